What follows belongs to an exercise in optimizing a design on an open flow for small area, a short achievable clock period and few clock cycles; a production flow would make more cautious choices. Where RTL was checked, it was by simulation tests only, not by an equivalence proof against the original. The runs stand in the order in which they began. Some may have run side by side, so a run need not build on the results above it, and the first need not be the original design. The series may have gaps, and a smaller design here may also do less where the tests do not look. Function not checked in runs 1, 3 to 7, 11, 16, 19 and 20: the RTL went through the layout flow alone. Power figures rest on the tool's default switching activity, not on a simulated workload.

==> flow/design.v <==
`timescale 1ns / 1ps
`default_nettype none
package ngga_pkg;
	function automatic logic [7:0] head_char(input logic [2:0] n);
		logic [7:0] r;
		case (n)
			3'd0: r = 8'h24;
			3'd1: r = 8'h47;
			3'd2: r = 8'h50;
			3'd3: r = 8'h47;
			3'd4: r = 8'h47;
			3'd5: r = 8'h41;
			default: r = 8'h00;
		endcase
		head_char = r;
	endfunction
	function automatic logic is_digit(input logic [7:0] c);
		is_digit = (c >= 8'h30) && (c <= 8'h39);
	endfunction
	function automatic logic is_space(input logic [7:0] c);
		is_space = c == 8'h20 || (c >= 8'h09 && c <= 8'h0d) || c == 8'h2b;
	endfunction
	function automatic logic [6:0] pair_code(input logic [7:0] a);
		pair_code = {1'b0, is_space(a), is_digit(a), a[3:0]};
	endfunction
	function automatic logic [6:0] pair_value(input logic [6:0] code, input logic [7:0] b);
		logic [6:0] da;
		logic [6:0] db;
		logic [6:0] r;
		da = 7'(code[3:0]);
		db = 7'(b[3:0]);
		r = 7'd0;
		if (code[4]) begin
			r = is_digit(b) ? 7'(da * 7'd10 + db) : da;
		end else if (code[5]) begin
			r = is_digit(b) ? db : 7'd0;
		end
		pair_value = r;
	endfunction
	function automatic logic [9:0] min_step(input logic [1:0] rr, input logic [3:0] d);
		logic [7:0] t;
		logic [1:0] r;
		case ({rr, d})
			6'd0: begin t = 8'd0; r = 2'd0; end
			6'd1: begin t = 8'd16; r = 2'd2; end
			6'd2: begin t = 8'd33; r = 2'd1; end
			6'd3: begin t = 8'd50; r = 2'd0; end
			6'd4: begin t = 8'd66; r = 2'd2; end
			6'd5: begin t = 8'd83; r = 2'd1; end
			6'd6: begin t = 8'd100; r = 2'd0; end
			6'd7: begin t = 8'd116; r = 2'd2; end
			6'd8: begin t = 8'd133; r = 2'd1; end
			6'd9: begin t = 8'd150; r = 2'd0; end
			6'd16: begin t = 8'd3; r = 2'd1; end
			6'd17: begin t = 8'd20; r = 2'd0; end
			6'd18: begin t = 8'd36; r = 2'd2; end
			6'd19: begin t = 8'd53; r = 2'd1; end
			6'd20: begin t = 8'd70; r = 2'd0; end
			6'd21: begin t = 8'd86; r = 2'd2; end
			6'd22: begin t = 8'd103; r = 2'd1; end
			6'd23: begin t = 8'd120; r = 2'd0; end
			6'd24: begin t = 8'd136; r = 2'd2; end
			6'd25: begin t = 8'd153; r = 2'd1; end
			6'd32: begin t = 8'd6; r = 2'd2; end
			6'd33: begin t = 8'd23; r = 2'd1; end
			6'd34: begin t = 8'd40; r = 2'd0; end
			6'd35: begin t = 8'd56; r = 2'd2; end
			6'd36: begin t = 8'd73; r = 2'd1; end
			6'd37: begin t = 8'd90; r = 2'd0; end
			6'd38: begin t = 8'd106; r = 2'd2; end
			6'd39: begin t = 8'd123; r = 2'd1; end
			6'd40: begin t = 8'd140; r = 2'd0; end
			6'd41: begin t = 8'd156; r = 2'd2; end
			default: begin t = 8'd0; r = 2'd0; end
		endcase
		min_step = {r, t};
	endfunction
endpackage
`default_nettype wire
`timescale 1ns / 1ps
`default_nettype none
module ngga_back (
	input wire logic clk,
	input wire logic clr,
	input wire logic hi,
	input wire logic [1:0] feed,
	input wire logic [1:0] close,
	input wire logic [7:0] c,
	input wire logic dig,
	output logic need1,
	output logic flushing0,
	output logic [1:0] rdy,
	output logic [1:0] ov,
	output logic [31:0] q0,
	output logic [31:0] q1
);
	localparam logic [1:0] PH_INT = 2'd0;
	localparam logic [1:0] PH_FRAC = 2'd1;
	localparam logic [1:0] PH_DONE = 2'd2;
	logic [1:0] ph_q [2];
	logic [1:0] ph_n [2];
	logic [2:0] cn_q [2];
	logic [2:0] cn_n [2];
	logic [7:0] win_q [2];
	logic [7:0] win_n [2];
	logic [1:0] r_q [2];
	logic [1:0] r_n [2];
	logic [31:0] q_q [2];
	logic [31:0] q_n [2];
	logic ov_q [2];
	logic ov_n [2];
	logic rdy_q [2];
	logic rdy_n [2];
	logic [1:0] flush;
	logic sel;
	logic deg;
	logic [3:0] dout;
	logic [9:0] ms;
	logic [7:0] t;
	logic [31:0] qs;
	logic [35:0] sum;
	assign q0 = q_q[0];
	assign q1 = q_q[1];
	assign ov = {ov_q[1], ov_q[0]};
	assign rdy = {rdy_q[1], rdy_q[0]};
	assign flushing0 = flush[0];
	always_comb begin
		for (int k = 0; k < 2; k++) begin
			flush[k] = (ph_q[k] == PH_DONE) && (cn_q[k] != 3'd6);
		end
		sel = !flush[0] && (flush[1] || hi);
		qs = sel ? q_q[1] : q_q[0];
		deg = sel ? (ph_q[1] == PH_INT) : (ph_q[0] == PH_INT);
		dout = sel ? win_q[1][7:4] : win_q[0][7:4];
		ms = ngga_pkg::min_step(sel ? r_q[1] : r_q[0], dout);
		t = deg ? 8'({dout, 3'b000} + {dout, 1'b0}) : ms[7:0];
		sum = {qs, 3'b000} + {qs, 1'b0} + 36'(t);
		need1 = dig && ((ph_q[1] == PH_INT && cn_q[1] >= 3'd2 && cn_q[1] < 3'd5) ||
			(ph_q[1] == PH_FRAC && cn_q[1] < 3'd4));
	end
	always_comb begin
		logic step;
		for (int k = 0; k < 2; k++) begin
			ph_n[k] = ph_q[k];
			cn_n[k] = cn_q[k];
			win_n[k] = win_q[k];
			r_n[k] = r_q[k];
			q_n[k] = q_q[k];
			ov_n[k] = ov_q[k];
			step = 1'b0;
			case (ph_q[k])
				PH_INT: begin
					if (feed[k]) begin
						if (dig) begin
							if (cn_q[k] >= 3'd5) begin
								q_n[k] = 32'd9990;
								win_n[k] = 8'h99;
							end else begin
								step = cn_q[k] >= 3'd2;
								win_n[k] = {win_q[k][3:0], c[3:0]};
								cn_n[k] = (cn_q[k] == 3'd0 && c[3:0] == 4'd0) ? 3'd0 : cn_q[k] + 3'd1;
							end
						end else if (c == 8'h2e) begin
							ph_n[k] = PH_FRAC;
							cn_n[k] = 3'd0;
						end else begin
							ph_n[k] = PH_DONE;
							cn_n[k] = 3'd0;
						end
					end
				end
				PH_FRAC: begin
					if (feed[k]) begin
						if (dig) begin
							if (cn_q[k] < 3'd4) begin
								step = 1'b1;
								win_n[k] = {win_q[k][3:0], c[3:0]};
								cn_n[k] = cn_q[k] + 3'd1;
							end
						end else begin
							ph_n[k] = PH_DONE;
						end
					end
				end
				default: begin
					if (flush[k] && (sel == (k == 1))) begin
						step = 1'b1;
						win_n[k] = {win_q[k][3:0], 4'd0};
						cn_n[k] = cn_q[k] + 3'd1;
					end
				end
			endcase
			if (step) begin
				q_n[k] = sum[31:0];
				r_n[k] = deg ? 2'd0 : ms[9:8];
				ov_n[k] = ov_q[k] | (|sum[35:32]);
			end
			if (close[k] && ph_n[k] != PH_DONE) begin
				cn_n[k] = (ph_n[k] == PH_INT && cn_n[k] == 3'd0) ? 3'd6 :
					(ph_n[k] == PH_INT ? 3'd0 : cn_n[k]);
				ph_n[k] = PH_DONE;
			end
			if (clr) begin
				ph_n[k] = PH_INT;
				cn_n[k] = 3'd0;
				win_n[k] = 8'h00;
				r_n[k] = 2'd0;
				q_n[k] = 32'd0;
				ov_n[k] = 1'b0;
			end
			rdy_n[k] = (ph_n[k] == PH_DONE) && (cn_n[k] == 3'd6);
		end
	end
	always_ff @(posedge clk) begin
		for (int k = 0; k < 2; k++) begin
			ph_q[k] <= ph_n[k];
			cn_q[k] <= cn_n[k];
			win_q[k] <= win_n[k];
			r_q[k] <= r_n[k];
			q_q[k] <= q_n[k];
			ov_q[k] <= ov_n[k];
			rdy_q[k] <= rdy_n[k];
		end
	end
endmodule
`default_nettype wire
`timescale 1ns / 1ps
`default_nettype none
module nmea_gga_sentence_parser (
	input wire logic clk,
	input wire logic arst_n,
	input wire logic char_valid,
	output logic char_stall,
	input wire logic [7:0] char_byte,
	input wire logic char_last,
	output logic res_valid,
	input wire logic res_stall,
	output logic [2:0] res_status,
	output logic [6:0] res_hours,
	output logic [6:0] res_mins,
	output logic [6:0] res_secs,
	output logic [31:0] res_lat_e7,
	output logic [7:0] res_lat_hemi,
	output logic [31:0] res_lon_e7,
	output logic [7:0] res_lon_hemi
);
	logic iv_q;
	logic [7:0] ib_q;
	logic il_q;
	logic idig_q;
	logic icom_q;
	logic init_q;
	logic clr_q;
	logic done_q;
	logic [7:0] cnt_q, cnt_n;
	logic long_q, long_n;
	logic prefix_q, prefix_n;
	logic [3:0] comma_q, comma_n;
	logic [2:0] tidx_q, tidx_n;
	logic intok_q, intok_n;
	logic [2:0] tlen_q, tlen_n;
	logic tbad_q, tbad_n;
	logic [7:0] hnew_q [2];
	logic [7:0] hnew_n [2];
	logic hseen_q [2];
	logic hseen_n [2];
	logic [6:0] pair_q [3];
	logic [6:0] pair_n [3];
	logic [2:0] st_q, st_n;
	logic tm_q, tm_n;
	logic cm_q, cm_n;
	logic [7:0] hemi_q [2];
	logic [7:0] hemi_n [2];
	logic consume;
	logic block;
	logic busy;
	logic take;
	logic hi;
	logic need1;
	logic flushing0;
	logic [1:0] fcoord;
	logic [1:0] feed;
	logic [1:0] close;
	logic [1:0] rdy;
	logic [1:0] ov;
	logic [31:0] q0;
	logic [31:0] q1;
	assign busy = done_q | clr_q;
	assign consume = iv_q & ~block;
	assign char_stall = iv_q & block;
	assign res_valid = done_q & rdy[0] & rdy[1];
	assign take = res_valid & ~res_stall;
	assign feed = fcoord & {2{consume}};
	assign hi = tidx_q >= 3'd4;
	always_comb begin
		logic [7:0] c;
		logic comma;
		logic tstart;
		logic [2:0] tok;
		logic ftime;
		logic [6:0] pv;
		logic [6:0] lim;
		c = ib_q;
		comma = icom_q;
		tstart = !comma && !intok_q;
		tidx_n = (tstart && tidx_q != 3'd7) ? tidx_q + 3'd1 : tidx_q;
		tok = intok_q ? tidx_q - 3'd1 : (tidx_q == 3'd7 ? 3'd6 : tidx_q);
		ftime = !comma && tok == 3'd1 && tlen_q < 3'd6;
		fcoord[0] = !comma && tok == 3'd2;
		fcoord[1] = !comma && tok == 3'd4;
		block = (busy && (il_q || (!comma && tok != 3'd0))) || (fcoord[1] && need1 && flushing0);
		close[0] = consume && (il_q || (comma && tidx_q == 3'd3));
		close[1] = consume && (il_q || (comma && tidx_q == 3'd5));
		cnt_n = cnt_q;
		long_n = long_q;
		if (!long_q) begin
			if (cnt_q == 8'd255) begin
				long_n = 1'b1;
			end else begin
				cnt_n = cnt_q + 8'd1;
			end
		end
		prefix_n = prefix_q;
		if (cnt_q < 8'd6 && c != ngga_pkg::head_char(cnt_q[2:0])) begin
			prefix_n = 1'b0;
		end
		comma_n = (comma && comma_q != 4'd15) ? comma_q + 4'd1 : comma_q;
		intok_n = !comma;
		for (int k = 0; k < 2; k++) begin
			hnew_n[k] = hnew_q[k];
			hseen_n[k] = hseen_q[k];
			hemi_n[k] = hemi_q[k];
		end
		if (tstart && tok == 3'd3) begin
			hnew_n[0] = c;
			hseen_n[0] = 1'b1;
		end
		if (tstart && tok == 3'd5) begin
			hnew_n[1] = c;
			hseen_n[1] = 1'b1;
		end
		for (int k = 0; k < 3; k++) begin
			pair_n[k] = pair_q[k];
		end
		tlen_n = tlen_q;
		tbad_n = tbad_q;
		pv = ngga_pkg::pair_value(pair_q[2], c);
		lim = (tlen_q[2:1] == 2'd0) ? 7'd23 : 7'd59;
		if (ftime) begin
			tlen_n = tlen_q + 3'd1;
			if (!tlen_q[0]) begin
				pair_n[0] = pair_q[1];
				pair_n[1] = pair_q[2];
				pair_n[2] = ngga_pkg::pair_code(c);
			end else begin
				pair_n[2] = pv;
				if (pv > lim) begin
					tbad_n = 1'b1;
				end
			end
		end
		if (cnt_n < 8'd6 || !prefix_n) begin
			st_n = 3'd1;
		end else if (comma_n < 4'd14) begin
			st_n = 3'd2;
		end else if (long_n) begin
			st_n = 3'd5;
		end else if (tlen_n < 3'd6) begin
			st_n = 3'd3;
		end else if (tbad_n) begin
			st_n = 3'd4;
		end else begin
			st_n = 3'd0;
		end
		tm_n = (st_n == 3'd0) || (st_n == 3'd4);
		cm_n = tm_n || (st_n == 3'd3);
		if (cm_n) begin
			for (int k = 0; k < 2; k++) begin
				if (hseen_n[k]) begin
					hemi_n[k] = hnew_n[k];
				end
			end
		end
		if (il_q) begin
			cnt_n = '0;
			long_n = 1'b0;
			prefix_n = 1'b1;
			comma_n = '0;
			tidx_n = '0;
			intok_n = 1'b0;
			tlen_n = '0;
			tbad_n = 1'b0;
			for (int k = 0; k < 2; k++) begin
				hnew_n[k] = '0;
				hseen_n[k] = 1'b0;
			end
		end
	end
	always_ff @(posedge clk or negedge arst_n) begin
		if (!arst_n) begin
			iv_q <= 1'b0;
			init_q <= 1'b1;
			clr_q <= 1'b1;
			done_q <= 1'b0;
		end else begin
			if (!char_stall) begin
				iv_q <= char_valid;
			end
			init_q <= 1'b0;
			clr_q <= take;
			if (take) begin
				done_q <= 1'b0;
			end else if (consume && il_q) begin
				done_q <= 1'b1;
			end
		end
	end
	always_ff @(posedge clk) begin
		if (!char_stall) begin
			ib_q <= char_byte;
			il_q <= char_last;
			idig_q <= ngga_pkg::is_digit(char_byte);
			icom_q <= (char_byte == 8'h2c);
		end
		if (init_q) begin
			cnt_q <= '0;
			long_q <= 1'b0;
			prefix_q <= 1'b1;
			comma_q <= '0;
			tidx_q <= '0;
			intok_q <= 1'b0;
			tlen_q <= '0;
			tbad_q <= 1'b0;
			for (int k = 0; k < 2; k++) begin
				hnew_q[k] <= '0;
				hseen_q[k] <= 1'b0;
				hemi_q[k] <= '0;
			end
		end else if (consume) begin
			cnt_q <= cnt_n;
			long_q <= long_n;
			prefix_q <= prefix_n;
			comma_q <= comma_n;
			tidx_q <= tidx_n;
			intok_q <= intok_n;
			tlen_q <= tlen_n;
			tbad_q <= tbad_n;
			for (int k = 0; k < 2; k++) begin
				hnew_q[k] <= hnew_n[k];
				hseen_q[k] <= hseen_n[k];
			end
			for (int k = 0; k < 3; k++) begin
				pair_q[k] <= pair_n[k];
			end
			if (il_q) begin
				st_q <= st_n;
				tm_q <= tm_n;
				cm_q <= cm_n;
				for (int k = 0; k < 2; k++) begin
					hemi_q[k] <= hemi_n[k];
				end
			end
		end
	end
	ngga_back u_back (
		.clk(clk),
		.clr(clr_q),
		.hi(hi),
		.feed(feed),
		.close(close),
		.c(ib_q),
		.dig(idig_q),
		.need1(need1),
		.flushing0(flushing0),
		.rdy(rdy),
		.ov(ov),
		.q0(q0),
		.q1(q1)
	);
	assign res_status = st_q;
	assign res_hours = tm_q ? pair_q[0] : 7'd0;
	assign res_mins = tm_q ? pair_q[1] : 7'd0;
	assign res_secs = tm_q ? pair_q[2] : 7'd0;
	assign res_lat_e7 = cm_q ? (q0 | {32{ov[0]}}) : 32'd0;
	assign res_lon_e7 = cm_q ? (q1 | {32{ov[1]}}) : 32'd0;
	assign res_lat_hemi = hemi_q[0];
	assign res_lon_hemi = hemi_q[1];
endmodule
`default_nettype wire
==> flow/run.sh <==
#!/bin/bash
# synth_recipe.tcl (not shown) runs the flow's synth.tcl, then flattens the netlist and writes it again
# the make line also repeats each setting of config.mk as NAME=value (left out here)
make -C /OpenROAD-flow-scripts/flow DESIGN_CONFIG=/design/flow/config.mk WORK_HOME=/design/flow/orfs CLKGATE_MAP_FILE= SYNTH_SCRIPT=/design/flow/synth_recipe.tcl finish
==> flow/config.mk <==
export PLATFORM = sky130hd
export DESIGN_NAME = nmea_gga_sentence_parser
export DESIGN_NICKNAME = nmea_gga_sentence_parser
export VERILOG_FILES = /design/flow/design.v
export SDC_FILE = /design/flow/constraint.sdc
export NUM_CORES = 4
export LEC_CHECK = 0
export CAP_MARGIN = 20
export CORE_MARGIN = 2
export CORE_UTILIZATION = 40
export SLEW_MARGIN = 20
==> flow/constraint.sdc <==
create_clock -name core_clock -period 11.0 [get_ports {clk}]
set_input_delay 2.2000 -clock core_clock [delete_from_list [all_inputs] [get_ports {clk}]]
set_output_delay 2.2000 -clock core_clock [all_outputs]
set_load 0.01 [all_outputs]
==> impl_metrics.py, run 1 <==
metrics = {
    "synth": {
        "yosysMostFrequentCell": "nor2_1",
        "synth_area_um2": 13300,
        "synth.area.top_cells": "dfxtp_1, ha_1, edfxtp_1, nor2_1, o21a_1",
        "combinational_family_with_the_most_area_after_synthesis": "compound AO/OA/AOI/OAI gates",
        "mappedNetlistNets": 1689,
        "synth.top_cells.by_count": "nor2_1, dfxtp_1, ha_1",
        "synth_cell_type_count": 86,
        "synth_xor_xnor_area_share_pct": 2.25,
        "syn_area_per_cell_um2": 8.44,
        "synth_edf_count": 37,
        "synth-warning-count": 24,
        "synthArstFlopShare_pct": 2.05,
        "ys_seq_elements": 195,
        "ys_dominant_reg_cell": "dfxtp_1",
        "synth_top_cell_by_area": "dfxtp_1",
        "muxShareOfSynthArea_pct": 5.25,
        "syn-instance-count": 1571,
        "synth_sequential_area_ratio_pct": 32.4,
        "synth_adder_area_share_pct": 10.4,
        "synth-simple-area-share_pct": 19.3,
        "netlist.area_leader.share_pct": 23.2,
        "synth_compound_gate_area_share_pct": 25.0,
    },
    "global_routing": {
        "grt_antenna_before_repair": 0,
        "grt_pass1_vias": 11300,
        "grt_pass1_wl_um": 59500,
        "globalRouteTotalUtil_pct": 21.6,
        "pin_count_of_the_biggest_net_entering_global_routing": 65,
        "globalRouteOverflowTotal": 0,
    },
    "layout": {
        "flow.area_growth_from_synthesis_pct": 15.3,
        "num_antenna_cells": 0,
        "final_nets": 1740,
        "drive_gt1_share_pct": 7.28,
    },
    "detailed_routing": {
        "ant_nets": 0,
        "drtPass1Iterations": 5,
        "detail_route.vias_per_cell": 5.76,
        "drt_iter0_drc": 799,
        "number_of_remaining_drc_errors": 0,
        "num_vias": 12000,
        "routedWlPerCell_um": 17.8,
        "final_wirelength_um": 37000,
    },
    "timing": {
        "finalHoldViolCount": 0,
        "max-slew-margin-rel_pct": 35.6,
        "setup_viol_count_final": 0,
        "clock-skew-final_ns": 0.0137,
        "finalWorstPathRequiredPeriod_ns": 7.00,
        "timing.setup.tns_ns": 0,
        "worst_pin_slew_ns": 0.964,
        "fmax_mhz": 143,
        "report.final.slew_viol_count": 0,
        "setup_repair_after_global_routing_missed_its_margin": "no",
        "period_share_pct": 63.7,
    },
    "worst_setup_path": {
        "r2r_slack_ns": 4.00,
        "timing.setup.critical_path_class": "register to register",
        "critPathLaunchType": "register",
        "reg_to_reg_start": "u_back.cn_q[1][0]",
        "cp.required_ns": 11.30,
        "critical_path_peak_fanout": 42,
        "startpoint": "u_back.cn_q[1][0]",
        "crit_path_end_kind": "register",
        "worstReg2RegEnd": "u_back.ov_q[0]",
        "critical_path.endpoint": "u_back.ov_q[0]",
        "reg2regPathDepth": 26,
        "cp_data_arrival_time_ns": 7.31,
    },
    "place": {
        "place.detailed.hpwl_um": 25900,
        "io_buffers": 118,
        "gp_congestion": 0.877,
    },
    "status": {
        "status": "finished clean",
    },
    "worst_hold_path": {
        "hold_class": "register to register",
    },
    "clocking": {
        "cts_tree": "done",
        "clock_tree.htree_level_count": 4,
        "hold_fix_buffers_cts": 0,
        "cts.sinks": 195,
        "clk-insertion-delay-late_ns": 0.46,
        "cts_buffers": 17,
        "cts.reportedPaths.clkPinSlew_ns": 0.08,
        "ctsRootBufferMaster": "clkbuf_16",
        "max_buffers_root_to_sink": 2,
        "postCtsResizedCells": 0,
        "cts.repair_timing.setup_buffer_count": 0,
    },
    "die": {
        "die_width_um": 186,
        "initial_core_util_pct": 40.7,
        "fp-row-count": 66,
        "height_of_the_die_um": 186,
        "design.core.area_um2": 32600,
        "design.portCount": 119,
        "die_outline_area_um2": 34600,
    },
    "run": {
        "maxCapViolCount": 0,
    },
}
==> worst min-delay path by stage <==
| stage | to | startpoint | slack [ns] | cells after the start |
|---|---|---|---|---|
| after floorplan | pair_q[0][0] | pair_q[1][0] | 0.42 | 0 |
| after global placement | pair_q[1][6] | pair_q[2][6] | 0.42 | 0 |
| after detailed placement | pair_q[0][1] | pair_q[1][1] | 0.43 | 0 |
| after CTS | pair_q[0][1] | pair_q[1][1] | 0.44 | 0 |
| after global routing | pair_q[0][2] | pair_q[1][2] | 0.45 | 0 |
| final | pair_q[0][1] | pair_q[1][1] | 0.44 | 0 |
==> layout by cell type, fill, tap and decap left out, types with 44 or more instances in the layout <==
cell	n
inv_1	69
dfxtp_1	154
nor3_1	44
a21oi_1	76
o21a_1	82
nor2_1	181
o21ai_0	87
ha_1	97
nand2_1	86
clkdlybuf4s50_1	118
==> state kept, by name, summed over array words and instances, names as in the netlist, 3 cells and up <==
signal	flops
u_back.q_q	64
pair_q	21
hemi_q	16
hnew_q	16
u_back.win_q	16
cnt_q	8
ib_q	8
u_back.cn_q	6
comma_q	4
u_back.ph_q	4
u_back.r_q	4
st_q	3
tidx_q	3
tlen_q	3
==> layout make-up <==
| class | count | area, um2 |
|---|---|---|
| tap | 442 | 553 |
| timing repair buffer | 138 | 1340 |
| clock inverter | 15 | 143 |
| clock buffer | 17 | 425 |
| sequential | 195 | 4300 |
| inverter | 69 | 259 |
| multi-input combinational | 1201 | 8290 |
| fill | 3171 | 17300 |
==> per-stage QoR <==
stage / hold WS (ns) / worst slack [ns] / utilization, % / instances / instance area (um2)
global placement: 0.425 / 4.33 / 45.1 / 2043 / 14700
global route: 0.447 / 3.46 / 46.9 / 2077 / 15300
floorplan: 0.418 / 5.21 / - / 1571 / 13300
finish: 0.441 / 4.00 / 46.9 / 2077 / 15300
CTS: 0.443 / 4.05 / 46.9 / 2076 / 15300
detailed placement: 0.426 / 4.07 / 45.1 / 2044 / 14700
==> per-layer routing <==
layer  up-vias  wire [um]  GRT usage, %
li1       5872          -             -
met1      5732      18000          30.4
met2       311      16400          33.8
met3        48       1920          3.25
met4         0        740          7.28
met5         -          0             0
==> critical path, cell delays in order, from the launching register on <==
cell and delay [ns]:
dfxtp_1 0.53, inv_1 0.12, ha_1 0.23, nand2_1 0.08
a21oi_1 0.16, nor2_4 0.13, buf_4 0.53, mux2i_1 0.73
inv_1 0.22, ha_1 0.27, or3b_2 0.19, a21oi_1 0.05
o21a_1 0.18, o21ai_0 0.19, a22oi_1 0.12, ha_1 0.24
ha_1 0.21, inv_1 0.09, fa_1 0.22, nor2b_1 0.07
o31ai_1 0.47, a211oi_1 0.27, o211ai_1 0.37, and2_1 0.21
o21ai_0 0.14, a2111oi_0 0.65, o32ai_1 0.17
==> cells by family after synthesis <==
family / after synthesis
AOI/OAI and AO/OA: 479
DFF: 195
muxes: 65
buffers and inverters: 175
and+or+nand+nor: 517
other: 1
xor gates and xnor gates: 34
adders and majority gates: 105
Power of run 1 is not shown: the default activity estimate is doubtful for this run.
==> run 2: changes to the inputs <==
--- a/flow/design.v
+++ b/flow/design.v
@@ -79,148 +79,115 @@
 `default_nettype wire
 `timescale 1ns / 1ps
 `default_nettype none
-module ngga_back (
+module ngga_coord (
 	input wire logic clk,
 	input wire logic clr,
-	input wire logic hi,
-	input wire logic [1:0] feed,
-	input wire logic [1:0] close,
+	input wire logic feed,
 	input wire logic [7:0] c,
-	input wire logic dig,
-	output logic need1,
-	output logic flushing0,
-	output logic [1:0] rdy,
-	output logic [1:0] ov,
-	output logic [31:0] q0,
-	output logic [31:0] q1
+	input wire logic close,
+	output logic rdy,
+	output logic [31:0] e7
 );
 	localparam logic [1:0] PH_INT = 2'd0;
 	localparam logic [1:0] PH_FRAC = 2'd1;
 	localparam logic [1:0] PH_DONE = 2'd2;
-	logic [1:0] ph_q [2];
-	logic [1:0] ph_n [2];
-	logic [2:0] cn_q [2];
-	logic [2:0] cn_n [2];
-	logic [7:0] win_q [2];
-	logic [7:0] win_n [2];
-	logic [1:0] r_q [2];
-	logic [1:0] r_n [2];
-	logic [31:0] q_q [2];
-	logic [31:0] q_n [2];
-	logic ov_q [2];
-	logic ov_n [2];
-	logic rdy_q [2];
-	logic rdy_n [2];
-	logic [1:0] flush;
-	logic sel;
-	logic deg;
-	logic [3:0] dout;
-	logic [9:0] ms;
-	logic [7:0] t;
-	logic [31:0] qs;
-	logic [35:0] sum;
-	assign q0 = q_q[0];
-	assign q1 = q_q[1];
-	assign ov = {ov_q[1], ov_q[0]};
-	assign rdy = {rdy_q[1], rdy_q[0]};
-	assign flushing0 = flush[0];
-	always_comb begin
-		for (int k = 0; k < 2; k++) begin
-			flush[k] = (ph_q[k] == PH_DONE) && (cn_q[k] != 3'd6);
-		end
-		sel = !flush[0] && (flush[1] || hi);
-		qs = sel ? q_q[1] : q_q[0];
-		deg = sel ? (ph_q[1] == PH_INT) : (ph_q[0] == PH_INT);
-		dout = sel ? win_q[1][7:4] : win_q[0][7:4];
-		ms = ngga_pkg::min_step(sel ? r_q[1] : r_q[0], dout);
-		t = deg ? 8'({dout, 3'b000} + {dout, 1'b0}) : ms[7:0];
-		sum = {qs, 3'b000} + {qs, 1'b0} + 36'(t);
-		need1 = dig && ((ph_q[1] == PH_INT && cn_q[1] >= 3'd2 && cn_q[1] < 3'd5) ||
-			(ph_q[1] == PH_FRAC && cn_q[1] < 3'd4));
-	end
+	logic [1:0] ph_q, ph_n;
+	logic [2:0] cn_q, cn_n;
+	logic [7:0] win_q, win_n;
+	logic [1:0] r_q, r_n;
+	logic [31:0] q_q, q_n;
+	logic ov_q, ov_n;
+	assign rdy = (ph_q == PH_DONE) && (cn_q == 3'd6);
+	assign e7 = ov_q ? 32'hffffffff : q_q;
 	always_comb begin
+		logic dig;
 		logic step;
-		for (int k = 0; k < 2; k++) begin
-			ph_n[k] = ph_q[k];
-			cn_n[k] = cn_q[k];
-			win_n[k] = win_q[k];
-			r_n[k] = r_q[k];
-			q_n[k] = q_q[k];
-			ov_n[k] = ov_q[k];
-			step = 1'b0;
-			case (ph_q[k])
-				PH_INT: begin
-					if (feed[k]) begin
-						if (dig) begin
-							if (cn_q[k] >= 3'd5) begin
-								q_n[k] = 32'd9990;
-								win_n[k] = 8'h99;
-							end else begin
-								step = cn_q[k] >= 3'd2;
-								win_n[k] = {win_q[k][3:0], c[3:0]};
-								cn_n[k] = (cn_q[k] == 3'd0 && c[3:0] == 4'd0) ? 3'd0 : cn_q[k] + 3'd1;
-							end
-						end else if (c == 8'h2e) begin
-							ph_n[k] = PH_FRAC;
-							cn_n[k] = 3'd0;
+		logic deg;
+		logic [3:0] dout;
+		logic [9:0] ms;
+		logic [7:0] t;
+		logic [35:0] sum;
+		dig = ngga_pkg::is_digit(c);
+		ph_n = ph_q;
+		cn_n = cn_q;
+		win_n = win_q;
+		r_n = r_q;
+		q_n = q_q;
+		ov_n = ov_q;
+		step = 1'b0;
+		deg = 1'b0;
+		dout = win_q[7:4];
+		ms = ngga_pkg::min_step(r_q, dout);
+		case (ph_q)
+			PH_INT: begin
+				if (feed) begin
+					if (dig) begin
+						if (cn_q >= 3'd5) begin
+							q_n = 32'd9990;
+							win_n = 8'h99;
 						end else begin
-							ph_n[k] = PH_DONE;
-							cn_n[k] = 3'd0;
+							step = 1'b1;
+							deg = 1'b1;
+							win_n = {win_q[3:0], c[3:0]};
+							cn_n = (cn_q == 3'd0 && c[3:0] == 4'd0) ? 3'd0 : cn_q + 3'd1;
 						end
+					end else if (c == 8'h2e) begin
+						ph_n = PH_FRAC;
+						cn_n = 3'd0;
+					end else begin
+						ph_n = PH_DONE;
+						cn_n = 3'd0;
 					end
 				end
-				PH_FRAC: begin
-					if (feed[k]) begin
-						if (dig) begin
-							if (cn_q[k] < 3'd4) begin
-								step = 1'b1;
-								win_n[k] = {win_q[k][3:0], c[3:0]};
-								cn_n[k] = cn_q[k] + 3'd1;
-							end
-						end else begin
-							ph_n[k] = PH_DONE;
+			end
+			PH_FRAC: begin
+				if (feed) begin
+					if (dig) begin
+						if (cn_q < 3'd4) begin
+							step = 1'b1;
+							win_n = {win_q[3:0], c[3:0]};
+							cn_n = cn_q + 3'd1;
 						end
+					end else begin
+						ph_n = PH_DONE;
 					end
 				end
-				default: begin
-					if (flush[k] && (sel == (k == 1))) begin
-						step = 1'b1;
-						win_n[k] = {win_q[k][3:0], 4'd0};
-						cn_n[k] = cn_q[k] + 3'd1;
-					end
+			end
+			default: begin
+				if (cn_q != 3'd6) begin
+					step = 1'b1;
+					win_n = {win_q[3:0], 4'd0};
+					cn_n = cn_q + 3'd1;
 				end
-			endcase
-			if (step) begin
-				q_n[k] = sum[31:0];
-				r_n[k] = deg ? 2'd0 : ms[9:8];
-				ov_n[k] = ov_q[k] | (|sum[35:32]);
-			end
-			if (close[k] && ph_n[k] != PH_DONE) begin
-				cn_n[k] = (ph_n[k] == PH_INT && cn_n[k] == 3'd0) ? 3'd6 :
-					(ph_n[k] == PH_INT ? 3'd0 : cn_n[k]);
-				ph_n[k] = PH_DONE;
-			end
-			if (clr) begin
-				ph_n[k] = PH_INT;
-				cn_n[k] = 3'd0;
-				win_n[k] = 8'h00;
-				r_n[k] = 2'd0;
-				q_n[k] = 32'd0;
-				ov_n[k] = 1'b0;
 			end
-			rdy_n[k] = (ph_n[k] == PH_DONE) && (cn_n[k] == 3'd6);
+		endcase
+		t = deg ? 8'(dout * 4'd10) : ms[7:0];
+		sum = 36'(q_q) * 36'd10 + 36'(t);
+		if (step) begin
+			q_n = sum[31:0];
+			r_n = deg ? 2'd0 : ms[9:8];
+			ov_n = ov_q | (|sum[35:32]);
+		end
+		if (close && ph_n != PH_DONE) begin
+			cn_n = (ph_n == PH_INT && cn_n == 3'd0) ? 3'd6 : (ph_n == PH_INT ? 3'd0 : cn_n);
+			ph_n = PH_DONE;
+		end
+		if (clr) begin
+			ph_n = PH_INT;
+			cn_n = 3'd0;
+			win_n = 8'h00;
+			r_n = 2'd0;
+			q_n = 32'd0;
+			ov_n = 1'b0;
 		end
 	end
 	always_ff @(posedge clk) begin
-		for (int k = 0; k < 2; k++) begin
-			ph_q[k] <= ph_n[k];
-			cn_q[k] <= cn_n[k];
-			win_q[k] <= win_n[k];
-			r_q[k] <= r_n[k];
-			q_q[k] <= q_n[k];
-			ov_q[k] <= ov_n[k];
-			rdy_q[k] <= rdy_n[k];
-		end
+		ph_q <= ph_n;
+		cn_q <= cn_n;
+		win_q <= win_n;
+		r_q <= r_n;
+		q_q <= q_n;
+		ov_q <= ov_n;
 	end
 endmodule
 `default_nettype wire
@@ -247,8 +214,6 @@
 	logic iv_q;
 	logic [7:0] ib_q;
 	logic il_q;
-	logic idig_q;
-	logic icom_q;
 	logic init_q;
 	logic clr_q;
 	logic done_q;
@@ -267,48 +232,46 @@
 	logic [6:0] pair_q [3];
 	logic [6:0] pair_n [3];
 	logic [2:0] st_q, st_n;
-	logic tm_q, tm_n;
-	logic cm_q, cm_n;
 	logic [7:0] hemi_q [2];
 	logic [7:0] hemi_n [2];
 	logic consume;
 	logic block;
 	logic busy;
 	logic take;
-	logic hi;
-	logic need1;
-	logic flushing0;
-	logic [1:0] fcoord;
 	logic [1:0] feed;
+	logic [1:0] fcoord;
 	logic [1:0] close;
 	logic [1:0] rdy;
-	logic [1:0] ov;
-	logic [31:0] q0;
-	logic [31:0] q1;
+	logic [31:0] e7 [2];
+	logic tmask;
+	logic cmask;
 	assign busy = done_q | clr_q;
 	assign consume = iv_q & ~block;
 	assign char_stall = iv_q & block;
 	assign res_valid = done_q & rdy[0] & rdy[1];
 	assign take = res_valid & ~res_stall;
 	assign feed = fcoord & {2{consume}};
-	assign hi = tidx_q >= 3'd4;
 	always_comb begin
 		logic [7:0] c;
 		logic comma;
 		logic tstart;
 		logic [2:0] tok;
 		logic ftime;
+		logic fc0;
+		logic fc1;
+		logic [1:0] pi;
 		logic [6:0] pv;
 		logic [6:0] lim;
 		c = ib_q;
-		comma = icom_q;
+		comma = (c == 8'h2c);
 		tstart = !comma && !intok_q;
 		tidx_n = (tstart && tidx_q != 3'd7) ? tidx_q + 3'd1 : tidx_q;
-		tok = intok_q ? tidx_q - 3'd1 : (tidx_q == 3'd7 ? 3'd6 : tidx_q);
+		tok = tidx_n - 3'd1;
 		ftime = !comma && tok == 3'd1 && tlen_q < 3'd6;
-		fcoord[0] = !comma && tok == 3'd2;
-		fcoord[1] = !comma && tok == 3'd4;
-		block = (busy && (il_q || (!comma && tok != 3'd0))) || (fcoord[1] && need1 && flushing0);
+		fc0 = !comma && tok == 3'd2;
+		fc1 = !comma && tok == 3'd4;
+		block = busy && (il_q || ftime || fc0 || fc1);
+		fcoord = {fc1, fc0};
 		close[0] = consume && (il_q || (comma && tidx_q == 3'd3));
 		close[1] = consume && (il_q || (comma && tidx_q == 3'd5));
 		cnt_n = cnt_q;
@@ -344,16 +307,15 @@
 		end
 		tlen_n = tlen_q;
 		tbad_n = tbad_q;
-		pv = ngga_pkg::pair_value(pair_q[2], c);
-		lim = (tlen_q[2:1] == 2'd0) ? 7'd23 : 7'd59;
+		pi = tlen_q[2:1];
+		pv = ngga_pkg::pair_value(pair_q[pi], c);
+		lim = (pi == 2'd0) ? 7'd23 : 7'd59;
 		if (ftime) begin
 			tlen_n = tlen_q + 3'd1;
 			if (!tlen_q[0]) begin
-				pair_n[0] = pair_q[1];
-				pair_n[1] = pair_q[2];
-				pair_n[2] = ngga_pkg::pair_code(c);
+				pair_n[pi] = ngga_pkg::pair_code(c);
 			end else begin
-				pair_n[2] = pv;
+				pair_n[pi] = pv;
 				if (pv > lim) begin
 					tbad_n = 1'b1;
 				end
@@ -372,9 +334,7 @@
 		end else begin
 			st_n = 3'd0;
 		end
-		tm_n = (st_n == 3'd0) || (st_n == 3'd4);
-		cm_n = tm_n || (st_n == 3'd3);
-		if (cm_n) begin
+		if (st_n == 3'd0 || st_n == 3'd3 || st_n == 3'd4) begin
 			for (int k = 0; k < 2; k++) begin
 				if (hseen_n[k]) begin
 					hemi_n[k] = hnew_n[k];
@@ -419,8 +379,6 @@
 		if (!char_stall) begin
 			ib_q <= char_byte;
 			il_q <= char_last;
-			idig_q <= ngga_pkg::is_digit(char_byte);
-			icom_q <= (char_byte == 8'h2c);
 		end
 		if (init_q) begin
 			cnt_q <= '0;
@@ -454,35 +412,31 @@
 			end
 			if (il_q) begin
 				st_q <= st_n;
-				tm_q <= tm_n;
-				cm_q <= cm_n;
 				for (int k = 0; k < 2; k++) begin
 					hemi_q[k] <= hemi_n[k];
 				end
 			end
 		end
 	end
-	ngga_back u_back (
-		.clk(clk),
-		.clr(clr_q),
-		.hi(hi),
-		.feed(feed),
-		.close(close),
-		.c(ib_q),
-		.dig(idig_q),
-		.need1(need1),
-		.flushing0(flushing0),
-		.rdy(rdy),
-		.ov(ov),
-		.q0(q0),
-		.q1(q1)
-	);
+	for (genvar k = 0; k < 2; k++) begin : g_coord
+		ngga_coord u_coord (
+			.clk(clk),
+			.clr(clr_q),
+			.feed(feed[k]),
+			.c(ib_q),
+			.close(close[k]),
+			.rdy(rdy[k]),
+			.e7(e7[k])
+		);
+	end
+	assign tmask = (st_q == 3'd0) || (st_q == 3'd4);
+	assign cmask = tmask || (st_q == 3'd3);
 	assign res_status = st_q;
-	assign res_hours = tm_q ? pair_q[0] : 7'd0;
-	assign res_mins = tm_q ? pair_q[1] : 7'd0;
-	assign res_secs = tm_q ? pair_q[2] : 7'd0;
-	assign res_lat_e7 = cm_q ? (q0 | {32{ov[0]}}) : 32'd0;
-	assign res_lon_e7 = cm_q ? (q1 | {32{ov[1]}}) : 32'd0;
+	assign res_hours = tmask ? pair_q[0] : 7'd0;
+	assign res_mins = tmask ? pair_q[1] : 7'd0;
+	assign res_secs = tmask ? pair_q[2] : 7'd0;
+	assign res_lat_e7 = cmask ? e7[0] : 32'd0;
+	assign res_lon_e7 = cmask ? e7[1] : 32'd0;
 	assign res_lat_hemi = hemi_q[0];
 	assign res_lon_hemi = hemi_q[1];
 endmodule
==> run 2 against run 1 <==
Compared with the run above: critical path type unchanged; utilization is 1.4 points lower; maximum frequency is 4.1% higher; critical endpoint is now g_coord[1].u_coord.q_q[31]; critical path depth is 4 lower.
==> impl_metrics.py, run 2 <==
metrics = {
    "detailed_routing": {
        "num_vias": 15000,
        "ant_nets": 0,
        "drtPass1Iterations": 5,
        "number_of_remaining_drc_errors": 0,
        "detail_route.vias_per_cell": 5.71,
        "drt_iter0_drc": 1022,
        "routedWlPerCell_um": 16.7,
        "final_wirelength_um": 43700,
    },
    "timing": {
        "report.final.slew_viol_count": 0,
        "worst_pin_slew_ns": 1.06,
        "clock-skew-final_ns": 0.0155,
        "setup_viol_count_final": 0,
        "finalHoldViolCount": 0,
        "timing.setup.tns_ns": 0,
        "max-slew-margin-rel_pct": 28.6,
        "setup_repair_after_global_routing_missed_its_margin": "no",
        "fmax_mhz": 149,
        "finalWorstPathRequiredPeriod_ns": 6.73,
        "period_share_pct": 61.2,
    },
    "place": {
        "place.detailed.hpwl_um": 31900,
        "io_buffers": 118,
        "gp_congestion": 0.931,
        "dpl.cell_count": 2591,
    },
    "worst_setup_path": {
        "crit_path_max_incr_delay_ns": 0.64,
        "crit_path_top_delay_cell": "nor4_1",
        "critical_path_peak_fanout": 13,
        "cell_chain_critical_path": "ha_1 > ha_1 > or2_2 > nor4b_1 > a41o_1 > nand4_1 > nor2_1 > nand4_1 > a21oi_1 > ha_1 > fa_1 > a21o_1 > a21oi_1 > nand2b_1 > nor4b_1 > nor4_1 > nand4_1 > nor4_2 > nor3b_2 > nand4_1 > or3_1 > nand3_1",
        "cp.required_ns": 11.39,
        "crit_path_end_kind": "register",
        "timing.setup.critical_path_class": "register to register",
        "cp_data_arrival_time_ns": 7.12,
        "critPathLaunchType": "register",
        "crit_path_most_repeated_cell": "nand4_1",
    },
    "worst_hold_path": {
        "hold_class": "register to register",
    },
    "clocking": {
        "postCtsResizedCells": 0,
        "clock_tree.htree_level_count": 4,
        "hold_fix_buffers_cts": 0,
        "cts.repair_timing.setup_buffer_count": 0,
        "cts_tree": "done",
        "cts.sinks": 189,
        "clk-insertion-delay-late_ns": 0.45,
        "cts_buffers": 17,
        "cts.reportedPaths.clkPinSlew_ns": 0.08,
        "max_buffers_root_to_sink": 2,
        "ctsRootBufferMaster": "clkbuf_16",
    },
    "die": {
        "initial_core_util_pct": 40.3,
        "die_outline_area_um2": 42500,
        "height_of_the_die_um": 206,
        "design.portCount": 119,
        "die_width_um": 206,
        "fp-row-count": 74,
        "design.core.area_um2": 40600,
    },
    "layout": {
        "final_util_pct": 45.5,
        "num_antenna_cells": 0,
        "most-common-layout-cells": "nor2_1, ha_1, a21oi_1, nand2_1, dfxtp_1",
        "largest_registers_in_the_final_layout": "g_coord.u_coord.q_q (64), pair_q (21)",
        "drive_gt1_share_pct": 4.02,
        "largest-register": "g_coord.u_coord.q_q",
        "final_nets": 2288,
        "mostFrequentLayoutCell": "nor2_1",
        "flow.area_growth_from_synthesis_pct": 12.8,
        "max_reg_flops": 64,
        "final_cells": 2623,
    },
    "synth": {
        "syn_area_per_cell_um2": 7.99,
        "synth.top_cells.by_count": "nor2_1, ha_1, a21oi_1",
        "synth_edf_count": 33,
        "ys_dominant_reg_cell": "dfxtp_1",
        "synth.area.top_cells": "dfxtp_1, ha_1, edfxtp_1, nor2_1, a21oi_1",
        "synth_top_cell_by_area": "dfxtp_1",
        "syn-instance-count": 2047,
        "synthArstFlopShare_pct": 2.12,
        "synth_cell_type_count": 93,
        "ys_seq_elements": 189,
        "netlist.area_leader.share_pct": 18.6,
        "synth_sequential_area_ratio_pct": 25.3,
        "synth_area_um2": 16400,
        "synth-warning-count": 19,
        "yosysMostFrequentCell": "nor2_1",
        "mappedNetlistNets": 2257,
    },
    "run": {
        "maxCapViolCount": 0,
    },
    "global_routing": {
        "grt_pass1_vias": 14100,
        "grt_antenna_before_repair": 0,
        "pin_count_of_the_biggest_net_entering_global_routing": 86,
        "globalRouteOverflowTotal": 0,
        "grt_pass1_wl_um": 71400,
        "globalRouteTotalUtil_pct": 20.5,
    },
    "status": {
        "status": "finished clean",
    },
}
[run 2: cell count changes after synthesis, moves of 18 or more]
cell     before  now
a21oi_1      78  159
ha_1         97  189
mux2_2       37    4
nand2_1      86  151
nand3_1      39   63
nor2_1      182  234
nor3_1       44   62
xnor2_1      20   75
xor2_1       14   42
[run 2: critical path: cells and delay by family, from the launching register on]
kind	cells	cell delay [ns]
fa+ha+maj	4	0.92
compound gates	4	0.65
flops	1	0.44
simple gates	14	4.64
[run 2: final cells by class]
| type | instances | area (um2) |
|---|---|---|
| clock buffers | 19 | 443 |
| fillers | 4003 | 22100 |
| clock inverters | 13 | 150 |
| well taps | 532 | 666 |
| inverters | 66 | 248 |
| repair buffers | 132 | 1290 |
| flip-flops and latches | 189 | 4140 |
| multi-input cells | 1672 | 11500 |
[run 2: per-stage QoR]
stage	hold slack (ns)	area (um2)	setup WS [ns]
2_1_floorplan	0.427	16400	5.55
3_3_place_gp	0.437	17800	4.64
3_5_place_dp	0.447	17900	4.39
4_1_cts	0.459	18400	4.31
5_1_grt	0.487	18500	3.60
6_report	0.456	18500	4.27
[run 2: final timing paths]
path	start	endpoint	cells past startpoint	slack [ns]
worst max-delay path	tidx_q[0]	g_coord[1].u_coord.q_q[31]	22	4.27
worst min register to register	g_coord[1].u_coord.win_q[1]	g_coord[1].u_coord.win_q[1]	2	0.46
min in group asynchronous	arst_n	iv_q	1	1.97
worst max register to register	tidx_q[0]	g_coord[1].u_coord.q_q[31]	22	4.27
max in group asynchronous	arst_n	clr_q	1	8.75
worst min-delay path	g_coord[1].u_coord.win_q[1]	g_coord[1].u_coord.win_q[1]	2	0.46
[run 2: cell families after synthesis]
family	share of synthesized area (%)
fa+ha+maj	15.4
flops	25.3
buf+inv	4.43
other cells	0.0229
compound gates	23.1
xor+xnor	6.26
simple gates	22.4
mux	3.11
[run 2: per-layer routing]
metal | share of wire (%) | vias up | global-route usage, %
met3 | 3.7 | 57 | 2.78
li1 | - | 7538 | -
met5 | 0 | - | 0
met1 | 48 | 7054 | 28.6
met2 | 46 | 333 | 33.2
met4 | 1.8 | 0 | 5.77
Testbench counts for the RTL of run 2, summed over its fixed seeds: cycles 25,024.
Power of run 2 is left out: the tool's default activity adds up to more than one toggle a clock period on the data nets, which glitch-free logic cannot reach.
==> run 3: changes to the inputs <==
--- a/flow/design.v
+++ b/flow/design.v
@@ -79,115 +79,165 @@
 `default_nettype wire
 `timescale 1ns / 1ps
 `default_nettype none
-module ngga_coord (
+module ngga_back (
 	input wire logic clk,
 	input wire logic clr,
-	input wire logic feed,
+	input wire logic hi_n,
+	input wire logic [1:0] feed,
+	input wire logic [1:0] close,
 	input wire logic [7:0] c,
-	input wire logic close,
-	output logic rdy,
-	output logic [31:0] e7
+	input wire logic dig,
+	output logic need1,
+	output logic flushing0,
+	output logic [1:0] rdy,
+	output logic [1:0] ov,
+	output logic [1:0] qv,
+	output logic [31:0] q0,
+	output logic [31:0] q1
 );
 	localparam logic [1:0] PH_INT = 2'd0;
 	localparam logic [1:0] PH_FRAC = 2'd1;
 	localparam logic [1:0] PH_DONE = 2'd2;
-	logic [1:0] ph_q, ph_n;
-	logic [2:0] cn_q, cn_n;
-	logic [7:0] win_q, win_n;
-	logic [1:0] r_q, r_n;
-	logic [31:0] q_q, q_n;
-	logic ov_q, ov_n;
-	assign rdy = (ph_q == PH_DONE) && (cn_q == 3'd6);
-	assign e7 = ov_q ? 32'hffffffff : q_q;
+	logic [1:0] ph_q [2];
+	logic [1:0] ph_n [2];
+	logic [2:0] cn_q [2];
+	logic [2:0] cn_n [2];
+	logic [7:0] win_q [2];
+	logic [7:0] win_n [2];
+	logic [1:0] r_q [2];
+	logic [1:0] r_n [2];
+	logic [31:0] q_q [2];
+	logic [31:0] q_n [2];
+	logic ov_q [2];
+	logic ov_n [2];
+	logic qv_q [2];
+	logic qv_n [2];
+	logic rdy_q [2];
+	logic rdy_n [2];
+	logic [1:0] flush;
+	logic [1:0] flush_n;
+	logic sel_q;
+	logic sel;
+	logic deg;
+	logic [3:0] dout;
+	logic [9:0] ms;
+	logic [7:0] t;
+	logic [31:0] qs;
+	logic [34:0] csa_s;
+	logic [34:0] csa_c;
+	logic [34:0] u;
+	logic [35:0] sum;
+	assign q0 = q_q[0];
+	assign q1 = q_q[1];
+	assign ov = {ov_q[1], ov_q[0]};
+	assign qv = {qv_q[1], qv_q[0]};
+	assign rdy = {rdy_q[1], rdy_q[0]};
+	assign flushing0 = flush[0];
+	always_comb begin
+		for (int k = 0; k < 2; k++) begin
+			flush[k] = (ph_q[k] == PH_DONE) && (cn_q[k] != 3'd6);
+		end
+		sel = sel_q;
+		qs = sel ? (q_q[1] & {32{qv_q[1]}}) : (q_q[0] & {32{qv_q[0]}});
+		deg = sel ? (ph_q[1] == PH_INT) : (ph_q[0] == PH_INT);
+		dout = sel ? win_q[1][7:4] : win_q[0][7:4];
+		ms = ngga_pkg::min_step(sel ? r_q[1] : r_q[0], dout);
+		t = deg ? 8'({dout, 3'b000} + {dout, 1'b0}) : ms[7:0];
+		csa_s = {1'b0, qs, 2'b00} ^ {3'b000, qs} ^ {28'd0, t[7:1]};
+		csa_c = ({1'b0, qs, 2'b00} & {3'b000, qs}) | ({1'b0, qs, 2'b00} & {28'd0, t[7:1]}) |
+			({3'b000, qs} & {28'd0, t[7:1]});
+		u = csa_s + {csa_c[33:0], 1'b0};
+		sum = {u, t[0]};
+		need1 = dig && ((ph_q[1] == PH_INT && cn_q[1] >= 3'd2 && cn_q[1] < 3'd5) ||
+			(ph_q[1] == PH_FRAC && cn_q[1] < 3'd4));
+	end
 	always_comb begin
-		logic dig;
 		logic step;
-		logic deg;
-		logic [3:0] dout;
-		logic [9:0] ms;
-		logic [7:0] t;
-		logic [35:0] sum;
-		dig = ngga_pkg::is_digit(c);
-		ph_n = ph_q;
-		cn_n = cn_q;
-		win_n = win_q;
-		r_n = r_q;
-		q_n = q_q;
-		ov_n = ov_q;
-		step = 1'b0;
-		deg = 1'b0;
-		dout = win_q[7:4];
-		ms = ngga_pkg::min_step(r_q, dout);
-		case (ph_q)
-			PH_INT: begin
-				if (feed) begin
-					if (dig) begin
-						if (cn_q >= 3'd5) begin
-							q_n = 32'd9990;
-							win_n = 8'h99;
+		for (int k = 0; k < 2; k++) begin
+			ph_n[k] = ph_q[k];
+			cn_n[k] = cn_q[k];
+			win_n[k] = win_q[k];
+			r_n[k] = r_q[k];
+			q_n[k] = q_q[k];
+			ov_n[k] = ov_q[k];
+			qv_n[k] = qv_q[k];
+			step = 1'b0;
+			case (ph_q[k])
+				PH_INT: begin
+					if (feed[k]) begin
+						if (dig) begin
+							if (cn_q[k] >= 3'd5) begin
+								ov_n[k] = 1'b1;
+							end else begin
+								step = cn_q[k] >= 3'd2;
+								win_n[k] = {win_q[k][3:0], c[3:0]};
+								cn_n[k] = (cn_q[k] == 3'd0 && c[3:0] == 4'd0) ? 3'd0 : cn_q[k] + 3'd1;
+							end
+						end else if (c == 8'h2e) begin
+							ph_n[k] = PH_FRAC;
+							cn_n[k] = 3'd0;
 						end else begin
-							step = 1'b1;
-							deg = 1'b1;
-							win_n = {win_q[3:0], c[3:0]};
-							cn_n = (cn_q == 3'd0 && c[3:0] == 4'd0) ? 3'd0 : cn_q + 3'd1;
+							ph_n[k] = PH_DONE;
+							cn_n[k] = 3'd0;
 						end
-					end else if (c == 8'h2e) begin
-						ph_n = PH_FRAC;
-						cn_n = 3'd0;
-					end else begin
-						ph_n = PH_DONE;
-						cn_n = 3'd0;
 					end
 				end
-			end
-			PH_FRAC: begin
-				if (feed) begin
-					if (dig) begin
-						if (cn_q < 3'd4) begin
-							step = 1'b1;
-							win_n = {win_q[3:0], c[3:0]};
-							cn_n = cn_q + 3'd1;
+				PH_FRAC: begin
+					if (feed[k]) begin
+						if (dig) begin
+							if (cn_q[k] < 3'd4) begin
+								step = 1'b1;
+								win_n[k] = {win_q[k][3:0], c[3:0]};
+								cn_n[k] = cn_q[k] + 3'd1;
+							end
+						end else begin
+							ph_n[k] = PH_DONE;
 						end
-					end else begin
-						ph_n = PH_DONE;
 					end
 				end
-			end
-			default: begin
-				if (cn_q != 3'd6) begin
-					step = 1'b1;
-					win_n = {win_q[3:0], 4'd0};
-					cn_n = cn_q + 3'd1;
+				default: begin
+					if (flush[k] && (sel == (k == 1))) begin
+						step = 1'b1;
+						win_n[k] = {win_q[k][3:0], 4'd0};
+						cn_n[k] = cn_q[k] + 3'd1;
+					end
 				end
+			endcase
+			if (step) begin
+				q_n[k] = sum[31:0];
+				qv_n[k] = 1'b1;
+				r_n[k] = deg ? 2'd0 : ms[9:8];
+				ov_n[k] = ov_q[k] | (|sum[35:32]);
+			end
+			if (close[k] && ph_n[k] != PH_DONE) begin
+				cn_n[k] = (ph_n[k] == PH_INT && cn_n[k] == 3'd0) ? 3'd6 :
+					(ph_n[k] == PH_INT ? 3'd0 : cn_n[k]);
+				ph_n[k] = PH_DONE;
+			end
+			if (clr) begin
+				ph_n[k] = PH_INT;
+				cn_n[k] = 3'd0;
+				win_n[k] = 8'h00;
+				r_n[k] = 2'd0;
+				qv_n[k] = 1'b0;
+				ov_n[k] = 1'b0;
 			end
-		endcase
-		t = deg ? 8'(dout * 4'd10) : ms[7:0];
-		sum = 36'(q_q) * 36'd10 + 36'(t);
-		if (step) begin
-			q_n = sum[31:0];
-			r_n = deg ? 2'd0 : ms[9:8];
-			ov_n = ov_q | (|sum[35:32]);
-		end
-		if (close && ph_n != PH_DONE) begin
-			cn_n = (ph_n == PH_INT && cn_n == 3'd0) ? 3'd6 : (ph_n == PH_INT ? 3'd0 : cn_n);
-			ph_n = PH_DONE;
-		end
-		if (clr) begin
-			ph_n = PH_INT;
-			cn_n = 3'd0;
-			win_n = 8'h00;
-			r_n = 2'd0;
-			q_n = 32'd0;
-			ov_n = 1'b0;
+			rdy_n[k] = (ph_n[k] == PH_DONE) && (cn_n[k] == 3'd6);
+			flush_n[k] = (ph_n[k] == PH_DONE) && (cn_n[k] != 3'd6);
 		end
 	end
 	always_ff @(posedge clk) begin
-		ph_q <= ph_n;
-		cn_q <= cn_n;
-		win_q <= win_n;
-		r_q <= r_n;
-		q_q <= q_n;
-		ov_q <= ov_n;
+		sel_q <= !flush_n[0] && (flush_n[1] || hi_n);
+		for (int k = 0; k < 2; k++) begin
+			ph_q[k] <= ph_n[k];
+			cn_q[k] <= cn_n[k];
+			win_q[k] <= win_n[k];
+			r_q[k] <= r_n[k];
+			q_q[k] <= q_n[k];
+			ov_q[k] <= ov_n[k];
+			qv_q[k] <= qv_n[k];
+			rdy_q[k] <= rdy_n[k];
+		end
 	end
 endmodule
 `default_nettype wire
@@ -214,6 +264,8 @@
 	logic iv_q;
 	logic [7:0] ib_q;
 	logic il_q;
+	logic idig_q;
+	logic icom_q;
 	logic init_q;
 	logic clr_q;
 	logic done_q;
@@ -232,46 +284,53 @@
 	logic [6:0] pair_q [3];
 	logic [6:0] pair_n [3];
 	logic [2:0] st_q, st_n;
+	logic tm_q, tm_n;
+	logic cm_q, cm_n;
 	logic [7:0] hemi_q [2];
 	logic [7:0] hemi_n [2];
 	logic consume;
+	logic [1:0] hnew_w;
+	logic [7:0] c_w;
 	logic block;
 	logic busy;
 	logic take;
-	logic [1:0] feed;
+	logic hi_n;
+	logic need1;
+	logic flushing0;
 	logic [1:0] fcoord;
+	logic [1:0] feed;
 	logic [1:0] close;
 	logic [1:0] rdy;
-	logic [31:0] e7 [2];
-	logic tmask;
-	logic cmask;
+	logic [1:0] ov;
+	logic [1:0] qv;
+	logic [1:0] cmk;
+	logic [31:0] q0;
+	logic [31:0] q1;
 	assign busy = done_q | clr_q;
 	assign consume = iv_q & ~block;
 	assign char_stall = iv_q & block;
 	assign res_valid = done_q & rdy[0] & rdy[1];
 	assign take = res_valid & ~res_stall;
 	assign feed = fcoord & {2{consume}};
+	assign hi_n = init_q ? 1'b0 : (consume ? tidx_n >= 3'd4 : tidx_q >= 3'd4);
 	always_comb begin
 		logic [7:0] c;
 		logic comma;
 		logic tstart;
 		logic [2:0] tok;
 		logic ftime;
-		logic fc0;
-		logic fc1;
-		logic [1:0] pi;
 		logic [6:0] pv;
 		logic [6:0] lim;
 		c = ib_q;
-		comma = (c == 8'h2c);
+		c_w = ib_q;
+		comma = icom_q;
 		tstart = !comma && !intok_q;
 		tidx_n = (tstart && tidx_q != 3'd7) ? tidx_q + 3'd1 : tidx_q;
-		tok = tidx_n - 3'd1;
+		tok = intok_q ? tidx_q - 3'd1 : (tidx_q == 3'd7 ? 3'd6 : tidx_q);
 		ftime = !comma && tok == 3'd1 && tlen_q < 3'd6;
-		fc0 = !comma && tok == 3'd2;
-		fc1 = !comma && tok == 3'd4;
-		block = busy && (il_q || ftime || fc0 || fc1);
-		fcoord = {fc1, fc0};
+		fcoord[0] = !comma && tok == 3'd2;
+		fcoord[1] = !comma && tok == 3'd4;
+		block = (busy && (il_q || (!comma && tok != 3'd0))) || (fcoord[1] && need1 && flushing0);
 		close[0] = consume && (il_q || (comma && tidx_q == 3'd3));
 		close[1] = consume && (il_q || (comma && tidx_q == 3'd5));
 		cnt_n = cnt_q;
@@ -294,28 +353,29 @@
 			hseen_n[k] = hseen_q[k];
 			hemi_n[k] = hemi_q[k];
 		end
-		if (tstart && tok == 3'd3) begin
-			hnew_n[0] = c;
-			hseen_n[0] = 1'b1;
-		end
-		if (tstart && tok == 3'd5) begin
-			hnew_n[1] = c;
-			hseen_n[1] = 1'b1;
+		hnew_w[0] = tstart && tok == 3'd3;
+		hnew_w[1] = tstart && tok == 3'd5;
+		for (int k = 0; k < 2; k++) begin
+			if (hnew_w[k]) begin
+				hnew_n[k] = c;
+				hseen_n[k] = 1'b1;
+			end
 		end
 		for (int k = 0; k < 3; k++) begin
 			pair_n[k] = pair_q[k];
 		end
 		tlen_n = tlen_q;
 		tbad_n = tbad_q;
-		pi = tlen_q[2:1];
-		pv = ngga_pkg::pair_value(pair_q[pi], c);
-		lim = (pi == 2'd0) ? 7'd23 : 7'd59;
+		pv = ngga_pkg::pair_value(pair_q[2], c);
+		lim = (tlen_q[2:1] == 2'd0) ? 7'd23 : 7'd59;
 		if (ftime) begin
 			tlen_n = tlen_q + 3'd1;
 			if (!tlen_q[0]) begin
-				pair_n[pi] = ngga_pkg::pair_code(c);
+				pair_n[0] = pair_q[1];
+				pair_n[1] = pair_q[2];
+				pair_n[2] = ngga_pkg::pair_code(c);
 			end else begin
-				pair_n[pi] = pv;
+				pair_n[2] = pv;
 				if (pv > lim) begin
 					tbad_n = 1'b1;
 				end
@@ -334,7 +394,9 @@
 		end else begin
 			st_n = 3'd0;
 		end
-		if (st_n == 3'd0 || st_n == 3'd3 || st_n == 3'd4) begin
+		tm_n = (st_n == 3'd0) || (st_n == 3'd4);
+		cm_n = tm_n || (st_n == 3'd3);
+		if (cm_n) begin
 			for (int k = 0; k < 2; k++) begin
 				if (hseen_n[k]) begin
 					hemi_n[k] = hnew_n[k];
@@ -351,7 +413,6 @@
 			tlen_n = '0;
 			tbad_n = 1'b0;
 			for (int k = 0; k < 2; k++) begin
-				hnew_n[k] = '0;
 				hseen_n[k] = 1'b0;
 			end
 		end
@@ -379,6 +440,8 @@
 		if (!char_stall) begin
 			ib_q <= char_byte;
 			il_q <= char_last;
+			idig_q <= ngga_pkg::is_digit(char_byte);
+			icom_q <= (char_byte == 8'h2c);
 		end
 		if (init_q) begin
 			cnt_q <= '0;
@@ -390,7 +453,6 @@
 			tlen_q <= '0;
 			tbad_q <= 1'b0;
 			for (int k = 0; k < 2; k++) begin
-				hnew_q[k] <= '0;
 				hseen_q[k] <= 1'b0;
 				hemi_q[k] <= '0;
 			end
@@ -404,7 +466,9 @@
 			tlen_q <= tlen_n;
 			tbad_q <= tbad_n;
 			for (int k = 0; k < 2; k++) begin
-				hnew_q[k] <= hnew_n[k];
+				if (hnew_w[k]) begin
+					hnew_q[k] <= c_w;
+				end
 				hseen_q[k] <= hseen_n[k];
 			end
 			for (int k = 0; k < 3; k++) begin
@@ -412,31 +476,37 @@
 			end
 			if (il_q) begin
 				st_q <= st_n;
+				tm_q <= tm_n;
+				cm_q <= cm_n;
 				for (int k = 0; k < 2; k++) begin
 					hemi_q[k] <= hemi_n[k];
 				end
 			end
 		end
 	end
-	for (genvar k = 0; k < 2; k++) begin : g_coord
-		ngga_coord u_coord (
-			.clk(clk),
-			.clr(clr_q),
-			.feed(feed[k]),
-			.c(ib_q),
-			.close(close[k]),
-			.rdy(rdy[k]),
-			.e7(e7[k])
-		);
-	end
-	assign tmask = (st_q == 3'd0) || (st_q == 3'd4);
-	assign cmask = tmask || (st_q == 3'd3);
+	ngga_back u_back (
+		.clk(clk),
+		.clr(clr_q),
+		.hi_n(hi_n),
+		.feed(feed),
+		.close(close),
+		.c(ib_q),
+		.dig(idig_q),
+		.need1(need1),
+		.flushing0(flushing0),
+		.rdy(rdy),
+		.ov(ov),
+		.qv(qv),
+		.q0(q0),
+		.q1(q1)
+	);
 	assign res_status = st_q;
-	assign res_hours = tmask ? pair_q[0] : 7'd0;
-	assign res_mins = tmask ? pair_q[1] : 7'd0;
-	assign res_secs = tmask ? pair_q[2] : 7'd0;
-	assign res_lat_e7 = cmask ? e7[0] : 32'd0;
-	assign res_lon_e7 = cmask ? e7[1] : 32'd0;
+	assign res_hours = tm_q ? pair_q[0] : 7'd0;
+	assign res_mins = tm_q ? pair_q[1] : 7'd0;
+	assign res_secs = tm_q ? pair_q[2] : 7'd0;
+	assign cmk = {2{cm_q}} & (qv | ov);
+	assign res_lat_e7 = cmk[0] ? (q0 | {32{ov[0]}}) : 32'd0;
+	assign res_lon_e7 = cmk[1] ? (q1 | {32{ov[1]}}) : 32'd0;
 	assign res_lat_hemi = hemi_q[0];
 	assign res_lon_hemi = hemi_q[1];
 endmodule
==> run 3 against run 2 <==
Compared with the run above: global-route usage shrank 1.9 points; maximum frequency increased by 9.4%; first-iteration DRC count decreased by 27%; area after synthesis shrank 23%; sequential cell count rose by 9; via count shrank 32%; synthesized cell count is 33% lower; utilization grew 1.5 points; critical endpoint is now u_back.ov_q[0].
==> impl_metrics.py, run 3 <==
metrics = {
    "worst_setup_path": {
        "timing.critical_path.max_delay_family": "compound AO/OA/AOI/OAI gates",
        "timing.setup.critical_path_class": "register to register",
        "crit_path_end_kind": "register",
        "cell_chain_critical_path": "mux2i_1 > inv_1 > ha_1 > mux2i_1 > o21ai_0 > nand2_1 > a21oi_1 > a311oi_1 > a21oi_1 > ha_1 > ha_1 > fa_1 > a21oi_1 > o211ai_1 > a311o_1 > a21oi_1 > nor3_1 > or4_1 > a2111oi_0 > nand3_1 > a31o_2",
        "crit_buf_inv": 1,
        "crit_path_cell_count": 21,
        "cp_data_arrival_time_ns": 6.49,
        "crit_path_max_incr_delay_ns": 0.76,
        "reg2regPathDepth": 21,
        "critical_path_peak_fanout": 15,
        "crit_path_top_delay_cell": "dfxtp_1",
        "critPathLaunchType": "register",
        "crit_path_most_repeated_cell": "a21oi_1",
        "cp.required_ns": 11.34,
    },
    "synth": {
        "combinational_family_with_the_most_area_after_synthesis": "simple AND/OR/NAND/NOR gates",
        "synth_xor_xnor_area_share_pct": 3.67,
        "synth.top_cells.by_count": "nor2_1, edfxtp_1, ha_1",
        "synth_top_cell_by_area": "edfxtp_1",
        "syn-instance-count": 1371,
        "netlist.area_leader.share_pct": 27.8,
        "syn_area_per_cell_um2": 9.22,
        "mappedNetlistNets": 1492,
        "synth-warning-count": 26,
        "synth_area_um2": 12600,
        "synth_compound_gate_area_share_pct": 15.5,
        "synth.area.top_cells": "edfxtp_1, dfxtp_1, ha_1, nor2_1, mux2i_1",
        "muxShareOfSynthArea_pct": 4.58,
        "synth_adder_area_share_pct": 11.3,
        "yosysMostFrequentCell": "nor2_1",
        "ys_dominant_reg_cell": "edfxtp_1",
        "synth_edf_count": 117,
        "synth_sequential_area_ratio_pct": 40.8,
        "ys_seq_elements": 198,
        "synth-simple-area-share_pct": 20.3,
        "synth_cell_type_count": 88,
        "synthArstFlopShare_pct": 2.02,
    },
    "detailed_routing": {
        "wl_met3_um": 1180,
        "num_vias": 10200,
        "drtPass1Iterations": 5,
        "routedWlPerCell_um": 16.3,
        "number_of_remaining_drc_errors": 0,
        "drt_iter0_drc": 744,
        "detail_route.vias_per_cell": 5.44,
        "final_wirelength_um": 30300,
        "met2_wirelength_um": 13700,
        "met1_length_um": 14800,
        "routed.top_layer": "met4",
        "ant_nets": 0,
    },
    "die": {
        "height_of_the_die_um": 182,
        "die_outline_area_um2": 33000,
        "design.portCount": 119,
        "die_width_um": 182,
        "design.core.area_um2": 31300,
        "initial_core_util_pct": 40.4,
        "fp-row-count": 65,
    },
    "clocking": {
        "cts_buffers": 17,
        "ctsRootBufferMaster": "clkbuf_16",
        "hold_fix_buffers_cts": 0,
        "clock_tree.htree_level_count": 4,
        "cts.reportedPaths.clkPinSlew_ns": 0.07,
        "cts.sinks": 198,
        "clk-insertion-delay-late_ns": 0.45,
        "max_buffers_root_to_sink": 2,
        "postCtsResizedCells": 0,
        "cts.repair_timing.setup_buffer_count": 0,
        "cts_tree": "done",
    },
    "layout": {
        "num_antenna_cells": 0,
        "final_util_pct": 47.0,
        "mostFrequentLayoutCell": "nor2_1",
        "most-common-layout-cells": "nor2_1, clkdlybuf4s50_1, edfxtp_1, ha_1, nand2_1",
        "largest-register": "u_back.q_q",
        "final_nets": 1572,
        "max_reg_flops": 64,
        "flow.area_growth_from_synthesis_pct": 16.4,
        "drive_gt1_share_pct": 5.67,
        "final_cell_area_um2": 14700,
        "largest_registers_in_the_final_layout": "u_back.q_q (64), pair_q (21)",
    },
    "timing": {
        "hold-worst-slack_ns": 0.444,
        "setup_repair_after_global_routing_missed_its_margin": "no",
        "finalHoldViolCount": 0,
        "timing.setup.tns_ns": 0,
        "max-slew-margin-rel_pct": 32.6,
        "worst_pin_slew_ns": 1.00,
        "finalWorstPathRequiredPeriod_ns": 6.15,
        "fmax_mhz": 163,
        "report.final.slew_viol_count": 0,
        "clock-skew-final_ns": 0.0138,
        "setup_viol_count_final": 0,
        "period_share_pct": 55.9,
    },
    "global_routing": {
        "grt_antenna_before_repair": 0,
        "pin_count_of_the_biggest_net_entering_global_routing": 36,
        "globalRouteTotalUtil_pct": 18.6,
        "grt_pass1_vias": 9790,
        "grt_pass1_wl_um": 50100,
        "globalRouteOverflowTotal": 0,
    },
    "place": {
        "io_buffers": 118,
        "detailed_place.area_um2": 14200,
        "gp_congestion": 0.877,
        "place.detailed.hpwl_um": 21900,
    },
    "run": {
        "maxCapViolCount": 0,
    },
    "worst_hold_path": {
        "hold_class": "register to register",
        "min_delay_path_depth": 0,
    },
    "status": {
        "status": "finished clean",
    },
}
-- run 3: cell types whose count changed after synthesis, sizes merged, moves of 60 or more --
cell    change
ha         -90
edfxtp     +84
a21oi      -81
dfxtp      -75
o21a       -71
nand2      -60
-- run 3: worst paths after layout --
check / to / slack [ns] / from
worst min register to register: pair_q[0][1] / 0.44 / pair_q[1][1]
worst min-delay path: pair_q[0][1] / 0.44 / pair_q[1][1]
max in group asynchronous: clr_q / 8.81 / arst_n
worst max-delay path: u_back.ov_q[0] / 4.85 / u_back.sel_q
worst max register to register: u_back.ov_q[0] / 4.85 / u_back.sel_q
min in group asynchronous: iv_q / 1.95 / arst_n
-- run 3: cells by family (layout without fill, tap and decap cells) --
kind of cell	after synthesis	in the layout
AND/OR/NAND/NOR	540	540
AO/OA/AOI/OAI	290	290
flip-flops	198	198
multiplexers	56	56
adder cells (fa/ha/maj)	109	109
buffers and inverters	124	217
XOR/XNOR	53	53
other	1	1
-- run 3: area by class of cell --
cell class                      instances  area (um2)
Fill cell                            2969       16600
Multi-Input combinational cell       1049        7020
Sequential cell                       198        5160
Timing Repair Buffer                  129        1260
Tap cell                              402         503
Clock buffer                           19         437
Inverter                               56         210
Clock inverter                         13         113
-- run 3: per-layer routing --
metal	track usage, %	vias up
met1	25.7	4794
met3	2.99	37
met4	6.08	0
met5	0	-
met2	29.9	237
li1	-	5091
-- run 3: per-stage QoR --
step	cells	setup WS, ns
CTS	1866	4.90
floorplan	1371	5.59
global route	1866	4.34
global placement	1834	5.10
finish	1866	4.85
detailed placement	1834	4.92
Power of run 3 is not shown: the default activity estimate is doubtful for this run.
==> run 4: changes to the inputs <==
--- a/flow/design.v
+++ b/flow/design.v
@@ -116,6 +116,8 @@
 	logic rdy_n [2];
 	logic [1:0] flush;
 	logic [1:0] flush_n;
+	logic [1:0] flush_q;
+	logic n1_q;
 	logic sel_q;
 	logic sel;
 	logic deg;
@@ -135,7 +137,7 @@
 	assign flushing0 = flush[0];
 	always_comb begin
 		for (int k = 0; k < 2; k++) begin
-			flush[k] = (ph_q[k] == PH_DONE) && (cn_q[k] != 3'd6);
+			flush[k] = flush_q[k];
 		end
 		sel = sel_q;
 		qs = sel ? (q_q[1] & {32{qv_q[1]}}) : (q_q[0] & {32{qv_q[0]}});
@@ -148,8 +150,7 @@
 			({3'b000, qs} & {28'd0, t[7:1]});
 		u = csa_s + {csa_c[33:0], 1'b0};
 		sum = {u, t[0]};
-		need1 = dig && ((ph_q[1] == PH_INT && cn_q[1] >= 3'd2 && cn_q[1] < 3'd5) ||
-			(ph_q[1] == PH_FRAC && cn_q[1] < 3'd4));
+		need1 = dig && n1_q;
 	end
 	always_comb begin
 		logic step;
@@ -228,6 +229,9 @@
 	end
 	always_ff @(posedge clk) begin
 		sel_q <= !flush_n[0] && (flush_n[1] || hi_n);
+		flush_q <= flush_n;
+		n1_q <= (ph_n[1] == PH_INT && cn_n[1] >= 3'd2 && cn_n[1] < 3'd5) ||
+			(ph_n[1] == PH_FRAC && cn_n[1] < 3'd4);
 		for (int k = 0; k < 2; k++) begin
 			ph_q[k] <= ph_n[k];
 			cn_q[k] <= cn_n[k];
@@ -319,6 +323,8 @@
 		logic tstart;
 		logic [2:0] tok;
 		logic ftime;
+		logic tg;
+		logic t4;
 		logic [6:0] pv;
 		logic [6:0] lim;
 		c = ib_q;
@@ -330,7 +336,9 @@
 		ftime = !comma && tok == 3'd1 && tlen_q < 3'd6;
 		fcoord[0] = !comma && tok == 3'd2;
 		fcoord[1] = !comma && tok == 3'd4;
-		block = (busy && (il_q || (!comma && tok != 3'd0))) || (fcoord[1] && need1 && flushing0);
+		tg = tidx_q[2] || tidx_q[1] || (tidx_q[0] && !intok_q);
+		t4 = tidx_q[2] && !tidx_q[1] && (tidx_q[0] == intok_q);
+		block = (busy && (il_q || (!comma && tg))) || (!comma && t4 && need1 && flushing0);
 		close[0] = consume && (il_q || (comma && tidx_q == 3'd3));
 		close[1] = consume && (il_q || (comma && tidx_q == 3'd5));
 		cnt_n = cnt_q;
==> flow/flow/run.sh (new file) <==
#!/bin/bash
# Standard layout, run through the standard flow's own standard.sh; keep its full output.
set -e
bash standard.sh > standard.log 2>&1
==> flow/standard.sh (new file) <==
#!/bin/bash
# synth_recipe.tcl (not shown) runs the flow's synth.tcl, then flattens the netlist and writes it again
# the make line also repeats each setting of config.mk as NAME=value (left out here)
make -C /OpenROAD-flow-scripts/flow DESIGN_CONFIG=/design/flow/config.mk WORK_HOME=/design/flow/orfs CLKGATE_MAP_FILE= SYNTH_SCRIPT=/design/flow/synth_recipe.tcl "${@:-finish}"
removed: flow/run.sh
==> run 4 against run 3 <==
Compared with the run above: maximum frequency fell by 3.6%; sequential share of layout area shrank 0.78 points; sequential cell count increased by 3; non-clock buffer count is 3 higher; synthesized cell count rose by 1.2%; via count up 3.6%; largest cell class unchanged.
==> impl_metrics.py, run 4 <==
metrics = {
    "die": {
        "design.portCount": 119,
        "die_width_um": 183,
        "fp-row-count": 65,
        "die_outline_area_um2": 33600,
        "height_of_the_die_um": 183,
        "design.core.area_um2": 31600,
        "initial_core_util_pct": 40.7,
    },
    "worst_setup_path": {
        "r2r_slack_ns": 4.62,
        "critPathLaunchType": "register",
        "reg_to_reg_start": "u_back.sel_q",
        "crit_path_end_kind": "register",
        "worstReg2RegEnd": "u_back.ov_q[0]",
        "cp_data_arrival_time_ns": 6.82,
        "cp.required_ns": 11.44,
        "critical_path_peak_fanout": 16,
        "reg2regPathDepth": 17,
        "timing.setup.critical_path_class": "register to register",
    },
    "layout": {
        "final_nets": 1592,
        "most-common-layout-cells": "nor2_1, clkdlybuf4s50_1, edfxtp_1, ha_1, a21oi_1",
        "largest-register": "u_back.q_q",
        "largest_registers_in_the_final_layout": "u_back.q_q (64), pair_q (21)",
        "mostFrequentLayoutCell": "nor2_1",
        "num_antenna_cells": 0,
        "drive_gt1_share_pct": 7.92,
        "filler_cell_count": 3043,
        "max_reg_flops": 64,
        "flow.area_growth_from_synthesis_pct": 18.2,
    },
    "timing": {
        "finalWorstPathRequiredPeriod_ns": 6.38,
        "worst_pin_slew_ns": 0.981,
        "report.final.slew_viol_count": 0,
        "timing.setup.tns_ns": 0,
        "setup_viol_count_final": 0,
        "period_share_pct": 58.0,
        "final_critical_path_setup_slack_ns": 4.62,
        "setup_repair_after_global_routing_missed_its_margin": "no",
        "max-slew-margin-rel_pct": 32.7,
        "fmax_mhz": 157,
        "finalHoldViolCount": 0,
        "clock-skew-final_ns": 0.0295,
    },
    "global_routing": {
        "grt_pass1_vias": 10100,
        "globalRouteTotalUtil_pct": 18.8,
        "pin_count_of_the_biggest_net_entering_global_routing": 38,
        "grt_antenna_before_repair": 0,
        "globalRouteOverflowTotal": 0,
        "grt_pass1_wl_um": 51900,
    },
    "worst_hold_path": {
        "hold_end": "pair_q[0][4]",
        "min_delay_path_depth": 0,
        "hp-start": "pair_q[1][4]",
        "hold_class": "register to register",
    },
    "place": {
        "place.detailed.hpwl_um": 22900,
        "io_buffers": 118,
        "gp_congestion": 0.859,
        "pre_cts_slack_ns": 4.69,
    },
    "clocking": {
        "clock_tree.htree_level_count": 1,
        "hold_fix_buffers_cts": 0,
        "cts_tree": "done",
        "cts_buffers": 24,
        "clk-insertion-delay-late_ns": 0.55,
        "cts.repair_timing.setup_buffer_count": 0,
        "ctsRootBufferMaster": "clkbuf_16",
        "max_buffers_root_to_sink": 3,
        "cts.sinks": 201,
        "postCtsResizedCells": 0,
        "cts.reportedPaths.clkPinSlew_ns": 0.06,
    },
    "synth": {
        "ys_dominant_reg_cell": "edfxtp_1",
        "synth_top_cell_by_area": "edfxtp_1",
        "synth_edf_count": 117,
        "netlist.area_leader.share_pct": 27.3,
        "synthArstFlopShare_pct": 1.99,
        "synth_sequential_area_ratio_pct": 40.5,
        "syn_area_per_cell_um2": 9.28,
        "synth_cell_type_count": 90,
        "synth_area_um2": 12900,
        "synth-warning-count": 26,
        "synth.top_cells.by_count": "nor2_1, edfxtp_1, ha_1",
        "syn-instance-count": 1387,
        "ys_seq_elements": 201,
        "synth.area.top_cells": "edfxtp_1, dfxtp_1, ha_1, nor2_1, a21oi_1",
        "mappedNetlistNets": 1507,
        "yosysMostFrequentCell": "nor2_1",
    },
    "detailed_routing": {
        "drt_iter0_drc": 559,
        "detail_route.vias_per_cell": 5.56,
        "ant_nets": 0,
        "routedWlPerCell_um": 16.9,
        "drtPass1Iterations": 5,
        "num_vias": 10500,
        "number_of_remaining_drc_errors": 0,
        "final_wirelength_um": 31900,
    },
    "status": {
        "status": "finished clean",
    },
    "run": {
        "maxCapViolCount": 0,
    },
}
## run 4: changes by cell type in the layout (fill, tap and decap cells not counted), moves of 8 or more
cell	delta
a21oi_1	+14
clkbuf_16	+8
mux2_2	+9
nand2_1	-15
nand2b_1	-10
nand3_1	-24
nand4_1	+9
nor2_1	+25
o211ai_1	-9
o21ai_0	+9
## run 4: layout make-up
| type | instances | area [um2] | share of cell area [%] |
|---|---|---|---|
| timing repair buffer | 132 | 1290 | 8.45 |
| multi-input combinational | 1056 | 7170 | 47.1 |
| clock inverter | 17 | 194 | 1.27 |
| clock buffer | 27 | 633 | 4.16 |
| tap | 402 | 503 | 3.31 |
| inverter | 57 | 214 | 1.41 |
| sequential | 201 | 5220 | 34.3 |
## run 4: critical path, cell delays in order, from the launching register on
cell,delay (ns)
dfxtp_1,0.82
mux2i_1,0.77
inv_1,0.38
ha_1,0.34
fa_1,0.48
a22oi_1,0.09
fa_1,0.51
inv_1,0.04
ha_1,0.33
a211oi_1,0.34
o21ai_0,0.23
nand4_1,0.14
o211ai_2,0.17
a211oi_2,0.34
o21ai_1,0.15
a41o_1,0.25
or4b_1,0.52
a221o_1,0.35
## run 4: layer usage
metal	part of all wire (%)	global-route usage [%]	vias to the layer above
met5	0	0	-
met4	2.0	4.90	0
met3	4.0	2.42	48
met2	45	30.4	241
met1	48	26.5	5030
li1	-	-	5202
## run 4: how the worst max path moves through the flow
stage / to / start / slack [ns]
final: u_back.ov_q[0] / u_back.sel_q / 4.62
after global routing: u_back.ov_q[0] / u_back.sel_q / 4.21
after CTS: u_back.ov_q[0] / u_back.sel_q / 4.62
after detailed placement: u_back.ov_q[0] / u_back.sel_q / 4.69
after global placement: u_back.ov_q[1] / u_back.sel_q / 4.91
after floorplan: u_back.ov_q[0] / u_back.sel_q / 5.46
## run 4: logic make-up after synthesis
kind of cell    after synthesis  synth area share (%)
fa+ha+maj                   107                  10.9
buf+inv                     130                  4.01
mux                          61                  4.94
flops                       201                  40.5
xor+xnor                     46                  3.13
other cells                   1                0.0291
compound gates              315                  16.7
simple gates                526                  19.8
## run 4: through the flow
stage	instances	hold slack [ns]	area, um2	util [%]
after detailed placement	1847	0.428	14400	45.4
after global placement	1847	0.425	14400	45.4
after global routing	1892	0.462	15200	48.1
final	1892	0.442	15200	48.1
after CTS	1891	0.445	15200	48.0
after floorplan	1387	0.418	12900	-
Power of run 4 is not shown: the default activity estimate is doubtful for this run.
==> run 5: changes to the inputs <==
==> flow/flow/run.sh (replaced) <==
#!/bin/bash
# The standard layout (standard.sh: standard synthesis, floorplan, placement,
# CTS, routing) with timing repair aiming for more setup slack than the clock needs.
set -e
bash standard.sh SETUP_SLACK_MARGIN=8 finish > standard.log 2>&1
==> run 5 against run 4 <==
Compared with the run above: still clean on timing, DRC and antenna; critical path depth increased by 3; first-iteration DRC count up 54%; synthesized cell count did not move; sequential share of layout area is 6.8 points lower; area after synthesis did not move; via count up 12%; critical path type unchanged; largest cell class unchanged; highest routed layer unchanged.
==> impl_metrics.py, run 5 <==
metrics = {
    "status": {
        "status": "finished clean",
    },
    "worst_setup_path": {
        "startpoint": "u_back.sel_q",
        "timing.setup.critical_path_class": "register to register",
        "reg_to_reg_start": "u_back.sel_q",
        "cp.required_ns": 11.41,
        "critical_path_peak_fanout": 7,
        "reg2regPathDepth": 20,
        "cp_data_arrival_time_ns": 5.13,
        "critPathLaunchType": "register",
        "crit_path_end_kind": "register",
    },
    "die": {
        "die_width_um": 183,
        "die_outline_area_um2": 33600,
        "design.core.area_um2": 31600,
        "design.portCount": 119,
        "height_of_the_die_um": 183,
        "fp-row-count": 65,
        "initial_core_util_pct": 40.7,
    },
    "layout": {
        "mostFrequentLayoutCell": "buf_6",
        "max_reg_flops": 64,
        "drive_gt1_share_pct": 40.4,
        "filler_cell_count": 2569,
        "largest_registers_in_the_final_layout": "u_back.q_q (64), pair_q (21)",
        "final_nets": 1796,
        "largest-register": "u_back.q_q",
        "most-common-layout-cells": "buf_6, nor2_1, edfxtp_1, buf_4, ha_1",
        "num_antenna_cells": 0,
        "flow.area_growth_from_synthesis_pct": 48.9,
    },
    "global_routing": {
        "grt_antenna_before_repair": 0,
        "grt_pass1_wl_um": 59800,
        "globalRouteTotalUtil_pct": 22.1,
        "globalRouteOverflowTotal": 0,
        "grt_pass1_vias": 11000,
        "pin_count_of_the_biggest_net_entering_global_routing": 35,
    },
    "clocking": {
        "clk-insertion-delay-late_ns": 0.54,
        "max_buffers_root_to_sink": 3,
        "cts.sinks": 201,
        "clock_tree.htree_level_count": 1,
        "ctsRootBufferMaster": "clkbuf_16",
        "cts_tree": "done",
        "cts.reportedPaths.clkPinSlew_ns": 0.06,
        "cts_buffers": 24,
        "hold_fix_buffers_cts": 0,
    },
    "synth": {
        "syn_area_per_cell_um2": 9.28,
        "syn-instance-count": 1387,
        "mappedNetlistNets": 1507,
        "synth_edf_count": 117,
        "netlist.area_leader.share_pct": 27.3,
        "synth-warning-count": 26,
        "synth_area_um2": 12900,
        "synthArstFlopShare_pct": 1.99,
        "ys_dominant_reg_cell": "edfxtp_1",
        "synth_cell_type_count": 90,
        "synth.top_cells.by_count": "nor2_1, edfxtp_1, ha_1",
        "synth.area.top_cells": "edfxtp_1, dfxtp_1, ha_1, nor2_1, a21oi_1",
        "ys_seq_elements": 201,
        "yosysMostFrequentCell": "nor2_1",
        "synth_top_cell_by_area": "edfxtp_1",
        "synth_sequential_area_ratio_pct": 40.5,
    },
    "timing": {
        "timing.setup.tns_ns": 0,
        "clock-skew-final_ns": 0.0194,
        "setup_viol_count_final": 0,
        "finalHoldViolCount": 0,
        "fmax_mhz": 212,
        "worst_pin_slew_ns": 0.954,
        "finalWorstPathRequiredPeriod_ns": 4.72,
        "setup_repair_after_global_routing_missed_its_margin": "yes",
        "report.final.slew_viol_count": 0,
        "max-slew-margin-rel_pct": 36.1,
        "period_share_pct": 42.9,
    },
    "place": {
        "place.detailed.hpwl_um": 23500,
        "io_buffers": 118,
        "gp_congestion": 0.846,
    },
    "detailed_routing": {
        "number_of_remaining_drc_errors": 0,
        "detail_route.vias_per_cell": 5.61,
        "num_vias": 11800,
        "ant_nets": 0,
        "routedWlPerCell_um": 18.7,
        "final_wirelength_um": 39200,
        "drt_iter0_drc": 861,
        "drtPass1Iterations": 5,
    },
    "run": {
        "maxCapViolCount": 0,
    },
    "worst_hold_path": {
        "hold_class": "register to register",
        "min_delay_path_depth": 0,
        "hp-start": "pair_q[1][6]",
    },
}
-- run 5: kinds of logic (layout without fill, tap and decap cells) --
family | count (synthesis) | count (layout) | synth area share [%]
xor+xnor | 46 | 46 | 3.13
flops | 201 | 201 | 40.5
simple gates | 526 | 527 | 19.8
buf+inv | 130 | 435 | 4.01
mux | 61 | 61 | 4.94
fa+ha+maj | 107 | 107 | 10.9
other cells | 1 | 1 | 0.0291
compound gates | 315 | 316 | 16.7
-- run 5: metal layers --
layer  vias to the layer above  wire [um]  GRT usage [%]
met5                         -          0              0
met4                         0       1200           6.78
met3                        83       2020           3.08
met2                       347      18400           35.4
met1                      5708      17600           31.0
li1                       5617          -              -
-- run 5: final timing paths --
path,to,slack (ns)
max,u_back.ov_q[0],6.28
min,pair_q[0][6],0.45
max reg2reg,u_back.ov_q[0],6.28
min reg2reg,pair_q[0][6],0.45
max in group asynchronous,init_q,8.90
min in group asynchronous,iv_q,1.87
-- run 5: timing repair --
| action | 4_1_cts | 5_1_grt |
|---|---|---|
| resized for setup | 663 | 193 |
| pin swaps | 54 | 61 |
| setup endpoints to repair | 312 | 217 |
| setup buffers | 129 | 61 |
| cloned | 13 | 2 |
-- run 5: metrics by stage --
step | std cells | hold WS, ns | utilization, % | worst slack, ns | area, um2
after floorplan | 1387 | 0.418 | - | 6.40 | 13800
after global placement | 1846 | 0.430 | 47.8 | 5.00 | 15100
after detailed placement | 1847 | 0.428 | 47.8 | 4.89 | 15100
after CTS | 2033 | 0.441 | 56.8 | 6.23 | 18000
after global routing | 2096 | 0.454 | 60.6 | 6.10 | 19200
final | 2096 | 0.451 | 60.6 | 6.28 | 19200
-- run 5: final cells by class --
type	instances	area (um2)	area share, %
Clock buffer	28	626	3.26
Sequential cell	201	5270	27.5
Multi-Input combinational cell	1058	8690	45.3
Clock inverter	16	165	0.862
Timing Repair inverter	2	15.0	0.0783
Inverter	57	230	1.20
Tap cell	402	503	2.62
Timing Repair Buffer	332	3670	19.2
-- run 5: worst max-delay path: stages (launching register included) --
cell	delay, ns
dfxtp_4	0.43
mux2i_4	0.34
clkinv_4	0.11
buf_4	0.15
buf_6	0.12
fa_2	0.39
xnor2_1	0.13
a22o_1	0.22
fa_1	0.58
ha_4	0.24
o21ai_1	0.19
o21ai_2	0.11
nand4_1	0.09
o211ai_2	0.13
buf_4	0.17
buf_6	0.12
a21oi_2	0.11
a31oi_1	0.10
xor2_1	0.16
or3_1	0.40
a221o_1	0.32
Power of run 5 is not shown: the default activity estimate is doubtful for this run.
==> run 6: changes to the inputs <==
--- a/flow/design.v
+++ b/flow/design.v
@@ -119,6 +119,11 @@
 	logic [1:0] flush_q;
 	logic n1_q;
 	logic sel_q;
+	logic sel_n;
+	logic [7:0] t_q;
+	logic [7:0] t_n;
+	logic [1:0] rs_q;
+	logic [1:0] rs_n;
 	logic sel;
 	logic deg;
 	logic [3:0] dout;
@@ -141,10 +146,7 @@
 		end
 		sel = sel_q;
 		qs = sel ? (q_q[1] & {32{qv_q[1]}}) : (q_q[0] & {32{qv_q[0]}});
-		deg = sel ? (ph_q[1] == PH_INT) : (ph_q[0] == PH_INT);
-		dout = sel ? win_q[1][7:4] : win_q[0][7:4];
-		ms = ngga_pkg::min_step(sel ? r_q[1] : r_q[0], dout);
-		t = deg ? 8'({dout, 3'b000} + {dout, 1'b0}) : ms[7:0];
+		t = t_q;
 		csa_s = {1'b0, qs, 2'b00} ^ {3'b000, qs} ^ {28'd0, t[7:1]};
 		csa_c = ({1'b0, qs, 2'b00} & {3'b000, qs}) | ({1'b0, qs, 2'b00} & {28'd0, t[7:1]}) |
 			({3'b000, qs} & {28'd0, t[7:1]});
@@ -207,7 +209,7 @@
 			if (step) begin
 				q_n[k] = sum[31:0];
 				qv_n[k] = 1'b1;
-				r_n[k] = deg ? 2'd0 : ms[9:8];
+				r_n[k] = rs_q;
 				ov_n[k] = ov_q[k] | (|sum[35:32]);
 			end
 			if (close[k] && ph_n[k] != PH_DONE) begin
@@ -226,9 +228,17 @@
 			rdy_n[k] = (ph_n[k] == PH_DONE) && (cn_n[k] == 3'd6);
 			flush_n[k] = (ph_n[k] == PH_DONE) && (cn_n[k] != 3'd6);
 		end
+		sel_n = !flush_n[0] && (flush_n[1] || hi_n);
+		deg = sel_n ? (ph_n[1] == PH_INT) : (ph_n[0] == PH_INT);
+		dout = sel_n ? win_n[1][7:4] : win_n[0][7:4];
+		ms = ngga_pkg::min_step(sel_n ? r_n[1] : r_n[0], dout);
+		t_n = deg ? 8'({dout, 3'b000} + {dout, 1'b0}) : ms[7:0];
+		rs_n = deg ? 2'd0 : ms[9:8];
 	end
 	always_ff @(posedge clk) begin
-		sel_q <= !flush_n[0] && (flush_n[1] || hi_n);
+		sel_q <= sel_n;
+		t_q <= t_n;
+		rs_q <= rs_n;
 		flush_q <= flush_n;
 		n1_q <= (ph_n[1] == PH_INT && cn_n[1] >= 3'd2 && cn_n[1] < 3'd5) ||
 			(ph_n[1] == PH_FRAC && cn_n[1] < 3'd4);
@@ -288,8 +298,10 @@
 	logic [6:0] pair_q [3];
 	logic [6:0] pair_n [3];
 	logic [2:0] st_q, st_n;
-	logic tm_q, tm_n;
-	logic cm_q, cm_n;
+	logic tm_n;
+	logic cm_n;
+	logic tm;
+	logic cm;
 	logic [7:0] hemi_q [2];
 	logic [7:0] hemi_n [2];
 	logic consume;
@@ -484,8 +496,6 @@
 			end
 			if (il_q) begin
 				st_q <= st_n;
-				tm_q <= tm_n;
-				cm_q <= cm_n;
 				for (int k = 0; k < 2; k++) begin
 					hemi_q[k] <= hemi_n[k];
 				end
@@ -509,10 +519,12 @@
 		.q1(q1)
 	);
 	assign res_status = st_q;
-	assign res_hours = tm_q ? pair_q[0] : 7'd0;
-	assign res_mins = tm_q ? pair_q[1] : 7'd0;
-	assign res_secs = tm_q ? pair_q[2] : 7'd0;
-	assign cmk = {2{cm_q}} & (qv | ov);
+	assign res_hours = tm ? pair_q[0] : 7'd0;
+	assign res_mins = tm ? pair_q[1] : 7'd0;
+	assign res_secs = tm ? pair_q[2] : 7'd0;
+	assign tm = !st_q[1] && !st_q[0];
+	assign cm = st_q[1] == st_q[0];
+	assign cmk = {2{cm}} & (qv | ov);
 	assign res_lat_e7 = cmk[0] ? (q0 | {32{ov[0]}}) : 32'd0;
 	assign res_lon_e7 = cmk[1] ? (q1 | {32{ov[1]}}) : 32'd0;
 	assign res_lat_hemi = hemi_q[0];
==> flow/flow/run.sh (replaced) <==
#!/bin/bash
# The standard layout (standard.sh: standard synthesis, floorplan, placement,
# CTS, routing) with timing repair aiming for more setup slack than the clock needs.
set -e
bash standard.sh SETUP_SLACK_MARGIN=6 finish > standard.log 2>&1
==> run 6 against run 5 <==
Compared with the run above: register-to-register slack lost 0.03 ns; clock skew shrank 0.0033 ns; global-route usage shrank 2.9 points; cell area shrank 18%; utilization shrank 12 points; synthesized cell count grew 1.3%; area after synthesis grew 2.0%; routed wire length shrank 16%; maximum frequency shrank 2.8%; critical path depth shrank 14; die area grew 2.0%.
==> impl_metrics.py, run 6 <==
metrics = {
    "status": {
        "status": "finished clean",
    },
    "worst_setup_path": {
        "cp.required_ns": 8.80,
        "critPathLaunchType": "register",
        "cp_data_arrival_time_ns": 2.65,
        "crit_path_end_kind": "output pin",
        "timing.setup.critical_path_class": "register to output pin",
        "critical_path_peak_fanout": 13,
    },
    "die": {
        "die_width_um": 185,
        "design.portCount": 119,
        "height_of_the_die_um": 185,
        "design.core.area_um2": 32500,
        "die_outline_area_um2": 34300,
        "initial_core_util_pct": 40.5,
        "fp-row-count": 66,
    },
    "timing": {
        "clock-skew-final_ns": 0.0162,
        "period_share_pct": 44.1,
        "finalHoldViolCount": 0,
        "setup_repair_after_global_routing_missed_its_margin": "no",
        "report.final.slew_viol_count": 0,
        "timing.setup.tns_ns": 0,
        "finalWorstPathRequiredPeriod_ns": 4.85,
        "setup_viol_count_final": 0,
        "max-slew-margin-rel_pct": 48.8,
        "fmax_mhz": 206,
        "worst_pin_slew_ns": 0.763,
    },
    "layout": {
        "num_antenna_cells": 0,
        "largest-register": "u_back.q_q",
        "drive_gt1_share_pct": 9.38,
        "final_util_pct": 48.7,
        "max_reg_flops": 64,
        "flow.area_growth_from_synthesis_pct": 20.3,
        "final_cells": 1977,
        "final_nets": 1641,
        "mostFrequentLayoutCell": "nor2_1",
        "most-common-layout-cells": "nor2_1, clkdlybuf4s50_1, edfxtp_1, ha_1, a21oi_1",
        "largest_registers_in_the_final_layout": "u_back.q_q (64), pair_q (21)",
    },
    "synth": {
        "synth_sequential_area_ratio_pct": 40.6,
        "synthArstFlopShare_pct": 1.92,
        "yosysMostFrequentCell": "nor2_1",
        "synth_edf_count": 115,
        "synth_area_um2": 13100,
        "synth_top_cell_by_area": "edfxtp_1",
        "synth.top_cells.by_count": "nor2_1, edfxtp_1, ha_1",
        "mappedNetlistNets": 1529,
        "netlist.area_leader.share_pct": 26.3,
        "synth-warning-count": 26,
        "synth_cell_type_count": 99,
        "ys_seq_elements": 208,
        "syn-instance-count": 1405,
        "syn_area_per_cell_um2": 9.35,
        "synth.area.top_cells": "edfxtp_1, dfxtp_1, ha_1, nor2_1, a21oi_1",
        "ys_dominant_reg_cell": "edfxtp_1",
    },
    "clocking": {
        "hold_fix_buffers_cts": 0,
        "clk-insertion-delay-late_ns": 0.52,
        "ctsRootBufferMaster": "clkbuf_16",
        "cts.reportedPaths.clkPinSlew_ns": 0.06,
        "max_buffers_root_to_sink": 3,
        "cts_tree": "done",
        "cts_buffers": 24,
        "clock_tree.htree_level_count": 1,
        "cts.sinks": 208,
    },
    "run": {
        "maxCapViolCount": 0,
    },
    "global_routing": {
        "grt_antenna_before_repair": 0,
        "grt_pass1_wl_um": 53700,
        "globalRouteTotalUtil_pct": 19.2,
        "globalRouteOverflowTotal": 0,
        "pin_count_of_the_biggest_net_entering_global_routing": 47,
        "grt_pass1_vias": 10300,
    },
    "place": {
        "io_buffers": 118,
        "place.detailed.hpwl_um": 23300,
        "dpl.cell_count": 1921,
        "gp_congestion": 0.885,
    },
    "detailed_routing": {
        "drt_iter0_drc": 641,
        "num_vias": 10700,
        "drtPass1Iterations": 5,
        "final_wirelength_um": 33000,
        "ant_nets": 0,
        "number_of_remaining_drc_errors": 0,
        "routedWlPerCell_um": 16.7,
        "detail_route.vias_per_cell": 5.39,
    },
    "worst_hold_path": {
        "hold_class": "register to register",
    },
}
run 6: cell types whose count changed in the layout (fill, tap and decap cells not counted), moves of 18 or more:
| cell | before | now |
|---|---|---|
| dfxtp_1 | 54 | 84 |
| clkdlybuf4s50_1 | 12 | 118 |
| nor2_4 | 69 | 0 |
| buf_4 | 94 | 28 |
| buf_6 | 180 | 2 |
| nor2_2 | 19 | 1 |
| and2_4 | 23 | 0 |
| and2_1 | 3 | 28 |
| nand3_1 | 11 | 30 |
| nor2_1 | 172 | 262 |
| a21oi_1 | 75 | 97 |
run 6: cell type report:
type                       instances  area, um2
fill                            3026      16700
clock inverter                     8        103
inverter                          57        216
sequential                       208       5350
clock buffer                      36        718
multi-input combinational       1078       7440
timing repair buffer             148       1410
tap                              442        553
run 6: stage by stage:
stage	setup WS (ns)	cell area (um2)	hold slack (ns)
after floorplan	6.17	13100	0.418
after global placement	5.48	14800	0.423
after detailed placement	5.29	14800	0.425
after CTS	6.02	15700	0.444
after global routing	5.98	15800	0.451
final	6.15	15800	0.442
run 6: layer usage:
layer / GRT usage, % / vias up / part of all wire [%] / wire length, um
met5: 0 / - / 0 / 0
met4: 3.81 / 0 / 1.4 / 448
met3: 2.58 / 29 / 4.8 / 1590
met2: 30.7 / 270 / 44 / 14700
met1: 27.8 / 5046 / 49 / 16300
li1: - / 5313 / - / -
run 6: logic make-up (layout without fill, tap and decap cells):
family,after synthesis,count (layout),synth area share (%)
flip-flops,208,208,40.6
multiplexers,73,73,5.91
adder cells (fa/ha/maj),112,112,11.2
AO/OA/AOI/OAI,323,324,17.3
buffers and inverters,120,249,3.65
XOR/XNOR,42,42,2.80
other,1,1,0.0286
AND/OR/NAND/NOR,526,526,18.5
run 6: critical path: stages (launching register included):
cell             delay (ns)
edfxtp_1               0.63
nand3_1                0.31
nor4_2                 0.26
o311ai_2               0.11
buf_4                  0.22
inv_1                  0.06
clkdlybuf4s50_1        0.53
run 6: timing repair:
item	in CTS	in global routing
resized for setup	4	18
gates cloned	1	0
hold endpoints to repair	0	0
setup buffers	3	8
endpoints found under the setup margin	10	33
pin swaps	1	2
run 6: final timing paths:
path / startpoint / to / slack, ns / depth (start not counted)
max: idig_q / char_stall / 6.15 / 6
min: pair_q[1][5] / pair_q[0][5] / 0.44 / 0
max reg2reg: tidx_q[1] / u_back.rs_q[0] / 6.25 / 16
min reg2reg: pair_q[1][5] / pair_q[0][5] / 0.44 / 0
max in group asynchronous: arst_n / clr_q / 8.87 / 1
min in group asynchronous: arst_n / iv_q / 1.89 / 1
Power of run 6 is not shown: the default activity estimate is doubtful for this run.
==> run 7: changes to the inputs <==
==> flow/run.sh (new file) <==
#!/bin/bash
# synth_recipe.tcl (not shown) runs the flow's synth.tcl, then flattens the netlist and writes it again
# the make line also repeats each setting of config.mk as NAME=value (left out here)
make -C /OpenROAD-flow-scripts/flow DESIGN_CONFIG=/design/flow/config.mk WORK_HOME=/design/flow/orfs CLKGATE_MAP_FILE= SYNTH_SCRIPT=/design/flow/synth_recipe.tcl finish
removed: flow/flow/run.sh
removed: flow/standard.sh
==> run 7 against run 6 <==
Compared with the run above: still clean on timing, DRC and antenna; sequential cell count is the same; synthesized cell count unchanged; hold slack about the same; maximum frequency is 16% lower; routed wire length down 2.0%; utilization down 0.66 points; die area unchanged; cell area decreased by 1.4%; final cell count shrank 0.51%; critical path depth up 8; area after synthesis is the same; first-iteration DRC count rose by 23%; critical endpoint is now u_back.rs_q[1].
==> impl_metrics.py, run 7 <==
metrics = {
    "status": {
        "status": "finished clean",
    },
    "synth": {
        "synth_area_um2": 13100,
        "mappedNetlistNets": 1529,
        "synth_sequential_area_ratio_pct": 40.6,
        "synth_top_cell_by_area": "edfxtp_1",
        "synth.top_cells.by_count": "nor2_1, edfxtp_1, ha_1",
        "synth.area.top_cells": "edfxtp_1, dfxtp_1, ha_1, nor2_1, a21oi_1",
        "synth-warning-count": 26,
        "synth_cell_type_count": 99,
        "synth_edf_count": 115,
        "ys_dominant_reg_cell": "edfxtp_1",
        "syn-instance-count": 1405,
        "syn_area_per_cell_um2": 9.35,
        "yosysMostFrequentCell": "nor2_1",
        "netlist.area_leader.share_pct": 26.3,
        "synthArstFlopShare_pct": 1.92,
        "ys_seq_elements": 208,
    },
    "clocking": {
        "clock_tree.htree_level_count": 1,
        "max_buffers_root_to_sink": 3,
        "cts_tree": "done",
        "cts_buffers": 25,
        "ctsRootBufferMaster": "clkbuf_16",
        "postCtsResizedCells": 0,
        "cts.sinks": 208,
        "hold_fix_buffers_cts": 0,
        "cts.reportedPaths.clkPinSlew_ns": 0.06,
        "clk-insertion-delay-late_ns": 0.53,
        "cts.repair_timing.setup_buffer_count": 0,
    },
    "worst_setup_path": {
        "cell_chain_critical_path": "ha_1 > nor3b_1 > or3_1 > a211o_1 > or4_1 > a21oi_2 > o221ai_2 > a22oi_4 > mux2i_1 > inv_1 > ha_1 > mux2i_1 > o22ai_1 > o311a_1",
        "crit_path_max_incr_delay_ns": 0.84,
        "crit_path_top_delay_cell": "mux2i_1",
        "cp.required_ns": 11.40,
        "critPathLaunchType": "register",
        "crit_path_end_kind": "register",
        "cp_data_arrival_time_ns": 6.16,
        "timing.setup.critical_path_class": "register to register",
        "crit_buf_inv": 1,
        "timing.critical_path.max_delay_family": "compound AO/OA/AOI/OAI gates",
        "critical_path_peak_fanout": 25,
    },
    "layout": {
        "filler_cell_count": 3066,
        "drive_gt1_share_pct": 7.87,
        "final_cell_area_um2": 15600,
        "num_antenna_cells": 0,
        "largest-register": "u_back.q_q",
        "final_cells": 1967,
        "mostFrequentLayoutCell": "nor2_1",
        "flow.area_growth_from_synthesis_pct": 18.6,
        "largest_registers_in_the_final_layout": "u_back.q_q (64), pair_q (21)",
        "max_reg_flops": 64,
        "most-common-layout-cells": "nor2_1, clkdlybuf4s50_1, edfxtp_1, ha_1, a21oi_1",
        "final_nets": 1630,
    },
    "power": {
        "ir_worst_vdd_mv": 0.155,
        "net_load_switching_power_w": 0.00219,
        "comb_power_share_pct": 55.7,
        "leakage_nw": 6.04,
        "power_density_nw_per_um2": 328,
        "seqPwrFrac_pct": 28.8,
        "p_int_w": 0.00293,
        "sw_frac_of_total_pct": 42.7,
        "power.share.clock_pct": 15.5,
    },
    "die": {
        "fp-row-count": 66,
        "design.portCount": 119,
        "design.core.area_um2": 32500,
        "die_width_um": 185,
        "die_outline_area_um2": 34300,
        "initial_core_util_pct": 40.5,
        "height_of_the_die_um": 185,
    },
    "timing": {
        "worst_pin_slew_ns": 0.902,
        "setup_viol_count_final": 0,
        "setup_repair_after_global_routing_missed_its_margin": "no",
        "timing.setup.tns_ns": 0,
        "final_critical_path_setup_slack_ns": 5.24,
        "fmax_mhz": 174,
        "finalWorstPathRequiredPeriod_ns": 5.76,
        "max-slew-margin-rel_pct": 38.1,
        "report.final.slew_viol_count": 0,
        "clock-skew-final_ns": 0.0185,
        "period_share_pct": 52.4,
        "hold-worst-slack_ns": 0.442,
        "finalHoldViolCount": 0,
    },
    "place": {
        "place.detailed.hpwl_um": 23200,
        "io_buffers": 118,
        "detailed_place.area_um2": 14800,
        "dpl.cell_count": 1921,
        "pre_cts_slack_ns": 5.29,
        "gp_congestion": 0.891,
    },
    "global_routing": {
        "grt_antenna_before_repair": 0,
        "grt_pass1_vias": 10100,
        "globalRouteTotalUtil_pct": 19.1,
        "grt_pass1_wl_um": 52900,
        "globalRouteOverflowTotal": 0,
        "pin_count_of_the_biggest_net_entering_global_routing": 47,
    },
    "detailed_routing": {
        "number_of_remaining_drc_errors": 0,
        "final_wirelength_um": 32400,
        "drt_iter0_drc": 786,
        "drtPass1Iterations": 8,
        "ant_nets": 0,
        "num_vias": 10600,
        "detail_route.vias_per_cell": 5.39,
        "routedWlPerCell_um": 16.5,
    },
    "run": {
        "maxCapViolCount": 0,
    },
    "worst_hold_path": {
        "hold_class": "register to register",
    },
}
-- run 7: cell counts after synthesis --
No cell type changed its count.
-- run 7: path summary, 6_finish.rpt --
kind / start / slack (ns) / endpoint / depth (start not counted)
hold reg to reg: pair_q[1][5] / 0.44 / pair_q[0][5] / 0
setup / recovery: tidx_q[2] / 5.24 / u_back.rs_q[1] / 14
hold / removal: pair_q[1][5] / 0.44 / pair_q[0][5] / 0
setup reg to reg: tidx_q[2] / 5.24 / u_back.rs_q[1] / 14
max in group asynchronous: arst_n / 8.85 / init_q / 1
min in group asynchronous: arst_n / 1.89 / iv_q / 1
-- run 7: cells by family after synthesis --
logic type	after synthesis	share of synthesized area (%)
AOI/OAI and AO/OA	323	17.3
xor gates and xnor gates	42	2.80
adders and majority gates	112	11.2
buffers and inverters	120	3.65
DFF	208	40.6
muxes	73	5.91
other	1	0.0286
and+or+nand+nor	526	18.5
-- run 7: layer usage --
metal / track usage, % / part of all wire (%) / vias to the layer above / routed length [um]
met1: 28.1 / 50 / 4984 / 16100
li1: - / - / 5292 / -
met5: 0 / 0 / - / 0
met2: 29.9 / 44 / 286 / 14100
met3: 2.08 / 4.8 / 39 / 1570
met4: 4.76 / 1.7 / 0 / 537
-- run 7: metrics by stage --
stage               total power [W]  util (%)
global placement            0.00428      45.5
detailed placement          0.00432      45.5
floorplan                   0.00355         -
global route                0.00554      48.0
CTS                         0.00513      48.0
finish                      0.00511      48.0
-- run 7: power by group through the flow --
stage	clock (W)	combinational, W	sequential, W
after floorplan	0	0.00215	0.00141
after global placement	0	0.00280	0.00148
after detailed placement	0	0.00283	0.00148
after CTS	0.000812	0.00285	0.00147
after global routing	0.000846	0.00319	0.00150
final	0.000794	0.00285	0.00147
-- run 7: layout make-up --
cell class	count	area, um2	area share (%)
clock buffer	32	683	4.39
clock inverter	14	116	0.747
inverter	57	216	1.39
multi-input combinational	1077	7350	47.2
sequential	208	5340	34.3
tap	442	553	3.55
timing repair buffer	137	1320	8.50
==> run 8: changes to the inputs <==
--- a/flow/design.v
+++ b/flow/design.v
@@ -120,6 +120,8 @@
 	logic n1_q;
 	logic sel_q;
 	logic sel_n;
+	logic qs0_q;
+	logic qs1_q;
 	logic [7:0] t_q;
 	logic [7:0] t_n;
 	logic [1:0] rs_q;
@@ -145,7 +147,7 @@
 			flush[k] = flush_q[k];
 		end
 		sel = sel_q;
-		qs = sel ? (q_q[1] & {32{qv_q[1]}}) : (q_q[0] & {32{qv_q[0]}});
+		qs = (q_q[1] & {32{qs1_q}}) | (q_q[0] & {32{qs0_q}});
 		t = t_q;
 		csa_s = {1'b0, qs, 2'b00} ^ {3'b000, qs} ^ {28'd0, t[7:1]};
 		csa_c = ({1'b0, qs, 2'b00} & {3'b000, qs}) | ({1'b0, qs, 2'b00} & {28'd0, t[7:1]}) |
@@ -237,6 +239,8 @@
 	end
 	always_ff @(posedge clk) begin
 		sel_q <= sel_n;
+		qs0_q <= !sel_n && qv_n[0];
+		qs1_q <= sel_n && qv_n[1];
 		t_q <= t_n;
 		rs_q <= rs_n;
 		flush_q <= flush_n;
==> flow/flow/run.sh (new file) <==
#!/bin/bash
# The standard layout (standard.sh: standard synthesis, floorplan, placement,
# CTS, routing) with timing repair aiming for more setup slack than the clock needs.
set -e
bash standard.sh SETUP_SLACK_MARGIN=7 finish > standard.log 2>&1
==> flow/standard.sh (new file) <==
#!/bin/bash
# synth_recipe.tcl (not shown) runs the flow's synth.tcl, then flattens the netlist and writes it again
# the make line also repeats each setting of config.mk as NAME=value (left out here)
make -C /OpenROAD-flow-scripts/flow DESIGN_CONFIG=/design/flow/config.mk WORK_HOME=/design/flow/orfs CLKGATE_MAP_FILE= SYNTH_SCRIPT=/design/flow/synth_recipe.tcl "${@:-finish}"
removed: flow/run.sh
==> run 8 against run 7 <==
Compared with the run above: routed wire length rose by 14%; synthesized cell count fell by 0.36%; sequential share of layout area fell by 4.1 points; still clean on timing, DRC and antenna; utilization rose by 7.2 points; area after synthesis fell by 0.28%; first-iteration DRC count rose by 20%; sequential cell count rose by 2; clock-buffer cell count fell by 4; critical path type unchanged; die area fell by 0.27%; critical path depth rose by 5.
==> impl_metrics.py, run 8 <==
metrics = {
    "place": {
        "place.detailed.hpwl_um": 23500,
        "pre_cts_slack_ns": 5.51,
        "io_buffers": 118,
        "gp_congestion": 0.883,
    },
    "synth": {
        "synth.area.top_cells": "edfxtp_1, dfxtp_1, ha_1, nor2_1, mux2i_1",
        "yosysMostFrequentCell": "nor2_1",
        "synth-warning-count": 26,
        "syn-instance-count": 1400,
        "synth_sequential_area_ratio_pct": 41.1,
        "synth_top_cell_by_area": "edfxtp_1",
        "netlist.area_leader.share_pct": 26.4,
        "synth.top_cells.by_count": "nor2_1, edfxtp_1, ha_1",
        "synth_edf_count": 115,
        "ys_dominant_reg_cell": "edfxtp_1",
        "synth_cell_type_count": 99,
        "synthArstFlopShare_pct": 1.90,
        "syn_area_per_cell_um2": 9.35,
        "synth_area_um2": 13100,
        "ys_seq_elements": 210,
        "mappedNetlistNets": 1524,
    },
    "timing": {
        "worst_pin_slew_ns": 0.889,
        "max-slew-margin-rel_pct": 40.6,
        "finalWorstPathRequiredPeriod_ns": 4.42,
        "setup_viol_count_final": 0,
        "clock-skew-final_ns": 0.0234,
        "period_share_pct": 40.1,
        "finalHoldViolCount": 0,
        "fmax_mhz": 226,
        "setup_repair_after_global_routing_missed_its_margin": "yes",
        "report.final.slew_viol_count": 0,
        "timing.setup.tns_ns": 0,
        "final_critical_path_setup_slack_ns": 6.58,
    },
    "worst_setup_path": {
        "critical_path_peak_fanout": 6,
        "crit_buf_inv": 5,
        "crit_path_top_delay_cell": "o41a_4",
        "timing.setup.critical_path_class": "register to register",
        "crit_path_max_incr_delay_ns": 0.48,
        "cp.required_ns": 11.42,
        "critPathLaunchType": "register",
        "crit_path_end_kind": "register",
        "timing.critical_path.max_delay_family": "compound AO/OA/AOI/OAI gates",
        "cp_data_arrival_time_ns": 4.83,
        "cell_chain_critical_path": "inv_4 > ha_4 > nand4_1 > buf_4 > o41a_4 > o21ai_4 > buf_6 > nor2_2 > o311a_1 > and3b_2 > o31a_4 > a21oi_4 > mux2i_1 > buf_6 > clkinvlp_4 > ha_1 > mux2i_1 > o22ai_1 > o311a_1",
    },
    "die": {
        "height_of_the_die_um": 185,
        "die_width_um": 185,
        "initial_core_util_pct": 40.5,
        "die_outline_area_um2": 34200,
        "design.portCount": 119,
        "design.core.area_um2": 32400,
        "fp-row-count": 66,
    },
    "layout": {
        "final_nets": 1746,
        "max_reg_flops": 64,
        "filler_cell_count": 2871,
        "flow.area_growth_from_synthesis_pct": 36.5,
        "drive_gt1_share_pct": 27.1,
        "most-common-layout-cells": "nor2_1, edfxtp_1, buf_4, nand2_1, ha_1",
        "largest-register": "u_back.q_q",
        "largest_registers_in_the_final_layout": "u_back.q_q (64), pair_q (21)",
        "num_antenna_cells": 0,
        "mostFrequentLayoutCell": "nor2_1",
    },
    "global_routing": {
        "pin_count_of_the_biggest_net_entering_global_routing": 46,
        "globalRouteOverflowTotal": 0,
        "grt_antenna_before_repair": 0,
        "globalRouteTotalUtil_pct": 21.1,
        "grt_pass1_vias": 11000,
        "grt_pass1_wl_um": 58200,
    },
    "detailed_routing": {
        "routedWlPerCell_um": 17.7,
        "detail_route.vias_per_cell": 5.48,
        "ant_nets": 0,
        "number_of_remaining_drc_errors": 0,
        "final_wirelength_um": 36900,
        "drt_iter0_drc": 942,
        "drtPass1Iterations": 6,
        "num_vias": 11400,
    },
    "clocking": {
        "cts.reportedPaths.clkPinSlew_ns": 0.06,
        "cts_tree": "done",
        "ctsRootBufferMaster": "clkbuf_16",
        "max_buffers_root_to_sink": 3,
        "cts_buffers": 25,
        "clock_tree.htree_level_count": 1,
        "cts.sinks": 210,
        "clk-insertion-delay-late_ns": 0.53,
    },
    "run": {
        "maxCapViolCount": 0,
    },
    "worst_hold_path": {
        "hold_class": "register to register",
    },
    "status": {
        "status": "finished clean",
    },
}
## run 8: layout make-up
cell class              count  area (um2)  share of cell area (%)
well taps                 442         553                    3.09
clock inverters            17         191                    1.07
inverters                  53         216                    1.21
flip-flops and latches    210        5390                    30.2
clock buffers              28         647                    3.62
multi-input cells        1071        8280                    46.3
repair buffers            261        2600                    14.6
## run 8: path summary, 6_finish.rpt
kind / start / endpoint / slack [ns] / depth (start not counted)
min in group asynchronous: arst_n / done_q / 1.87 / 1
max: intok_q / u_back.rs_q[1] / 6.58 / 19
max in group asynchronous: arst_n / clr_q / 8.89 / 1
min reg2reg: pair_q[1][6] / pair_q[0][6] / 0.44 / 0
min: pair_q[1][6] / pair_q[0][6] / 0.44 / 0
max reg2reg: intok_q / u_back.rs_q[1] / 6.58 / 19
## run 8: worst register-to-register path: cells and delay by family (launching register included)
family                   cells  cell delay [ns]
multiplexers                 2             0.45
AO/OA/AOI/OAI                7             1.97
buffers and inverters        5             0.65
AND/OR/NAND/NOR              3             0.40
adder cells (fa/ha/maj)      2             0.47
flip-flops                   1             0.36
## run 8: cell families after synthesis
group | Yosys count | synth area share, %
AND/OR/NAND/NOR | 539 | 19.1
multiplexers | 63 | 5.13
XOR/XNOR | 42 | 2.81
other | 1 | 0.0286
AO/OA/AOI/OAI | 314 | 17.2
flip-flops | 210 | 41.1
adder cells (fa/ha/maj) | 111 | 11.1
buffers and inverters | 120 | 3.58
## run 8: repair_timing
action	in CTS	in global routing
setup buffers	83	34
pin swaps	56	76
hold buffers	0	0
gates resized for setup	359	231
endpoints found under the setup margin	118	104
cloned	5	3
## run 8: layer usage
layer / up-vias / GRT usage (%) / wire length, um
met4: 0 / 6.51 / 947
met1: 5489 / 28.9 / 16800
met2: 331 / 35.1 / 17400
met5: - / 0 / 0
met3: 66 / 2.28 / 1870
li1: 5521 / - / -
## run 8: stage by stage
| stage | hold slack (ns) | std cells | instance area, um2 | util, % |
|---|---|---|---|---|
| 2_1_floorplan | 0.418 | 1400 | 13200 | - |
| 3_3_place_gp | 0.423 | 1912 | 14800 | 45.9 |
| 3_5_place_dp | 0.425 | 1912 | 14800 | 45.9 |
| 4_1_cts | 0.439 | 2045 | 16700 | 51.5 |
| 5_1_grt | 0.458 | 2082 | 17900 | 55.2 |
| 6_report | 0.440 | 2082 | 17900 | 55.2 |
Testbench counts for the RTL of run 8, summed over its fixed seeds: cycles 25,028.
Power of run 8 is not shown: the default activity estimate is doubtful for this run.
==> run 9: changes to the inputs <==
==> flow/flow/run.sh (replaced) <==
#!/bin/bash
# The standard layout (standard.sh: standard synthesis, floorplan, placement,
# CTS, routing) with timing repair aiming for more setup slack than the clock needs.
set -e
bash standard.sh SETUP_SLACK_MARGIN=6.5 finish > standard.log 2>&1
==> run 9 against run 8 <==
Compared with the run above: critical path depth is 1 lower; clock-buffer cell count is 7 higher; non-clock buffer count is 68 lower; clock skew is 0.013 ns lower; final cell count is 3.2% lower; synthesized cell count stayed put; hold slack better by 0.0028 ns; highest routed layer unchanged.
==> impl_metrics.py, run 9 <==
metrics = {
    "status": {
        "status": "finished clean",
    },
    "die": {
        "die_width_um": 185,
        "die_outline_area_um2": 34200,
        "design.core.area_um2": 32400,
        "fp-row-count": 66,
        "height_of_the_die_um": 185,
        "initial_core_util_pct": 40.5,
        "design.portCount": 119,
    },
    "timing": {
        "final_critical_path_setup_slack_ns": 6.55,
        "finalWorstPathRequiredPeriod_ns": 4.45,
        "hold-worst-slack_ns": 0.443,
        "setup_viol_count_final": 0,
        "fmax_mhz": 225,
        "max-slew-margin-rel_pct": 32.3,
        "period_share_pct": 40.5,
        "setup_repair_after_global_routing_missed_its_margin": "yes",
        "clock-skew-final_ns": 0.0101,
        "timing.setup.tns_ns": 0,
        "report.final.slew_viol_count": 0,
        "worst_pin_slew_ns": 1.01,
        "finalHoldViolCount": 0,
    },
    "synth": {
        "synth.area.top_cells": "edfxtp_1, dfxtp_1, ha_1, nor2_1, mux2i_1",
        "synthArstFlopShare_pct": 1.90,
        "synth_sequential_area_ratio_pct": 41.1,
        "mappedNetlistNets": 1524,
        "ys_seq_elements": 210,
        "synth_area_um2": 13100,
        "synth_edf_count": 115,
        "synth-warning-count": 26,
        "ys_dominant_reg_cell": "edfxtp_1",
        "netlist.area_leader.share_pct": 26.4,
        "synth.top_cells.by_count": "nor2_1, edfxtp_1, ha_1",
        "syn_area_per_cell_um2": 9.35,
        "synth_top_cell_by_area": "edfxtp_1",
        "synth_cell_type_count": 99,
        "syn-instance-count": 1400,
        "yosysMostFrequentCell": "nor2_1",
    },
    "layout": {
        "regArea_um2": 5390,
        "multi_input_comb_area_um2": 7710,
        "final_nets": 1678,
        "largest_registers_in_the_final_layout": "u_back.q_q (64), pair_q (21)",
        "most-common-layout-cells": "nor2_1, edfxtp_1, nand2_1, ha_1, dfxtp_1",
        "num_antenna_cells": 0,
        "flow.area_growth_from_synthesis_pct": 25.3,
        "final_util_pct": 50.7,
        "filler_cell_count": 3063,
        "max_reg_flops": 64,
        "largest-register": "u_back.q_q",
        "mostFrequentLayoutCell": "nor2_1",
        "drive_gt1_share_pct": 14.7,
    },
    "detailed_routing": {
        "met1_length_um": 16600,
        "detail_route.vias_per_cell": 5.41,
        "ant_nets": 0,
        "final_wirelength_um": 34500,
        "num_vias": 10900,
        "wl_met3_um": 1680,
        "met2_wirelength_um": 15700,
        "drtPass1Iterations": 5,
        "drt_iter0_drc": 860,
        "routedWlPerCell_um": 17.1,
        "routed.top_layer": "met4",
        "number_of_remaining_drc_errors": 0,
    },
    "clocking": {
        "clk-insertion-delay-late_ns": 0.54,
        "cts_buffers": 25,
        "cts_tree": "done",
        "cts.reportedPaths.clkPinSlew_ns": 0.06,
        "cts.sinks": 210,
        "clock_tree.htree_level_count": 1,
        "ctsRootBufferMaster": "clkbuf_16",
        "max_buffers_root_to_sink": 3,
    },
    "worst_setup_path": {
        "crit_path_most_repeated_cell": "ha_4",
        "crit_path_end_kind": "register",
        "cell_chain_critical_path": "ha_4 > ha_4 > or3_4 > a221oi_4 > o2111a_1 > mux2i_2 > a311oi_4 > o31a_1 > o31a_4 > a21oi_4 > buf_6 > mux2i_4 > buf_6 > ha_4 > inv_2 > mux2_4 > and2_4 > o311a_1",
        "startpoint": "tidx_q[0]",
        "cp_data_arrival_time_ns": 4.86,
        "reg2regPathDepth": 18,
        "crit_buf_inv": 3,
        "reg_to_reg_start": "tidx_q[0]",
        "timing.setup.critical_path_class": "register to register",
        "r2r_slack_ns": 6.55,
        "crit_path_max_incr_delay_ns": 0.46,
        "critical_path_peak_fanout": 8,
        "timing.critical_path.max_delay_family": "compound AO/OA/AOI/OAI gates",
        "crit_path_top_delay_cell": "a221oi_4",
        "cp.required_ns": 11.41,
        "worstReg2RegEnd": "u_back.rs_q[1]",
        "critPathLaunchType": "register",
    },
    "worst_hold_path": {
        "hp-start": "pair_q[1][4]",
        "hold_end": "pair_q[0][4]",
        "min_delay_path_depth": 0,
        "hold_class": "register to register",
    },
    "global_routing": {
        "globalRouteTotalUtil_pct": 19.9,
        "pin_count_of_the_biggest_net_entering_global_routing": 45,
        "grt_antenna_before_repair": 0,
        "globalRouteOverflowTotal": 0,
        "grt_pass1_vias": 10400,
        "grt_pass1_wl_um": 55100,
    },
    "place": {
        "place.detailed.hpwl_um": 23500,
        "gp_congestion": 0.911,
        "io_buffers": 118,
        "pre_cts_slack_ns": 5.49,
    },
    "run": {
        "maxCapViolCount": 0,
    },
}
## run 9: cell counts after synthesis
Identical to the previous run, type by type.
## run 9: logic make-up after synthesis
kind of cell	synth area share (%)
mux	5.13
fa+ha+maj	11.1
xor+xnor	2.81
compound gates	17.2
other cells	0.0286
simple gates	19.1
buf+inv	3.58
flops	41.1
## run 9: per-stage QoR
step	cells	cell area [um2]
global placement	1915	14800
finish	2015	16400
detailed placement	1915	14800
global route	2015	16400
CTS	1989	15900
floorplan	1400	13100
## run 9: metal layers
| layer | GRT usage, % | vias to the layer above |
|---|---|---|
| met4 | 4.79 | 0 |
| met2 | 32.6 | 289 |
| met5 | 0 | - |
| li1 | - | 5372 |
| met1 | 28.2 | 5200 |
| met3 | 2.38 | 45 |
## run 9: worst max path at each step
stage,cells past startpoint,end,slack [ns]
5_1_grt,17,u_back.t_q[6],6.41
3_3_place_gp,16,u_back.rs_q[1],5.65
2_1_floorplan,16,u_back.rs_q[1],6.50
3_5_place_dp,16,u_back.rs_q[1],5.49
6_report,18,u_back.rs_q[1],6.55
4_1_cts,17,u_back.rs_q[1],6.45
## run 9: layout make-up
type,instances,area share (%)
clock buffers,35,4.48
clock inverters,11,0.412
inverters,53,1.27
multi-input cells,1071,47.0
flip-flops and latches,210,32.9
well taps,442,3.37
repair buffers,193,10.6
## run 9: what timing repair did
action / CTS / global route
pin swaps: 10 / 23
endpoints found under the setup margin: 86 / 20
endpoints found under the hold margin: 0 / 0
gates cloned: 1 / 0
setup buffers: 27 / 26
hold buffers: 0 / 0
gates resized for setup: 98 / 63
Power of run 9 is not shown: the default activity estimate is doubtful for this run.
==> run 10: changes to the inputs <==
==> flow/flow/run.sh (replaced) <==
#!/bin/bash
# The standard layout (standard.sh: standard synthesis, floorplan, placement,
# CTS, routing) with two changes to how it is made: timing repair aims for more setup
# slack than the clock needs, and the port buffers are the small sky130 buffer.
set -e
bash standard.sh SETUP_SLACK_MARGIN=6.5 'BUFFER_PORTS_ARGS=-buffer_cell sky130_fd_sc_hd__buf_1' finish > standard.log 2>&1
--- a/flow/config.mk
+++ b/flow/config.mk
@@ -8,4 +8,5 @@
 export CAP_MARGIN = 20
 export CORE_MARGIN = 2
 export CORE_UTILIZATION = 40
+export CTS_BUF_LIST = sky130_fd_sc_hd__clkbuf_4
 export SLEW_MARGIN = 20
==> run 10 against run 9 <==
Compared with the run above: global-route usage barely moved; utilization decreased by 2.3 points; non-clock buffer count did not move; still clean; sequential cell count unchanged; clock-buffer cell count increased by 52; sequential share of layout area grew 1.6 points; maximum frequency fell by 0.24%; setup slack got worse by 0.011 ns; first-iteration DRC count up 12%.
==> impl_metrics.py, run 10 <==
metrics = {
    "synth": {
        "synth_sequential_area_ratio_pct": 41.1,
        "yosysMostFrequentCell": "nor2_1",
        "synth.top_cells.by_count": "nor2_1, edfxtp_1, ha_1",
        "synth_cell_type_count": 99,
        "synth.area.top_cells": "edfxtp_1, dfxtp_1, ha_1, nor2_1, mux2i_1",
        "netlist.area_leader.share_pct": 26.4,
        "synth_area_um2": 13100,
        "mappedNetlistNets": 1524,
        "syn_area_per_cell_um2": 9.35,
        "synth_edf_count": 115,
        "ys_seq_elements": 210,
        "synth_top_cell_by_area": "edfxtp_1",
        "syn-instance-count": 1400,
        "ys_dominant_reg_cell": "edfxtp_1",
        "synthArstFlopShare_pct": 1.90,
        "synth-warning-count": 26,
    },
    "worst_setup_path": {
        "cp.required_ns": 11.59,
        "crit_path_end_kind": "register",
        "timing.critical_path.max_delay_family": "compound AO/OA/AOI/OAI gates",
        "critical_path_peak_fanout": 6,
        "crit_path_most_repeated_cell": "buf_4",
        "cell_chain_critical_path": "inv_4 > ha_4 > nand4_1 > buf_4 > o41a_4 > o21ai_4 > nor2_2 > o311a_1 > and3b_1 > o31a_4 > a21oi_4 > mux2i_1 > buf_4 > clkinvlp_4 > buf_4 > ha_1 > a21oi_1 > o21ai_0 > a31o_2",
        "crit_buf_inv": 5,
        "crit_path_max_incr_delay_ns": 0.47,
        "timing.setup.critical_path_class": "register to register",
        "critPathLaunchType": "register",
        "cp_data_arrival_time_ns": 5.05,
        "crit_path_top_delay_cell": "o41a_4",
    },
    "timing": {
        "timing.setup.tns_ns": 0,
        "period_share_pct": 40.6,
        "fmax_mhz": 224,
        "report.final.slew_viol_count": 0,
        "finalWorstPathRequiredPeriod_ns": 4.46,
        "clock-skew-final_ns": 0.0329,
        "setup_repair_after_global_routing_missed_its_margin": "yes",
        "worst_pin_slew_ns": 0.849,
        "setup_viol_count_final": 0,
        "max-slew-margin-rel_pct": 42.9,
        "finalHoldViolCount": 0,
        "hold-worst-slack_ns": 0.448,
    },
    "clocking": {
        "ctsRootBufferMaster": "clkbuf_4",
        "cts_buffers": 57,
        "hold_fix_buffers_cts": 0,
        "clk-insertion-delay-late_ns": 0.71,
        "cts.reportedPaths.clkPinSlew_ns": 0.06,
        "cts.sinks": 210,
        "clock_tree.htree_level_count": 2,
        "cts_tree": "done",
        "max_buffers_root_to_sink": 3,
    },
    "die": {
        "design.core.area_um2": 32400,
        "height_of_the_die_um": 185,
        "die_outline_area_um2": 34200,
        "design.portCount": 119,
        "fp-row-count": 66,
        "die_width_um": 185,
        "initial_core_util_pct": 40.5,
    },
    "layout": {
        "filler_cell_count": 3170,
        "final_util_pct": 48.4,
        "largest_registers_in_the_final_layout": "u_back.q_q (64), pair_q (21)",
        "mostFrequentLayoutCell": "nor2_1",
        "max_reg_flops": 64,
        "final_nets": 1709,
        "flow.area_growth_from_synthesis_pct": 19.6,
        "drive_gt1_share_pct": 17.3,
        "largest-register": "u_back.q_q",
        "most-common-layout-cells": "nor2_1, edfxtp_1, buf_1, ha_1, nand2_1",
    },
    "worst_hold_path": {
        "hold_class": "register to register",
    },
    "global_routing": {
        "grt_antenna_before_repair": 1,
        "grt_pass1_vias": 10400,
        "pin_count_of_the_biggest_net_entering_global_routing": 46,
        "globalRouteOverflowTotal": 0,
        "globalRouteTotalUtil_pct": 19.9,
        "grt_pass1_wl_um": 54500,
    },
    "detailed_routing": {
        "num_vias": 11100,
        "routedWlPerCell_um": 16.8,
        "drtPass1Iterations": 8,
        "final_wirelength_um": 34800,
        "drt_iter0_drc": 964,
        "detail_route.vias_per_cell": 5.37,
        "ant_nets": 0,
        "number_of_remaining_drc_errors": 0,
    },
    "place": {
        "gp_congestion": 0.882,
        "place.detailed.hpwl_um": 23200,
        "io_buffers": 118,
    },
    "run": {
        "maxCapViolCount": 0,
    },
    "status": {
        "status": "finished clean",
    },
}
==> run 10: cell type report <==
type | instances | area, um2 | area share, %
clock buffer | 87 | 653 | 4.17
tap | 442 | 553 | 3.53
antenna | 1 | 2.50 | 0.0160
clock inverter | 19 | 138 | 0.879
inverter | 53 | 210 | 1.34
timing repair buffer | 193 | 1080 | 6.90
multi-input combinational | 1070 | 7630 | 48.7
sequential | 210 | 5390 | 34.4
==> run 10: metrics by stage <==
stage	cell area [um2]	cells	worst slack [ns]
floorplan	13100	1400	6.50
global placement	14000	1914	5.66
detailed placement	14000	1914	5.48
CTS	15200	2045	6.50
global route	15700	2075	6.36
finish	15700	2075	6.54
==> run 10: repair_timing <==
action / CTS / global route
endpoints found under the setup margin: 67 / 63
pin swaps: 11 / 19
endpoints found under the hold margin: 0 / 0
setup buffers: 25 / 29
cloned: 0 / 0
resized for setup: 35 / 57
==> run 10: worst reg2reg max path: stages (launching register included) <==
cell        delay (ns)
dfxtp_4           0.37
inv_4             0.04
ha_4              0.25
nand4_1           0.11
buf_4             0.20
o41a_4            0.47
o21ai_4           0.25
nor2_2            0.05
o311a_1           0.33
and3b_1           0.21
o31a_4            0.39
a21oi_4           0.21
mux2i_1           0.24
buf_4             0.18
clkinvlp_4        0.17
buf_4             0.18
ha_1              0.18
a21oi_1           0.16
o21ai_0           0.10
a31o_2            0.26
==> run 10: worst paths after layout <==
check	from	endpoint	slack, ns	depth (start not counted)
hold / removal	pair_q[1][0]	pair_q[0][0]	0.45	0
setup reg to reg	intok_q	u_back.t_q[6]	6.54	19
setup / recovery	intok_q	u_back.t_q[6]	6.54	19
hold reg to reg	pair_q[1][0]	pair_q[0][0]	0.45	0
max in group asynchronous	arst_n	init_q	9.43	1
min in group asynchronous	arst_n	iv_q	1.30	1
==> run 10: routing by layer <==
layer  track usage [%]  up-vias  part of all wire, %
met5                 0        -                    0
met4              5.46        0                  2.1
met3              3.52       74                  6.2
met2              32.0      373                   45
met1              27.6     5221                   46
li1                  -     5480                    -
==> run 10: cells by family (layout without fill, tap and decap cells) <==
group | after synthesis | count (layout) | synth area share [%]
compound gates | 314 | 314 | 17.2
fa+ha+maj | 111 | 111 | 11.1
other cells | 1 | 2 | 0.0286
mux | 63 | 63 | 5.13
flops | 210 | 210 | 41.1
xor+xnor | 42 | 42 | 2.81
buf+inv | 120 | 352 | 3.58
simple gates | 539 | 539 | 19.1
Power of run 10 is not shown: the default activity estimate is doubtful for this run.
==> run 11: changes to the inputs <==
--- a/flow/design.v
+++ b/flow/design.v
@@ -87,8 +87,8 @@
 	input wire logic [1:0] close,
 	input wire logic [7:0] c,
 	input wire logic dig,
-	output logic need1,
-	output logic flushing0,
+	output logic lon_wait_n,
+	output logic [1:0] hold_n,
 	output logic [1:0] rdy,
 	output logic [1:0] ov,
 	output logic [1:0] qv,
@@ -117,7 +117,6 @@
 	logic [1:0] flush;
 	logic [1:0] flush_n;
 	logic [1:0] flush_q;
-	logic n1_q;
 	logic sel_q;
 	logic sel_n;
 	logic qs0_q;
@@ -141,7 +140,6 @@
 	assign ov = {ov_q[1], ov_q[0]};
 	assign qv = {qv_q[1], qv_q[0]};
 	assign rdy = {rdy_q[1], rdy_q[0]};
-	assign flushing0 = flush[0];
 	always_comb begin
 		for (int k = 0; k < 2; k++) begin
 			flush[k] = flush_q[k];
@@ -154,7 +152,6 @@
 			({3'b000, qs} & {28'd0, t[7:1]});
 		u = csa_s + {csa_c[33:0], 1'b0};
 		sum = {u, t[0]};
-		need1 = dig && n1_q;
 	end
 	always_comb begin
 		logic step;
@@ -230,6 +227,11 @@
 			rdy_n[k] = (ph_n[k] == PH_DONE) && (cn_n[k] == 3'd6);
 			flush_n[k] = (ph_n[k] == PH_DONE) && (cn_n[k] != 3'd6);
 		end
+		lon_wait_n = flush_n[0] && ((ph_n[1] == PH_INT && cn_n[1] >= 3'd2 && cn_n[1] < 3'd5) ||
+			(ph_n[1] == PH_FRAC && cn_n[1] < 3'd4));
+		for (int k = 0; k < 2; k++) begin
+			hold_n[k] = qv_n[k] || ov_n[k];
+		end
 		sel_n = !flush_n[0] && (flush_n[1] || hi_n);
 		deg = sel_n ? (ph_n[1] == PH_INT) : (ph_n[0] == PH_INT);
 		dout = sel_n ? win_n[1][7:4] : win_n[0][7:4];
@@ -244,8 +246,6 @@
 		t_q <= t_n;
 		rs_q <= rs_n;
 		flush_q <= flush_n;
-		n1_q <= (ph_n[1] == PH_INT && cn_n[1] >= 3'd2 && cn_n[1] < 3'd5) ||
-			(ph_n[1] == PH_FRAC && cn_n[1] < 3'd4);
 		for (int k = 0; k < 2; k++) begin
 			ph_q[k] <= ph_n[k];
 			cn_q[k] <= cn_n[k];
@@ -304,7 +304,19 @@
 	logic [2:0] st_q, st_n;
 	logic tm_n;
 	logic cm_n;
-	logic tm;
+	logic tm_q;
+	logic cm_q;
+	logic [1:0] cmk_q;
+	logic [1:0] hold_n;
+	logic busy_q;
+	logic tg_q;
+	logic lw_q;
+	logic lon_wait_n;
+	logic take_n;
+	logic done_n;
+	logic [2:0] tidx_x;
+	logic intok_x;
+	logic cm_x;
 	logic cm;
 	logic [7:0] hemi_q [2];
 	logic [7:0] hemi_n [2];
@@ -315,18 +327,15 @@
 	logic busy;
 	logic take;
 	logic hi_n;
-	logic need1;
-	logic flushing0;
 	logic [1:0] fcoord;
 	logic [1:0] feed;
 	logic [1:0] close;
 	logic [1:0] rdy;
 	logic [1:0] ov;
 	logic [1:0] qv;
-	logic [1:0] cmk;
 	logic [31:0] q0;
 	logic [31:0] q1;
-	assign busy = done_q | clr_q;
+	assign busy = busy_q;
 	assign consume = iv_q & ~block;
 	assign char_stall = iv_q & block;
 	assign res_valid = done_q & rdy[0] & rdy[1];
@@ -337,10 +346,7 @@
 		logic [7:0] c;
 		logic comma;
 		logic tstart;
-		logic [2:0] tok;
 		logic ftime;
-		logic tg;
-		logic t4;
 		logic [6:0] pv;
 		logic [6:0] lim;
 		c = ib_q;
@@ -348,13 +354,10 @@
 		comma = icom_q;
 		tstart = !comma && !intok_q;
 		tidx_n = (tstart && tidx_q != 3'd7) ? tidx_q + 3'd1 : tidx_q;
-		tok = intok_q ? tidx_q - 3'd1 : (tidx_q == 3'd7 ? 3'd6 : tidx_q);
-		ftime = !comma && tok == 3'd1 && tlen_q < 3'd6;
-		fcoord[0] = !comma && tok == 3'd2;
-		fcoord[1] = !comma && tok == 3'd4;
-		tg = tidx_q[2] || tidx_q[1] || (tidx_q[0] && !intok_q);
-		t4 = tidx_q[2] && !tidx_q[1] && (tidx_q[0] == intok_q);
-		block = (busy && (il_q || (!comma && tg))) || (!comma && t4 && need1 && flushing0);
+		ftime = !comma && (intok_q ? tidx_q == 3'd2 : tidx_q == 3'd1) && tlen_q < 3'd6;
+		fcoord[0] = !comma && (intok_q ? tidx_q == 3'd3 : tidx_q == 3'd2);
+		fcoord[1] = !comma && (intok_q ? tidx_q == 3'd5 : tidx_q == 3'd4);
+		block = (busy && (il_q || (!comma && tg_q))) || (!comma && idig_q && lw_q);
 		close[0] = consume && (il_q || (comma && tidx_q == 3'd3));
 		close[1] = consume && (il_q || (comma && tidx_q == 3'd5));
 		cnt_n = cnt_q;
@@ -377,8 +380,8 @@
 			hseen_n[k] = hseen_q[k];
 			hemi_n[k] = hemi_q[k];
 		end
-		hnew_w[0] = tstart && tok == 3'd3;
-		hnew_w[1] = tstart && tok == 3'd5;
+		hnew_w[0] = tstart && tidx_q == 3'd3;
+		hnew_w[1] = tstart && tidx_q == 3'd5;
 		for (int k = 0; k < 2; k++) begin
 			if (hnew_w[k]) begin
 				hnew_n[k] = c;
@@ -441,6 +444,19 @@
 			end
 		end
 	end
+	always_comb begin
+		take_n = res_valid & ~res_stall;
+		done_n = take_n ? 1'b0 : ((consume && il_q) ? 1'b1 : done_q);
+		tidx_x = init_q ? 3'd0 : (consume ? tidx_n : tidx_q);
+		intok_x = init_q ? 1'b0 : (consume ? intok_n : intok_q);
+		cm_x = (consume && il_q) ? cm_n : cm_q;
+	end
+	always_ff @(posedge clk) begin
+		busy_q <= done_n || take_n;
+		tg_q <= tidx_x[2] || tidx_x[1] || (tidx_x[0] && !intok_x);
+		lw_q <= lon_wait_n && tidx_x[2] && !tidx_x[1] && (tidx_x[0] == intok_x);
+		cmk_q <= {2{cm_x}} & hold_n;
+	end
 	always_ff @(posedge clk or negedge arst_n) begin
 		if (!arst_n) begin
 			iv_q <= 1'b0;
@@ -500,6 +516,8 @@
 			end
 			if (il_q) begin
 				st_q <= st_n;
+				tm_q <= tm_n;
+				cm_q <= cm_n;
 				for (int k = 0; k < 2; k++) begin
 					hemi_q[k] <= hemi_n[k];
 				end
@@ -514,8 +532,8 @@
 		.close(close),
 		.c(ib_q),
 		.dig(idig_q),
-		.need1(need1),
-		.flushing0(flushing0),
+		.lon_wait_n(lon_wait_n),
+		.hold_n(hold_n),
 		.rdy(rdy),
 		.ov(ov),
 		.qv(qv),
@@ -523,14 +541,11 @@
 		.q1(q1)
 	);
 	assign res_status = st_q;
-	assign res_hours = tm ? pair_q[0] : 7'd0;
-	assign res_mins = tm ? pair_q[1] : 7'd0;
-	assign res_secs = tm ? pair_q[2] : 7'd0;
-	assign tm = !st_q[1] && !st_q[0];
-	assign cm = st_q[1] == st_q[0];
-	assign cmk = {2{cm}} & (qv | ov);
-	assign res_lat_e7 = cmk[0] ? (q0 | {32{ov[0]}}) : 32'd0;
-	assign res_lon_e7 = cmk[1] ? (q1 | {32{ov[1]}}) : 32'd0;
+	assign res_hours = tm_q ? pair_q[0] : 7'd0;
+	assign res_mins = tm_q ? pair_q[1] : 7'd0;
+	assign res_secs = tm_q ? pair_q[2] : 7'd0;
+	assign res_lat_e7 = cmk_q[0] ? (q0 | {32{ov[0]}}) : 32'd0;
+	assign res_lon_e7 = cmk_q[1] ? (q1 | {32{ov[1]}}) : 32'd0;
 	assign res_lat_hemi = hemi_q[0];
 	assign res_lon_hemi = hemi_q[1];
 endmodule
==> run 11 against run 10 <==
Compared with the run above: still clean on timing, DRC and antenna; routed wire length is 0.36% lower; final cell count is 4.3% lower; clock-buffer cell count is 2 higher; utilization is 1.7 points lower; critical path depth is 4 lower; clock skew is 0.035 ns higher; register-to-register slack better by 0.04 ns; cell area is 2.7% lower; critical path type unchanged.
==> impl_metrics.py, run 11 <==
metrics = {
    "clocking": {
        "ctsRootBufferMaster": "clkbuf_4",
        "cts_tree": "done",
        "clk-insertion-delay-late_ns": 0.74,
        "cts_buffers": 57,
        "clock_tree.htree_level_count": 2,
        "cts.reportedPaths.clkPinSlew_ns": 0.07,
        "max_buffers_root_to_sink": 3,
        "hold_fix_buffers_cts": 0,
        "cts.sinks": 216,
    },
    "worst_setup_path": {
        "crit_buf_inv": 2,
        "timing.setup.critical_path_class": "register to register",
        "crit_path_end_kind": "register",
        "timing.critical_path.max_delay_family": "compound AO/OA/AOI/OAI gates",
        "cell_chain_critical_path": "ha_1 > ha_2 > and2_0 > o2111a_2 > a31oi_1 > a31oi_1 > nor3_2 > or4b_4 > a32o_4 > buf_4 > inv_2 > mux2i_1 > nor2_1 > o32a_1 > o22ai_1",
        "crit_path_most_repeated_cell": "a31oi_1",
        "reg2regPathDepth": 15,
        "critical_path_peak_fanout": 9,
        "cp.required_ns": 11.59,
        "cp_data_arrival_time_ns": 5.01,
        "crit_path_cell_count": 15,
        "critPathLaunchType": "register",
        "crit_path_top_delay_cell": "mux2i_1",
        "crit_path_max_incr_delay_ns": 0.70,
    },
    "detailed_routing": {
        "routed.top_layer": "met4",
        "detail_route.vias_per_cell": 5.53,
        "ant_nets": 0,
        "met2_wirelength_um": 15000,
        "drtPass1Iterations": 7,
        "final_wirelength_um": 34700,
        "wl_met3_um": 1840,
        "routedWlPerCell_um": 17.5,
        "number_of_remaining_drc_errors": 0,
        "drt_iter0_drc": 861,
        "met1_length_um": 17000,
        "num_vias": 11000,
    },
    "synth": {
        "syn_area_per_cell_um2": 9.82,
        "ys_seq_elements": 216,
        "netlist.area_leader.share_pct": 26.4,
        "synth_area_um2": 13300,
        "mappedNetlistNets": 1474,
        "synth_sequential_area_ratio_pct": 41.5,
        "synthArstFlopShare_pct": 1.85,
        "synth_edf_count": 117,
        "yosysMostFrequentCell": "nor2_1",
        "synth_cell_type_count": 91,
        "synth.area.top_cells": "edfxtp_1, dfxtp_1, ha_1, o21a_1, nor2_1",
        "ys_dominant_reg_cell": "edfxtp_1",
        "syn-instance-count": 1353,
        "synth-warning-count": 26,
        "synth_top_cell_by_area": "edfxtp_1",
        "synth.top_cells.by_count": "nor2_1, edfxtp_1, ha_1",
    },
    "timing": {
        "timing.setup.tns_ns": 0,
        "report.final.slew_viol_count": 0,
        "finalHoldViolCount": 0,
        "finalWorstPathRequiredPeriod_ns": 4.42,
        "fmax_mhz": 226,
        "period_share_pct": 40.2,
        "clock-skew-final_ns": 0.0681,
        "setup_viol_count_final": 0,
        "worst_pin_slew_ns": 1.03,
        "max-slew-margin-rel_pct": 31.1,
        "setup_repair_after_global_routing_missed_its_margin": "no",
        "hold-worst-slack_ns": 0.429,
    },
    "layout": {
        "largest-register": "u_back.q_q",
        "mostFrequentLayoutCell": "nor2_1",
        "largest_registers_in_the_final_layout": "u_back.q_q (64), pair_q (21)",
        "drive_gt1_share_pct": 13.8,
        "most-common-layout-cells": "nor2_1, buf_1, edfxtp_1, ha_1, clkbuf_4",
        "filler_cell_count": 3131,
        "final_nets": 1620,
        "flow.area_growth_from_synthesis_pct": 14.7,
        "max_reg_flops": 64,
    },
    "global_routing": {
        "globalRouteOverflowTotal": 0,
        "globalRouteTotalUtil_pct": 19.7,
        "grt_antenna_before_repair": 2,
        "grt_pass1_vias": 10300,
        "grt_pass1_wl_um": 54400,
        "pin_count_of_the_biggest_net_entering_global_routing": 46,
    },
    "worst_hold_path": {
        "hold_class": "register to register",
        "min_delay_path_depth": 0,
    },
    "place": {
        "place.detailed.hpwl_um": 23700,
        "gp_congestion": 0.897,
        "io_buffers": 118,
    },
    "die": {
        "die_width_um": 186,
        "design.portCount": 119,
        "height_of_the_die_um": 186,
        "fp-row-count": 66,
        "initial_core_util_pct": 40.7,
        "die_outline_area_um2": 34700,
        "design.core.area_um2": 32600,
    },
    "run": {
        "maxCapViolCount": 0,
    },
    "status": {
        "status": "finished clean",
    },
}
## run 11: cell count changes after synthesis, sizes merged, moves of 6 or more
cell	change
or3	+8
o21a	+60
a221oi	+6
nor2	-125
nand2	-21
mux2i	-6
mux2	+7
## run 11: per-layer routing
metal  vias to the layer above  track usage, %
met5                         -               0
met4                         0            6.65
li1                       5358               -
met2                       340            30.4
met3                        58            3.43
met1                      5233            27.9
## run 11: final cells by class
class,count,area (um2),share of cell area (%)
multi-input cells,1015,7480,49.1
repair buffers,152,698,4.58
diodes,1,2.50,0.0164
clock buffers,89,668,4.38
well taps,442,553,3.63
inverters,57,220,1.44
clock inverters,14,87.6,0.575
flip-flops and latches,216,5530,36.3
## run 11: through the flow
stage | util (%) | setup slack (ns) | cell area, um2 | instances
floorplan | - | 6.70 | 13300 | 1353
global placement | 43.4 | 5.76 | 14100 | 1863
detailed placement | 43.4 | 5.53 | 14100 | 1863
CTS | 46.1 | 6.46 | 15000 | 1975
global route | 46.7 | 6.45 | 15200 | 1986
finish | 46.7 | 6.58 | 15200 | 1986
## run 11: repair_timing
item / CTS / global route
setup buffers: 8 / 10
setup endpoints to repair: 20 / 14
gates resized for setup: 17 / 27
pin swaps: 1 / 12
gates cloned: 1 / 0
## run 11: cells by family (layout without fill, tap and decap cells)
| group | after synthesis | in the layout | synth area share (%) |
|---|---|---|---|
| buffers and inverters | 123 | 312 | 3.72 |
| AND/OR/NAND/NOR | 411 | 411 | 15.4 |
| AO/OA/AOI/OAI | 386 | 387 | 20.5 |
| multiplexers | 64 | 64 | 5.26 |
| flip-flops | 216 | 216 | 41.5 |
| other | 1 | 2 | 0.0282 |
| adder cells (fa/ha/maj) | 109 | 109 | 10.8 |
| XOR/XNOR | 43 | 43 | 2.83 |
## run 11: path summary, 6_finish.rpt
| kind | slack [ns] | startpoint | endpoint |
|---|---|---|---|
| max | 6.58 | tidx_q[1] | u_back.rs_q[1] |
| min | 0.43 | pair_q[1][5] | pair_q[0][5] |
| max reg2reg | 6.58 | tidx_q[1] | u_back.rs_q[1] |
| min reg2reg | 0.43 | pair_q[1][5] | pair_q[0][5] |
| max in group asynchronous | 9.47 | arst_n | clr_q |
| min in group asynchronous | 1.29 | arst_n | done_q |
Power of run 11 is not shown: the default activity estimate is doubtful for this run.
==> run 12: changes to the inputs <==
--- a/flow/design.v
+++ b/flow/design.v
@@ -341,7 +341,8 @@
 	assign res_valid = done_q & rdy[0] & rdy[1];
 	assign take = res_valid & ~res_stall;
 	assign feed = fcoord & {2{consume}};
-	assign hi_n = init_q ? 1'b0 : (consume ? tidx_n >= 3'd4 : tidx_q >= 3'd4);
+	assign hi_n = !init_q && !(consume && il_q) &&
+		(tidx_q[2] || (consume && !icom_q && !intok_q && tidx_q == 3'd3));
 	always_comb begin
 		logic [7:0] c;
 		logic comma;
--- a/flow/config.mk
+++ b/flow/config.mk
@@ -8,5 +8,4 @@
 export CAP_MARGIN = 20
 export CORE_MARGIN = 2
 export CORE_UTILIZATION = 40
-export CTS_BUF_LIST = sky130_fd_sc_hd__clkbuf_4
 export SLEW_MARGIN = 20
==> run 12 against run 11 <==
Compared with the run above: sequential cell count is the same; sequential share of layout area grew 0.22 points; critical path type unchanged; hold slack gained 0.017 ns; non-clock buffer count grew 14; critical path depth grew 3; largest cell class unchanged; clock skew shrank 0.044 ns; die area shrank 2.5%.
==> impl_metrics.py, run 12 <==
metrics = {
    "status": {
        "status": "finished clean",
    },
    "detailed_routing": {
        "detail_route.vias_per_cell": 5.64,
        "ant_nets": 0,
        "met1_length_um": 15700,
        "final_wirelength_um": 32900,
        "drt_iter0_drc": 675,
        "routed.top_layer": "met4",
        "met2_wirelength_um": 14900,
        "drtPass1Iterations": 5,
        "num_vias": 10500,
        "wl_met3_um": 1730,
        "number_of_remaining_drc_errors": 0,
        "routedWlPerCell_um": 17.7,
    },
    "timing": {
        "final_critical_path_setup_slack_ns": 6.61,
        "finalWorstPathRequiredPeriod_ns": 4.39,
        "worst_pin_slew_ns": 0.923,
        "timing.setup.tns_ns": 0,
        "period_share_pct": 39.9,
        "max-slew-margin-rel_pct": 38.5,
        "clock-skew-final_ns": 0.0244,
        "report.final.slew_viol_count": 0,
        "finalHoldViolCount": 0,
        "setup_repair_after_global_routing_missed_its_margin": "yes",
        "fmax_mhz": 228,
        "setup_viol_count_final": 0,
    },
    "die": {
        "die_width_um": 184,
        "die_outline_area_um2": 33800,
        "design.core.area_um2": 31700,
        "design.portCount": 119,
        "fp-row-count": 65,
        "initial_core_util_pct": 40.8,
        "height_of_the_die_um": 184,
    },
    "clocking": {
        "ctsRootBufferMaster": "clkbuf_16",
        "clock_tree.htree_level_count": 1,
        "hold_fix_buffers_cts": 0,
        "cts.sinks": 216,
        "cts_buffers": 24,
        "max_buffers_root_to_sink": 3,
        "cts.reportedPaths.clkPinSlew_ns": 0.06,
        "cts_tree": "done",
        "clk-insertion-delay-late_ns": 0.53,
    },
    "worst_setup_path": {
        "crit_path_max_incr_delay_ns": 0.57,
        "reg2regPathDepth": 18,
        "crit_buf_inv": 2,
        "critical_path_peak_fanout": 7,
        "cp.required_ns": 11.40,
        "cp_data_arrival_time_ns": 4.79,
        "timing.critical_path.max_delay_family": "compound AO/OA/AOI/OAI gates",
        "timing.setup.critical_path_class": "register to register",
        "crit_path_end_kind": "register",
        "cell_chain_critical_path": "buf_12 > or4_4 > or3b_4 > o2111a_1 > a2bb2oi_2 > or2_1 > mux2i_2 > a21o_4 > nand2_8 > mux2i_4 > clkinvlp_4 > ha_4 > o21ai_2 > a211oi_2 > a311o_1 > a22oi_2 > o22ai_1 > a32o_1",
        "critPathLaunchType": "register",
        "crit_path_top_delay_cell": "or4_4",
        "crit_path_cell_count": 18,
    },
    "synth": {
        "syn-instance-count": 1318,
        "synth_cell_type_count": 88,
        "yosysMostFrequentCell": "nor2_1",
        "ys_seq_elements": 216,
        "mappedNetlistNets": 1440,
        "synth-warning-count": 26,
        "synth_top_cell_by_area": "edfxtp_1",
        "synthArstFlopShare_pct": 1.85,
        "ys_dominant_reg_cell": "edfxtp_1",
        "synth_edf_count": 117,
        "synth_sequential_area_ratio_pct": 42.6,
        "synth.area.top_cells": "edfxtp_1, dfxtp_1, ha_1, nor2_1, o21a_1",
        "syn_area_per_cell_um2": 9.82,
        "synth.top_cells.by_count": "nor2_1, edfxtp_1, ha_1",
        "synth_area_um2": 12900,
        "netlist.area_leader.share_pct": 27.1,
    },
    "layout": {
        "final_cells": 1863,
        "final_nets": 1565,
        "most-common-layout-cells": "nor2_1, buf_1, edfxtp_1, ha_1, dfxtp_1",
        "final_util_pct": 47.7,
        "multi_input_comb_area_um2": 7220,
        "num_antenna_cells": 0,
        "mostFrequentLayoutCell": "nor2_1",
        "max_reg_flops": 64,
        "largest_registers_in_the_final_layout": "u_back.q_q (64), pair_q (21)",
        "regArea_um2": 5520,
        "largest-register": "u_back.q_q",
        "flow.area_growth_from_synthesis_pct": 16.8,
        "drive_gt1_share_pct": 11.3,
        "filler_cell_count": 2981,
    },
    "global_routing": {
        "globalRouteTotalUtil_pct": 19.0,
        "grt_pass1_wl_um": 52600,
        "globalRouteOverflowTotal": 0,
        "grt_antenna_before_repair": 0,
        "grt_pass1_vias": 9887,
        "pin_count_of_the_biggest_net_entering_global_routing": 49,
    },
    "place": {
        "pre_cts_slack_ns": 5.87,
        "place.detailed.hpwl_um": 23000,
        "dpl.cell_count": 1791,
        "io_buffers": 118,
        "gp_congestion": 0.862,
    },
    "run": {
        "maxCapViolCount": 0,
    },
    "worst_hold_path": {
        "hold_class": "register to register",
        "min_delay_path_depth": 0,
    },
}
## run 12: worst paths after layout
check | end | slack, ns | startpoint
max | u_back.rs_q[1] | 6.61 | ib_q[0]
min reg2reg | pair_q[0][3] | 0.45 | pair_q[1][3]
max reg2reg | u_back.rs_q[1] | 6.61 | ib_q[0]
min in group asynchronous | iv_q | 1.49 | arst_n
max in group asynchronous | clr_q | 9.26 | arst_n
min | pair_q[0][3] | 0.45 | pair_q[1][3]
## run 12: metrics by stage
step | hold WS [ns] | instance area [um2]
3_3_place_gp | 0.423 | 13800
3_5_place_dp | 0.438 | 13800
6_report | 0.446 | 15100
4_1_cts | 0.451 | 14700
5_1_grt | 0.463 | 15100
2_1_floorplan | 0.418 | 13000
## run 12: cells by family (layout without fill, tap and decap cells)
logic type,count (synthesis),in the layout,share of synthesized area (%)
other,1,1,0.0290
buffers and inverters,120,263,3.61
AO/OA/AOI/OAI,366,366,19.4
AND/OR/NAND/NOR,404,404,15.4
adder cells (fa/ha/maj),110,110,11.1
flip-flops,216,216,42.6
multiplexers,62,62,5.16
XOR/XNOR,39,39,2.64
## run 12: layout make-up
class / count / share of cell area (%)
Timing Repair Buffer: 166 / 5.69
Tap cell: 402 / 3.33
Clock buffer: 38 / 4.74
Inverter: 53 / 1.39
Clock inverter: 6 / 0.604
Multi-Input combinational cell: 982 / 47.7
Sequential cell: 216 / 36.5
## run 12: repair_timing
item | 4_1_cts | 5_1_grt
setup endpoints to repair | 21 | 33
setup buffers | 6 | 22
gates cloned | 0 | 0
gates resized for setup | 21 | 45
pin swaps | 3 | 19
## run 12: per-layer routing
layer,vias to the layer above,GRT usage (%)
met5,-,0
met4,0,4.00
met3,47,2.42
met2,325,30.8
met1,5047,27.3
li1,5095,-
Testbench counts for the RTL of run 12, summed over its fixed seeds: cycles 25,028.
Power of run 12 is not shown: the default activity estimate is doubtful for this run.
==> run 13: changes to the inputs <==
==> flow/flow/run.sh (replaced) <==
#!/bin/bash
# The standard layout (standard.sh: standard synthesis, floorplan, placement,
# CTS, routing) with two changes to how it is made: timing repair aims for more setup
# slack than the clock needs, and the port buffers are the small sky130 buffer.
set -e
bash standard.sh SETUP_SLACK_MARGIN=7 'BUFFER_PORTS_ARGS=-buffer_cell sky130_fd_sc_hd__buf_1' finish > standard.log 2>&1
==> run 13 against run 12 <==
Compared with the run above: still clean on timing, DRC and antenna; area after synthesis did not move; sequential cell count did not move; via count rose by 1.5%; synthesized cell count unchanged; register-to-register slack improved by 0.18 ns; final cell count rose by 1.9%; sequential share of layout area is 1.4 points lower; die area did not move; global-route usage is 0.21 points higher; setup slack improved by 0.18 ns; critical endpoint is now u_back.rs_q[0]; largest cell class unchanged.
==> impl_metrics.py, run 13 <==
metrics = {
    "worst_setup_path": {
        "crit_path_max_incr_delay_ns": 0.56,
        "r2r_slack_ns": 6.79,
        "worstReg2RegEnd": "u_back.rs_q[0]",
        "cp.required_ns": 11.42,
        "reg_to_reg_start": "ib_q[2]",
        "crit_path_top_delay_cell": "or4_4",
        "crit_path_end_kind": "register",
        "critical_path_peak_fanout": 7,
        "reg2regPathDepth": 16,
        "timing.setup.critical_path_class": "register to register",
        "critPathLaunchType": "register",
        "cell_chain_critical_path": "buf_8 > or4_4 > or3b_4 > o2111a_1 > a2bb2oi_2 > or2_1 > mux2i_2 > a21o_4 > nand2_8 > buf_12 > clkinv_8 > mux2i_4 > buf_4 > mux2_4 > a221o_1 > a32o_1",
        "cp_data_arrival_time_ns": 4.63,
    },
    "synth": {
        "synth_edf_count": 117,
        "synth_area_um2": 12900,
        "ys_dominant_reg_cell": "edfxtp_1",
        "synth.area.top_cells": "edfxtp_1, dfxtp_1, ha_1, nor2_1, o21a_1",
        "synthArstFlopShare_pct": 1.85,
        "synth_cell_type_count": 88,
        "synth-warning-count": 26,
        "mappedNetlistNets": 1440,
        "synth.top_cells.by_count": "nor2_1, edfxtp_1, ha_1",
        "netlist.area_leader.share_pct": 27.1,
        "syn_area_per_cell_um2": 9.82,
        "syn-instance-count": 1318,
        "yosysMostFrequentCell": "nor2_1",
        "ys_seq_elements": 216,
        "synth_sequential_area_ratio_pct": 42.6,
        "synth_top_cell_by_area": "edfxtp_1",
    },
    "timing": {
        "finalWorstPathRequiredPeriod_ns": 4.21,
        "fmax_mhz": 238,
        "hold-worst-slack_ns": 0.443,
        "period_share_pct": 38.3,
        "timing.setup.tns_ns": 0,
        "clock-skew-final_ns": 0.0150,
        "worst_pin_slew_ns": 0.917,
        "max-slew-margin-rel_pct": 38.9,
        "final_critical_path_setup_slack_ns": 6.79,
        "report.final.slew_viol_count": 0,
        "setup_repair_after_global_routing_missed_its_margin": "yes",
        "setup_viol_count_final": 0,
        "finalHoldViolCount": 0,
    },
    "worst_hold_path": {
        "min_delay_path_depth": 0,
        "hold_class": "register to register",
        "hp-start": "pair_q[1][3]",
        "hold_end": "pair_q[0][3]",
    },
    "place": {
        "gp_congestion": 0.936,
        "place.detailed.hpwl_um": 22500,
        "detailed_place.area_um2": 13800,
        "pre_cts_slack_ns": 6.17,
        "io_buffers": 118,
    },
    "clocking": {
        "ctsRootBufferMaster": "clkbuf_16",
        "cts.sinks": 216,
        "cts.reportedPaths.clkPinSlew_ns": 0.06,
        "cts_tree": "done",
        "clk-insertion-delay-late_ns": 0.53,
        "max_buffers_root_to_sink": 3,
        "cts_buffers": 25,
        "clock_tree.htree_level_count": 1,
    },
    "detailed_routing": {
        "drtPass1Iterations": 5,
        "number_of_remaining_drc_errors": 0,
        "drt_iter0_drc": 769,
        "final_wirelength_um": 34000,
        "routedWlPerCell_um": 17.9,
        "ant_nets": 0,
        "num_vias": 10700,
        "detail_route.vias_per_cell": 5.62,
    },
    "global_routing": {
        "grt_antenna_before_repair": 0,
        "pin_count_of_the_biggest_net_entering_global_routing": 49,
        "grt_pass1_wl_um": 52800,
        "globalRouteTotalUtil_pct": 19.3,
        "globalRouteOverflowTotal": 0,
        "grt_pass1_vias": 9866,
    },
    "die": {
        "die_width_um": 184,
        "fp-row-count": 65,
        "design.core.area_um2": 31700,
        "initial_core_util_pct": 40.8,
        "die_outline_area_um2": 33800,
        "height_of_the_die_um": 184,
        "design.portCount": 119,
    },
    "layout": {
        "largest-register": "u_back.q_q",
        "filler_cell_count": 2920,
        "num_antenna_cells": 0,
        "final_cell_area_um2": 15800,
        "max_reg_flops": 64,
        "most-common-layout-cells": "nor2_1, buf_1, edfxtp_1, ha_1, dfxtp_1",
        "mostFrequentLayoutCell": "nor2_1",
        "drive_gt1_share_pct": 16.6,
        "flow.area_growth_from_synthesis_pct": 21.8,
        "final_nets": 1600,
        "largest_registers_in_the_final_layout": "u_back.q_q (64), pair_q (21)",
    },
    "status": {
        "status": "finished clean",
    },
    "run": {
        "maxCapViolCount": 0,
    },
}
-- run 13: cell counts after synthesis --
Identical to the previous run, type by type.
-- run 13: how the worst max path moves through the flow --
stage                     slack, ns              to     from  depth (start not counted)
after floorplan                7.00  u_back.rs_q[0]  ib_q[1]                         17
after global placement         6.28  u_back.rs_q[0]   idig_q                         18
after detailed placement       6.17  u_back.rs_q[0]   idig_q                         18
after CTS                      6.83  u_back.rs_q[0]  ib_q[1]                         16
after global routing           6.66  u_back.rs_q[1]  ib_q[2]                         18
final                          6.79  u_back.rs_q[0]  ib_q[2]                         16
-- run 13: worst max-delay path, delay by kind of cell, from the launching register on --
family | cells | cell delay (ns)
muxes | 3 | 0.78
buffers and inverters | 4 | 0.50
AOI/OAI and AO/OA | 5 | 1.09
DFF | 1 | 0.41
and+or+nand+nor | 4 | 1.31
-- run 13: per-stage QoR --
stage	instances	utilization, %
6_report	1899	49.7
2_1_floorplan	1318	-
3_5_place_dp	1788	43.6
4_1_cts	1875	48.3
3_3_place_gp	1788	43.6
5_1_grt	1899	49.7
-- run 13: final cells by class --
| cell class | instances | area (um2) | area share (%) |
|---|---|---|---|
| multi-input combinational | 983 | 7480 | 47.4 |
| sequential | 216 | 5530 | 35.1 |
| timing repair buffer | 199 | 1210 | 7.65 |
| clock buffer | 31 | 711 | 4.51 |
| tap | 402 | 503 | 3.19 |
| inverter | 53 | 223 | 1.41 |
| clock inverter | 15 | 115 | 0.730 |
-- run 13: logic make-up (layout without fill, tap and decap cells) --
kind of cell	count (synthesis)	after routing	synth area share (%)
adder cells (fa/ha/maj)	110	110	11.1
flip-flops	216	216	42.6
other	1	1	0.0290
multiplexers	62	63	5.16
AND/OR/NAND/NOR	404	404	15.4
buffers and inverters	120	298	3.61
XOR/XNOR	39	39	2.64
AO/OA/AOI/OAI	366	366	19.4
-- run 13: metal layers --
layer	share of wire, %	vias up	routed length (um)	global-route usage, %
met5	0	-	0	0
met4	2.2	0	746	4.90
met3	5.4	57	1840	3.03
met2	45	326	15300	31.4
met1	47	5107	16100	26.7
li1	-	5185	-	-
-- run 13: what timing repair did --
| action | in CTS | in global routing |
|---|---|---|
| gates resized for setup | 64 | 60 |
| cloned | 1 | 2 |
| setup endpoints to repair | 46 | 47 |
| setup buffers | 40 | 22 |
| hold buffers | 0 | 0 |
| pin swaps | 34 | 36 |
Power of run 13 is not shown: the default activity estimate is doubtful for this run.
==> run 14: changes to the inputs <==
--- a/flow/config.mk
+++ b/flow/config.mk
@@ -8,4 +8,6 @@
 export CAP_MARGIN = 20
 export CORE_MARGIN = 2
 export CORE_UTILIZATION = 40
+export CTS_CLUSTER_DIAMETER = 60
+export CTS_CLUSTER_SIZE = 24
 export SLEW_MARGIN = 20
==> run 14 against run 13 <==
Compared with the run above: global-route usage increased by 0.13 points; final cell count decreased by 0.11%; area after synthesis unchanged; sequential share of layout area increased by 0.050 points; sequential cell count unchanged; non-clock buffer count increased by 4; cell area decreased by 0.14%; setup slack got worse by 0.017 ns; critical path depth increased by 2; die area unchanged; critical path type unchanged; largest cell class unchanged.
==> impl_metrics.py, run 14 <==
metrics = {
    "clocking": {
        "ctsRootBufferMaster": "clkbuf_16",
        "clock_tree.htree_level_count": 1,
        "max_buffers_root_to_sink": 3,
        "cts_buffers": 23,
        "cts.reportedPaths.clkPinSlew_ns": 0.08,
        "clk-insertion-delay-late_ns": 0.54,
        "cts.sinks": 216,
        "cts_tree": "done",
    },
    "synth": {
        "yosysMostFrequentCell": "nor2_1",
        "synth.area.top_cells": "edfxtp_1, dfxtp_1, ha_1, nor2_1, o21a_1",
        "synth.top_cells.by_count": "nor2_1, edfxtp_1, ha_1",
        "mappedNetlistNets": 1440,
        "synth_area_um2": 12900,
        "synth_sequential_area_ratio_pct": 42.6,
        "synth_cell_type_count": 88,
        "ys_dominant_reg_cell": "edfxtp_1",
        "synthArstFlopShare_pct": 1.85,
        "netlist.area_leader.share_pct": 27.1,
        "synth-warning-count": 26,
        "ys_seq_elements": 216,
        "synth_top_cell_by_area": "edfxtp_1",
        "syn-instance-count": 1318,
        "synth_edf_count": 117,
        "syn_area_per_cell_um2": 9.82,
    },
    "layout": {
        "final_nets": 1601,
        "num_antenna_cells": 0,
        "largest_registers_in_the_final_layout": "u_back.q_q (64), pair_q (21)",
        "largest-register": "u_back.q_q",
        "drive_gt1_share_pct": 16.7,
        "max_reg_flops": 64,
        "most-common-layout-cells": "nor2_1, buf_1, edfxtp_1, ha_1, dfxtp_1",
        "flow.area_growth_from_synthesis_pct": 21.7,
        "mostFrequentLayoutCell": "nor2_1",
    },
    "worst_setup_path": {
        "critPathLaunchType": "register",
        "r2r_slack_ns": 6.77,
        "timing.setup.critical_path_class": "register to register",
        "reg2regPathDepth": 18,
        "reg_to_reg_start": "ib_q[2]",
        "cell_chain_critical_path": "buf_8 > or4_4 > or3b_4 > o2111a_1 > a2bb2oi_2 > or2_1 > mux2i_2 > a21o_4 > nand2_8 > mux2i_4 > buf_6 > ha_4 > o21ai_2 > a211oi_2 > a311o_1 > a22oi_2 > o22ai_1 > a32o_1",
        "crit_path_top_delay_cell": "or4_4",
        "crit_path_max_incr_delay_ns": 0.56,
        "worstReg2RegEnd": "u_back.rs_q[1]",
        "timing.critical_path.max_delay_family": "compound AO/OA/AOI/OAI gates",
        "cp_data_arrival_time_ns": 4.64,
        "crit_path_end_kind": "register",
        "crit_buf_inv": 2,
        "cp.required_ns": 11.41,
        "critical_path_peak_fanout": 5,
    },
    "worst_hold_path": {
        "hold_end": "pair_q[0][5]",
        "hold_class": "register to register",
        "min_delay_path_depth": 0,
        "hp-start": "pair_q[1][5]",
    },
    "die": {
        "design.core.area_um2": 31700,
        "die_width_um": 184,
        "height_of_the_die_um": 184,
        "fp-row-count": 65,
        "die_outline_area_um2": 33800,
        "initial_core_util_pct": 40.8,
        "design.portCount": 119,
    },
    "global_routing": {
        "grt_pass1_vias": 9849,
        "globalRouteOverflowTotal": 0,
        "globalRouteTotalUtil_pct": 19.4,
        "grt_antenna_before_repair": 0,
        "pin_count_of_the_biggest_net_entering_global_routing": 49,
        "grt_pass1_wl_um": 53100,
    },
    "detailed_routing": {
        "detail_route.vias_per_cell": 5.59,
        "number_of_remaining_drc_errors": 0,
        "ant_nets": 0,
        "final_wirelength_um": 33700,
        "num_vias": 10600,
        "drtPass1Iterations": 5,
        "drt_iter0_drc": 735,
        "routedWlPerCell_um": 17.7,
    },
    "timing": {
        "finalHoldViolCount": 0,
        "worst_pin_slew_ns": 0.891,
        "fmax_mhz": 237,
        "timing.setup.tns_ns": 0,
        "finalWorstPathRequiredPeriod_ns": 4.23,
        "report.final.slew_viol_count": 0,
        "max-slew-margin-rel_pct": 40.6,
        "period_share_pct": 38.4,
        "setup_repair_after_global_routing_missed_its_margin": "yes",
        "setup_viol_count_final": 0,
        "hold-worst-slack_ns": 0.446,
        "clock-skew-final_ns": 0.0338,
    },
    "status": {
        "status": "finished clean",
    },
    "run": {
        "maxCapViolCount": 0,
    },
    "place": {
        "gp_congestion": 0.936,
        "io_buffers": 118,
        "place.detailed.hpwl_um": 22500,
    },
}
-- run 14: cell counts after synthesis --
No cell type changed its count.
-- run 14: cells by family (layout without fill, tap and decap cells) --
| kind of cell | after synthesis | after routing | synth area share, % |
|---|---|---|---|
| XOR/XNOR | 39 | 39 | 2.64 |
| other | 1 | 1 | 0.0290 |
| adder cells (fa/ha/maj) | 110 | 110 | 11.1 |
| flip-flops | 216 | 216 | 42.6 |
| AND/OR/NAND/NOR | 404 | 404 | 15.4 |
| multiplexers | 62 | 62 | 5.16 |
| AO/OA/AOI/OAI | 366 | 366 | 19.4 |
| buffers and inverters | 120 | 297 | 3.61 |
-- run 14: worst max path at each step --
stage                     startpoint  slack, ns        endpoint  depth (start not counted)
after floorplan              ib_q[1]       7.00  u_back.rs_q[0]                         17
after global placement        idig_q       6.28  u_back.rs_q[0]                         18
after detailed placement      idig_q       6.17  u_back.rs_q[0]                         18
after CTS                    ib_q[1]       6.81  u_back.rs_q[0]                         16
after global routing       tidx_q[0]       6.68   u_back.t_q[7]                         16
final                        ib_q[2]       6.77  u_back.rs_q[1]                         18
-- run 14: area by class of cell --
cell class	instances	area [um2]
Inverter	53	220
Multi-Input combinational cell	982	7440
Fill cell	2931	16000
Sequential cell	216	5530
Clock buffer	25	604
Clock inverter	16	233
Timing Repair Buffer	203	1210
Tap cell	402	503
-- run 14: stage by stage --
step	utilization, %	setup WS (ns)	std cells	cell area [um2]
detailed placement	43.6	6.17	1788	13800
floorplan	-	7.00	1318	13000
finish	49.7	6.77	1897	15800
global route	49.7	6.68	1897	15800
CTS	48.3	6.81	1870	15300
global placement	43.6	6.28	1788	13800
-- run 14: what timing repair did --
item,CTS,global route
cloned,1,0
setup buffers,40,27
pin swaps,33,30
endpoints found under the hold margin,0,0
setup endpoints to repair,46,49
hold buffers,0,0
resized for setup,67,52
-- run 14: metal layers --
metal,part of all wire (%),vias up,track usage [%]
met3,5.9,66,3.01
met2,45,324,31.1
met4,2.6,0,5.70
met1,46,5021,27.0
met5,0,-,0
li1,-,5199,-
Power of run 14 is not shown: the default activity estimate is doubtful for this run.
==> run 15: changes to the inputs <==
--- a/flow/config.mk
+++ b/flow/config.mk
@@ -7,7 +7,5 @@
 export LEC_CHECK = 0
 export CAP_MARGIN = 20
 export CORE_MARGIN = 2
-export CORE_UTILIZATION = 40
-export CTS_CLUSTER_DIAMETER = 60
-export CTS_CLUSTER_SIZE = 24
+export CORE_UTILIZATION = 60
 export SLEW_MARGIN = 20
==> run 15 against run 14 <==
Compared with the run above: still clean; sequential cell count unchanged; maximum frequency decreased by 0.49%; synthesized cell count unchanged; hold slack got worse by 0.011 ns; non-clock buffer count unchanged; sequential share of layout area increased by 0.57 points; highest routed layer unchanged.
==> impl_metrics.py, run 15 <==
metrics = {
    "synth": {
        "ys_seq_elements": 216,
        "synth_sequential_area_ratio_pct": 42.6,
        "syn-instance-count": 1318,
        "syn_area_per_cell_um2": 9.82,
        "synth.area.top_cells": "edfxtp_1, dfxtp_1, ha_1, nor2_1, o21a_1",
        "synth.top_cells.by_count": "nor2_1, edfxtp_1, ha_1",
        "netlist.area_leader.share_pct": 27.1,
        "ys_dominant_reg_cell": "edfxtp_1",
        "synthArstFlopShare_pct": 1.85,
        "synth-warning-count": 26,
        "synth_cell_type_count": 88,
        "synth_top_cell_by_area": "edfxtp_1",
        "mappedNetlistNets": 1440,
        "synth_area_um2": 12900,
        "yosysMostFrequentCell": "nor2_1",
        "synth_edf_count": 117,
    },
    "timing": {
        "finalHoldViolCount": 0,
        "finalWorstPathRequiredPeriod_ns": 4.25,
        "max-slew-margin-rel_pct": 37.9,
        "clock-skew-final_ns": 0.0186,
        "fmax_mhz": 235,
        "setup_viol_count_final": 0,
        "worst_pin_slew_ns": 0.932,
        "timing.setup.tns_ns": 0,
        "period_share_pct": 38.6,
        "report.final.slew_viol_count": 0,
        "setup_repair_after_global_routing_missed_its_margin": "yes",
    },
    "clocking": {
        "cts.sinks": 216,
        "cts.reportedPaths.clkPinSlew_ns": 0.06,
        "clk-insertion-delay-late_ns": 0.51,
        "clock_tree.htree_level_count": 1,
        "cts_buffers": 23,
        "hold_fix_buffers_cts": 0,
        "cts_tree": "done",
        "max_buffers_root_to_sink": 3,
        "ctsRootBufferMaster": "clkbuf_16",
    },
    "die": {
        "height_of_the_die_um": 151,
        "design.portCount": 119,
        "design.core.area_um2": 21100,
        "die_outline_area_um2": 22800,
        "initial_core_util_pct": 61.4,
        "die_width_um": 151,
        "fp-row-count": 53,
    },
    "worst_setup_path": {
        "critPathLaunchType": "register",
        "crit_path_cell_count": 15,
        "worstReg2RegEnd": "u_back.rs_q[0]",
        "startpoint": "ib_q[3]",
        "timing.setup.critical_path_class": "register to register",
        "reg2regPathDepth": 15,
        "critical_path.endpoint": "u_back.rs_q[0]",
        "crit_path_max_incr_delay_ns": 0.59,
        "crit_path_top_delay_cell": "or4_4",
        "critical_path_peak_fanout": 6,
        "cp.required_ns": 11.40,
        "reg_to_reg_start": "ib_q[3]",
        "cell_chain_critical_path": "or4_4 > or3b_4 > o2111a_1 > a2bb2oi_2 > or2_1 > mux2i_2 > a21o_4 > nand2_8 > mux2i_4 > buf_6 > buf_4 > ha_1 > mux2_4 > a221o_1 > a32o_1",
        "crit_buf_inv": 2,
        "crit_path_end_kind": "register",
        "cp_data_arrival_time_ns": 4.64,
        "timing.critical_path.max_delay_family": "simple AND/OR/NAND/NOR gates",
        "r2r_slack_ns": 6.75,
    },
    "layout": {
        "most-common-layout-cells": "nor2_1, buf_1, edfxtp_1, ha_1, dfxtp_1",
        "largest_registers_in_the_final_layout": "u_back.q_q (64), pair_q (21)",
        "drive_gt1_share_pct": 17.2,
        "final_nets": 1601,
        "final_cell_area_um2": 15500,
        "mostFrequentLayoutCell": "nor2_1",
        "num_antenna_cells": 0,
        "flow.area_growth_from_synthesis_pct": 19.8,
        "largest-register": "u_back.q_q",
        "max_reg_flops": 64,
    },
    "worst_hold_path": {
        "hold_class": "register to register",
        "hp-start": "pair_q[1][2]",
    },
    "place": {
        "io_buffers": 118,
        "gp_congestion": 0.925,
        "detailed_place.area_um2": 13600,
        "place.detailed.hpwl_um": 21600,
    },
    "detailed_routing": {
        "num_vias": 10900,
        "drtPass1Iterations": 5,
        "final_wirelength_um": 32800,
        "number_of_remaining_drc_errors": 0,
        "drt_iter0_drc": 745,
        "ant_nets": 0,
        "routedWlPerCell_um": 18.5,
        "detail_route.vias_per_cell": 6.13,
    },
    "global_routing": {
        "grt_pass1_wl_um": 51100,
        "pin_count_of_the_biggest_net_entering_global_routing": 49,
        "grt_antenna_before_repair": 0,
        "globalRouteTotalUtil_pct": 27.7,
        "grt_pass1_vias": 9943,
        "globalRouteOverflowTotal": 0,
    },
    "status": {
        "status": "finished clean",
    },
    "run": {
        "maxCapViolCount": 0,
    },
}
[run 15: cell counts after synthesis]
No cell type changed its count.
[run 15: layer usage]
layer | global-route usage (%) | vias up | wire, um
li1 | - | 5190 | -
met5 | 0 | - | 0
met2 | 44.1 | 402 | 15000
met3 | 3.19 | 72 | 1950
met1 | 40.6 | 5188 | 15100
met4 | 6.68 | 0 | 720
[run 15: repair_timing]
action	4_1_cts	5_1_grt
endpoints found under the setup margin	48	38
pin swaps	28	50
gates cloned	1	1
setup buffers	37	34
resized for setup	56	75
endpoints found under the hold margin	0	0
[run 15: worst min path at each step]
stage	endpoint	slack, ns	cells past startpoint
final	pair_q[0][2]	0.43	0
after global routing	pair_q[0][1]	0.46	0
after detailed placement	pair_q[0][2]	0.43	0
after CTS	pair_q[0][2]	0.44	0
after floorplan	pair_q[0][0]	0.42	0
after global placement	pair_q[0][0]	0.42	0
[run 15: kinds of logic after synthesis]
family	after synthesis	share of synthesized area, %
multiplexers	62	5.16
flip-flops	216	42.6
AND/OR/NAND/NOR	404	15.4
other	1	0.0290
XOR/XNOR	39	2.64
adder cells (fa/ha/maj)	110	11.1
AO/OA/AOI/OAI	366	19.4
buffers and inverters	120	3.61
[run 15: area by class of cell]
class | instances | area, um2
repair buffers | 203 | 1190
clock inverters | 13 | 97.6
multi-input cells | 982 | 7540
fillers | 1512 | 5570
clock buffers | 28 | 594
flip-flops and latches | 216 | 5540
inverters | 53 | 216
well taps | 275 | 344
[run 15: stage by stage]
| stage | utilization (%) | worst slack (ns) | instances | hold WS (ns) |
|---|---|---|---|---|
| floorplan | - | 7.00 | 1318 | 0.418 |
| global placement | 64.6 | 6.23 | 1656 | 0.422 |
| detailed placement | 64.7 | 6.11 | 1656 | 0.430 |
| CTS | 70.7 | 6.80 | 1735 | 0.436 |
| global route | 73.6 | 6.62 | 1770 | 0.460 |
| finish | 73.6 | 6.75 | 1770 | 0.435 |
Power of run 15 is not shown: the default activity estimate is doubtful for this run.
==> run 16: changes to the inputs <==
--- a/flow/design.v
+++ b/flow/design.v
@@ -87,6 +87,8 @@
 	input wire logic [1:0] close,
 	input wire logic [7:0] c,
 	input wire logic dig,
+	input wire logic dot,
+	input wire logic zero,
 	output logic lon_wait_n,
 	output logic [1:0] hold_n,
 	output logic [1:0] rdy,
@@ -106,8 +108,8 @@
 	logic [7:0] win_n [2];
 	logic [1:0] r_q [2];
 	logic [1:0] r_n [2];
-	logic [31:0] q_q [2];
-	logic [31:0] q_n [2];
+	logic [35:0] q_q [2];
+	logic [35:0] q_n [2];
 	logic ov_q [2];
 	logic ov_n [2];
 	logic qv_q [2];
@@ -135,8 +137,8 @@
 	logic [34:0] csa_c;
 	logic [34:0] u;
 	logic [35:0] sum;
-	assign q0 = q_q[0];
-	assign q1 = q_q[1];
+	assign q0 = q_q[0][31:0];
+	assign q1 = q_q[1][31:0];
 	assign ov = {ov_q[1], ov_q[0]};
 	assign qv = {qv_q[1], qv_q[0]};
 	assign rdy = {rdy_q[1], rdy_q[0]};
@@ -145,7 +147,7 @@
 			flush[k] = flush_q[k];
 		end
 		sel = sel_q;
-		qs = (q_q[1] & {32{qs1_q}}) | (q_q[0] & {32{qs0_q}});
+		qs = (q_q[1][31:0] & {32{qs1_q}}) | (q_q[0][31:0] & {32{qs0_q}});
 		t = t_q;
 		csa_s = {1'b0, qs, 2'b00} ^ {3'b000, qs} ^ {28'd0, t[7:1]};
 		csa_c = ({1'b0, qs, 2'b00} & {3'b000, qs}) | ({1'b0, qs, 2'b00} & {28'd0, t[7:1]}) |
@@ -161,7 +163,7 @@
 			win_n[k] = win_q[k];
 			r_n[k] = r_q[k];
 			q_n[k] = q_q[k];
-			ov_n[k] = ov_q[k];
+			ov_n[k] = ov_q[k] | (qv_q[k] & (|q_q[k][35:32]));
 			qv_n[k] = qv_q[k];
 			step = 1'b0;
 			case (ph_q[k])
@@ -173,9 +175,9 @@
 							end else begin
 								step = cn_q[k] >= 3'd2;
 								win_n[k] = {win_q[k][3:0], c[3:0]};
-								cn_n[k] = (cn_q[k] == 3'd0 && c[3:0] == 4'd0) ? 3'd0 : cn_q[k] + 3'd1;
+								cn_n[k] = (cn_q[k] == 3'd0 && zero) ? 3'd0 : cn_q[k] + 3'd1;
 							end
-						end else if (c == 8'h2e) begin
+						end else if (dot) begin
 							ph_n[k] = PH_FRAC;
 							cn_n[k] = 3'd0;
 						end else begin
@@ -206,10 +208,9 @@
 				end
 			endcase
 			if (step) begin
-				q_n[k] = sum[31:0];
+				q_n[k] = sum;
 				qv_n[k] = 1'b1;
 				r_n[k] = rs_q;
-				ov_n[k] = ov_q[k] | (|sum[35:32]);
 			end
 			if (close[k] && ph_n[k] != PH_DONE) begin
 				cn_n[k] = (ph_n[k] == PH_INT && cn_n[k] == 3'd0) ? 3'd6 :
@@ -224,7 +225,6 @@
 				qv_n[k] = 1'b0;
 				ov_n[k] = 1'b0;
 			end
-			rdy_n[k] = (ph_n[k] == PH_DONE) && (cn_n[k] == 3'd6);
 			flush_n[k] = (ph_n[k] == PH_DONE) && (cn_n[k] != 3'd6);
 		end
 		lon_wait_n = flush_n[0] && ((ph_n[1] == PH_INT && cn_n[1] >= 3'd2 && cn_n[1] < 3'd5) ||
@@ -254,7 +254,7 @@
 			q_q[k] <= q_n[k];
 			ov_q[k] <= ov_n[k];
 			qv_q[k] <= qv_n[k];
-			rdy_q[k] <= rdy_n[k];
+			rdy_q[k] <= !clr && (ph_q[k] == PH_DONE) && (cn_q[k] == 3'd6);
 		end
 	end
 endmodule
@@ -284,6 +284,8 @@
 	logic il_q;
 	logic idig_q;
 	logic icom_q;
+	logic idot_q;
+	logic izero_q;
 	logic init_q;
 	logic clr_q;
 	logic done_q;
@@ -483,6 +485,8 @@
 			il_q <= char_last;
 			idig_q <= ngga_pkg::is_digit(char_byte);
 			icom_q <= (char_byte == 8'h2c);
+			idot_q <= (char_byte == 8'h2e);
+			izero_q <= (char_byte[3:0] == 4'd0);
 		end
 		if (init_q) begin
 			cnt_q <= '0;
@@ -533,6 +537,8 @@
 		.close(close),
 		.c(ib_q),
 		.dig(idig_q),
+		.dot(idot_q),
+		.zero(izero_q),
 		.lon_wait_n(lon_wait_n),
 		.hold_n(hold_n),
 		.rdy(rdy),
--- a/flow/config.mk
+++ b/flow/config.mk
@@ -7,5 +7,5 @@
 export LEC_CHECK = 0
 export CAP_MARGIN = 20
 export CORE_MARGIN = 2
-export CORE_UTILIZATION = 60
+export CORE_UTILIZATION = 40
 export SLEW_MARGIN = 20
==> run 16 against run 15 <==
Compared with the run above: sequential cell count is 10 higher; via count is 2.0% higher; non-clock buffer count is 16 higher; first-iteration DRC count is 6.7% lower; routed wire length is 8.4% higher; sequential share of layout area is 0.40 points lower; final cell count is 13% higher; clock-buffer cell count is 4 higher; hold slack better by 0.0060 ns; critical path depth is 4 higher; area after synthesis is 4.3% higher; die area is 55% higher.
==> impl_metrics.py, run 16 <==
metrics = {
    "synth": {
        "muxShareOfSynthArea_pct": 3.91,
        "yosysMostFrequentCell": "nor2_1",
        "synth-simple-area-share_pct": 16.3,
        "combinational_family_with_the_most_area_after_synthesis": "compound AO/OA/AOI/OAI gates",
        "synth_adder_area_share_pct": 10.8,
        "syn_area_per_cell_um2": 9.98,
        "synthArstFlopShare_pct": 1.77,
        "synth_cell_type_count": 99,
        "syn-instance-count": 1353,
        "synth.top_cells.by_count": "nor2_1, edfxtp_1, ha_1",
        "ys_dominant_reg_cell": "edfxtp_1",
        "synth_compound_gate_area_share_pct": 19.8,
        "synth_xor_xnor_area_share_pct": 2.73,
        "synth_top_cell_by_area": "edfxtp_1",
        "ys_seq_elements": 226,
        "synth_edf_count": 127,
        "mappedNetlistNets": 1476,
        "synth-warning-count": 25,
        "synth_area_um2": 13500,
        "synth.area.top_cells": "edfxtp_1, dfxtp_1, ha_1, o21a_1, nor2_1",
        "netlist.area_leader.share_pct": 28.3,
        "synth_sequential_area_ratio_pct": 43.1,
    },
    "timing": {
        "worst_pin_slew_ns": 0.784,
        "timing.setup.tns_ns": 0,
        "hold-worst-slack_ns": 0.441,
        "setup_repair_after_global_routing_missed_its_margin": "yes",
        "finalHoldViolCount": 0,
        "setup_viol_count_final": 0,
        "max-slew-margin-rel_pct": 47.2,
        "clock-skew-final_ns": 0.0268,
        "fmax_mhz": 251,
        "finalWorstPathRequiredPeriod_ns": 3.98,
        "report.final.slew_viol_count": 0,
        "period_share_pct": 36.2,
    },
    "detailed_routing": {
        "ant_nets": 0,
        "drt_iter0_drc": 695,
        "detail_route.vias_per_cell": 5.54,
        "num_vias": 11100,
        "final_wirelength_um": 35600,
        "routedWlPerCell_um": 17.8,
        "number_of_remaining_drc_errors": 0,
        "drtPass1Iterations": 5,
    },
    "worst_setup_path": {
        "cp_data_arrival_time_ns": 4.42,
        "worstReg2RegEnd": "u_back.t_q[5]",
        "reg2regPathDepth": 19,
        "critical_path_peak_fanout": 9,
        "r2r_slack_ns": 7.02,
        "crit_path_end_kind": "register",
        "timing.setup.critical_path_class": "register to register",
        "reg_to_reg_start": "tidx_q[2]",
        "cp.required_ns": 11.43,
        "critPathLaunchType": "register",
    },
    "layout": {
        "largest_registers_in_the_final_layout": "u_back.q_q (72), pair_q (21)",
        "mostFrequentLayoutCell": "edfxtp_1",
        "max_reg_flops": 72,
        "final_nets": 1655,
        "largest-register": "u_back.q_q",
        "num_antenna_cells": 0,
        "most-common-layout-cells": "edfxtp_1, nor2_1, buf_1, ha_1, dfxtp_1",
        "drive_gt1_share_pct": 19.5,
        "flow.area_growth_from_synthesis_pct": 22.7,
        "filler_cell_count": 3078,
    },
    "die": {
        "initial_core_util_pct": 40.5,
        "die_outline_area_um2": 35200,
        "die_width_um": 188,
        "height_of_the_die_um": 188,
        "design.portCount": 119,
        "fp-row-count": 67,
        "design.core.area_um2": 33400,
    },
    "power": {
        "seqPwrFrac_pct": 29.1,
        "leakage_nw": 6.26,
        "comb_power_share_pct": 55.2,
        "ir_worst_vdd_mv": 0.150,
        "sw_frac_of_total_pct": 41.7,
        "power_density_nw_per_um2": 328,
        "p_int_w": 0.00317,
        "power.share.clock_pct": 15.7,
        "net_load_switching_power_w": 0.00226,
    },
    "clocking": {
        "cts.reportedPaths.clkPinSlew_ns": 0.07,
        "cts_buffers": 25,
        "ctsRootBufferMaster": "clkbuf_16",
        "hold_fix_buffers_cts": 0,
        "cts_tree": "done",
        "clk-insertion-delay-late_ns": 0.55,
        "clock_tree.htree_level_count": 1,
        "max_buffers_root_to_sink": 3,
        "cts.sinks": 226,
    },
    "global_routing": {
        "grt_pass1_vias": 10300,
        "globalRouteOverflowTotal": 0,
        "pin_count_of_the_biggest_net_entering_global_routing": 42,
        "grt_pass1_wl_um": 55600,
        "globalRouteTotalUtil_pct": 19.1,
        "grt_antenna_before_repair": 1,
    },
    "worst_hold_path": {
        "hp-start": "pair_q[1][4]",
        "min_delay_path_depth": 0,
        "hold_class": "register to register",
        "hold_end": "pair_q[0][4]",
    },
    "place": {
        "io_buffers": 118,
        "gp_congestion": 0.877,
        "place.detailed.hpwl_um": 23400,
    },
    "status": {
        "status": "finished clean",
    },
    "run": {
        "maxCapViolCount": 0,
    },
}
run 16: cell types whose count changed after synthesis, sizes merged, moves of 8 or more:
cell    previous run  this run
a21oi             80        94
mux2i             40        22
o21ai             59        70
edfxtp           117       127
nor3              31        42
nor2b              7        22
nor2             150       135
and3               5        13
inv               53        43
nand2             71        81
run 16: worst max-delay path: stages, from the launching register on:
cell,delay [ns]
dfxtp_2,0.44
inv_1,0.11
ha_4,0.17
and3b_2,0.23
o2111ai_4,0.29
nor2_1,0.11
nand3b_1,0.26
and4_1,0.24
mux2_4,0.28
a21o_4,0.25
clkinv_4,0.08
nor2_8,0.05
mux2i_4,0.21
inv_4,0.13
ha_4,0.14
inv_2,0.04
fa_2,0.41
xnor2_2,0.13
nor2_1,0.07
a31oi_1,0.22
run 16: worst max path at each step:
stage / startpoint / endpoint / cells after the start
after detailed placement: u_back.qs0_q / u_back.q_q[0][35] / 14
final: tidx_q[2] / u_back.t_q[5] / 19
after global routing: tidx_q[2] / u_back.rs_q[0] / 19
after floorplan: u_back.qs1_q / u_back.q_q[0][34] / 16
after global placement: idig_q / u_back.t_q[6] / 15
after CTS: idig_q / char_stall / 5
run 16: area by class of cell:
class / count / area, um2 / area share (%)
clock buffers: 32 / 746 / 4.50
clock inverters: 14 / 114 / 0.687
inverters: 44 / 188 / 1.13
multi-input cells: 1016 / 7750 / 46.8
flip-flops and latches: 226 / 5850 / 35.3
well taps: 448 / 561 / 3.38
repair buffers: 219 / 1360 / 8.18
run 16: cells by family after synthesis:
logic type	count (synthesis)
compound gates	389
mux	45
flops	226
fa+ha+maj	111
buf+inv	111
other cells	1
simple gates	428
xor+xnor	42
run 16: power by group through the flow:
stage	clock network, W	logic [W]	registers, W
2_1_floorplan	0	0.00199	0.00147
3_3_place_gp	0	0.00247	0.00159
3_5_place_dp	0	0.00249	0.00159
4_1_cts	0.000876	0.00270	0.00157
5_1_grt	0.000914	0.00330	0.00161
6_report	0.000854	0.00300	0.00158
run 16: what timing repair did:
action,4_1_cts,5_1_grt
gates cloned,1,1
resized for setup,54,102
setup buffers,39,47
endpoints found under the hold margin,0,0
pin swaps,21,53
setup endpoints to repair,78,55
run 16: through the flow:
step	setup WS [ns]	cell area (um2)	instances	utilization, %	power (W)
finish	7.02	16600	1999	49.6	0.00543
global route	6.86	16600	1999	49.6	0.00582
CTS	6.86	15700	1951	47.2	0.00514
detailed placement	6.35	14300	1865	43.0	0.00409
global placement	6.45	14300	1865	43.0	0.00407
floorplan	7.01	13500	1353	-	0.00346
run 16: metal layers:
layer	vias to the layer above	track usage, %	part of all wire (%)
met5	-	0	0
met4	0	4.27	1.7
met3	46	2.34	4.8
met1	5339	27.6	47
li1	5377	-	-
met2	307	30.7	46
==> run 17: changes to the inputs <==
--- a/flow/design.v
+++ b/flow/design.v
@@ -108,8 +108,8 @@
 	logic [7:0] win_n [2];
 	logic [1:0] r_q [2];
 	logic [1:0] r_n [2];
-	logic [35:0] q_q [2];
-	logic [35:0] q_n [2];
+	logic [31:0] q_q [2];
+	logic [31:0] q_n [2];
 	logic ov_q [2];
 	logic ov_n [2];
 	logic qv_q [2];
@@ -137,8 +137,8 @@
 	logic [34:0] csa_c;
 	logic [34:0] u;
 	logic [35:0] sum;
-	assign q0 = q_q[0][31:0];
-	assign q1 = q_q[1][31:0];
+	assign q0 = q_q[0];
+	assign q1 = q_q[1];
 	assign ov = {ov_q[1], ov_q[0]};
 	assign qv = {qv_q[1], qv_q[0]};
 	assign rdy = {rdy_q[1], rdy_q[0]};
@@ -147,7 +147,7 @@
 			flush[k] = flush_q[k];
 		end
 		sel = sel_q;
-		qs = (q_q[1][31:0] & {32{qs1_q}}) | (q_q[0][31:0] & {32{qs0_q}});
+		qs = (q_q[1] & {32{qs1_q}}) | (q_q[0] & {32{qs0_q}});
 		t = t_q;
 		csa_s = {1'b0, qs, 2'b00} ^ {3'b000, qs} ^ {28'd0, t[7:1]};
 		csa_c = ({1'b0, qs, 2'b00} & {3'b000, qs}) | ({1'b0, qs, 2'b00} & {28'd0, t[7:1]}) |
@@ -163,7 +163,7 @@
 			win_n[k] = win_q[k];
 			r_n[k] = r_q[k];
 			q_n[k] = q_q[k];
-			ov_n[k] = ov_q[k] | (qv_q[k] & (|q_q[k][35:32]));
+			ov_n[k] = ov_q[k];
 			qv_n[k] = qv_q[k];
 			step = 1'b0;
 			case (ph_q[k])
@@ -208,9 +208,10 @@
 				end
 			endcase
 			if (step) begin
-				q_n[k] = sum;
+				q_n[k] = sum[31:0];
 				qv_n[k] = 1'b1;
 				r_n[k] = rs_q;
+				ov_n[k] = ov_q[k] | (|sum[35:32]);
 			end
 			if (close[k] && ph_n[k] != PH_DONE) begin
 				cn_n[k] = (ph_n[k] == PH_INT && cn_n[k] == 3'd0) ? 3'd6 :
@@ -225,6 +226,7 @@
 				qv_n[k] = 1'b0;
 				ov_n[k] = 1'b0;
 			end
+			rdy_n[k] = (ph_n[k] == PH_DONE) && (cn_n[k] == 3'd6);
 			flush_n[k] = (ph_n[k] == PH_DONE) && (cn_n[k] != 3'd6);
 		end
 		lon_wait_n = flush_n[0] && ((ph_n[1] == PH_INT && cn_n[1] >= 3'd2 && cn_n[1] < 3'd5) ||
@@ -254,7 +256,7 @@
 			q_q[k] <= q_n[k];
 			ov_q[k] <= ov_n[k];
 			qv_q[k] <= qv_n[k];
-			rdy_q[k] <= !clr && (ph_q[k] == PH_DONE) && (cn_q[k] == 3'd6);
+			rdy_q[k] <= rdy_n[k];
 		end
 	end
 endmodule
==> run 17 against run 16 <==
Compared with the run above: still clean on timing, DRC and antenna; first-iteration DRC count up 7.5%; hold slack better by 0.0045 ns; register-to-register slack about the same; via count down 5.1%; highest routed layer unchanged.
==> impl_metrics.py, run 17 <==
metrics = {
    "synth": {
        "synth_area_um2": 13200,
        "mappedNetlistNets": 1441,
        "synth-warning-count": 26,
        "synth_sequential_area_ratio_pct": 42.4,
        "ys_dominant_reg_cell": "edfxtp_1",
        "yosysMostFrequentCell": "edfxtp_1",
        "synth_edf_count": 119,
        "synth_top_cell_by_area": "edfxtp_1",
        "synth.area.top_cells": "edfxtp_1, dfxtp_1, ha_1, o21a_1, nor2_1",
        "synthArstFlopShare_pct": 1.83,
        "synth.top_cells.by_count": "edfxtp_1, nor2_1, ha_1",
        "syn_area_per_cell_um2": 9.97,
        "syn-instance-count": 1319,
        "ys_seq_elements": 218,
        "netlist.area_leader.share_pct": 27.2,
        "synth_cell_type_count": 92,
    },
    "worst_setup_path": {
        "critPathLaunchType": "register",
        "timing.setup.critical_path_class": "register to register",
        "cp.required_ns": 11.40,
        "critical_path_peak_fanout": 6,
        "crit_path_end_kind": "register",
        "cp_data_arrival_time_ns": 4.38,
    },
    "timing": {
        "finalHoldViolCount": 0,
        "period_share_pct": 36.1,
        "worst_pin_slew_ns": 0.884,
        "setup_repair_after_global_routing_missed_its_margin": "yes",
        "finalWorstPathRequiredPeriod_ns": 3.97,
        "hold-worst-slack_ns": 0.445,
        "report.final.slew_viol_count": 0,
        "fmax_mhz": 252,
        "final_critical_path_setup_slack_ns": 7.03,
        "max-slew-margin-rel_pct": 41.0,
        "timing.setup.tns_ns": 0,
        "setup_viol_count_final": 0,
        "clock-skew-final_ns": 0.0261,
    },
    "detailed_routing": {
        "drt_iter0_drc": 747,
        "num_vias": 10500,
        "detail_route.vias_per_cell": 5.47,
        "drtPass1Iterations": 5,
        "ant_nets": 0,
        "number_of_remaining_drc_errors": 0,
        "routedWlPerCell_um": 17.4,
        "final_wirelength_um": 33400,
    },
    "clocking": {
        "cts_buffers": 26,
        "ctsRootBufferMaster": "clkbuf_16",
        "cts_tree": "done",
        "hold_fix_buffers_cts": 0,
        "clk-insertion-delay-late_ns": 0.55,
        "cts.reportedPaths.clkPinSlew_ns": 0.06,
        "max_buffers_root_to_sink": 3,
        "clock_tree.htree_level_count": 1,
        "cts.sinks": 218,
    },
    "place": {
        "io_buffers": 118,
        "pre_cts_slack_ns": 5.94,
        "place.detailed.hpwl_um": 23000,
        "gp_congestion": 0.878,
        "detailed_place.area_um2": 14000,
    },
    "layout": {
        "drive_gt1_share_pct": 14.8,
        "filler_cell_count": 3032,
        "flow.area_growth_from_synthesis_pct": 18.5,
        "most-common-layout-cells": "edfxtp_1, buf_1, nor2_1, ha_1, dfxtp_1",
        "num_antenna_cells": 0,
        "final_cell_area_um2": 15600,
        "multi_input_comb_area_um2": 7390,
        "largest_registers_in_the_final_layout": "u_back.q_q (64), pair_q (21)",
        "mostFrequentLayoutCell": "edfxtp_1",
        "largest-register": "u_back.q_q",
        "regArea_um2": 5590,
        "final_nets": 1580,
        "max_reg_flops": 64,
    },
    "global_routing": {
        "grt_antenna_before_repair": 0,
        "grt_pass1_wl_um": 51800,
        "globalRouteTotalUtil_pct": 18.6,
        "pin_count_of_the_biggest_net_entering_global_routing": 38,
        "globalRouteOverflowTotal": 0,
        "grt_pass1_vias": 9734,
    },
    "run": {
        "maxCapViolCount": 0,
    },
    "die": {
        "design.core.area_um2": 32500,
        "initial_core_util_pct": 40.5,
        "fp-row-count": 66,
        "design.portCount": 119,
        "die_outline_area_um2": 34300,
        "height_of_the_die_um": 185,
        "die_width_um": 185,
    },
    "worst_hold_path": {
        "hold_class": "register to register",
    },
    "status": {
        "status": "finished clean",
    },
}
==> run 17: final timing paths <==
kind	from	to	slack (ns)	cells after the start
setup / recovery	tidx_q[0]	u_back.rs_q[1]	7.03	18
hold / removal	pair_q[1][2]	pair_q[0][2]	0.45	0
setup reg to reg	tidx_q[0]	u_back.rs_q[1]	7.03	18
hold reg to reg	pair_q[1][2]	pair_q[0][2]	0.45	0
max in group asynchronous	arst_n	clr_q	9.22	1
min in group asynchronous	arst_n	iv_q	1.49	1
==> run 17: repair_timing <==
action | CTS | global route
pin swaps | 6 | 28
gates resized for setup | 46 | 49
endpoints found under the setup margin | 106 | 19
setup buffers | 19 | 31
cloned | 0 | 1
==> run 17: logic make-up (layout without fill, tap and decap cells) <==
kind of cell	Yosys count	after routing	synth area share, %
simple gates	397	397	15.5
buf+inv	117	275	3.59
fa+ha+maj	110	110	11.0
compound gates	370	371	19.6
xor+xnor	45	45	3.00
flops	218	218	42.4
other cells	1	1	0.0285
mux	61	61	4.98
==> run 17: cell type report <==
class / instances / share of cell area, %
inverter: 47 / 1.27
multi-input combinational: 985 / 47.5
clock inverter: 17 / 1.36
timing repair buffer: 180 / 6.12
sequential: 218 / 35.9
clock buffer: 31 / 4.36
tap: 442 / 3.55
==> run 17: worst max-delay path: stages (launching register included) <==
cell        delay (ns)
dfxtp_4           0.36
ha_2              0.19
ha_2              0.18
a32o_2            0.29
a31o_1            0.23
or4b_4            0.50
and3_4            0.17
mux2_4            0.26
a21o_4            0.26
buf_6             0.14
nand3_2           0.06
and2_4            0.19
clkinvlp_4        0.16
buf_6             0.15
ha_1              0.18
a21oi_2           0.12
a211oi_1          0.07
nor2_1            0.18
o221ai_1          0.15
==> run 17: stage by stage <==
stage                     util [%]  instances
after floorplan                  -       1319
after global placement        43.0       1821
after detailed placement      43.0       1821
after CTS                     46.7       1888
after global routing          48.0       1920
final                         48.0       1920
==> run 17: per-layer routing <==
metal	up-vias	share of wire, %	track usage [%]
li1	5168	-	-
met1	4996	48	27.4
met2	304	45	29.3
met3	39	5.6	2.34
met4	0	1.2	3.84
met5	-	0	0
Testbench counts for the RTL of run 17, summed over its fixed seeds: cycles 25,028.
Power of run 17 is not shown: the default activity estimate is doubtful for this run.
==> run 18: changes to the inputs <==
==> flow/flow/run.sh (replaced) <==
#!/bin/bash
# The standard layout (standard.sh: standard synthesis, floorplan, placement,
# CTS, routing) with two changes to how it is made: timing repair aims for more setup
# slack than the clock needs, and the port buffers are the small sky130 buffer.
set -e
bash standard.sh SETUP_SLACK_MARGIN=7.3 'BUFFER_PORTS_ARGS=-buffer_cell sky130_fd_sc_hd__buf_1' finish > standard.log 2>&1
==> run 18 against run 17 <==
Compared with the run above: final cell count up 4.3%; hold slack worse by 0.0016 ns; maximum frequency up 0.88%; largest cell class unchanged; global-route usage up 1.8 points; sequential cell count unchanged; critical path depth up 1; setup slack better by 0.034 ns; clock-buffer cell count down 1; still clean; via count up 5.7%.
==> impl_metrics.py, run 18 <==
metrics = {
    "layout": {
        "largest_registers_in_the_final_layout": "u_back.q_q (64), pair_q (21)",
        "flow.area_growth_from_synthesis_pct": 27.6,
        "max_reg_flops": 64,
        "drive_gt1_share_pct": 22.3,
        "most-common-layout-cells": "edfxtp_1, buf_1, buf_4, nor2_1, ha_1",
        "mostFrequentLayoutCell": "edfxtp_1",
        "largest-register": "u_back.q_q",
        "filler_cell_count": 2872,
        "final_nets": 1663,
        "num_antenna_cells": 0,
    },
    "run": {
        "maxCapViolCount": 0,
    },
    "worst_setup_path": {
        "critical_path_peak_fanout": 6,
        "crit_path_max_incr_delay_ns": 0.46,
        "cell_chain_critical_path": "buf_4 > buf_4 > nor2b_1 > a32o_2 > buf_4 > nand3_2 > mux2i_1 > o211ai_1 > mux2_4 > a21o_4 > buf_6 > and3_4 > nor2_4 > inv_4 > buf_12 > ha_4 > and3_4 > a211o_1 > o21a_1",
        "cp.required_ns": 11.41,
        "timing.setup.critical_path_class": "register to register",
        "timing.critical_path.max_delay_family": "compound AO/OA/AOI/OAI gates",
        "crit_buf_inv": 6,
        "crit_path_most_repeated_cell": "buf_4",
        "cp_data_arrival_time_ns": 4.35,
        "crit_path_end_kind": "register",
        "crit_path_top_delay_cell": "edfxtp_1",
        "critPathLaunchType": "register",
    },
    "clocking": {
        "max_buffers_root_to_sink": 3,
        "clk-insertion-delay-late_ns": 0.53,
        "cts.reportedPaths.clkPinSlew_ns": 0.06,
        "cts_buffers": 25,
        "ctsRootBufferMaster": "clkbuf_16",
        "cts.sinks": 218,
        "cts_tree": "done",
        "clock_tree.htree_level_count": 1,
    },
    "synth": {
        "synth.area.top_cells": "edfxtp_1, dfxtp_1, ha_1, o21a_1, nor2_1",
        "synth_cell_type_count": 92,
        "synthArstFlopShare_pct": 1.83,
        "synth.top_cells.by_count": "edfxtp_1, nor2_1, ha_1",
        "syn_area_per_cell_um2": 9.97,
        "synth_edf_count": 119,
        "synth_top_cell_by_area": "edfxtp_1",
        "netlist.area_leader.share_pct": 27.2,
        "synth_sequential_area_ratio_pct": 42.4,
        "synth_area_um2": 13200,
        "yosysMostFrequentCell": "edfxtp_1",
        "synth-warning-count": 26,
        "ys_seq_elements": 218,
        "syn-instance-count": 1319,
        "mappedNetlistNets": 1441,
        "ys_dominant_reg_cell": "edfxtp_1",
    },
    "timing": {
        "setup_viol_count_final": 0,
        "worst_pin_slew_ns": 1.00,
        "finalWorstPathRequiredPeriod_ns": 3.94,
        "finalHoldViolCount": 0,
        "period_share_pct": 35.8,
        "timing.setup.tns_ns": 0,
        "setup_repair_after_global_routing_missed_its_margin": "yes",
        "max-slew-margin-rel_pct": 32.8,
        "fmax_mhz": 254,
        "report.final.slew_viol_count": 0,
        "clock-skew-final_ns": 0.0173,
    },
    "detailed_routing": {
        "final_wirelength_um": 36800,
        "drt_iter0_drc": 754,
        "drtPass1Iterations": 5,
        "detail_route.vias_per_cell": 5.55,
        "num_vias": 11100,
        "number_of_remaining_drc_errors": 0,
        "routedWlPerCell_um": 18.4,
        "ant_nets": 0,
    },
    "die": {
        "initial_core_util_pct": 40.5,
        "design.core.area_um2": 32500,
        "die_width_um": 185,
        "height_of_the_die_um": 185,
        "design.portCount": 119,
        "fp-row-count": 66,
        "die_outline_area_um2": 34300,
    },
    "global_routing": {
        "grt_pass1_vias": 10500,
        "pin_count_of_the_biggest_net_entering_global_routing": 38,
        "globalRouteOverflowTotal": 0,
        "globalRouteTotalUtil_pct": 20.4,
        "grt_pass1_wl_um": 56500,
        "grt_antenna_before_repair": 0,
    },
    "status": {
        "status": "finished clean",
    },
    "place": {
        "place.detailed.hpwl_um": 23100,
        "io_buffers": 118,
        "gp_congestion": 0.871,
    },
    "worst_hold_path": {
        "hold_class": "register to register",
    },
}
## run 18: cell counts after synthesis
No cell type changed its count.
## run 18: final timing paths
| path | slack (ns) | depth (start not counted) | from | to |
|---|---|---|---|---|
| worst max-delay path | 7.06 | 19 | icom_q | u_back.t_q[1] |
| worst min-delay path | 0.44 | 0 | pair_q[1][3] | pair_q[0][3] |
| worst max register to register | 7.06 | 19 | icom_q | u_back.t_q[1] |
| worst min register to register | 0.44 | 0 | pair_q[1][3] | pair_q[0][3] |
| max in group asynchronous | 9.23 | 1 | arst_n | clr_q |
| min in group asynchronous | 1.50 | 1 | arst_n | done_q |
## run 18: what timing repair did
item                       CTS  global route
cloned                       3             2
resized for setup          115            64
setup buffers               93            34
pin swaps                   54            56
setup endpoints to repair  160            52
hold buffers                 0             0
## run 18: final cells by class
type / instances / area [um2] / share of cell area [%]
well taps: 442 / 553 / 3.29
inverters: 47 / 203 / 1.21
flip-flops and latches: 218 / 5610 / 33.4
repair buffers: 263 / 1780 / 10.6
clock inverters: 16 / 209 / 1.24
multi-input cells: 986 / 7790 / 46.4
clock buffers: 30 / 644 / 3.84
## run 18: stage by stage
step / setup WS, ns / util [%] / std cells / cell area (um2) / hold WS, ns
2_1_floorplan: 7.30 / - / 1319 / 13200 / 0.418
3_3_place_gp: 6.16 / 43.2 / 1824 / 14000 / 0.421
3_5_place_dp: 5.99 / 43.2 / 1824 / 14000 / 0.429
4_1_cts: 7.16 / 49.9 / 1966 / 16200 / 0.443
5_1_grt: 6.94 / 51.7 / 2002 / 16800 / 0.446
6_report: 7.06 / 51.7 / 2002 / 16800 / 0.444
## run 18: routing by layer
layer | global-route usage [%] | routed length, um | vias up
met2 | 32.8 | 16900 | 337
met4 | 4.92 | 621 | 0
met1 | 29.5 | 17400 | 5374
li1 | - | - | 5347
met5 | 0 | 0 | -
met3 | 2.26 | 1980 | 52
## run 18: kinds of logic (layout without fill, tap and decap cells)
family | count (synthesis) | in the layout | synth area share (%)
compound gates | 370 | 372 | 19.6
xor+xnor | 45 | 45 | 3.00
fa+ha+maj | 110 | 110 | 11.0
buf+inv | 117 | 356 | 3.59
flops | 218 | 218 | 42.4
mux | 61 | 61 | 4.98
other cells | 1 | 1 | 0.0285
simple gates | 397 | 397 | 15.5
## run 18: worst reg2reg max path: cells and delay by family (launching register included)
family | cells | cell delay, ns
and+or+nand+nor | 5 | 0.68
adders and majority gates | 1 | 0.16
muxes | 2 | 0.49
DFF | 1 | 0.46
AOI/OAI and AO/OA | 5 | 1.24
buffers and inverters | 6 | 0.80
Power of run 18 is not shown: the default activity estimate is doubtful for this run.
==> run 19: changes to the inputs <==
--- a/flow/design.v
+++ b/flow/design.v
@@ -314,6 +314,13 @@
 	logic [1:0] hold_n;
 	logic busy_q;
 	logic tg_q;
+	logic k1_q;
+	logic k2_q;
+	logic k4_q;
+	logic s3_q;
+	logic s5_q;
+	logic e3_q;
+	logic e5_q;
 	logic lw_q;
 	logic lon_wait_n;
 	logic take_n;
@@ -346,7 +353,7 @@
 	assign take = res_valid & ~res_stall;
 	assign feed = fcoord & {2{consume}};
 	assign hi_n = !init_q && !(consume && il_q) &&
-		(tidx_q[2] || (consume && !icom_q && !intok_q && tidx_q == 3'd3));
+		(tidx_q[2] || (consume && !icom_q && s3_q));
 	always_comb begin
 		logic [7:0] c;
 		logic comma;
@@ -359,12 +366,12 @@
 		comma = icom_q;
 		tstart = !comma && !intok_q;
 		tidx_n = (tstart && tidx_q != 3'd7) ? tidx_q + 3'd1 : tidx_q;
-		ftime = !comma && (intok_q ? tidx_q == 3'd2 : tidx_q == 3'd1) && tlen_q < 3'd6;
-		fcoord[0] = !comma && (intok_q ? tidx_q == 3'd3 : tidx_q == 3'd2);
-		fcoord[1] = !comma && (intok_q ? tidx_q == 3'd5 : tidx_q == 3'd4);
+		ftime = !comma && k1_q && tlen_q < 3'd6;
+		fcoord[0] = !comma && k2_q;
+		fcoord[1] = !comma && k4_q;
 		block = (busy && (il_q || (!comma && tg_q))) || (!comma && idig_q && lw_q);
-		close[0] = consume && (il_q || (comma && tidx_q == 3'd3));
-		close[1] = consume && (il_q || (comma && tidx_q == 3'd5));
+		close[0] = consume && (il_q || (comma && e3_q));
+		close[1] = consume && (il_q || (comma && e5_q));
 		cnt_n = cnt_q;
 		long_n = long_q;
 		if (!long_q) begin
@@ -385,8 +392,8 @@
 			hseen_n[k] = hseen_q[k];
 			hemi_n[k] = hemi_q[k];
 		end
-		hnew_w[0] = tstart && tidx_q == 3'd3;
-		hnew_w[1] = tstart && tidx_q == 3'd5;
+		hnew_w[0] = !comma && s3_q;
+		hnew_w[1] = !comma && s5_q;
 		for (int k = 0; k < 2; k++) begin
 			if (hnew_w[k]) begin
 				hnew_n[k] = c;
@@ -459,6 +466,13 @@
 	always_ff @(posedge clk) begin
 		busy_q <= done_n || take_n;
 		tg_q <= tidx_x[2] || tidx_x[1] || (tidx_x[0] && !intok_x);
+		k1_q <= intok_x ? tidx_x == 3'd2 : tidx_x == 3'd1;
+		k2_q <= intok_x ? tidx_x == 3'd3 : tidx_x == 3'd2;
+		k4_q <= intok_x ? tidx_x == 3'd5 : tidx_x == 3'd4;
+		s3_q <= !intok_x && tidx_x == 3'd3;
+		s5_q <= !intok_x && tidx_x == 3'd5;
+		e3_q <= tidx_x == 3'd3;
+		e5_q <= tidx_x == 3'd5;
 		lw_q <= lon_wait_n && tidx_x[2] && !tidx_x[1] && (tidx_x[0] == intok_x);
 		cmk_q <= {2{cm_x}} & hold_n;
 	end
==> flow/flow/run.sh (replaced) <==
#!/bin/bash
# The standard layout (standard.sh: standard synthesis, floorplan, placement,
# CTS, routing) with two changes to how it is made: timing repair aims for more setup
# slack than the clock needs, and the port buffers are the small sky130 buffer.
set -e
bash standard.sh SETUP_SLACK_MARGIN=7 'BUFFER_PORTS_ARGS=-buffer_cell sky130_fd_sc_hd__buf_1' finish > standard.log 2>&1
==> run 19 against run 18 <==
Compared with the run above: largest cell class unchanged; final cell count shrank 1.6%; non-clock buffer count shrank 69; critical path type unchanged; still clean on timing, DRC and antenna; synthesized cell count grew 2.5%; via count shrank 2.4%.
==> impl_metrics.py, run 19 <==
metrics = {
    "synth": {
        "synth_edf_count": 119,
        "yosysMostFrequentCell": "nor2_1",
        "mappedNetlistNets": 1470,
        "synthArstFlopShare_pct": 1.78,
        "ys_dominant_reg_cell": "edfxtp_1",
        "synth.area.top_cells": "edfxtp_1, dfxtp_1, ha_1, nor2_1, o21a_1",
        "synth-warning-count": 26,
        "ys_seq_elements": 225,
        "syn-instance-count": 1352,
        "synth_top_cell_by_area": "edfxtp_1",
        "synth_area_um2": 13300,
        "synth.top_cells.by_count": "nor2_1, edfxtp_1, dfxtp_1",
        "synth_sequential_area_ratio_pct": 42.9,
        "syn_area_per_cell_um2": 9.86,
        "netlist.area_leader.share_pct": 26.8,
        "synth_cell_type_count": 87,
    },
    "layout": {
        "filler_cell_count": 3089,
        "largest_registers_in_the_final_layout": "u_back.q_q (64), pair_q (21)",
        "drive_gt1_share_pct": 15.2,
        "most-common-layout-cells": "nor2_1, edfxtp_1, buf_1, dfxtp_1, ha_1",
        "regArea_um2": 5740,
        "max_reg_flops": 64,
        "flow.area_growth_from_synthesis_pct": 19.8,
        "largest-register": "u_back.q_q",
        "num_antenna_cells": 0,
        "final_nets": 1626,
        "multi_input_comb_area_um2": 7600,
        "mostFrequentLayoutCell": "nor2_1",
    },
    "clocking": {
        "cts.reportedPaths.clkPinSlew_ns": 0.06,
        "max_buffers_root_to_sink": 3,
        "cts_tree": "done",
        "cts_buffers": 25,
        "clock_tree.htree_level_count": 1,
        "cts.sinks": 225,
        "clk-insertion-delay-late_ns": 0.54,
        "ctsRootBufferMaster": "clkbuf_16",
    },
    "die": {
        "height_of_the_die_um": 187,
        "die_width_um": 187,
        "die_outline_area_um2": 34800,
        "fp-row-count": 66,
        "initial_core_util_pct": 40.7,
        "design.portCount": 119,
        "design.core.area_um2": 32700,
    },
    "global_routing": {
        "grt_pass1_vias": 10300,
        "grt_antenna_before_repair": 0,
        "pin_count_of_the_biggest_net_entering_global_routing": 46,
        "globalRouteTotalUtil_pct": 19.1,
        "globalRouteOverflowTotal": 0,
        "grt_pass1_wl_um": 55400,
    },
    "timing": {
        "finalWorstPathRequiredPeriod_ns": 4.03,
        "fmax_mhz": 248,
        "timing.setup.tns_ns": 0,
        "report.final.slew_viol_count": 0,
        "setup_viol_count_final": 0,
        "max-slew-margin-rel_pct": 34.1,
        "finalHoldViolCount": 0,
        "worst_pin_slew_ns": 0.984,
        "setup_repair_after_global_routing_missed_its_margin": "yes",
        "period_share_pct": 36.7,
        "clock-skew-final_ns": 0.0107,
    },
    "worst_setup_path": {
        "cp.required_ns": 11.46,
        "timing.setup.critical_path_class": "register to register",
        "cp_data_arrival_time_ns": 4.49,
        "critical_path_peak_fanout": 7,
        "reg_to_reg_start": "idig_q",
        "startpoint": "idig_q",
        "crit_path_end_kind": "register",
        "critPathLaunchType": "register",
    },
    "run": {
        "maxCapViolCount": 0,
    },
    "detailed_routing": {
        "number_of_remaining_drc_errors": 0,
        "routedWlPerCell_um": 17.6,
        "ant_nets": 0,
        "detail_route.vias_per_cell": 5.50,
        "final_wirelength_um": 34700,
        "num_vias": 10800,
        "drtPass1Iterations": 5,
        "drt_iter0_drc": 763,
    },
    "status": {
        "status": "finished clean",
    },
    "worst_hold_path": {
        "hold_class": "register to register",
        "hp-start": "pair_q[1][6]",
    },
    "place": {
        "io_buffers": 118,
        "gp_congestion": 0.877,
        "place.detailed.hpwl_um": 23800,
    },
}
## run 19: cells by family after synthesis
| kind of cell | after synthesis | synth area share, % |
|---|---|---|
| AOI/OAI and AO/OA | 385 | 20.2 |
| and+or+nand+nor | 412 | 15.1 |
| buffers and inverters | 120 | 3.58 |
| other | 1 | 0.0281 |
| adders and majority gates | 106 | 10.4 |
| DFF | 225 | 42.9 |
| xor gates and xnor gates | 39 | 2.56 |
| muxes | 64 | 5.20 |
## run 19: worst max-delay path, stage by stage (launching register included)
cell and delay (ns):
edfxtp_1 0.47, buf_6 0.18, a22o_4 0.25, a211o_4 0.38, a211oi_4 0.26, nand3b_1 0.15
mux2_4 0.31, o31ai_4 0.26, a22oi_2 0.12, buf_12 0.18, mux2_4 0.34, inv_4 0.08
ha_4 0.19, inv_4 0.05, mux2i_4 0.06, or4_1 0.47, a31oi_1 0.19
## run 19: area by class of cell
type                       count  area share, %
multi-input combinational   1007           47.6
tap                          442           3.47
clock buffer                  35           4.22
sequential                   225           36.0
clock inverter                11          0.580
timing repair buffer         194           6.75
inverter                      55           1.38
## run 19: path summary, 6_finish.rpt
path	end	depth (start not counted)	slack [ns]
min in group asynchronous	done_q	1	1.48
min reg2reg	pair_q[0][6]	0	0.44
max in group asynchronous	init_q	1	9.28
min	pair_q[0][6]	0	0.44
max	u_back.rs_q[1]	16	6.97
max reg2reg	u_back.rs_q[1]	16	6.97
## run 19: metrics by stage
step	worst slack, ns	hold WS, ns	cell area [um2]	std cells	utilization [%]
after floorplan	6.85	0.418	13300	1352	-
after global routing	6.80	0.450	16000	1969	48.8
final	6.97	0.439	16000	1969	48.8
after detailed placement	6.22	0.426	14200	1861	43.4
after CTS	6.93	0.440	15300	1930	46.7
after global placement	6.37	0.424	14200	1861	43.4
## run 19: what timing repair did
action,in CTS,in global routing
gates resized for setup,34,87
pin swaps,10,42
cloned,0,2
endpoints found under the setup margin,76,32
hold buffers,0,0
setup buffers,23,37
## run 19: per-layer routing
metal	vias to the layer above	share of wire, %	global-route usage, %
li1	5311	-	-
met5	-	0	0
met4	0	2.1	4.79
met2	252	45	29.9
met3	65	4.1	2.43
met1	5210	49	27.9
Power of run 19 is not shown: the default activity estimate is doubtful for this run.
==> run 20: changes to the inputs <==
--- a/flow/config.mk
+++ b/flow/config.mk
@@ -8,4 +8,6 @@
 export CAP_MARGIN = 20
 export CORE_MARGIN = 2
 export CORE_UTILIZATION = 40
+export CTS_CLUSTER_DIAMETER = 100
+export CTS_CLUSTER_SIZE = 30
 export SLEW_MARGIN = 20
==> run 20 against run 19 <==
Compared with the run above: clock-buffer cell count fell by 21; area after synthesis unchanged; critical path type unchanged; final cell count down 0.66%; largest cell class unchanged.
==> impl_metrics.py, run 20 <==
metrics = {
    "die": {
        "fp-row-count": 66,
        "design.core.area_um2": 32700,
        "die_width_um": 187,
        "design.portCount": 119,
        "initial_core_util_pct": 40.7,
        "die_outline_area_um2": 34800,
        "height_of_the_die_um": 187,
    },
    "timing": {
        "setup_repair_after_global_routing_missed_its_margin": "yes",
        "final_critical_path_setup_slack_ns": 6.97,
        "clock-skew-final_ns": 0.0433,
        "report.final.slew_viol_count": 0,
        "max-slew-margin-rel_pct": 36.2,
        "finalHoldViolCount": 0,
        "setup_viol_count_final": 0,
        "period_share_pct": 36.7,
        "timing.setup.tns_ns": 0,
        "finalWorstPathRequiredPeriod_ns": 4.03,
        "worst_pin_slew_ns": 0.953,
        "fmax_mhz": 248,
    },
    "synth": {
        "mappedNetlistNets": 1470,
        "combinational_family_with_the_most_area_after_synthesis": "compound AO/OA/AOI/OAI gates",
        "muxShareOfSynthArea_pct": 5.20,
        "synth-simple-area-share_pct": 15.1,
        "synth_xor_xnor_area_share_pct": 2.56,
        "netlist.area_leader.share_pct": 26.8,
        "synth_cell_type_count": 87,
        "syn_area_per_cell_um2": 9.86,
        "synth_sequential_area_ratio_pct": 42.9,
        "synthArstFlopShare_pct": 1.78,
        "yosysMostFrequentCell": "nor2_1",
        "synth_compound_gate_area_share_pct": 20.2,
        "synth_adder_area_share_pct": 10.4,
        "syn-instance-count": 1352,
        "synth_top_cell_by_area": "edfxtp_1",
        "synth-warning-count": 26,
        "synth_edf_count": 119,
        "synth_area_um2": 13300,
        "synth.top_cells.by_count": "nor2_1, edfxtp_1, dfxtp_1",
        "ys_dominant_reg_cell": "edfxtp_1",
        "synth.area.top_cells": "edfxtp_1, dfxtp_1, ha_1, nor2_1, o21a_1",
        "ys_seq_elements": 225,
    },
    "clocking": {
        "cts.reportedPaths.clkPinSlew_ns": 0.12,
        "clk-insertion-delay-late_ns": 0.49,
        "cts.sinks": 225,
        "cts_buffers": 13,
        "clock_tree.htree_level_count": 1,
        "cts_tree": "done",
        "max_buffers_root_to_sink": 3,
        "hold_fix_buffers_cts": 0,
        "ctsRootBufferMaster": "clkbuf_16",
    },
    "worst_hold_path": {
        "hold_end": "busy_q",
        "min_delay_path_depth": 1,
        "hold_class": "register to register",
        "hp-start": "done_q",
    },
    "layout": {
        "regArea_um2": 5750,
        "most-common-layout-cells": "nor2_1, edfxtp_1, buf_1, dfxtp_1, ha_1",
        "final_nets": 1626,
        "flow.area_growth_from_synthesis_pct": 17.6,
        "mostFrequentLayoutCell": "nor2_1",
        "largest-register": "u_back.q_q",
        "max_reg_flops": 64,
        "num_antenna_cells": 0,
        "largest_registers_in_the_final_layout": "u_back.q_q (64), pair_q (21)",
        "filler_cell_count": 3104,
        "multi_input_comb_area_um2": 7560,
        "drive_gt1_share_pct": 15.2,
    },
    "global_routing": {
        "globalRouteTotalUtil_pct": 18.8,
        "pin_count_of_the_biggest_net_entering_global_routing": 46,
        "globalRouteOverflowTotal": 0,
        "grt_pass1_wl_um": 54700,
        "grt_pass1_vias": 10200,
        "grt_antenna_before_repair": 0,
    },
    "place": {
        "io_buffers": 118,
        "pre_cts_slack_ns": 6.22,
        "place.detailed.hpwl_um": 23800,
        "gp_congestion": 0.877,
    },
    "power": {
        "comb_power_share_pct": 58.3,
        "power_density_nw_per_um2": 319,
        "ir_worst_vdd_mv": 0.153,
        "leakage_nw": 6.08,
        "power.share.clock_pct": 11.1,
        "p_int_w": 0.00282,
        "seqPwrFrac_pct": 30.6,
        "sw_frac_of_total_pct": 43.5,
        "overall_power_w": 0.00500,
        "net_load_switching_power_w": 0.00217,
    },
    "worst_setup_path": {
        "cell_chain_critical_path": "buf_6 > a22oi_4 > and3_4 > a211o_1 > nand3_2 > a2111o_1 > a211o_1 > a22oi_2 > buf_12 > mux2i_4 > buf_4 > clkinvlp_4 > buf_4 > ha_1 > mux2_2 > a21oi_1 > a21oi_1",
        "r2r_slack_ns": 6.97,
        "cp_data_arrival_time_ns": 4.40,
        "timing.setup.critical_path_class": "register to register",
        "crit_path_max_incr_delay_ns": 0.44,
        "crit_path_top_delay_cell": "edfxtp_1",
        "timing.critical_path.max_delay_family": "compound AO/OA/AOI/OAI gates",
        "crit_buf_inv": 5,
        "worstReg2RegEnd": "u_back.t_q[1]",
        "critPathLaunchType": "register",
        "reg_to_reg_start": "idig_q",
        "cp.required_ns": 11.37,
        "crit_path_end_kind": "register",
        "critical_path_peak_fanout": 10,
        "reg2regPathDepth": 17,
    },
    "detailed_routing": {
        "number_of_remaining_drc_errors": 0,
        "drt_iter0_drc": 817,
        "detail_route.vias_per_cell": 5.56,
        "num_vias": 10900,
        "routedWlPerCell_um": 17.6,
        "final_wirelength_um": 34500,
        "drtPass1Iterations": 5,
        "ant_nets": 0,
    },
    "status": {
        "status": "finished clean",
    },
    "run": {
        "maxCapViolCount": 0,
    },
}
==> run 20: cell counts after synthesis <==
No cell type changed its count.
==> run 20: final cells by class <==
cell class / instances / area share, %
Clock buffer: 14 / 2.10
Clock inverter: 7 / 0.694
Inverter: 55 / 1.41
Multi-Input combinational cell: 1007 / 48.2
Sequential cell: 225 / 36.7
Tap cell: 442 / 3.53
Timing Repair Buffer: 206 / 7.41
==> run 20: layer usage <==
| layer | GRT usage (%) | vias to the layer above | routed length [um] |
|---|---|---|---|
| li1 | - | 5293 | - |
| met1 | 27.3 | 5250 | 16600 |
| met2 | 29.6 | 282 | 15500 |
| met3 | 2.31 | 53 | 1620 |
| met4 | 4.95 | 0 | 807 |
| met5 | 0 | - | 0 |
==> run 20: kinds of logic (layout without fill, tap and decap cells) <==
logic type                 after synthesis  count (layout)
DFF                                    225             225
adders and majority gates              106             106
other                                    1               1
and+or+nand+nor                        412             412
xor gates and xnor gates                39              39
buffers and inverters                  120             282
muxes                                   64              64
AOI/OAI and AO/OA                      385             385
==> run 20: per-stage QoR <==
step	hold WS (ns)	util (%)	cells	cell area [um2]
finish	0.448	47.9	1956	15700
detailed placement	0.426	43.4	1861	14200
global route	0.464	47.9	1956	15700
CTS	0.445	45.7	1907	14900
floorplan	0.418	-	1352	13300
global placement	0.424	43.4	1861	14200
==> run 20: how the worst max path moves through the flow <==
stage | start | to | depth (start not counted)
after detailed placement | il_q | u_back.t_q[6] | 16
after global routing | idig_q | u_back.t_q[6] | 18
after CTS | iv_q | u_back.rs_q[1] | 15
after global placement | il_q | u_back.t_q[6] | 16
final | idig_q | u_back.t_q[1] | 17
after floorplan | idig_q | u_back.rs_q[1] | 9
==> run 20: timing repair <==
action                     in CTS  in global routing
pin swaps                       9                 41
setup endpoints to repair      74                 31
setup buffers                  25                 49
resized for setup              34                 86
hold endpoints to repair        0                  0
==> run 20: power by group through the flow <==
stage | logic [W] | registers (W) | clock network (W)
6_report | 0.00291 | 0.00153 | 0.000554
3_5_place_dp | 0.00250 | 0.00156 | 0
5_1_grt | 0.00322 | 0.00155 | 0.000594
4_1_cts | 0.00265 | 0.00152 | 0.000572
3_3_place_gp | 0.00246 | 0.00156 | 0
2_1_floorplan | 0.00197 | 0.00143 | 0
==> run 21: changes to the inputs <==
--- a/flow/design.v
+++ b/flow/design.v
@@ -314,13 +314,6 @@
 	logic [1:0] hold_n;
 	logic busy_q;
 	logic tg_q;
-	logic k1_q;
-	logic k2_q;
-	logic k4_q;
-	logic s3_q;
-	logic s5_q;
-	logic e3_q;
-	logic e5_q;
 	logic lw_q;
 	logic lon_wait_n;
 	logic take_n;
@@ -353,7 +346,7 @@
 	assign take = res_valid & ~res_stall;
 	assign feed = fcoord & {2{consume}};
 	assign hi_n = !init_q && !(consume && il_q) &&
-		(tidx_q[2] || (consume && !icom_q && s3_q));
+		(tidx_q[2] || (consume && !icom_q && !intok_q && tidx_q == 3'd3));
 	always_comb begin
 		logic [7:0] c;
 		logic comma;
@@ -366,12 +359,12 @@
 		comma = icom_q;
 		tstart = !comma && !intok_q;
 		tidx_n = (tstart && tidx_q != 3'd7) ? tidx_q + 3'd1 : tidx_q;
-		ftime = !comma && k1_q && tlen_q < 3'd6;
-		fcoord[0] = !comma && k2_q;
-		fcoord[1] = !comma && k4_q;
+		ftime = !comma && (intok_q ? tidx_q == 3'd2 : tidx_q == 3'd1) && tlen_q < 3'd6;
+		fcoord[0] = !comma && (intok_q ? tidx_q == 3'd3 : tidx_q == 3'd2);
+		fcoord[1] = !comma && (intok_q ? tidx_q == 3'd5 : tidx_q == 3'd4);
 		block = (busy && (il_q || (!comma && tg_q))) || (!comma && idig_q && lw_q);
-		close[0] = consume && (il_q || (comma && e3_q));
-		close[1] = consume && (il_q || (comma && e5_q));
+		close[0] = consume && (il_q || (comma && tidx_q == 3'd3));
+		close[1] = consume && (il_q || (comma && tidx_q == 3'd5));
 		cnt_n = cnt_q;
 		long_n = long_q;
 		if (!long_q) begin
@@ -392,8 +385,8 @@
 			hseen_n[k] = hseen_q[k];
 			hemi_n[k] = hemi_q[k];
 		end
-		hnew_w[0] = !comma && s3_q;
-		hnew_w[1] = !comma && s5_q;
+		hnew_w[0] = tstart && tidx_q == 3'd3;
+		hnew_w[1] = tstart && tidx_q == 3'd5;
 		for (int k = 0; k < 2; k++) begin
 			if (hnew_w[k]) begin
 				hnew_n[k] = c;
@@ -466,13 +459,6 @@
 	always_ff @(posedge clk) begin
 		busy_q <= done_n || take_n;
 		tg_q <= tidx_x[2] || tidx_x[1] || (tidx_x[0] && !intok_x);
-		k1_q <= intok_x ? tidx_x == 3'd2 : tidx_x == 3'd1;
-		k2_q <= intok_x ? tidx_x == 3'd3 : tidx_x == 3'd2;
-		k4_q <= intok_x ? tidx_x == 3'd5 : tidx_x == 3'd4;
-		s3_q <= !intok_x && tidx_x == 3'd3;
-		s5_q <= !intok_x && tidx_x == 3'd5;
-		e3_q <= tidx_x == 3'd3;
-		e5_q <= tidx_x == 3'd5;
 		lw_q <= lon_wait_n && tidx_x[2] && !tidx_x[1] && (tidx_x[0] == intok_x);
 		cmk_q <= {2{cm_x}} & hold_n;
 	end
==> run 21 against run 20 <==
Compared with the run above: still clean; final cell count decreased by 3.7%; maximum frequency grew 2.6%; via count is 4.6% lower; synthesized cell count decreased by 2.4%; critical path type unchanged; highest routed layer unchanged.
==> impl_metrics.py, run 21 <==
metrics = {
    "layout": {
        "regArea_um2": 5590,
        "drive_gt1_share_pct": 13.2,
        "most-common-layout-cells": "edfxtp_1, buf_1, nor2_1, ha_1, dfxtp_1",
        "final_nets": 1557,
        "multi_input_comb_area_um2": 7400,
        "filler_cell_count": 3095,
        "mostFrequentLayoutCell": "edfxtp_1",
        "flow.area_growth_from_synthesis_pct": 14.4,
        "max_reg_flops": 64,
        "largest_registers_in_the_final_layout": "u_back.q_q (64), pair_q (21)",
        "num_antenna_cells": 0,
        "largest-register": "u_back.q_q",
    },
    "synth": {
        "yosysMostFrequentCell": "edfxtp_1",
        "syn-instance-count": 1319,
        "ys_dominant_reg_cell": "edfxtp_1",
        "synth_area_um2": 13200,
        "synth.area.top_cells": "edfxtp_1, dfxtp_1, ha_1, o21a_1, nor2_1",
        "syn_area_per_cell_um2": 9.97,
        "synth_edf_count": 119,
        "synth.top_cells.by_count": "edfxtp_1, nor2_1, ha_1",
        "synthArstFlopShare_pct": 1.83,
        "synth_sequential_area_ratio_pct": 42.4,
        "synth_cell_type_count": 92,
        "synth_top_cell_by_area": "edfxtp_1",
        "mappedNetlistNets": 1441,
        "netlist.area_leader.share_pct": 27.2,
        "synth-warning-count": 26,
        "ys_seq_elements": 218,
    },
    "die": {
        "design.portCount": 119,
        "fp-row-count": 66,
        "initial_core_util_pct": 40.5,
        "design.core.area_um2": 32500,
        "die_width_um": 185,
        "height_of_the_die_um": 185,
        "die_outline_area_um2": 34300,
    },
    "worst_setup_path": {
        "reg_to_reg_start": "tidx_q[0]",
        "crit_path_end_kind": "register",
        "cp_data_arrival_time_ns": 4.31,
        "timing.critical_path.max_delay_family": "compound AO/OA/AOI/OAI gates",
        "critPathLaunchType": "register",
        "crit_path_top_delay_cell": "dfxtp_4",
        "cp.required_ns": 11.38,
        "cell_chain_critical_path": "ha_2 > ha_2 > a32o_2 > a31o_1 > buf_4 > o211ai_1 > buf_4 > a21oi_4 > mux2_4 > a21o_4 > buf_6 > nand3_2 > and2_4 > clkinvlp_4 > ha_1 > mux2_1 > a21oi_2 > o221ai_1",
        "crit_buf_inv": 4,
        "critical_path_peak_fanout": 6,
        "startpoint": "tidx_q[0]",
        "crit_path_max_incr_delay_ns": 0.38,
        "timing.setup.critical_path_class": "register to register",
    },
    "detailed_routing": {
        "final_wirelength_um": 32700,
        "routedWlPerCell_um": 17.4,
        "ant_nets": 0,
        "detail_route.vias_per_cell": 5.51,
        "drtPass1Iterations": 8,
        "number_of_remaining_drc_errors": 0,
        "num_vias": 10400,
        "drt_iter0_drc": 767,
    },
    "worst_hold_path": {
        "hp-start": "pair_q[1][2]",
        "hold_class": "register to register",
    },
    "place": {
        "place.detailed.hpwl_um": 23000,
        "gp_congestion": 0.878,
        "io_buffers": 118,
    },
    "clocking": {
        "max_buffers_root_to_sink": 3,
        "cts.sinks": 218,
        "cts_tree": "done",
        "hold_fix_buffers_cts": 0,
        "cts_buffers": 12,
        "clock_tree.htree_level_count": 1,
        "clk-insertion-delay-late_ns": 0.50,
        "ctsRootBufferMaster": "clkbuf_16",
        "cts.reportedPaths.clkPinSlew_ns": 0.12,
    },
    "timing": {
        "fmax_mhz": 255,
        "setup_viol_count_final": 0,
        "worst_pin_slew_ns": 0.893,
        "finalHoldViolCount": 0,
        "timing.setup.tns_ns": 0,
        "period_share_pct": 35.7,
        "setup_repair_after_global_routing_missed_its_margin": "yes",
        "max-slew-margin-rel_pct": 40.4,
        "report.final.slew_viol_count": 0,
        "finalWorstPathRequiredPeriod_ns": 3.93,
        "clock-skew-final_ns": 0.0563,
    },
    "global_routing": {
        "globalRouteTotalUtil_pct": 18.4,
        "pin_count_of_the_biggest_net_entering_global_routing": 38,
        "grt_pass1_vias": 9633,
        "grt_pass1_wl_um": 51300,
        "globalRouteOverflowTotal": 0,
        "grt_antenna_before_repair": 0,
    },
    "status": {
        "status": "finished clean",
    },
    "run": {
        "maxCapViolCount": 0,
    },
}
run 21: stage by stage:
step | area [um2] | util [%] | std cells | hold WS (ns) | setup WS, ns
after global placement | 14000 | 43.0 | 1821 | 0.424 | 6.10
final | 15000 | 46.4 | 1883 | 0.456 | 7.07
after detailed placement | 14000 | 43.0 | 1821 | 0.437 | 5.94
after global routing | 15000 | 46.4 | 1883 | 0.475 | 6.95
after CTS | 14700 | 45.3 | 1862 | 0.461 | 7.01
after floorplan | 13200 | - | 1319 | 0.418 | 7.06
run 21: layout make-up:
class	count	share of cell area (%)
multi-input combinational	985	49.2
tap	442	3.68
inverter	47	1.37
clock buffer	16	2.45
clock inverter	4	0.366
sequential	218	37.2
timing repair buffer	171	5.78
run 21: metal layers:
metal  global-route usage, %  part of all wire [%]
met5                       0                     0
met2                    29.4                    45
met4                    2.95                   1.2
met3                    1.77                   4.5
met1                    27.5                    50
run 21: final timing paths:
path                       depth (start not counted)              to  slack [ns]
setup / recovery                                  18  u_back.rs_q[1]        7.07
hold / removal                                     0    pair_q[0][2]        0.46
setup reg to reg                                  18  u_back.rs_q[1]        7.07
hold reg to reg                                    0    pair_q[0][2]        0.46
max in group asynchronous                          1          init_q        9.20
min in group asynchronous                          1            iv_q        1.53
run 21: timing repair:
item | 4_1_cts | 5_1_grt
gates resized for setup | 47 | 48
endpoints found under the setup margin | 108 | 18
pin swaps | 9 | 28
gates cloned | 0 | 1
setup buffers | 21 | 20
run 21: kinds of logic after synthesis:
kind of cell / share of synthesized area (%)
and+or+nand+nor: 15.5
buffers and inverters: 3.59
AOI/OAI and AO/OA: 19.6
other: 0.0285
muxes: 4.98
DFF: 42.4
xor gates and xnor gates: 3.00
adders and majority gates: 11.0
run 21: worst register-to-register path, stage by stage (launching register included):
cell and delay [ns]:
dfxtp_4 0.38, ha_2 0.20, ha_2 0.18, a32o_2 0.30
a31o_1 0.25, buf_4 0.14, o211ai_1 0.28, buf_4 0.19
a21oi_4 0.05, mux2_4 0.28, a21o_4 0.26, buf_6 0.14
nand3_2 0.06, and2_4 0.17, clkinvlp_4 0.15, ha_1 0.21
mux2_1 0.29, a21oi_2 0.16, o221ai_1 0.14
Testbench counts for the RTL of run 21, summed over its fixed seeds: cycles 25,028.
Power of run 21 is not shown: the default activity estimate is doubtful for this run.
==> run 22: changes to the inputs <==
--- a/flow/config.mk
+++ b/flow/config.mk
@@ -8,6 +8,6 @@
 export CAP_MARGIN = 20
 export CORE_MARGIN = 2
 export CORE_UTILIZATION = 40
-export CTS_CLUSTER_DIAMETER = 100
-export CTS_CLUSTER_SIZE = 30
+export CTS_CLUSTER_DIAMETER = 80
+export CTS_CLUSTER_SIZE = 24
 export SLEW_MARGIN = 20
==> run 22 against run 21 <==
Compared with the run above: still clean on timing, DRC and antenna; clock-buffer cell count increased by 1; sequential cell count unchanged; non-clock buffer count increased by 4; register-to-register slack got worse by 0.02 ns; maximum frequency decreased by 0.52%; utilization increased by 0.26 points; critical path depth increased by 1; setup slack got worse by 0.021 ns.
==> impl_metrics.py, run 22 <==
metrics = {
    "timing": {
        "finalWorstPathRequiredPeriod_ns": 3.95,
        "finalHoldViolCount": 0,
        "max-slew-margin-rel_pct": 41.5,
        "report.final.slew_viol_count": 0,
        "timing.setup.tns_ns": 0,
        "fmax_mhz": 253,
        "setup_viol_count_final": 0,
        "worst_pin_slew_ns": 0.871,
        "setup_repair_after_global_routing_missed_its_margin": "yes",
        "period_share_pct": 35.9,
        "clock-skew-final_ns": 0.0159,
    },
    "worst_setup_path": {
        "crit_path_max_incr_delay_ns": 0.49,
        "cp.required_ns": 11.36,
        "crit_path_top_delay_cell": "or4b_4",
        "reg_to_reg_start": "tidx_q[0]",
        "startpoint": "tidx_q[0]",
        "timing.setup.critical_path_class": "register to register",
        "cp_data_arrival_time_ns": 4.31,
        "crit_path_end_kind": "register",
        "worstReg2RegEnd": "u_back.rs_q[1]",
        "critical_path.endpoint": "u_back.rs_q[1]",
        "reg2regPathDepth": 19,
        "r2r_slack_ns": 7.05,
        "critPathLaunchType": "register",
        "cell_chain_critical_path": "ha_2 > ha_2 > a32o_2 > buf_6 > nand4_1 > or4b_4 > and3_4 > mux2_4 > a21o_4 > buf_6 > nand3_2 > and2_4 > clkinvlp_4 > buf_6 > ha_2 > a21oi_2 > a211oi_1 > nor2_1 > o221ai_1",
        "critical_path_peak_fanout": 6,
    },
    "layout": {
        "largest-register": "u_back.q_q",
        "mostFrequentLayoutCell": "edfxtp_1",
        "flow.area_growth_from_synthesis_pct": 15.0,
        "final_util_pct": 46.6,
        "max_reg_flops": 64,
        "most-common-layout-cells": "edfxtp_1, buf_1, nor2_1, ha_1, dfxtp_1",
        "final_nets": 1564,
        "num_antenna_cells": 0,
        "drive_gt1_share_pct": 13.7,
        "largest_registers_in_the_final_layout": "u_back.q_q (64), pair_q (21)",
    },
    "die": {
        "initial_core_util_pct": 40.5,
        "height_of_the_die_um": 185,
        "design.core.area_um2": 32500,
        "die_outline_area_um2": 34300,
        "fp-row-count": 66,
        "design.portCount": 119,
        "die_width_um": 185,
    },
    "synth": {
        "synth.area.top_cells": "edfxtp_1, dfxtp_1, ha_1, o21a_1, nor2_1",
        "synth_edf_count": 119,
        "syn-instance-count": 1319,
        "yosysMostFrequentCell": "edfxtp_1",
        "mappedNetlistNets": 1441,
        "ys_seq_elements": 218,
        "synth_top_cell_by_area": "edfxtp_1",
        "synth_sequential_area_ratio_pct": 42.4,
        "ys_dominant_reg_cell": "edfxtp_1",
        "synth-warning-count": 26,
        "syn_area_per_cell_um2": 9.97,
        "synth_area_um2": 13200,
        "netlist.area_leader.share_pct": 27.2,
        "synth_cell_type_count": 92,
        "synthArstFlopShare_pct": 1.83,
        "synth.top_cells.by_count": "edfxtp_1, nor2_1, ha_1",
    },
    "global_routing": {
        "globalRouteOverflowTotal": 0,
        "pin_count_of_the_biggest_net_entering_global_routing": 38,
        "globalRouteTotalUtil_pct": 18.5,
        "grt_pass1_vias": 9716,
        "grt_pass1_wl_um": 51500,
        "grt_antenna_before_repair": 0,
    },
    "detailed_routing": {
        "drtPass1Iterations": 5,
        "drt_iter0_drc": 697,
        "ant_nets": 0,
        "detail_route.vias_per_cell": 5.53,
        "num_vias": 10500,
        "number_of_remaining_drc_errors": 0,
        "routedWlPerCell_um": 17.4,
        "final_wirelength_um": 32900,
    },
    "place": {
        "gp_congestion": 0.878,
        "place.detailed.hpwl_um": 23000,
        "io_buffers": 118,
    },
    "worst_hold_path": {
        "min_delay_path_depth": 0,
        "hold_class": "register to register",
    },
    "clocking": {
        "max_buffers_root_to_sink": 3,
        "ctsRootBufferMaster": "clkbuf_16",
        "cts.reportedPaths.clkPinSlew_ns": 0.09,
        "cts_buffers": 15,
        "clk-insertion-delay-late_ns": 0.49,
        "cts.sinks": 218,
        "clock_tree.htree_level_count": 1,
        "cts_tree": "done",
    },
    "status": {
        "status": "finished clean",
    },
    "run": {
        "maxCapViolCount": 0,
    },
}
-- run 22: cell counts after synthesis --
Identical to the previous run, type by type.
-- run 22: layout make-up --
type                            count  area (um2)
Clock buffer                       17         383
Clock inverter                      8        76.3
Fill cell                        3094       17300
Inverter                           47         200
Multi-Input combinational cell    985        7420
Sequential cell                   218        5590
Tap cell                          442         553
Timing Repair Buffer              175         907
-- run 22: through the flow --
stage / worst slack (ns) / hold slack [ns] / area (um2) / instances
after floorplan: 7.06 / 0.418 / 13200 / 1319
after global placement: 6.10 / 0.424 / 14000 / 1821
after detailed placement: 5.94 / 0.437 / 14000 / 1821
after CTS: 7.01 / 0.459 / 14800 / 1870
after global routing: 6.87 / 0.471 / 15100 / 1892
final: 7.05 / 0.452 / 15100 / 1892
-- run 22: how the worst min path moves through the flow --
stage                             from      endpoint  slack (ns)
after global placement    pair_q[1][4]  pair_q[0][4]        0.42
after detailed placement  pair_q[1][2]  pair_q[0][2]        0.44
after floorplan           pair_q[1][0]  pair_q[0][0]        0.42
final                     pair_q[1][2]  pair_q[0][2]        0.45
after global routing      pair_q[1][2]  pair_q[0][2]        0.47
after CTS                 pair_q[2][6]  pair_q[1][6]        0.46
-- run 22: cell families after synthesis --
| family | count (synthesis) | share of synthesized area [%] |
|---|---|---|
| compound gates | 370 | 19.6 |
| xor+xnor | 45 | 3.00 |
| fa+ha+maj | 110 | 11.0 |
| buf+inv | 117 | 3.59 |
| flops | 218 | 42.4 |
| mux | 61 | 4.98 |
| other cells | 1 | 0.0285 |
| simple gates | 397 | 15.5 |
-- run 22: metal layers --
layer  vias to the layer above  GRT usage, %  share of wire, %
li1                       5115             -                 -
met1                      5033          27.5                49
met2                       284          29.4                45
met3                        38          2.12               5.3
met4                         0          3.17               1.4
met5                         -             0                 0
-- run 22: worst max-delay path: cells and delay by family (launching register included) --
| kind | cells | cell delay (ns) |
|---|---|---|
| AOI/OAI and AO/OA | 5 | 0.88 |
| adders and majority gates | 3 | 0.53 |
| DFF | 1 | 0.37 |
| buffers and inverters | 4 | 0.58 |
| and+or+nand+nor | 6 | 1.17 |
| muxes | 1 | 0.26 |
-- run 22: timing repair --
action                     4_1_cts  5_1_grt
pin swaps                       12       25
resized for setup               52       49
cloned                           0        1
hold buffers                     0        0
setup endpoints to repair      106       18
setup buffers                   24       21
hold endpoints to repair         0        0
Power of run 22 is not shown: the default activity estimate is doubtful for this run.
==> run 23: changes to the inputs <==
==> flow/flow/run.sh (replaced) <==
#!/bin/bash
# The standard layout (standard.sh: standard synthesis, floorplan, placement,
# CTS, routing) with two changes to how it is made: timing repair aims for more setup
# slack than the clock needs, and the port buffers are the small sky130 buffer.
set -e
bash standard.sh SETUP_SLACK_MARGIN=7.15 'BUFFER_PORTS_ARGS=-buffer_cell sky130_fd_sc_hd__buf_1' finish > standard.log 2>&1
--- a/flow/config.mk
+++ b/flow/config.mk
@@ -8,6 +8,6 @@
 export CAP_MARGIN = 20
 export CORE_MARGIN = 2
 export CORE_UTILIZATION = 40
-export CTS_CLUSTER_DIAMETER = 80
-export CTS_CLUSTER_SIZE = 24
+export CTS_CLUSTER_DIAMETER = 100
+export CTS_CLUSTER_SIZE = 30
 export SLEW_MARGIN = 20
==> run 23 against run 22 <==
Compared with the run above: largest cell class unchanged; die area is the same; via count grew 0.72%; sequential share of layout area shrank 0.61 points; sequential cell count is the same; highest routed layer unchanged; global-route usage grew 0.22 points; clock skew grew 0.0018 ns; hold slack is essentially flat.
==> impl_metrics.py, run 23 <==
metrics = {
    "status": {
        "status": "finished clean",
    },
    "worst_setup_path": {
        "crit_path_most_repeated_cell": "buf_4",
        "crit_path_end_kind": "register",
        "timing.setup.critical_path_class": "register to register",
        "cp_data_arrival_time_ns": 4.38,
        "worstReg2RegEnd": "u_back.rs_q[0]",
        "r2r_slack_ns": 7.03,
        "cp.required_ns": 11.41,
        "reg_to_reg_start": "icom_q",
        "reg2regPathDepth": 16,
        "crit_path_top_delay_cell": "or4b_4",
        "cell_chain_critical_path": "buf_4 > buf_6 > o21a_4 > a31o_1 > or4b_4 > and3_4 > mux2_4 > a21o_4 > buf_4 > a21boi_4 > nor2_4 > buf_4 > ha_1 > a211oi_2 > nor2_2 > o221ai_1",
        "crit_path_max_incr_delay_ns": 0.53,
        "critical_path_peak_fanout": 7,
        "critPathLaunchType": "register",
        "startpoint": "icom_q",
    },
    "timing": {
        "hold-worst-slack_ns": 0.452,
        "setup_repair_after_global_routing_missed_its_margin": "yes",
        "fmax_mhz": 252,
        "clock-skew-final_ns": 0.0177,
        "max-slew-margin-rel_pct": 32.7,
        "timing.setup.tns_ns": 0,
        "finalHoldViolCount": 0,
        "worst_pin_slew_ns": 1.00,
        "setup_viol_count_final": 0,
        "report.final.slew_viol_count": 0,
        "final_critical_path_setup_slack_ns": 7.03,
        "finalWorstPathRequiredPeriod_ns": 3.97,
        "period_share_pct": 36.1,
    },
    "layout": {
        "most-common-layout-cells": "edfxtp_1, buf_1, nor2_1, ha_1, dfxtp_1",
        "max_reg_flops": 64,
        "multi_input_comb_area_um2": 7590,
        "regArea_um2": 5610,
        "flow.area_growth_from_synthesis_pct": 17.3,
        "largest_registers_in_the_final_layout": "u_back.q_q (64), pair_q (21)",
        "mostFrequentLayoutCell": "edfxtp_1",
        "final_nets": 1582,
        "drive_gt1_share_pct": 16.2,
        "largest-register": "u_back.q_q",
        "filler_cell_count": 3034,
        "num_antenna_cells": 0,
    },
    "clocking": {
        "clk-insertion-delay-late_ns": 0.49,
        "ctsRootBufferMaster": "clkbuf_16",
        "cts.sinks": 218,
        "cts.reportedPaths.clkPinSlew_ns": 0.11,
        "cts_buffers": 12,
        "clock_tree.htree_level_count": 1,
        "cts_tree": "done",
        "max_buffers_root_to_sink": 3,
    },
    "die": {
        "design.portCount": 119,
        "design.core.area_um2": 32500,
        "initial_core_util_pct": 40.5,
        "die_outline_area_um2": 34300,
        "die_width_um": 185,
        "height_of_the_die_um": 185,
        "fp-row-count": 66,
    },
    "detailed_routing": {
        "routed.top_layer": "met4",
        "num_vias": 10500,
        "met2_wirelength_um": 15100,
        "detail_route.vias_per_cell": 5.53,
        "routedWlPerCell_um": 17.6,
        "wl_met3_um": 1460,
        "drtPass1Iterations": 5,
        "final_wirelength_um": 33600,
        "met1_length_um": 16600,
        "ant_nets": 0,
        "drt_iter0_drc": 710,
        "number_of_remaining_drc_errors": 0,
    },
    "global_routing": {
        "grt_antenna_before_repair": 0,
        "grt_pass1_wl_um": 52200,
        "pin_count_of_the_biggest_net_entering_global_routing": 38,
        "globalRouteOverflowTotal": 0,
        "grt_pass1_vias": 9913,
        "globalRouteTotalUtil_pct": 18.8,
    },
    "worst_hold_path": {
        "hp-start": "pair_q[1][3]",
        "hold_class": "register to register",
        "hold_end": "pair_q[0][3]",
        "min_delay_path_depth": 0,
    },
    "place": {
        "gp_congestion": 0.918,
        "pre_cts_slack_ns": 5.92,
        "place.detailed.hpwl_um": 23100,
        "io_buffers": 118,
    },
    "synth": {
        "synth_area_um2": 13200,
        "ys_seq_elements": 218,
        "synth_top_cell_by_area": "edfxtp_1",
        "yosysMostFrequentCell": "edfxtp_1",
        "syn-instance-count": 1319,
        "synthArstFlopShare_pct": 1.83,
        "synth_cell_type_count": 92,
        "ys_dominant_reg_cell": "edfxtp_1",
        "syn_area_per_cell_um2": 9.97,
        "synth.area.top_cells": "edfxtp_1, dfxtp_1, ha_1, o21a_1, nor2_1",
        "mappedNetlistNets": 1441,
        "synth_sequential_area_ratio_pct": 42.4,
        "synth-warning-count": 26,
        "netlist.area_leader.share_pct": 27.2,
        "synth_edf_count": 119,
        "synth.top_cells.by_count": "edfxtp_1, nor2_1, ha_1",
    },
    "run": {
        "maxCapViolCount": 0,
    },
}
-- run 23: changes by cell type in the layout (fill, tap and decap cells not counted), moves of 2 or more --
cell / change
buf_4: +17
clkbuf_1: -2
clkbuf_16: -2
clkinv_1: -2
dfxtp_2: -4
dfxtp_4: +5
ha_1: -5
ha_4: +5
inv_1: -2
inv_4: +2
o21ai_1: -2
-- run 23: cell type report --
| class | instances | share of cell area (%) |
|---|---|---|
| clock buffer | 14 | 2.20 |
| clock inverter | 6 | 0.406 |
| inverter | 47 | 1.30 |
| multi-input combinational | 986 | 49.2 |
| sequential | 218 | 36.4 |
| tap | 442 | 3.59 |
| timing repair buffer | 195 | 6.96 |
-- run 23: layer usage --
layer	global-route usage, %	vias up
met5	0	-
met4	4.10	0
met3	1.79	36
met2	29.5	306
met1	27.9	5043
li1	-	5160
-- run 23: how the worst max path moves through the flow --
stage                                end  slack [ns]  cells past startpoint
after floorplan           u_back.rs_q[1]        7.16                     17
after global placement    u_back.rs_q[1]        6.10                     15
after detailed placement  u_back.rs_q[1]        5.92                     15
after CTS                     char_stall        7.11                      6
after global routing       u_back.t_q[7]        6.95                     17
final                     u_back.rs_q[0]        7.03                     16
-- run 23: logic make-up (layout without fill, tap and decap cells) --
logic type	Yosys count	after routing	synth area share (%)
buffers and inverters	117	262	3.59
muxes	61	61	4.98
and+or+nand+nor	397	397	15.5
adders and majority gates	110	110	11.0
DFF	218	218	42.4
other	1	1	0.0285
AOI/OAI and AO/OA	370	372	19.6
xor gates and xnor gates	45	45	3.00
-- run 23: what timing repair did --
action | CTS | global route
pin swaps | 29 | 46
hold buffers | 0 | 0
cloned | 1 | 1
setup endpoints to repair | 116 | 49
setup buffers | 37 | 28
gates resized for setup | 76 | 57
-- run 23: per-stage QoR --
stage                     instances  util [%]  cell area (um2)
after floorplan                1319         -            13200
after global placement         1821      43.0            14000
after detailed placement       1821      43.0            14000
after CTS                      1879      46.0            14900
after global routing           1908      47.5            15400
final                          1908      47.5            15400
-- run 23: critical path: cells and delay by family, from the launching register on --
family / cells / cell delay [ns]
AOI/OAI and AO/OA: 6 / 1.33
muxes: 1 / 0.26
DFF: 1 / 0.50
adders and majority gates: 1 / 0.32
buffers and inverters: 4 / 0.63
and+or+nand+nor: 4 / 0.85
Power of run 23 is not shown: the default activity estimate is doubtful for this run.
==> run 24: changes to the inputs <==
==> flow/flow/run.sh (replaced) <==
#!/bin/bash
# The standard layout (standard.sh: standard synthesis, floorplan, placement,
# CTS, routing) with two changes to how it is made: timing repair aims for more setup
# slack than the clock needs, and the port buffers are the small sky130 buffer.
set -e
bash standard.sh SETUP_SLACK_MARGIN=6.8 'BUFFER_PORTS_ARGS=-buffer_cell sky130_fd_sc_hd__buf_1' finish > standard.log 2>&1
==> run 24 against run 23 <==
Compared with the run above: hold slack improved by 0.0047 ns; routed wire length fell by 4.1%; setup slack got worse by 0.065 ns; die area did not move; utilization fell by 1.8 points; sequential cell count did not move; maximum frequency fell by 1.6%; critical path depth did not move; first-iteration DRC count rose by 0.14%; register-to-register slack got worse by 0.07 ns; cell area fell by 3.9%; critical path type unchanged; critical endpoint is now u_back.t_q[6].
==> impl_metrics.py, run 24 <==
metrics = {
    "status": {
        "status": "finished clean",
    },
    "layout": {
        "multi_input_comb_area_um2": 7290,
        "largest-register": "u_back.q_q",
        "regArea_um2": 5590,
        "num_antenna_cells": 0,
        "filler_cell_count": 3122,
        "max_reg_flops": 64,
        "most-common-layout-cells": "edfxtp_1, buf_1, nor2_1, ha_1, dfxtp_1",
        "mostFrequentLayoutCell": "edfxtp_1",
        "final_nets": 1547,
        "largest_registers_in_the_final_layout": "u_back.q_q (64), pair_q (21)",
        "final_cells": 1873,
        "drive_gt1_share_pct": 11.3,
        "flow.area_growth_from_synthesis_pct": 12.7,
    },
    "synth": {
        "synth_compound_gate_area_share_pct": 19.6,
        "syn-instance-count": 1319,
        "synth_top_cell_by_area": "edfxtp_1",
        "synth_area_um2": 13200,
        "yosysMostFrequentCell": "edfxtp_1",
        "syn_area_per_cell_um2": 9.97,
        "synth_adder_area_share_pct": 11.0,
        "synth-warning-count": 26,
        "synth_cell_type_count": 92,
        "ys_seq_elements": 218,
        "netlist.area_leader.share_pct": 27.2,
        "synth-simple-area-share_pct": 15.5,
        "mappedNetlistNets": 1441,
        "synth.top_cells.by_count": "edfxtp_1, nor2_1, ha_1",
        "synthArstFlopShare_pct": 1.83,
        "ys_dominant_reg_cell": "edfxtp_1",
        "combinational_family_with_the_most_area_after_synthesis": "compound AO/OA/AOI/OAI gates",
        "synth_xor_xnor_area_share_pct": 3.00,
        "synth.area.top_cells": "edfxtp_1, dfxtp_1, ha_1, o21a_1, nor2_1",
        "muxShareOfSynthArea_pct": 4.98,
        "synth_edf_count": 119,
        "synth_sequential_area_ratio_pct": 42.4,
    },
    "global_routing": {
        "grt_antenna_before_repair": 0,
        "globalRouteTotalUtil_pct": 18.2,
        "grt_pass1_vias": 9521,
        "grt_pass1_wl_um": 50700,
        "globalRouteOverflowTotal": 0,
        "pin_count_of_the_biggest_net_entering_global_routing": 38,
    },
    "worst_hold_path": {
        "hold_class": "register to register",
    },
    "clocking": {
        "clk-insertion-delay-late_ns": 0.50,
        "cts_tree": "done",
        "hold_fix_buffers_cts": 0,
        "cts_buffers": 12,
        "cts.reportedPaths.clkPinSlew_ns": 0.12,
        "cts.sinks": 218,
        "clock_tree.htree_level_count": 1,
        "ctsRootBufferMaster": "clkbuf_16",
        "max_buffers_root_to_sink": 3,
    },
    "detailed_routing": {
        "detail_route.vias_per_cell": 5.49,
        "met1_length_um": 16000,
        "routed.top_layer": "met4",
        "num_vias": 10300,
        "drtPass1Iterations": 7,
        "met2_wirelength_um": 14300,
        "final_wirelength_um": 32200,
        "number_of_remaining_drc_errors": 0,
        "routedWlPerCell_um": 17.2,
        "drt_iter0_drc": 711,
        "wl_met3_um": 1520,
        "ant_nets": 0,
    },
    "die": {
        "die_outline_area_um2": 34300,
        "initial_core_util_pct": 40.5,
        "design.portCount": 119,
        "fp-row-count": 66,
        "height_of_the_die_um": 185,
        "die_width_um": 185,
        "design.core.area_um2": 32500,
    },
    "timing": {
        "worst_pin_slew_ns": 0.884,
        "setup_repair_after_global_routing_missed_its_margin": "yes",
        "setup_viol_count_final": 0,
        "clock-skew-final_ns": 0.0570,
        "period_share_pct": 36.7,
        "fmax_mhz": 248,
        "timing.setup.tns_ns": 0,
        "finalHoldViolCount": 0,
        "report.final.slew_viol_count": 0,
        "final_critical_path_setup_slack_ns": 6.97,
        "max-slew-margin-rel_pct": 41.0,
        "finalWorstPathRequiredPeriod_ns": 4.03,
    },
    "worst_setup_path": {
        "cp.required_ns": 11.39,
        "cp_data_arrival_time_ns": 4.43,
        "timing.setup.critical_path_class": "register to register",
        "critical_path_peak_fanout": 10,
        "crit_path_end_kind": "register",
        "r2r_slack_ns": 6.97,
        "critPathLaunchType": "register",
    },
    "place": {
        "io_buffers": 118,
        "place.detailed.hpwl_um": 23000,
        "gp_congestion": 0.878,
        "pre_cts_slack_ns": 5.94,
        "dpl.cell_count": 1821,
    },
    "run": {
        "maxCapViolCount": 0,
    },
}
[run 24: final timing paths]
kind,cells past startpoint,startpoint,end
setup / recovery,16,idig_q,u_back.t_q[6]
hold / removal,0,pair_q[1][2],pair_q[0][2]
setup reg to reg,16,idig_q,u_back.t_q[6]
hold reg to reg,0,pair_q[1][2],pair_q[0][2]
max in group asynchronous,1,arst_n,init_q
min in group asynchronous,1,arst_n,iv_q
[run 24: stage by stage]
step / hold WS (ns) / utilization, % / cell area (um2)
6_report: 0.457 / 45.7 / 14800
3_5_place_dp: 0.437 / 43.0 / 14000
3_3_place_gp: 0.424 / 43.0 / 14000
4_1_cts: 0.461 / 44.7 / 14500
5_1_grt: 0.475 / 45.7 / 14800
2_1_floorplan: 0.418 / - / 13200
[run 24: logic make-up (layout without fill, tap and decap cells)]
family          after synthesis  after routing
simple gates                397            397
compound gates              370            371
flops                       218            218
buf+inv                     117            228
fa+ha+maj                   110            110
mux                          61             61
xor+xnor                     45             45
other cells                   1              1
[run 24: area by class of cell]
| class | count | area share [%] |
|---|---|---|
| clock buffers | 16 | 2.48 |
| clock inverters | 4 | 0.371 |
| inverters | 47 | 1.31 |
| multi-input cells | 985 | 49.2 |
| flip-flops and latches | 218 | 37.7 |
| well taps | 442 | 3.73 |
| repair buffers | 161 | 5.20 |
[run 24: per-layer routing]
metal / vias to the layer above / GRT usage (%)
met3: 23 / 1.77
met2: 248 / 28.8
met4: 0 / 2.95
met1: 4947 / 27.3
li1: 5072 / -
met5: - / 0
[run 24: critical path, stage by stage, from the launching register on]
cell	delay (ns)
edfxtp_1	0.50
buf_4	0.19
a21bo_2	0.22
or4_4	0.45
nor2_4	0.15
a2111oi_4	0.10
a211oi_4	0.39
nor3_2	0.11
a211o_2	0.41
nor2_8	0.20
mux2i_4	0.44
inv_4	0.11
ha_1	0.20
a21oi_1	0.17
nor2_1	0.05
o21ai_0	0.15
o21ai_0	0.09
[run 24: repair_timing]
action / in CTS / in global routing
endpoints found under the hold margin: 0 / 0
resized for setup: 24 / 34
setup buffers: 9 / 22
pin swaps: 4 / 8
gates cloned: 0 / 1
setup endpoints to repair: 92 / 16
Power of run 24 is not shown: the default activity estimate is doubtful for this run.

[separate check: timing with driven ports]
How much do the figures lean on ideal ports? The routed layouts below were timed once more, with nothing changed but the port constraints.
Step 1, drivers: a clkbuf_16 drives clk and a buf_2 each remaining input, both assumed.
Step 2 also shifts input and output timing later by t, the mid clock arrival at the registers, as if the neighbouring blocks saw the same clock.
Slacks: no drivers / after step 1 / after step 2; pairs: no drivers / after step 1.
| run | t (ns) | slack for setup (ns) | hold WS [ns] | worst setup path after step 2 | worst data-port slew with drivers (ns) |
|---|---|---|---|---|---|
| run 1 | 0.499 | 3.996 / 3.996 / 3.996 | 0.441 / 0.441 / 0.441 | register to register | 0.04 |
| run 2 | 0.497 | 4.271 / 4.271 / 4.271 | 0.456 / 0.456 / 0.456 | register to register | 0.04 |
| run 3 | 0.488 | 4.848 / 4.848 / 4.848 | 0.444 / 0.444 / 0.444 | register to register | 0.05 |
| run 4 | 0.584 | 4.620 / 4.620 / 4.620 | 0.442 / 0.442 / 0.442 | register to register | 0.03 |
| run 5 | 0.578 | 6.282 / 6.282 / 6.282 | 0.451 / 0.451 / 0.451 | register to register | 0.04 |
| run 6 | 0.564 | 6.147 / 6.097 / 6.253 | 0.442 / 0.442 / 0.442 | register to register | 0.04 |
| run 7 | 0.569 | 5.240 / 5.240 / 5.240 | 0.442 / 0.442 / 0.442 | register to register | 0.04 |
| run 8 | 0.574 | 6.584 / 6.584 / 6.584 | 0.440 / 0.440 / 0.440 | register to register | 0.04 |
| run 9 | 0.580 | 6.550 / 6.550 / 6.550 | 0.443 / 0.443 / 0.443 | register to register | 0.03 |
| run 10 | 0.744 | 6.539 / 6.539 / 6.539 | 0.448 / 0.448 / 0.448 | register to register | 0.03 |
| run 11 | 0.756 | 6.576 / 6.576 / 6.576 | 0.429 / 0.429 / 0.429 | register to register | 0.03 |
| run 12 | 0.568 | 6.609 / 6.609 / 6.609 | 0.446 / 0.446 / 0.446 | register to register | 0.04 |
| run 13 | 0.571 | 6.791 / 6.791 / 6.791 | 0.443 / 0.443 / 0.443 | register to register | 0.03 |
| run 14 | 0.571 | 6.774 / 6.774 / 6.774 | 0.446 / 0.446 / 0.446 | register to register | 0.03 |
| run 15 | 0.548 | 6.753 / 6.753 / 6.753 | 0.435 / 0.435 / 0.435 | register to register | 0.03 |
| run 16 | 0.593 | 7.016 / 7.016 / 7.016 | 0.441 / 0.441 / 0.441 | register to register | 0.04 |
| run 17 | 0.585 | 7.026 / 7.013 / 7.026 | 0.445 / 0.445 / 0.445 | register to register | 0.03 |
| run 18 | 0.565 | 7.060 / 7.036 / 7.060 | 0.444 / 0.444 / 0.444 | register to register | 0.04 |
| run 19 | 0.582 | 6.965 / 6.965 / 6.965 | 0.439 / 0.439 / 0.439 | register to register | 0.04 |
| run 20 | 0.520 | 6.968 / 6.948 / 6.968 | 0.448 / 0.448 / 0.448 | register to register | 0.04 |
| run 21 | 0.520 | 7.072 / 7.053 / 7.072 | 0.456 / 0.456 / 0.456 | register to register | 0.03 |
| run 22 | 0.530 | 7.051 / 7.051 / 7.051 | 0.452 / 0.452 / 0.452 | register to register | 0.03 |
| run 23 | 0.526 | 7.032 / 6.996 / 7.032 | 0.452 / 0.452 / 0.452 | register to register | 0.03 |
| run 24 | 0.522 | 6.966 / 6.966 / 6.966 | 0.457 / 0.457 / 0.457 | register to register | 0.03 |
After both steps every run listed still meets setup and hold.
